Context: an optimization exercise on an open-source flow, tuned for a short achievable clock period and few clock cycles per item. The choices shown serve that exercise and are no tape-out recipe. Only simulation tests tie the RTL to the original design; equivalence was not proved. Runs are listed by start time; runs that overlapped did not see each other's results, and the first one shown may already differ from the original design. Some runs may be left out. An edit can pass the tests and still lose a function that they never use. Power is estimated from default activity; no workload was simulated.

**config.mk**
```make
export PLATFORM = sky130hd
export DESIGN_NAME = lru_recency_table_unit
export DESIGN_NICKNAME = lru_recency_table_unit
export VERILOG_FILES = /design/flow/design.v
export SDC_FILE = /design/flow/constraint.sdc
export NUM_CORES = 4
export LEC_CHECK = 0
export CAP_MARGIN = 20
export CORE_MARGIN = 2
export CORE_UTILIZATION = 40
export SLEW_MARGIN = 20
```
**constraint.sdc**
```tcl
create_clock -name core_clock -period 6.5 [get_ports {clk_i}]
set_input_delay 1.3000 -clock core_clock [delete_from_list [all_inputs] [get_ports {clk_i}]]
set_output_delay 1.3000 -clock core_clock [all_outputs]
set_load 0.01 [all_outputs]
```
**design.v**
```verilog
`timescale 1ns / 1ps
`default_nettype none
package lrt_pkg;
  localparam int unsigned KIND_W = 2;
  localparam int unsigned KEY_W  = 32;
  localparam int unsigned SLOT_W = 4;
  localparam logic [KIND_W-1:0] KIND_INSERT = 2'd0;
  localparam logic [KIND_W-1:0] KIND_FIND   = 2'd1;
  localparam logic [KIND_W-1:0] KIND_REMOVE = 2'd2;
  typedef enum logic [1:0] {
    OP_HOLD  = 2'd0,
    OP_LEFT  = 2'd1,
    OP_RIGHT = 2'd2,
    OP_LOAD  = 2'd3
  } cell_op_e;
  typedef struct packed {
    cell_op_e op;
    logic     used;
  } cell_ctrl_t;
endpackage
`default_nettype wire
`timescale 1ns / 1ps
`default_nettype none
module lrt_cell #(
  parameter int unsigned INDEX = 0,
  parameter int unsigned IW    = 4,
  parameter int unsigned KW    = 32
) (
  input  wire logic               clk_i,
  input  wire logic               rst_ni,
  input  wire lrt_pkg::cell_ctrl_t ctrl_i,
  input  wire logic [KW-1:0]      cmp_key_i,
  input  wire logic [IW-1:0]      left_slot_i,
  input  wire logic [KW-1:0]      left_key_i,
  input  wire logic [IW-1:0]      right_slot_i,
  input  wire logic [KW-1:0]      right_key_i,
  input  wire logic [IW-1:0]      moved_slot_i,
  input  wire logic [KW-1:0]      moved_key_i,
  output logic [IW-1:0]           slot_o,
  output logic [KW-1:0]           key_o,
  output logic                    match_o
);
  logic [IW-1:0] slot_q, slot_d;
  logic [KW-1:0] key_q, key_d;
  always_comb begin
    slot_d = slot_q;
    key_d  = key_q;
    case (ctrl_i.op)
      lrt_pkg::OP_LEFT: begin
        slot_d = left_slot_i;
        key_d  = left_key_i;
      end
      lrt_pkg::OP_RIGHT: begin
        slot_d = right_slot_i;
        key_d  = right_key_i;
      end
      lrt_pkg::OP_LOAD: begin
        slot_d = moved_slot_i;
        key_d  = moved_key_i;
      end
      default: begin
        slot_d = slot_q;
        key_d  = key_q;
      end
    endcase
  end
  always_ff @(posedge clk_i or negedge rst_ni) begin
    if (!rst_ni) begin
      slot_q <= IW'(INDEX);
    end else begin
      slot_q <= slot_d;
    end
  end
  always_ff @(posedge clk_i) begin
    key_q <= key_d;
  end
  assign slot_o  = slot_q;
  assign key_o   = key_q;
  assign match_o = ctrl_i.used && (key_q == cmp_key_i);
endmodule
`default_nettype wire
`timescale 1ns / 1ps
`default_nettype none
module lru_recency_table_unit #(
  parameter int unsigned ENTRIES  = 16,
  parameter int unsigned KEY_BITS = 32
) (
  input  wire logic                       clk_i,
  input  wire logic                       rst_ni,
  input  wire logic                       in_valid_i,
  output logic                            in_ready_o,
  input  wire logic [lrt_pkg::KIND_W-1:0] kind_i,
  input  wire logic [lrt_pkg::KEY_W-1:0]  key_i,
  output logic                            out_valid_o,
  input  wire logic                       out_ready_i,
  output logic                            hit_o,
  output logic [lrt_pkg::SLOT_W-1:0]      slot_o,
  output logic                            released_o,
  output logic [lrt_pkg::KEY_W-1:0]       released_key_o
);
  localparam int unsigned IW = $clog2(ENTRIES);
  localparam int unsigned CW = $clog2(ENTRIES + 1);
  localparam int unsigned KW = (KEY_BITS < lrt_pkg::KEY_W) ? KEY_BITS : lrt_pkg::KEY_W;
  localparam logic ST_IDLE = 1'b0;
  localparam logic ST_MOVE = 1'b1;
  logic state_q, state_d;
  logic [CW-1:0] used_count_q, used_count_d;
  logic [lrt_pkg::KIND_W-1:0]  kind_q;
  logic [KW-1:0]      key_q;
  logic [ENTRIES-1:0] match_q;
  logic               out_valid_q;
  logic               out_hit_q;
  logic [lrt_pkg::SLOT_W-1:0]  out_slot_q;
  logic               out_rel_q;
  logic [lrt_pkg::KEY_W-1:0]   out_rkey_q;
  logic [KW-1:0]      cmp_key;
  logic               in_xfer;
  logic               move_go;
  logic [IW-1:0]      cell_slot [ENTRIES];
  logic [KW-1:0]      cell_key  [ENTRIES];
  logic [ENTRIES-1:0] cell_match;
  logic [ENTRIES-1:0] tgt_oh;
  logic               hit_w;
  logic               full_w;
  logic [IW-1:0]      pos_bin;
  logic [IW-1:0]      tgt;
  logic [CW-1:0]      cnt_m1;
  logic [IW-1:0]      last_pos;
  logic [IW-1:0]      sel_slot;
  logic [KW-1:0]      sel_key;
  logic               move_front;
  logic               move_back;
  logic [KW-1:0]      moved_key;
  logic               res_hit;
  logic [lrt_pkg::SLOT_W-1:0]  res_slot;
  logic               res_rel;
  logic [lrt_pkg::KEY_W-1:0]   res_rkey;
  logic [IW+lrt_pkg::SLOT_W-1:0] slot_ext;
  logic [KW+lrt_pkg::KEY_W-1:0]  sel_key_ext;
  logic [KW+lrt_pkg::KEY_W-1:0]  req_key_ext;
  assign in_ready_o = (state_q == ST_IDLE);
  assign in_xfer    = in_valid_i && in_ready_o;
  assign cmp_key    = key_i[KW-1:0];
  assign move_go    = (state_q == ST_MOVE) && (!out_valid_q || out_ready_i);
  always_comb begin
    pos_bin = '0;
    for (int p = 0; p < ENTRIES; p++) begin
      pos_bin = pos_bin | (IW'(p) & {IW{match_q[p]}});
    end
  end
  assign hit_w    = |match_q;
  assign full_w   = (used_count_q == CW'(ENTRIES));
  assign cnt_m1   = used_count_q - CW'(1);
  assign last_pos = cnt_m1[IW-1:0];
  always_comb begin
    tgt = pos_bin;
    if ((kind_q == lrt_pkg::KIND_INSERT) && !hit_w) begin
      if (full_w) begin
        tgt = IW'(ENTRIES - 1);
      end else begin
        tgt = used_count_q[IW-1:0];
      end
    end
  end
  always_comb begin
    sel_slot = '0;
    sel_key  = '0;
    for (int p = 0; p < ENTRIES; p++) begin
      sel_slot = sel_slot | (cell_slot[p] & {IW{tgt_oh[p]}});
      sel_key  = sel_key  | (cell_key[p]  & {KW{tgt_oh[p]}});
    end
  end
  assign slot_ext    = {{lrt_pkg::SLOT_W{1'b0}}, sel_slot};
  assign sel_key_ext = {{lrt_pkg::KEY_W{1'b0}}, sel_key};
  assign req_key_ext = {{lrt_pkg::KEY_W{1'b0}}, key_q};
  always_comb begin
    move_front   = 1'b0;
    move_back    = 1'b0;
    moved_key    = sel_key;
    used_count_d = used_count_q;
    res_hit      = 1'b0;
    res_slot     = '0;
    res_rel      = 1'b0;
    res_rkey     = '0;
    if (move_go) begin
      case (kind_q)
        lrt_pkg::KIND_INSERT: begin
          move_front = 1'b1;
          moved_key  = key_q;
          res_hit    = hit_w;
          res_slot   = slot_ext[lrt_pkg::SLOT_W-1:0];
          if (!hit_w) begin
            if (full_w) begin
              res_rel  = 1'b1;
              res_rkey = sel_key_ext[lrt_pkg::KEY_W-1:0];
            end else begin
              used_count_d = used_count_q + CW'(1);
            end
          end
        end
        lrt_pkg::KIND_FIND: begin
          if (hit_w) begin
            move_front = 1'b1;
            res_hit    = 1'b1;
            res_slot   = slot_ext[lrt_pkg::SLOT_W-1:0];
          end
        end
        lrt_pkg::KIND_REMOVE: begin
          if (hit_w) begin
            move_back    = 1'b1;
            res_hit      = 1'b1;
            res_slot     = slot_ext[lrt_pkg::SLOT_W-1:0];
            res_rel      = 1'b1;
            res_rkey     = req_key_ext[lrt_pkg::KEY_W-1:0];
            used_count_d = cnt_m1;
          end
        end
        default: begin
          move_front = 1'b0;
        end
      endcase
    end
  end
  for (genvar p = 0; p < ENTRIES; p++) begin : g_cell
    localparam logic [IW-1:0] PIDX = IW'(p);
    lrt_pkg::cell_ctrl_t    ctrl;
    logic [IW-1:0] left_slot;
    logic [KW-1:0] left_key;
    logic [IW-1:0] right_slot;
    logic [KW-1:0] right_key;
    assign tgt_oh[p] = (tgt == PIDX);
    always_comb begin
      ctrl.used = (CW'(p) < used_count_q);
      ctrl.op   = lrt_pkg::OP_HOLD;
      if (move_front) begin
        if (p == 0) begin
          ctrl.op = lrt_pkg::OP_LOAD;
        end else if (PIDX <= tgt) begin
          ctrl.op = lrt_pkg::OP_LEFT;
        end
      end else if (move_back) begin
        if (PIDX == last_pos) begin
          ctrl.op = lrt_pkg::OP_LOAD;
        end else if ((PIDX >= tgt) && (PIDX < last_pos)) begin
          ctrl.op = lrt_pkg::OP_RIGHT;
        end
      end
    end
    if (p == 0) begin : g_first
      assign left_slot = cell_slot[p];
      assign left_key  = cell_key[p];
    end else begin : g_left
      assign left_slot = cell_slot[p-1];
      assign left_key  = cell_key[p-1];
    end
    if (p == ENTRIES - 1) begin : g_last
      assign right_slot = cell_slot[p];
      assign right_key  = cell_key[p];
    end else begin : g_right
      assign right_slot = cell_slot[p+1];
      assign right_key  = cell_key[p+1];
    end
    lrt_cell #(
      .INDEX (p),
      .IW    (IW),
      .KW    (KW)
    ) u_cell (
      .clk_i        (clk_i),
      .rst_ni       (rst_ni),
      .ctrl_i       (ctrl),
      .cmp_key_i    (cmp_key),
      .left_slot_i  (left_slot),
      .left_key_i   (left_key),
      .right_slot_i (right_slot),
      .right_key_i  (right_key),
      .moved_slot_i (sel_slot),
      .moved_key_i  (moved_key),
      .slot_o       (cell_slot[p]),
      .key_o        (cell_key[p]),
      .match_o      (cell_match[p])
    );
  end
  always_comb begin
    state_d = state_q;
    case (state_q)
      ST_IDLE: begin
        if (in_xfer) begin
          state_d = ST_MOVE;
        end
      end
      ST_MOVE: begin
        if (move_go) begin
          state_d = ST_IDLE;
        end
      end
      default: begin
        state_d = ST_IDLE;
      end
    endcase
  end
  always_ff @(posedge clk_i or negedge rst_ni) begin
    if (!rst_ni) begin
      state_q      <= ST_IDLE;
      used_count_q <= '0;
      out_valid_q  <= 1'b0;
    end else begin
      state_q      <= state_d;
      used_count_q <= used_count_d;
      if (move_go) begin
        out_valid_q <= 1'b1;
      end else if (out_ready_i) begin
        out_valid_q <= 1'b0;
      end
    end
  end
  always_ff @(posedge clk_i) begin
    if (in_xfer) begin
      kind_q  <= kind_i;
      key_q   <= cmp_key;
      match_q <= cell_match;
    end
    if (move_go) begin
      out_hit_q  <= res_hit;
      out_slot_q <= res_slot;
      out_rel_q  <= res_rel;
      out_rkey_q <= res_rkey;
    end
  end
  assign out_valid_o    = out_valid_q;
  assign hit_o          = out_hit_q;
  assign slot_o         = out_slot_q;
  assign released_o     = out_rel_q;
  assign released_key_o = out_rkey_q;
endmodule
`default_nettype wire
```
**run.sh**
```bash
#!/bin/bash
# synth_recipe.tcl (not shown) runs the flow's synth.tcl, then flattens the netlist and writes it again
# the make line also repeats each setting of config.mk as NAME=value (left out here)
make -C /OpenROAD-flow-scripts/flow DESIGN_CONFIG=/design/flow/config.mk WORK_HOME=/design/flow/orfs CLKGATE_MAP_FILE= SYNTH_SCRIPT=/design/flow/synth_recipe.tcl finish
```
==> results.toml, run 1 <==
[run_status]
status = "timing/DRC/antenna clean"

[pwr]
p_leak_nw = 17.5
total_power_w = 0.0149
p_per_area_nw_per_um2 = 306
ir_drop_mv = 0.201

[cts]
cts_tree = "done"
postCtsResizedCells = 0
clk_pin_slew_ns = 0.06
htreeDepth = 3
ctsHoldBuffers = 0
root_buffer = "clkbuf_16"
cts_sinks = 671
clk_latency_ns = 0.71
postCtsSetupBuffers = 0
cts_inserted_buffers = 84
clockBufferDepth = 3

[setup_path]
cp.arrival_ns = 6.05
path_class = "reg -> reg"
crit_path_frequent_cell = "buf_4"
startpoint_type = "flop"
path_buf_inv = 4
rrSetupSlack_ns = 0.87
cpLargestDelayFamily = "simple AND/OR/NAND/NOR gates"
end_kind = "flop"
critPathMaxFanout = 16
required_ns = 6.92
max_stage_delay_ns = 0.83
slowest_stage = "mux2_2"
cp_cell_sequence = "inv_1, ha_1, nor4bb_2, buf_4, nand3b_1, mux2_2, nor3_2, buf_4, a22oi_1, o211ai_1, nor4_1, buf_4, and2_1, o22ai_1"

[sta]
tns_ns = 0
drv_slew = 0
max_slew_margin_pct = 7.96
hold_viol = 0
rsz0062_at_grt = "no"
tightest_slew_ns = 1.37
finClkSkew_ns = 0.0247
fin_crit_sh_pct = 86.6
setup_violations = 0
max_clock_freq_mhz = 178
fin_crit_ns = 5.63

[floorplan]
io_pins = 78
initial_core_util_pct = 40.4
coreArea_um2 = 106000
die_y_um = 331
die_area_um2 = 109000
die_w_um = 331
std_cell_rows = 119

[synth]
syn_area_per_cell_um2 = 9.88
synth_top_area_cell = "edfxtp_1"
synth_cell_types = 90
ys_warn_count = 19
ys_ff_latch = 671
seq_area_frac_synth_pct = 46.5
synth_flop_cell = "edfxtp_1"
synth.area.top_cells = "edfxtp_1 42%, a22oi_1 5.8%, xnor2_1 5.6%, o21ai_0 5.1%, xor2_1 5.1%"
ys_async_sr_fraction_pct = 10.6
syn_inst = 4321
synth_edf_count = 600
synth_area_um2 = 42700
synth_top_area_share_pct = 42.2
synth_nets = 4368

[layout]
nets = 4406
stdcell_count = 5828
area_growth_pct = 14.2
drive_above_1_share_pct = 14.0
utilization_pct = 46.2

[routing]
drc = 0
drtIter0Drc = 8095
drt_wl_total_um = 262000
vias = 42000
avgViaCountPerCell = 7.21
routedWlPerCell_um = 45.0
dr.pass1.iters = 10
ant_nets = 0

[placed_design]
place_congestion = 1.09
dp_hpwl_um = 201000
portBuffers = 77
placed_cells = 5664

[global_routing]
grt_overflow_total = 0
antenna_found_initial = 6
grt_pass1_vias = 37800
grt_max_degree = 73
grt_usage_pct = 47.0
grt_pass1_wl_um = 346000

[hold_path]
min_path_type = "reg -> reg"

[job]
maxCapViolCount = 0
## flip-flops by register name, summed over array words and instances (netlist names), 2 cells and up
| name | count |
|---|---|
| out_rkey_q | 32 |
| used_count_q | 5 |
| g_cell.u_cell.key_q | 512 |
| match_q | 16 |
| g_cell.u_cell.slot_q | 64 |
| kind_q | 2 |
| key_q | 32 |
| out_slot_q | 4 |
## cells in the final DEF, fill, tap and decap left out, drive strengths merged, types with 120 or more instances in the layout
master	instances
a21oi	187
a22oi	331
buf	259
edfxtp	600
nand2	516
nand3	120
nor2	157
o21ai	551
xnor2	272
xor2	249
## cells by family after synthesis
| family | synth area share (%) |
|---|---|
| fa+ha+maj | 0.264 |
| compound gates | 21.1 |
| mux | 4.23 |
| buf+inv | 4.18 |
| xor+xnor | 10.7 |
| flops | 46.5 |
| simple gates | 13.1 |
## cells in the mapped netlist, drive strengths merged, types with 8 or more instances
library cell / number
a22oi: 331
o2bb2ai: 14
a31oi: 26
nand4: 95
and4: 8
a22o: 32
a221oi: 20
o22ai: 65
nand3: 120
inv: 13
o21a: 14
a2111oi: 14
dfrtp: 39
nor3: 34
ha: 9
a21oi: 187
mux2: 92
nor2: 157
nor4: 97
and2: 18
edfxtp: 600
xnor2: 272
buf: 153
a221o: 9
clkbuf: 230
o21ai: 551
nand2: 516
o211ai: 50
xor2: 249
and3: 61
dfstp: 32
or4: 9
mux2i: 77
a32oi: 19
a211oi: 21
a32o: 9
## worst min-delay path: stages, from the launching register on
cell and delay (ns):
dfstp_2 0.38, nand2_1 0.05, a31oi_1 0.08
## cell type report
cell class                      count  area, um2
Fill cell                       10000      56800
Antenna cell                        8       20.0
Sequential cell                   671      19800
Clock buffer                      101       2190
Clock inverter                     55        582
Timing Repair Buffer              335       2810
Tap cell                         1391       1740
Multi-Input combinational cell   3254      21500
Inverter                           13       48.8
## final timing paths
path,from,endpoint,cells after the start
worst max-delay path,used_count_q[1],g_cell[8].u_cell.key_q[11],14
worst min-delay path,g_cell[14].u_cell.slot_q[2],g_cell[13].u_cell.slot_q[2],2
worst max register to register,used_count_q[1],g_cell[8].u_cell.key_q[11],14
worst min register to register,g_cell[14].u_cell.slot_q[2],g_cell[13].u_cell.slot_q[2],2
max in group asynchronous,rst_ni,g_cell[2].u_cell.slot_q[2],1
min in group asynchronous,rst_ni,g_cell[10].u_cell.slot_q[0],1
## through the flow
| stage | hold slack, ns | worst slack [ns] | instance area, um2 |
|---|---|---|---|
| finish | 0.513 | 0.870 | 48800 |
| global route | 0.564 | 0.866 | 48700 |
| CTS | 0.523 | 1.26 | 48700 |
| detailed placement | 0.515 | 1.28 | 46000 |
| global placement | 0.494 | 1.28 | 45900 |
| floorplan | 0.478 | 0.107 | 42700 |
## per-layer routing
metal | routed length [um] | vias to the layer above | global-route usage (%)
met1 | 104000 | 20900 | 65.9
li1 | - | 16400 | -
met3 | 40500 | 653 | 17.8
met4 | 18200 | 2 | 26.9
met5 | 13 | - | 0
met2 | 99700 | 4006 | 61.2
## power by group
part           leakage (nW)  total (W)  internal, W  switching [W]
logic                  9.78    0.00349      0.00107        0.00242
clock network          1.37    0.00493      0.00281        0.00212
registers              6.32    0.00651      0.00547        0.00104
total                  17.5     0.0149      0.00935        0.00557
Testbench counts, summed over its fixed seeds: cycles 24,016, items 12,000.
==> run 2, diff against run 1 <==
==> design.v (replaced) <==
`timescale 1ns / 1ps
`default_nettype none
package lrt_pkg;
  localparam int unsigned KIND_W = 2;
  localparam int unsigned KEY_W  = 32;
  localparam int unsigned SLOT_W = 4;
  localparam logic [KIND_W-1:0] KIND_INSERT = 2'd0;
  localparam logic [KIND_W-1:0] KIND_FIND   = 2'd1;
  localparam logic [KIND_W-1:0] KIND_REMOVE = 2'd2;
  localparam logic [KIND_W-1:0] KIND_NOP    = 2'd3;
  localparam int unsigned QDEPTH = 5;
endpackage
`default_nettype wire
`timescale 1ns / 1ps
`default_nettype none
module lrt_cell #(
  parameter int unsigned KW = 32
) (
  input  wire logic          clk_i,
  input  wire logic          we_i,
  input  wire logic [KW-1:0] wkey_i,
  input  wire logic          used_i,
  input  wire logic [KW-1:0] cmp_key_i,
  output logic [KW-1:0]      key_o,
  output logic               match_o
);
  logic [KW-1:0] key_q;
  always_ff @(posedge clk_i) begin
    if (we_i) begin
      key_q <= wkey_i;
    end
  end
  assign key_o   = key_q;
  assign match_o = used_i && (key_q == cmp_key_i);
endmodule
`default_nettype wire
`timescale 1ns / 1ps
`default_nettype none
module lru_recency_table_unit #(
  parameter int unsigned ENTRIES  = 16,
  parameter int unsigned KEY_BITS = 32
) (
  input  wire logic                       clk_i,
  input  wire logic                       rst_ni,
  input  wire logic                       in_valid_i,
  output logic                            in_ready_o,
  input  wire logic [lrt_pkg::KIND_W-1:0] kind_i,
  input  wire logic [lrt_pkg::KEY_W-1:0]  key_i,
  output logic                            out_valid_o,
  input  wire logic                       out_ready_i,
  output logic                            hit_o,
  output logic [lrt_pkg::SLOT_W-1:0]      slot_o,
  output logic                            released_o,
  output logic [lrt_pkg::KEY_W-1:0]       released_key_o
);
  localparam int unsigned N  = ENTRIES;
  localparam int unsigned IW = $clog2(ENTRIES);
  localparam int unsigned KW = lrt_pkg::KEY_W;
  localparam int unsigned NP = N * (N - 1) / 2;
  localparam int unsigned D  = lrt_pkg::QDEPTH;
  localparam int unsigned CW = $clog2(D + 1);
  localparam int unsigned RW = 1 + lrt_pkg::SLOT_W + 1 + KW;
  function automatic integer pidx(input integer i, input integer j);
    pidx = i * N - (i * (i + 1)) / 2 + (j - i - 1);
  endfunction
  logic [N-1:0]  used_q, used_d;
  logic [NP-1:0] age_q, age_d;        
  logic [N-1:0][N-1:0] mr;            
  logic [KW-1:0] cell_key [N];
  logic [N-1:0]  cell_match;
  logic [N-1:0]  key_we;
  logic [CW-1:0] cnt_q, cnt_d;
  logic          in_ready_q;
  logic          in_xfer;
  logic          pop;
  logic                       va_q;
  logic [lrt_pkg::KIND_W-1:0] kind_a_q;
  logic [KW-1:0]              key_a_q;
  logic          vb_q, act_b_q, ins_b_q, find_b_q, rem_b_q, eq_b_q;
  logic [KW-1:0] key_b_q;
  logic [N-1:0]  mb_q;
  logic          fwd_ins_q, fwd_rem_q;
  logic [N-1:0]  last_t_q;
  logic          vc_q;
  logic [RW-1:0] res_c_q;
  logic [RW-1:0] q_q  [D];
  logic [D-1:0]  qv_q;
  assign in_ready_o = in_ready_q;
  assign in_xfer    = in_valid_i && in_ready_q;
  assign pop        = qv_q[0] && out_ready_i;
  always_comb begin
    cnt_d = cnt_q;
    if (in_xfer && !pop) begin
      cnt_d = cnt_q + CW'(1);
    end else if (!in_xfer && pop) begin
      cnt_d = cnt_q - CW'(1);
    end
  end
  always_ff @(posedge clk_i or negedge rst_ni) begin
    if (!rst_ni) begin
      cnt_q      <= '0;
      in_ready_q <= 1'b1;
    end else begin
      cnt_q      <= cnt_d;
      in_ready_q <= (cnt_d < CW'(D));
    end
  end
  always_ff @(posedge clk_i or negedge rst_ni) begin
    if (!rst_ni) begin
      va_q <= 1'b0;
    end else begin
      va_q <= in_xfer;
    end
  end
  always_ff @(posedge clk_i) begin
    kind_a_q <= kind_i;
    key_a_q  <= key_i;
  end
  for (genvar s = 0; s < N; s++) begin : g_slot
    lrt_cell #(
      .KW (KW)
    ) u_cell (
      .clk_i     (clk_i),
      .we_i      (key_we[s]),
      .wkey_i    (key_b_q),
      .used_i    (used_q[s]),
      .cmp_key_i (key_a_q),
      .key_o     (cell_key[s]),
      .match_o   (cell_match[s])
    );
  end
  logic act_a;
  assign act_a = va_q && (kind_a_q != lrt_pkg::KIND_NOP);
  always_ff @(posedge clk_i or negedge rst_ni) begin
    if (!rst_ni) begin
      vb_q     <= 1'b0;
      act_b_q  <= 1'b0;
      ins_b_q  <= 1'b0;
      find_b_q <= 1'b0;
      rem_b_q  <= 1'b0;
    end else begin
      vb_q     <= va_q;
      act_b_q  <= act_a;
      ins_b_q  <= va_q && (kind_a_q == lrt_pkg::KIND_INSERT);
      find_b_q <= va_q && (kind_a_q == lrt_pkg::KIND_FIND);
      rem_b_q  <= va_q && (kind_a_q == lrt_pkg::KIND_REMOVE);
    end
  end
  always_ff @(posedge clk_i) begin
    key_b_q <= key_a_q;
    eq_b_q  <= (key_a_q == key_b_q);
    mb_q    <= cell_match & {N{act_a}};
  end
  always_comb begin
    for (int i = 0; i < N; i++) begin
      for (int j = 0; j < N; j++) begin
        if (i < j) begin
          mr[i][j] = age_q[pidx(i, j)];
        end else if (i > j) begin
          mr[i][j] = !age_q[pidx(j, i)];
        end else begin
          mr[i][j] = 1'b0;
        end
      end
    end
  end
  logic          full;
  logic [N-1:0]  vict;
  logic [N-1:0]  m;
  logic          hit;
  logic          ins_miss;
  logic [N-1:0]  t;
  assign full = &used_q;
  logic [N-1:0] vfr, vol;
  always_comb begin
    for (int v = 0; v < N; v++) begin
      vfr[v] = !used_q[v];
      vol[v] = full;
      for (int j = 0; j < N; j++) begin
        if (j != v) begin
          vfr[v] = vfr[v] & (used_q[j] | mr[v][j]);
          vol[v] = vol[v] & mr[j][v];
        end
      end
    end
  end
  assign vict = vfr | vol;
  always_comb begin
    if (fwd_ins_q) begin
      m = eq_b_q ? last_t_q : (mb_q & ~last_t_q);
    end else if (fwd_rem_q) begin
      m = eq_b_q ? '0 : mb_q;
    end else begin
      m = mb_q;
    end
    m = m & {N{act_b_q}};
  end
  assign hit      = |m;
  assign ins_miss = ins_b_q && !hit;
  assign t        = m | (vict & {N{ins_miss}});
  assign key_we   = vict & {N{ins_miss}};
  always_comb begin
    for (int i = 0; i < N; i++) begin
      for (int j = i + 1; j < N; j++) begin
        if (t[i]) begin
          age_d[pidx(i, j)] = !rem_b_q || !used_q[j];
        end else if (t[j]) begin
          age_d[pidx(i, j)] = rem_b_q && used_q[i];
        end else begin
          age_d[pidx(i, j)] = age_q[pidx(i, j)];
        end
      end
    end
    for (int s = 0; s < N; s++) begin
      used_d[s] = t[s] ? !rem_b_q : used_q[s];
    end
  end
  always_ff @(posedge clk_i or negedge rst_ni) begin
    if (!rst_ni) begin
      used_q    <= '0;
      age_q     <= '1;
      fwd_ins_q <= 1'b0;
      fwd_rem_q <= 1'b0;
    end else begin
      used_q    <= used_d;
      age_q     <= age_d;
      fwd_ins_q <= ins_b_q;
      fwd_rem_q <= rem_b_q;
    end
  end
  always_ff @(posedge clk_i) begin
    last_t_q <= t;
  end
  logic [IW-1:0] slot_b;
  logic [KW-1:0] vkey;
  logic          evict;
  logic          rel_b;
  logic [KW-1:0] rkey_b;
  always_comb begin
    slot_b = '0;
    vkey   = '0;
    for (int s = 0; s < N; s++) begin
      slot_b = slot_b | (IW'(s) & {IW{t[s]}});
      vkey   = vkey | (cell_key[s] & {KW{vict[s]}});
    end
  end
  assign evict  = ins_miss && full;
  assign rel_b  = evict || (rem_b_q && hit);
  assign rkey_b = evict ? vkey : ((rem_b_q && hit) ? key_b_q : '0);
  always_ff @(posedge clk_i or negedge rst_ni) begin
    if (!rst_ni) begin
      vc_q <= 1'b0;
    end else begin
      vc_q <= vb_q;
    end
  end
  always_ff @(posedge clk_i) begin
    res_c_q <= {hit, lrt_pkg::SLOT_W'(slot_b), rel_b, rkey_b};
  end
  logic [RW-1:0] q_d  [D];
  logic [D-1:0]  qv_d;
  logic placed;
  always_comb begin
    for (int i = 0; i < D; i++) begin
      q_d[i] = q_q[i];
    end
    qv_d = qv_q;
    if (pop) begin
      for (int i = 0; i < D - 1; i++) begin
        q_d[i]  = q_q[i+1];
        qv_d[i] = qv_q[i+1];
      end
      qv_d[D-1] = 1'b0;
    end
    placed = 1'b0;
    for (int i = 0; i < D; i++) begin
      if (vc_q && !placed && !qv_d[i]) begin
        q_d[i]  = res_c_q;
        qv_d[i] = 1'b1;
        placed  = 1'b1;
      end
    end
  end
  always_ff @(posedge clk_i or negedge rst_ni) begin
    if (!rst_ni) begin
      qv_q <= '0;
    end else begin
      qv_q <= qv_d;
    end
  end
  always_ff @(posedge clk_i) begin
    for (int i = 0; i < D; i++) begin
      q_q[i] <= q_d[i];
    end
  end
  assign out_valid_o = qv_q[0];
  assign {hit_o, slot_o, released_o, released_key_o} = q_q[0];
endmodule
`default_nettype wire
==> run 2 against run 1 <==
  * Power up 15%
  * Design area up 12%
  * Clock skew up 0.066 ns
  * Final cell count down 8.3%
  * Worst setup slack better by 0.85 ns
  * Largest cell class is now flip-flops and latches
  * Area after synthesis up 11%
  * Core utilization up 0.14 points
  * Sequential share of layout area up 10 points
  * Synthesized cell count down 16%
  * Non-clock buffer count down 78
  * Hold slack worse by 0.16 ns
==> results.toml, run 2 <==
[run_status]
status = "timing/DRC/antenna clean"

[cts]
clk_pin_slew_ns = 0.06
ctsHoldBuffers = 0
cts_sinks = 992
postCtsSetupBuffers = 0
clk_latency_ns = 0.76
htreeDepth = 3
root_buffer = "clkbuf_16"
cts_inserted_buffers = 110
cts_tree = "done"
clockBufferDepth = 3
postCtsResizedCells = 0

[routing]
ant_nets = 0
routedWlPerCell_um = 41.0
dr.pass1.iters = 8
drc = 0
drtIter0Drc = 6149
avgViaCountPerCell = 6.63
drt_wl_total_um = 219000
vias = 35400

[sta]
max_slew_margin_pct = 9.20
whs_ns = 0.348
max_clock_freq_mhz = 209
setup_violations = 0
fin_crit_sh_pct = 73.5
tightest_slew_ns = 1.36
finClkSkew_ns = 0.0903
rsz0062_at_grt = "no"
hold_viol = 0
drv_slew = 0
fin_crit_ns = 4.78
tns_ns = 0

[setup_path]
required_ns = 6.90
startpoint_type = "flop"
worst-path-stages = 8
cp.arrival_ns = 5.17
r2r_cells = 8
critPathMaxFanout = 32
slowest_stage = "a21oi_4"
cpLargestDelayFamily = "compound AO/OA/AOI/OAI gates"
crit_path_frequent_cell = "buf_4"
rrSetupSlack_ns = 1.72
max_stage_delay_ns = 1.00
cp_cell_sequence = "nor2b_2, a311oi_1, nand4_1, nor4_4, buf_4, nand2_2, a21oi_4, buf_4"
path_buf_inv = 2
path_class = "reg -> reg"
end_kind = "flop"

[layout]
largest-register = "g_slot.u_cell.key_q"
largestRegisters = "g_slot.u_cell.key_q x512, q_q x190, age_q x120"
area_growth_pct = 15.3
drive_above_1_share_pct = 18.5
largest_register_ffs = 512
nets = 3741
fillCellCount = 10500
layout_commonest_cell = "edfxtp_1"
final_cell_mix = "702 x edfxtp_1, 380 x a21boi_0, 290 x xor2_1"

[synth]
synth.area.top_cells = "edfxtp_1 45%, dfstp_2 6.7%, a21boi_0 6.1%, dfxtp_1 5.8%, xor2_1 5.4%"
seq_area_frac_synth_pct = 58.8
synth_edf_count = 702
ys_async_sr_fraction_pct = 15.4
synth.most_common_cell = "edfxtp_1"
synth_top_area_cell = "edfxtp_1"
synth_common_cells = "702 x edfxtp_1, 381 x a21boi_0, 290 x xor2_1"
ys_ff_latch = 992
synth_area_um2 = 47300
synth_top_area_share_pct = 44.6
synth_flop_cell = "edfxtp_1"
syn_area_per_cell_um2 = 13.1
synth_nets = 3655
syn_inst = 3615
ys_warn_count = 7
synth_cell_types = 62

[global_routing]
grt_overflow_total = 0
grt_pass1_wl_um = 295000
antenna_found_initial = 25
grt_pass1_vias = 33500
grt_max_degree = 61
grt_usage_pct = 35.6

[pwr]
p_leak_nw = 20.1
p_per_area_nw_per_um2 = 315
ir_drop_mv = 0.227

[floorplan]
coreArea_um2 = 118000
std_cell_rows = 126
io_pins = 78
die_y_um = 348
initial_core_util_pct = 40.2
die_area_um2 = 121000
die_w_um = 348

[job]
maxCapViolCount = 0

[placed_design]
dp_hpwl_um = 150000
place_congestion = 1.13
portBuffers = 77

[hold_path]
min_path_type = "reg -> reg"
hold_depth = 0
==> run 2: cell types whose count changed after synthesis, sizes merged, moves of 89 or more <==
cell,previous run,this run
buf,153,46
mux2i,77,241
dfstp,32,121
a2111oi,14,161
edfxtp,600,702
a22oi,331,3
nand3,120,7
a21boi,7,382
nand2,516,77
a21oi,187,18
dfxtp,0,137
o21ai,551,22
==> run 2: power by group <==
group / internal (W) / switching (W) / total, W / leakage (nW)
Clock: 0.00380 / 0.00277 / 0.00657 / 1.86
Sequential: 0.00741 / 0.000261 / 0.00767 / 9.33
Combinational: 0.00100 / 0.00190 / 0.00290 / 8.92
Total: 0.0122 / 0.00493 / 0.0171 / 20.1
==> run 2: kinds of logic after synthesis <==
kind of cell	share of synthesized area [%]
simple gates	8.04
xor+xnor	10.0
fa+ha+maj	0.0530
compound gates	11.5
flops	58.8
mux	8.73
buf+inv	2.84
==> run 2: per-layer routing <==
metal	up-vias	global-route usage [%]	share of wire, %
li1	13900	-	-
met1	17900	46.9	38
met2	2947	49.3	40
met3	696	13.5	14
met4	14	21.7	7.3
met5	-	0	0.058
==> run 2: cell type report <==
class                   count  area, um2  area share (%)
repair buffers            257       2220            4.08
clock buffers             146       3090            5.67
multi-input cells        2289      18500            34.0
diodes                      9       22.5          0.0413
inverters                  51        191           0.351
well taps                1536       1920            3.53
flip-flops and latches    992      27800            51.0
clock inverters            64        717            1.32
==> run 2: path summary, 6_finish.rpt <==
check | from | endpoint
hold / removal | vb_q | vc_q
setup / recovery | act_b_q | g_slot[4].u_cell.key_q[1]
setup reg to reg | act_b_q | g_slot[4].u_cell.key_q[1]
max in group asynchronous | rst_ni | vb_q
hold reg to reg | vb_q | vc_q
min in group asynchronous | rst_ni | used_q[14]
==> run 2: through the flow <==
| step | utilization [%] | worst slack, ns | instance area (um2) | std cells | power (W) |
|---|---|---|---|---|---|
| after global placement | 42.9 | 1.75 | 50500 | 5119 | 0.0106 |
| after global routing | 46.3 | 1.59 | 54500 | 5335 | 0.0176 |
| after detailed placement | 43.0 | 1.73 | 50600 | 5124 | 0.0106 |
| final | 46.3 | 1.72 | 54500 | 5344 | 0.0171 |
| after floorplan | - | 1.54 | 47300 | 3615 | 0.00916 |
| after CTS | 46.3 | 1.71 | 54400 | 5334 | 0.0171 |
Testbench counts for the RTL of run 2, summed over its fixed seeds: cycles 12,040, items 12,000.
==> run 3, diff against run 2 <==
--- a/design.v
+++ b/design.v
@@ -82,4 +82,8 @@
   logic          fwd_ins_q, fwd_rem_q;
   logic [N-1:0]  last_t_q;
+  logic          pw_v_q;
+  logic [N-1:0]  pw_slot_q;
+  logic [KW-1:0] pw_key_q;
+  logic          pw_eq;
   logic          vc_q;
   logic [RW-1:0] res_c_q;
@@ -123,5 +127,5 @@
       .clk_i     (clk_i),
       .we_i      (key_we[s]),
-      .wkey_i    (key_b_q),
+      .wkey_i    (pw_key_q),
       .used_i    (used_q[s]),
       .cmp_key_i (key_a_q),
@@ -132,4 +136,5 @@
   logic act_a;
   assign act_a = va_q && (kind_a_q != lrt_pkg::KIND_NOP);
+  assign pw_eq = pw_v_q && (key_a_q == pw_key_q);
   always_ff @(posedge clk_i or negedge rst_ni) begin
     if (!rst_ni) begin
@@ -150,5 +155,5 @@
     key_b_q <= key_a_q;
     eq_b_q  <= (key_a_q == key_b_q);
-    mb_q    <= cell_match & {N{act_a}};
+    mb_q    <= ((cell_match & ~key_we) | (key_we & {N{pw_eq}})) & {N{act_a}};
   end
   always_comb begin
@@ -199,5 +204,5 @@
   assign ins_miss = ins_b_q && !hit;
   assign t        = m | (vict & {N{ins_miss}});
-  assign key_we   = vict & {N{ins_miss}};
+  assign key_we   = pw_slot_q & {N{pw_v_q}};
   always_comb begin
     for (int i = 0; i < N; i++) begin
@@ -222,5 +227,7 @@
       fwd_ins_q <= 1'b0;
       fwd_rem_q <= 1'b0;
+      pw_v_q    <= 1'b0;
     end else begin
+      pw_v_q    <= ins_miss;
       used_q    <= used_d;
       age_q     <= age_d;
@@ -231,4 +238,6 @@
   always_ff @(posedge clk_i) begin
     last_t_q <= t;
+    pw_slot_q <= vict;
+    pw_key_q  <= key_b_q;
   end
   logic [IW-1:0] slot_b;
--- a/config.mk
+++ b/config.mk
@@ -6,6 +6,9 @@
 export NUM_CORES = 4
 export LEC_CHECK = 0
+export ABC_CLOCK_PERIOD_IN_PS = 2500
 export CAP_MARGIN = 20
 export CORE_MARGIN = 2
 export CORE_UTILIZATION = 40
+export SETUP_SLACK_MARGIN = 4.0
 export SLEW_MARGIN = 20
+export TNS_END_PERCENT = 100
==> run 3 against run 2 <==
  * Sequential share of layout area is 5.0 points lower
  * Register-to-register slack better by 1.6 ns
  * Sequential power rose by 4.0%
  * Core utilization rose by 5.4 points
  * Critical path depth increased by 2
  * Non-clock buffer count increased by 278
  * Largest power group unchanged
==> results.toml, run 3 <==
[placed_design]
dpl_worst_slack_ns = 1.86
place_congestion = 1.07
dp_hpwl_um = 156000
portBuffers = 77
placed_cells = 5319

[setup_path]
critPathMaxFanout = 15
cp.arrival_ns = 3.85
startpoint_type = "flop"
r2r-end = "res_c_q[25]"
required_ns = 7.18
r2r_start = "used_q[5]"
rrSetupSlack_ns = 3.33
path_class = "reg -> reg"
end_kind = "flop"
r2r_cells = 10

[synth]
synth.most_common_cell = "edfxtp_1"
synth-xor-area-share_pct = 10.3
syn_area_per_cell_um2 = 13.0
synthMuxAreaShare_pct = 7.44
synth_flop_cell = "edfxtp_1"
yosys.area_share.simple_pct = 8.47
synth_cell_types = 61
post_synth_fa_ha_maj_area_fraction_pct = 0.0514
synth_nets = 3792
synth_comb_area_leader = "compound AO/OA/AOI/OAI gates"
synth.area.top_cells = "edfxtp_1 43%, dfxtp_1 7.6%, dfstp_2 6.5%, xor2_1 6.4%, a21boi_0 5.8%"
ys_async_sr_fraction_pct = 14.8
synth_edf_count = 702
synth_top_area_cell = "edfxtp_1"
synth_area_um2 = 48700
syn_inst = 3752
synth_top_area_share_pct = 43.3
ys_warn_count = 7
synth_compound_area_share_pct = 11.8
seq_area_frac_synth_pct = 59.1
ys_ff_latch = 1041
synth_common_cells = "702 x edfxtp_1, 378 x a21boi_0, 358 x xor2_1"

[sta]
setup_violations = 0
drv_slew = 0
timing.final.ws_setup_ns = 3.33
max_slew_margin_pct = 19.1
rsz0062_at_grt = "yes"
fin_crit_ns = 3.17
tightest_slew_ns = 1.20
max_clock_freq_mhz = 315
hold_viol = 0
tns_ns = 0
finClkSkew_ns = 0.114
fin_crit_sh_pct = 48.8

[global_routing]
grt_overflow_total = 0
grt_pass1_vias = 36900
grt_max_degree = 72
grt_usage_pct = 38.8
antenna_found_initial = 24
grt_pass1_wl_um = 331000

[pwr]
power_frac_clock_pct = 36.8
ir_drop_mv = 0.256
power.internal_w = 0.0127
power_frac_seq_pct = 44.5
p_per_area_nw_per_um2 = 286
swShare_pct = 29.4
p_leak_nw = 23.2
power_switching_w = 0.00528
p_comb_share_pct = 18.7

[floorplan]
die_y_um = 353
std_cell_rows = 128
die_w_um = 353
die_area_um2 = 125000
initial_core_util_pct = 40.2
io_pins = 78
coreArea_um2 = 121000

[cts]
cts_inserted_buffers = 113
clk_latency_ns = 0.81
cts_tree = "done"
root_buffer = "clkbuf_16"
ctsHoldBuffers = 0
htreeDepth = 3
cts_sinks = 1041
clk_pin_slew_ns = 0.07
clockBufferDepth = 3

[job]
maxCapViolCount = 0

[hold_path]
min_to = "vc_q"
hold_start = "vb_q"
hold_depth = 0
min_path_type = "reg -> reg"

[layout]
stdcell_count = 5877
largestRegisters = "g_slot.u_cell.key_q x512, q_q x190, age_q x120"
final_cell_mix = "702 x edfxtp_1, 347 x xor2_1, 343 x a21boi_0"
multi_input_area_um2 = 21200
nets = 4181
largest_register_ffs = 512
largest-register = "g_slot.u_cell.key_q"
seq_area_um2 = 28900
area_growth_pct = 28.7
layout_commonest_cell = "edfxtp_1"
fillCellCount = 10300
drive_above_1_share_pct = 32.2

[routing]
drtIter0Drc = 6752
drt_wl_total_um = 248000
avgViaCountPerCell = 6.63
drc = 0
dr.pass1.iters = 6
ant_nets = 0
routedWlPerCell_um = 42.3
vias = 38900

[run_status]
status = "timing/DRC/antenna clean"
## run 3: routing by layer
layer  vias to the layer above  share of wire (%)  wire length (um)  global-route usage [%]
li1                      15000                  -                 -                       -
met1                     19700                 38             93900                    51.2
met2                      3329                 40            100000                    54.2
met3                       864                 14             34700                    14.0
met4                        28                7.7             19200                    23.8
met5                         -               0.14               351                   0.830
## run 3: kinds of logic after synthesis
group	after synthesis
xor gates and xnor gates	573
AOI/OAI and AO/OA	759
muxes	343
adders and majority gates	2
buffers and inverters	328
and+or+nand+nor	706
DFF	1041
## run 3: per-stage QoR
stage	hold WS [ns]	util (%)	instance area, um2	power, W
after global routing	0.356	51.7	62700	0.0184
after floorplan	0.329	-	49400	0.00958
after detailed placement	0.338	42.8	51900	0.0109
after global placement	0.336	42.8	51900	0.0109
final	0.349	51.7	62700	0.0179
after CTS	0.351	50.8	61600	0.0178
## run 3: final cells by class
| cell class | instances | area share [%] |
|---|---|---|
| repair buffers | 535 | 10.3 |
| clock inverters | 48 | 0.850 |
| flip-flops and latches | 1041 | 46.1 |
| clock buffers | 168 | 5.19 |
| diodes | 10 | 0.0399 |
| inverters | 47 | 0.399 |
| multi-input cells | 2399 | 33.9 |
| repair inverters | 4 | 0.120 |
| well taps | 1625 | 3.24 |
## run 3: worst max-delay path: stages, from the launching register on
cell	delay [ns]
dfrtp_2	0.47
buf_12	0.15
buf_4	0.17
nor2b_1	0.16
a2111oi_2	0.08
nand4_1	0.22
buf_4	0.40
nand2_8	0.21
a2111oi_0	0.78
nand4_1	0.20
a22o_1	0.23
## run 3: power groups by stage
| stage | clock [W] | combinational (W) | sequential (W) |
|---|---|---|---|
| after global placement | 0 | 0.00274 | 0.00811 |
| after global routing | 0.00692 | 0.00343 | 0.00803 |
| after detailed placement | 0 | 0.00273 | 0.00813 |
| final | 0.00661 | 0.00336 | 0.00798 |
| after floorplan | 0 | 0.00151 | 0.00807 |
| after CTS | 0.00664 | 0.00317 | 0.00798 |
## run 3: timing repair
| item | 4_1_cts | 5_1_grt |
|---|---|---|
| pin swaps | 161 | 101 |
| setup buffers | 248 | 35 |
| resized for setup | 888 | 153 |
| cloned | 44 | 4 |
| endpoints found under the setup margin | 555 | 399 |
## run 3: worst max-delay path by stage
stage / start / end / depth (start not counted)
global route: act_b_q / age_q[75] / 13
floorplan: out_ready_i / q_q[2][0] / 8
finish: used_q[5] / res_c_q[25] / 10
CTS: act_b_q / age_q[56] / 14
global placement: used_q[12] / res_c_q[9] / 10
detailed placement: fwd_ins_q / age_q[42] / 9
Testbench counts for the RTL of run 3, summed over its fixed seeds: cycles 12,040, items 12,000.
==> run 4, diff against run 3 <==
--- a/design.v
+++ b/design.v
@@ -64,32 +64,11 @@
     pidx = i * N - (i * (i + 1)) / 2 + (j - i - 1);
   endfunction
-  logic [N-1:0]  used_q, used_d;
-  logic [NP-1:0] age_q, age_d;        
-  logic [N-1:0][N-1:0] mr;            
-  logic [KW-1:0] cell_key [N];
-  logic [N-1:0]  cell_match;
-  logic [N-1:0]  key_we;
   logic [CW-1:0] cnt_q, cnt_d;
-  logic          in_ready_q;
+  logic          busy_q;
   logic          in_xfer;
   logic          pop;
-  logic                       va_q;
-  logic [lrt_pkg::KIND_W-1:0] kind_a_q;
-  logic [KW-1:0]              key_a_q;
-  logic          vb_q, act_b_q, ins_b_q, find_b_q, rem_b_q, eq_b_q;
-  logic [KW-1:0] key_b_q;
-  logic [N-1:0]  mb_q;
-  logic          fwd_ins_q, fwd_rem_q;
-  logic [N-1:0]  last_t_q;
-  logic          pw_v_q;
-  logic [N-1:0]  pw_slot_q;
-  logic [KW-1:0] pw_key_q;
-  logic          pw_eq;
-  logic          vc_q;
-  logic [RW-1:0] res_c_q;
-  logic [RW-1:0] q_q  [D];
   logic [D-1:0]  qv_q;
-  assign in_ready_o = in_ready_q;
-  assign in_xfer    = in_valid_i && in_ready_q;
+  assign in_ready_o = !busy_q;
+  assign in_xfer    = in_valid_i && !busy_q;
   assign pop        = qv_q[0] && out_ready_i;
   always_comb begin
@@ -103,11 +82,47 @@
   always_ff @(posedge clk_i or negedge rst_ni) begin
     if (!rst_ni) begin
-      cnt_q      <= '0;
-      in_ready_q <= 1'b1;
+      cnt_q  <= '0;
+      busy_q <= 1'b0;
     end else begin
-      cnt_q      <= cnt_d;
-      in_ready_q <= (cnt_d < CW'(D));
+      cnt_q  <= cnt_d;
+      busy_q <= (cnt_d >= CW'(D));
+    end
+  end
+  logic [N-1:0]        used_q, used_d;
+  logic [NP-1:0]       age_q, age_d;    
+  logic [N-1:0]        top_q, top_d;    
+  logic [N-2:0][IW-1:0] stk_q;           
+  logic [N-2:0][IW-1:0] stk_d;
+  logic [N:1]          nfree_q, nfree_d;  
+  logic [KW-1:0]       cell_key [N];
+  logic [N-1:0]        cell_match;
+  logic [N-1:0]        key_we;
+  logic                pw_v_q;
+  logic [N-1:0]        pw_slot_q;
+  logic [KW-1:0]       pw_key_q;
+  logic                full;
+  logic [N-1:0]        lru;
+  logic [N-1:0]        vict;
+  assign full   = !nfree_q[1];
+  assign key_we = pw_slot_q & {N{pw_v_q}};
+  always_comb begin
+    for (int v = 0; v < N; v++) begin
+      lru[v] = 1'b1;
+      for (int j = 0; j < N; j++) begin
+        if (j < v) begin
+          lru[v] = lru[v] & age_q[pidx(j, v)];
+        end else if (j > v) begin
+          lru[v] = lru[v] & !age_q[pidx(v, j)];
+        end
+      end
     end
   end
+  assign vict = full ? lru : top_q;
+  logic                       va_q;
+  logic [lrt_pkg::KIND_W-1:0] kind_a_q;
+  logic [KW-1:0]              key_a_q;
+  logic                       act_a;
+  logic                       pw_eq;
+  logic [N-1:0]               ma;
   always_ff @(posedge clk_i or negedge rst_ni) begin
     if (!rst_ni) begin
@@ -134,7 +149,11 @@
     );
   end
-  logic act_a;
   assign act_a = va_q && (kind_a_q != lrt_pkg::KIND_NOP);
   assign pw_eq = pw_v_q && (key_a_q == pw_key_q);
+  assign ma    = ((cell_match & ~key_we) | (key_we & {N{pw_eq}})) & {N{act_a}};
+  logic          vb_q, act_b_q, ins_b_q, find_b_q, rem_b_q;
+  logic          eq_b_q, hr_q, mv_q;
+  logic [KW-1:0] key_b_q;
+  logic [N-1:0]  mb_q;
   always_ff @(posedge clk_i or negedge rst_ni) begin
     if (!rst_ni) begin
@@ -155,45 +174,23 @@
     key_b_q <= key_a_q;
     eq_b_q  <= (key_a_q == key_b_q);
-    mb_q    <= ((cell_match & ~key_we) | (key_we & {N{pw_eq}})) & {N{act_a}};
-  end
-  always_comb begin
-    for (int i = 0; i < N; i++) begin
-      for (int j = 0; j < N; j++) begin
-        if (i < j) begin
-          mr[i][j] = age_q[pidx(i, j)];
-        end else if (i > j) begin
-          mr[i][j] = !age_q[pidx(j, i)];
-        end else begin
-          mr[i][j] = 1'b0;
-        end
-      end
-    end
+    mb_q    <= ma;
+    hr_q    <= |ma;
+    mv_q    <= |(ma & vict);
   end
-  logic          full;
-  logic [N-1:0]  vict;
+  logic          fwd_ins_q, fwd_rem_q, fwd_ev_q;
+  logic [N-1:0]  last_t_q;
+  logic          fwd_eq;
   logic [N-1:0]  m;
   logic          hit;
   logic          ins_miss;
+  logic          mtf_hit;
+  logic          rem_hit;
   logic [N-1:0]  t;
-  assign full = &used_q;
-  logic [N-1:0] vfr, vol;
+  assign fwd_eq = (fwd_ins_q || fwd_rem_q) && eq_b_q;
   always_comb begin
-    for (int v = 0; v < N; v++) begin
-      vfr[v] = !used_q[v];
-      vol[v] = full;
-      for (int j = 0; j < N; j++) begin
-        if (j != v) begin
-          vfr[v] = vfr[v] & (used_q[j] | mr[v][j]);
-          vol[v] = vol[v] & mr[j][v];
-        end
-      end
-    end
-  end
-  assign vict = vfr | vol;
-  always_comb begin
-    if (fwd_ins_q) begin
-      m = eq_b_q ? last_t_q : (mb_q & ~last_t_q);
-    end else if (fwd_rem_q) begin
-      m = eq_b_q ? '0 : mb_q;
+    if (fwd_eq) begin
+      m = last_t_q & {N{fwd_ins_q}};
+    end else if (fwd_ev_q) begin
+      m = mb_q & ~last_t_q;
     end else begin
       m = mb_q;
@@ -201,73 +198,134 @@
     m = m & {N{act_b_q}};
   end
-  assign hit      = |m;
+  assign hit      = act_b_q && (fwd_eq ? fwd_ins_q : (hr_q && !(fwd_ev_q && mv_q)));
   assign ins_miss = ins_b_q && !hit;
-  assign t        = m | (vict & {N{ins_miss}});
-  assign key_we   = pw_slot_q & {N{pw_v_q}};
+  assign mtf_hit  = (ins_b_q || find_b_q) && hit;
+  assign rem_hit  = rem_b_q && hit;
+  assign t        = ins_miss ? vict : m;
+  logic [NP-1:0] age_v, age_m;
   always_comb begin
     for (int i = 0; i < N; i++) begin
       for (int j = i + 1; j < N; j++) begin
-        if (t[i]) begin
-          age_d[pidx(i, j)] = !rem_b_q || !used_q[j];
-        end else if (t[j]) begin
-          age_d[pidx(i, j)] = rem_b_q && used_q[i];
+        if (vict[i]) begin
+          age_v[pidx(i, j)] = 1'b1;
+        end else if (vict[j]) begin
+          age_v[pidx(i, j)] = 1'b0;
+        end else begin
+          age_v[pidx(i, j)] = age_q[pidx(i, j)];
+        end
+        if (m[i]) begin
+          age_m[pidx(i, j)] = 1'b1;
+        end else if (m[j]) begin
+          age_m[pidx(i, j)] = 1'b0;
         end else begin
-          age_d[pidx(i, j)] = age_q[pidx(i, j)];
+          age_m[pidx(i, j)] = age_q[pidx(i, j)];
         end
       end
     end
+  end
+  always_comb begin
+    age_d = age_q;
+    if (ins_miss) begin
+      age_d = age_v;
+    end else if (mtf_hit) begin
+      age_d = age_m;
+    end
+  end
+  logic [N-1:0] top_next;
+  always_comb begin
+    top_next = '0;
+    for (int s = 0; s < N; s++) begin
+      top_next[s] = (stk_q[0] == IW'(s));
+    end
+  end
+  logic [IW-1:0] top_bin;
+  always_comb begin
+    top_bin = '0;
     for (int s = 0; s < N; s++) begin
-      used_d[s] = t[s] ? !rem_b_q : used_q[s];
+      top_bin = top_bin | (IW'(s) & {IW{top_q[s]}});
     end
   end
+  always_comb begin
+    used_d  = used_q;
+    top_d   = top_q;
+    stk_d   = stk_q;
+    nfree_d = nfree_q;
+    if (ins_miss) begin
+      used_d = used_q | vict;
+      if (!full) begin
+        top_d = top_next;
+        for (int k = 0; k < N - 2; k++) begin
+          stk_d[k] = stk_q[k+1];
+        end
+        nfree_d = {1'b0, nfree_q[N:2]};
+      end
+    end else if (rem_hit) begin
+      used_d = used_q & ~m;
+      top_d    = m;
+      stk_d[0] = top_bin;
+      for (int k = 1; k < N - 1; k++) begin
+        stk_d[k] = stk_q[k-1];
+      end
+      nfree_d = {nfree_q[N-1:1], 1'b1};
+    end
+  end
+  logic vc_q;
   always_ff @(posedge clk_i or negedge rst_ni) begin
     if (!rst_ni) begin
       used_q    <= '0;
       age_q     <= '1;
+      top_q     <= N'(1);
+      for (int k = 0; k < N - 1; k++) begin
+        stk_q[k] <= IW'(k + 1);
+      end
+      nfree_q   <= '1;
       fwd_ins_q <= 1'b0;
       fwd_rem_q <= 1'b0;
+      fwd_ev_q  <= 1'b0;
       pw_v_q    <= 1'b0;
+      vc_q      <= 1'b0;
     end else begin
-      pw_v_q    <= ins_miss;
       used_q    <= used_d;
       age_q     <= age_d;
+      top_q     <= top_d;
+      stk_q     <= stk_d;
+      nfree_q   <= nfree_d;
       fwd_ins_q <= ins_b_q;
       fwd_rem_q <= rem_b_q;
+      fwd_ev_q  <= ins_miss && full;
+      pw_v_q    <= ins_miss;
+      vc_q      <= vb_q;
     end
   end
+  logic          hit_c_q, ev_c_q, rh_c_q;
+  logic [N-1:0]  t_c_q;
+  logic [KW-1:0] key_c_q;
   always_ff @(posedge clk_i) begin
-    last_t_q <= t;
+    last_t_q  <= t;
     pw_slot_q <= vict;
     pw_key_q  <= key_b_q;
+    hit_c_q   <= hit;
+    ev_c_q    <= ins_miss && full;
+    rh_c_q    <= rem_hit;
+    t_c_q     <= t;
+    key_c_q   <= key_b_q;
   end
-  logic [IW-1:0] slot_b;
+  logic [IW-1:0] slot_c;
   logic [KW-1:0] vkey;
-  logic          evict;
-  logic          rel_b;
-  logic [KW-1:0] rkey_b;
+  logic [RW-1:0] res_c;
   always_comb begin
-    slot_b = '0;
+    slot_c = '0;
     vkey   = '0;
     for (int s = 0; s < N; s++) begin
-      slot_b = slot_b | (IW'(s) & {IW{t[s]}});
-      vkey   = vkey | (cell_key[s] & {KW{vict[s]}});
+      slot_c = slot_c | (IW'(s) & {IW{t_c_q[s]}});
+      vkey   = vkey | (cell_key[s] & {KW{t_c_q[s]}});
     end
   end
-  assign evict  = ins_miss && full;
-  assign rel_b  = evict || (rem_b_q && hit);
-  assign rkey_b = evict ? vkey : ((rem_b_q && hit) ? key_b_q : '0);
-  always_ff @(posedge clk_i or negedge rst_ni) begin
-    if (!rst_ni) begin
-      vc_q <= 1'b0;
-    end else begin
-      vc_q <= vb_q;
-    end
-  end
-  always_ff @(posedge clk_i) begin
-    res_c_q <= {hit, lrt_pkg::SLOT_W'(slot_b), rel_b, rkey_b};
-  end
+  assign res_c = {hit_c_q, lrt_pkg::SLOT_W'(slot_c), ev_c_q || rh_c_q,
+                  ev_c_q ? vkey : (rh_c_q ? key_c_q : '0)};
+  logic [RW-1:0] q_q  [D];
   logic [RW-1:0] q_d  [D];
   logic [D-1:0]  qv_d;
-  logic placed;
+  logic          placed;
   always_comb begin
     for (int i = 0; i < D; i++) begin
@@ -285,5 +343,5 @@
     for (int i = 0; i < D; i++) begin
       if (vc_q && !placed && !qv_d[i]) begin
-        q_d[i]  = res_c_q;
+        q_d[i]  = res_c;
         qv_d[i] = 1'b1;
         placed  = 1'b1;
==> run 4 against run 3 <==
  * Global-route usage fell by 8.7 points
  * Flip-flop and latch count rose by 61
  * Core utilization fell by 4.1 points
  * Synthesized cell count rose by 7.5%
  * Power rose by 5.7%
  * Fmax rose by 18%
  * Still clean
  * Hold slack improved by 0.0033 ns
  * Non-clock buffer count fell by 269
  * Critical endpoint is now hr_q
  * Design area fell by 8.7%
  * First-iteration DRC count fell by 13%
  * Sequential share of layout area rose by 7.4 points
  * Clock skew fell by 0.078 ns
==> results.toml, run 4 <==
[setup_path]
slowest_stage = "nor3_2"
max_stage_delay_ns = 0.59
required_ns = 7.19
r2r_start = "key_a_q[11]"
path_class = "reg -> reg"
crit_path_frequent_cell = "nand4_1"
cp_cell_sequence = "buf_4, xnor2_1, nand4_1, nor3_2, nand3_1, o211ai_1, nor4_1, nand4_1"
rrSetupSlack_ns = 3.81
cp.arrival_ns = 3.39
crit_path_start = "key_a_q[11]"
end_kind = "flop"
startpoint_type = "flop"
r2r_cells = 8
endpoint = "hr_q"
critPathMaxFanout = 11
r2r-end = "hr_q"

[pwr]
p_per_area_nw_per_um2 = 332
power_switching_w = 0.00532
p_comb_share_pct = 14.6
ir_drop_mv = 0.231
p_leak_nw = 20.1
power.internal_w = 0.0137
total_power_w = 0.0190
power_frac_seq_pct = 48.1
swShare_pct = 28.0
power_frac_clock_pct = 37.4

[layout]
final_cell_mix = "702 x edfxtp_1, 390 x nand2_1, 388 x xnor2_1"
area_growth_pct = 17.8
multi_input_area_um2 = 17800
nets = 4175
layout_commonest_cell = "edfxtp_1"
stdcell_count = 5850
seq_area_um2 = 30600
fillCellCount = 10800
largest_register_ffs = 512
utilization_pct = 47.6
largest-register = "g_slot.u_cell.key_q"
design_area_um2 = 57200
drive_above_1_share_pct = 19.4
largestRegisters = "g_slot.u_cell.key_q x512, q_q x190, age_q x120"

[synth]
ys_warn_count = 7
synth_edf_count = 702
seq_area_frac_synth_pct = 62.9
syn_area_per_cell_um2 = 12.0
synth_nets = 4074
syn_inst = 4034
synth_top_area_cell = "edfxtp_1"
synth_area_um2 = 48600
synth_flop_cell = "edfxtp_1"
synth_common_cells = "702 x edfxtp_1, 421 x xnor2_1, 401 x nand2_1"
synth.area.top_cells = "edfxtp_1 43%, dfstp_2 9.1%, xnor2_1 7.6%, dfxtp_1 6.3%, dfrtp_1 4.1%"
synth.most_common_cell = "edfxtp_1"
ys_async_sr_fraction_pct = 22.5
synth_cell_types = 75
ys_ff_latch = 1102
synth_top_area_share_pct = 43.4

[placed_design]
placed_area_um2 = 51300
place_congestion = 1.07
portBuffers = 77
placed_cells = 5556
dp_hpwl_um = 126000

[sta]
drv_slew = 0
finClkSkew_ns = 0.0361
fin_crit_sh_pct = 41.4
tns_ns = 0
rsz0062_at_grt = "yes"
tightest_slew_ns = 0.924
fin_crit_ns = 2.69
max_clock_freq_mhz = 371
setup_violations = 0
hold_viol = 0
max_slew_margin_pct = 38.4

[routing]
drc = 0
vias = 36900
drt_wl_total_um = 194000
dr.pass1.iters = 8
drtIter0Drc = 5870
ant_nets = 0
routedWlPerCell_um = 33.1
avgViaCountPerCell = 6.30

[global_routing]
grt_max_degree = 183
grt_usage_pct = 30.2
grt_overflow_total = 0
grt_pass1_vias = 34900
antenna_found_initial = 6
grt_pass1_wl_um = 268000

[run_status]
status = "timing/DRC/antenna clean"

[cts]
clk_latency_ns = 0.77
cts_tree = "done"
cts_sinks = 1102
root_buffer = "clkbuf_16"
ctsHoldBuffers = 0
clk_pin_slew_ns = 0.07
cts_inserted_buffers = 114
clockBufferDepth = 3
htreeDepth = 3

[floorplan]
initial_core_util_pct = 40.4
die_w_um = 353
std_cell_rows = 127
die_area_um2 = 124000
io_pins = 78
die_y_um = 353
coreArea_um2 = 120000

[hold_path]
min_path_type = "reg -> reg"

[job]
maxCapViolCount = 0
[run 4: cell types whose count changed in the layout (fill, tap and decap cells not counted), sizes merged, moves of 133 or more]
cell | previous run | this run
a21boi | 378 | 1
o21ai | 22 | 172
mux2i | 191 | 0
a21oi | 48 | 181
mux2 | 152 | 4
nor2 | 94 | 262
buf | 488 | 229
xnor2 | 215 | 421
xor2 | 358 | 157
nand2 | 80 | 405
a2111oi | 163 | 0
[run 4: worst min-delay path by stage]
| stage | from | slack (ns) | to | depth (start not counted) |
|---|---|---|---|---|
| floorplan | key_a_q[0] | 0.33 | key_b_q[0] | 0 |
| global placement | vb_q | 0.34 | vc_q | 0 |
| detailed placement | vb_q | 0.35 | vc_q | 0 |
| CTS | key_b_q[8] | 0.36 | pw_key_q[8] | 0 |
| global route | key_b_q[23] | 0.36 | pw_key_q[23] | 0 |
| finish | key_b_q[14] | 0.35 | pw_key_q[14] | 0 |
[run 4: power by group through the flow]
stage / clock [W] / sequential, W / combinational (W)
detailed placement: 0 / 0.00924 / 0.00260
floorplan: 0 / 0.00905 / 0.00155
global route: 0.00739 / 0.00919 / 0.00296
global placement: 0 / 0.00922 / 0.00256
finish: 0.00709 / 0.00912 / 0.00277
CTS: 0.00712 / 0.00910 / 0.00262
[run 4: routing by layer]
metal / global-route usage (%) / share of wire (%) / vias to the layer above
li1: - / - / 15200
met2: 44.2 / 42 / 2608
met5: 0 / 0.012 / -
met1: 39.0 / 37 / 18400
met4: 19.7 / 8.3 / 4
met3: 8.77 / 12 / 640
[run 4: kinds of logic after synthesis]
family	after synthesis	share of synthesized area [%]
DFF	1102	62.9
and+or+nand+nor	1094	10.7
AOI/OAI and AO/OA	899	12.7
xor gates and xnor gates	578	10.4
buffers and inverters	355	3.10
muxes	4	0.0927
adders and majority gates	2	0.0515
[run 4: what timing repair did]
| item | CTS | global route |
|---|---|---|
| setup endpoints to repair | 615 | 413 |
| gates resized for setup | 350 | 95 |
| setup buffers | 31 | 31 |
| pin swaps | 18 | 21 |
| cloned | 6 | 6 |
| endpoints found under the hold margin | 0 | 0 |
[run 4: critical path, delay by kind of cell (launching register included)]
family | cells | cell delay [ns]
AO/OA/AOI/OAI | 1 | 0.19
buffers and inverters | 1 | 0.23
flip-flops | 1 | 0.42
AND/OR/NAND/NOR | 5 | 1.25
XOR/XNOR | 1 | 0.51
[run 4: metrics by stage]
step / hold slack (ns) / setup slack (ns)
floorplan: 0.326 / 3.61
global placement: 0.340 / 2.07
detailed placement: 0.347 / 2.01
CTS: 0.355 / 3.79
global route: 0.358 / 3.78
finish: 0.353 / 3.81
[run 4: area by class of cell]
class,instances,share of cell area (%)
flip-flops and latches,1102,53.5
well taps,1612,3.52
inverters,63,0.470
clock inverters,46,0.955
repair buffers,266,4.21
multi-input cells,2587,31.1
repair inverters,1,0.0153
clock buffers,170,6.21
diodes,3,0.0131
Testbench counts for the RTL of run 4, summed over its fixed seeds: cycles 12,040, items 12,000.
==> run 5, diff against run 4 <==
--- a/design.v
+++ b/design.v
@@ -68,8 +68,8 @@
   logic          in_xfer;
   logic          pop;
-  logic [D-1:0]  qv_q;
+  logic          hv_q;
   assign in_ready_o = !busy_q;
   assign in_xfer    = in_valid_i && !busy_q;
-  assign pop        = qv_q[0] && out_ready_i;
+  assign pop        = hv_q && out_ready_i;
   always_comb begin
     cnt_d = cnt_q;
@@ -90,9 +90,9 @@
   end
   logic [N-1:0]        used_q, used_d;
-  logic [NP-1:0]       age_q, age_d;    
+  logic [NP-1:0]       old_q, old_d;    
   logic [N-1:0]        top_q, top_d;    
   logic [N-2:0][IW-1:0] stk_q;           
   logic [N-2:0][IW-1:0] stk_d;
-  logic [N:1]          nfree_q, nfree_d;  
+  logic [N:1]          nused_q, nused_d;  
   logic [KW-1:0]       cell_key [N];
   logic [N-1:0]        cell_match;
@@ -104,5 +104,5 @@
   logic [N-1:0]        lru;
   logic [N-1:0]        vict;
-  assign full   = !nfree_q[1];
+  assign full   = nused_q[N];
   assign key_we = pw_slot_q & {N{pw_v_q}};
   always_comb begin
@@ -111,7 +111,7 @@
       for (int j = 0; j < N; j++) begin
         if (j < v) begin
-          lru[v] = lru[v] & age_q[pidx(j, v)];
+          lru[v] = lru[v] & !old_q[pidx(j, v)];
         end else if (j > v) begin
-          lru[v] = lru[v] & !age_q[pidx(v, j)];
+          lru[v] = lru[v] & old_q[pidx(v, j)];
         end
       end
@@ -122,18 +122,11 @@
   logic [lrt_pkg::KIND_W-1:0] kind_a_q;
   logic [KW-1:0]              key_a_q;
-  logic                       act_a;
   logic                       pw_eq;
-  logic [N-1:0]               ma;
-  always_ff @(posedge clk_i or negedge rst_ni) begin
-    if (!rst_ni) begin
-      va_q <= 1'b0;
-    end else begin
-      va_q <= in_xfer;
-    end
-  end
-  always_ff @(posedge clk_i) begin
-    kind_a_q <= kind_i;
-    key_a_q  <= key_i;
-  end
+  logic [N-1:0]               mi;
+  logic [N-1:0]               mi_q;
+  logic [N-1:0]               kw_q;
+  logic                       pweq_q;
+  logic                       eq2_q;
+  logic [KW-1:0]              key_b_q;
   for (genvar s = 0; s < N; s++) begin : g_slot
     lrt_cell #(
@@ -144,16 +137,53 @@
       .wkey_i    (pw_key_q),
       .used_i    (used_q[s]),
-      .cmp_key_i (key_a_q),
+      .cmp_key_i (key_i),
       .key_o     (cell_key[s]),
       .match_o   (cell_match[s])
     );
   end
-  assign act_a = va_q && (kind_a_q != lrt_pkg::KIND_NOP);
-  assign pw_eq = pw_v_q && (key_a_q == pw_key_q);
-  assign ma    = ((cell_match & ~key_we) | (key_we & {N{pw_eq}})) & {N{act_a}};
+  assign pw_eq = pw_v_q && (key_i == pw_key_q);
+  always_ff @(posedge clk_i or negedge rst_ni) begin
+    if (!rst_ni) begin
+      va_q <= 1'b0;
+    end else begin
+      va_q <= in_xfer;
+    end
+  end
+  always_ff @(posedge clk_i) begin
+    kind_a_q <= kind_i;
+    key_a_q  <= key_i;
+    mi_q     <= cell_match;
+    kw_q     <= key_we;
+    pweq_q   <= pw_eq;
+    eq2_q    <= (key_i == key_b_q);
+  end
+  logic          fwd_ins_q, fwd_rem_q, fwd_ev_q;
+  logic [N-1:0]  last_t_q;
+  logic          act_a;
+  logic          fwd2_eq;
+  logic [N-1:0]  ma;
+  logic          eq_ab;
+  logic          fwd1_eq;
+  logic          hr, mv;
   logic          vb_q, act_b_q, ins_b_q, find_b_q, rem_b_q;
-  logic          eq_b_q, hr_q, mv_q;
-  logic [KW-1:0] key_b_q;
+  logic          eq_b_q, h0_q, h1_q;
   logic [N-1:0]  mb_q;
+  assign act_a   = va_q && (kind_a_q != lrt_pkg::KIND_NOP);
+  assign mi      = (mi_q & ~kw_q) | (kw_q & {N{pweq_q}});
+  assign fwd2_eq = (fwd_ins_q || fwd_rem_q) && eq2_q;
+  always_comb begin
+    if (fwd2_eq) begin
+      ma = last_t_q & {N{fwd_ins_q}};
+    end else if (fwd_ev_q) begin
+      ma = mi & ~last_t_q;
+    end else begin
+      ma = mi;
+    end
+    ma = ma & {N{act_a}};
+  end
+  assign eq_ab   = (key_a_q == key_b_q);
+  assign fwd1_eq = (ins_b_q || rem_b_q) && eq_ab;
+  assign hr      = |ma;
+  assign mv      = |(ma & vict);
   always_ff @(posedge clk_i or negedge rst_ni) begin
     if (!rst_ni) begin
@@ -173,11 +203,9 @@
   always_ff @(posedge clk_i) begin
     key_b_q <= key_a_q;
-    eq_b_q  <= (key_a_q == key_b_q);
+    eq_b_q  <= eq_ab;
     mb_q    <= ma;
-    hr_q    <= |ma;
-    mv_q    <= |(ma & vict);
+    h0_q    <= act_a && (fwd1_eq ? ins_b_q : hr);
+    h1_q    <= act_a && (fwd1_eq ? ins_b_q : (hr && !mv));
   end
-  logic          fwd_ins_q, fwd_rem_q, fwd_ev_q;
-  logic [N-1:0]  last_t_q;
   logic          fwd_eq;
   logic [N-1:0]  m;
@@ -198,5 +226,5 @@
     m = m & {N{act_b_q}};
   end
-  assign hit      = act_b_q && (fwd_eq ? fwd_ins_q : (hr_q && !(fwd_ev_q && mv_q)));
+  assign hit      = fwd_ev_q ? h1_q : h0_q;
   assign ins_miss = ins_b_q && !hit;
   assign mtf_hit  = (ins_b_q || find_b_q) && hit;
@@ -208,16 +236,16 @@
       for (int j = i + 1; j < N; j++) begin
         if (vict[i]) begin
-          age_v[pidx(i, j)] = 1'b1;
-        end else if (vict[j]) begin
           age_v[pidx(i, j)] = 1'b0;
+        end else if (vict[j]) begin
+          age_v[pidx(i, j)] = 1'b1;
         end else begin
-          age_v[pidx(i, j)] = age_q[pidx(i, j)];
+          age_v[pidx(i, j)] = old_q[pidx(i, j)];
         end
         if (m[i]) begin
-          age_m[pidx(i, j)] = 1'b1;
-        end else if (m[j]) begin
           age_m[pidx(i, j)] = 1'b0;
+        end else if (m[j]) begin
+          age_m[pidx(i, j)] = 1'b1;
         end else begin
-          age_m[pidx(i, j)] = age_q[pidx(i, j)];
+          age_m[pidx(i, j)] = old_q[pidx(i, j)];
         end
       end
@@ -225,9 +253,9 @@
   end
   always_comb begin
-    age_d = age_q;
+    old_d = old_q;
     if (ins_miss) begin
-      age_d = age_v;
+      old_d = age_v;
     end else if (mtf_hit) begin
-      age_d = age_m;
+      old_d = age_m;
     end
   end
@@ -250,5 +278,5 @@
     top_d   = top_q;
     stk_d   = stk_q;
-    nfree_d = nfree_q;
+    nused_d = nused_q;
     if (ins_miss) begin
       used_d = used_q | vict;
@@ -258,5 +286,5 @@
           stk_d[k] = stk_q[k+1];
         end
-        nfree_d = {1'b0, nfree_q[N:2]};
+        nused_d = {nused_q[N-1:1], 1'b1};
       end
     end else if (rem_hit) begin
@@ -267,5 +295,5 @@
         stk_d[k] = stk_q[k-1];
       end
-      nfree_d = {nfree_q[N-1:1], 1'b1};
+      nused_d = {1'b0, nused_q[N:2]};
     end
   end
@@ -274,10 +302,10 @@
     if (!rst_ni) begin
       used_q    <= '0;
-      age_q     <= '1;
+      old_q     <= '0;
       top_q     <= N'(1);
       for (int k = 0; k < N - 1; k++) begin
         stk_q[k] <= IW'(k + 1);
       end
-      nfree_q   <= '1;
+      nused_q   <= '0;
       fwd_ins_q <= 1'b0;
       fwd_rem_q <= 1'b0;
@@ -287,8 +315,8 @@
     end else begin
       used_q    <= used_d;
-      age_q     <= age_d;
+      old_q     <= old_d;
       top_q     <= top_d;
       stk_q     <= stk_d;
-      nfree_q   <= nfree_d;
+      nused_q   <= nused_d;
       fwd_ins_q <= ins_b_q;
       fwd_rem_q <= rem_b_q;
@@ -299,4 +327,5 @@
   end
   logic          hit_c_q, ev_c_q, rh_c_q;
+  logic [KW-1:0] vkey;
   logic [N-1:0]  t_c_q;
   logic [KW-1:0] key_c_q;
@@ -312,5 +341,4 @@
   end
   logic [IW-1:0] slot_c;
-  logic [KW-1:0] vkey;
   logic [RW-1:0] res_c;
   always_comb begin
@@ -324,43 +352,60 @@
   assign res_c = {hit_c_q, lrt_pkg::SLOT_W'(slot_c), ev_c_q || rh_c_q,
                   ev_c_q ? vkey : (rh_c_q ? key_c_q : '0)};
-  logic [RW-1:0] q_q  [D];
-  logic [RW-1:0] q_d  [D];
-  logic [D-1:0]  qv_d;
-  logic          placed;
-  always_comb begin
+  logic [RW-1:0] mem_q [D];
+  logic [D-1:0]  wr_q, rd_q;            
+  logic [CW-1:0] nq_q;                  
+  logic          nq_any;
+  logic [RW-1:0] mem_rd;
+  logic          head_ld;
+  logic [RW-1:0] head_new;
+  logic [RW-1:0] head_b_q;
+  logic [RW-1:0] head_q;
+  logic          take;
+  always_ff @(posedge clk_i) begin
     for (int i = 0; i < D; i++) begin
-      q_d[i] = q_q[i];
-    end
-    qv_d = qv_q;
-    if (pop) begin
-      for (int i = 0; i < D - 1; i++) begin
-        q_d[i]  = q_q[i+1];
-        qv_d[i] = qv_q[i+1];
+      if (vc_q && wr_q[i]) begin
+        mem_q[i] <= res_c;
       end
-      qv_d[D-1] = 1'b0;
     end
-    placed = 1'b0;
+  end
+  always_comb begin
+    mem_rd = '0;
     for (int i = 0; i < D; i++) begin
-      if (vc_q && !placed && !qv_d[i]) begin
-        q_d[i]  = res_c;
-        qv_d[i] = 1'b1;
-        placed  = 1'b1;
-      end
+      mem_rd = mem_rd | (mem_q[i] & {RW{rd_q[i]}});
     end
   end
+  assign nq_any   = (nq_q != '0);
+  assign head_ld  = pop || !hv_q;
+  assign head_new = nq_any ? mem_rd : res_c;
+  assign take     = head_ld && (nq_any || vc_q);
   always_ff @(posedge clk_i or negedge rst_ni) begin
     if (!rst_ni) begin
-      qv_q <= '0;
+      hv_q <= 1'b0;
+      wr_q <= D'(1);
+      rd_q <= D'(1);
+      nq_q <= '0;
     end else begin
-      qv_q <= qv_d;
+      if (head_ld) begin
+        hv_q <= nq_any || vc_q;
+      end
+      if (vc_q) begin
+        wr_q <= {wr_q[D-2:0], wr_q[D-1]};
+      end
+      if (take) begin
+        rd_q <= {rd_q[D-2:0], rd_q[D-1]};
+      end
+      if (vc_q && !take) begin
+        nq_q <= nq_q + CW'(1);
+      end else if (!vc_q && take) begin
+        nq_q <= nq_q - CW'(1);
+      end
     end
   end
   always_ff @(posedge clk_i) begin
-    for (int i = 0; i < D; i++) begin
-      q_q[i] <= q_d[i];
-    end
+    head_q   <= head_ld ? head_new : head_b_q;
+    head_b_q <= head_ld ? head_new : head_q;
   end
-  assign out_valid_o = qv_q[0];
-  assign {hit_o, slot_o, released_o, released_key_o} = q_q[0];
+  assign out_valid_o = hv_q;
+  assign {hit_o, slot_o, released_o, released_key_o} = head_q;
 endmodule
 `default_nettype wire
--- a/config.mk
+++ b/config.mk
@@ -9,6 +9,6 @@
 export CAP_MARGIN = 20
 export CORE_MARGIN = 2
-export CORE_UTILIZATION = 40
-export SETUP_SLACK_MARGIN = 4.0
+export CORE_UTILIZATION = 60
+export SETUP_SLACK_MARGIN = 4.3
 export SLEW_MARGIN = 20
 export TNS_END_PERCENT = 100
==> run 5 against run 4 <==
  * Still clean
  * Flip-flop and latch count is 119 higher
  * Core utilization is 33 points higher
  * Final cell count is 2.2% lower
  * Sequential power is 9.0% higher
  * Clock power is 6.3% higher
  * Worst setup slack better by 0.0015 ns
  * Largest cell class unchanged
==> results.toml, run 5 <==
[run_status]
status = "timing/DRC/antenna clean"

[sta]
tightest_slew_ns = 1.20
tns_ns = 0
whs_ns = 0.351
fin_crit_ns = 2.69
rsz0062_at_grt = "yes"
max_clock_freq_mhz = 372
setup_violations = 0
fin_crit_sh_pct = 41.4
finClkSkew_ns = 0.0280
hold_viol = 0
drv_slew = 0
max_slew_margin_pct = 19.7

[setup_path]
critPathMaxFanout = 10
required_ns = 7.09
startpoint_type = "primary input"
rrSetupSlack_ns = 3.94
end_kind = "flop"
path_class = "in -> reg"
cp.arrival_ns = 3.29

[synth]
ys_warn_count = 5
syn_inst = 4064
synth_top_area_cell = "edfxtp_1"
ys_ff_latch = 1221
syn_area_per_cell_um2 = 12.8
synth_flop_cell = "edfxtp_1"
synth_nets = 4105
ys_async_sr_fraction_pct = 21.0
synth_common_cells = "702 x edfxtp_1, 429 x xnor2_1, 262 x dfxtp_1"
synth.area.top_cells = "edfxtp_1 41%, dfrtp_1 11%, dfxtp_1 10%, xnor2_1 7.2%, a221oi_1 3.3%"
synth_edf_count = 702
seq_area_frac_synth_pct = 63.0
synth_area_um2 = 52000
synth_top_area_share_pct = 40.5
synth_cell_types = 86
synth.most_common_cell = "edfxtp_1"

[cts]
cts_inserted_buffers = 120
root_buffer = "clkbuf_16"
clk_pin_slew_ns = 0.07
htreeDepth = 3
cts_tree = "done"
ctsHoldBuffers = 0
cts_sinks = 1221
clockBufferDepth = 3
clk_latency_ns = 0.74

[layout]
largestRegisters = "g_slot.u_cell.key_q x512, mem_q x190, old_q x120"
area_growth_pct = 32.3
layout_commonest_cell = "edfxtp_1"
fillCellCount = 4462
nets = 4500
final_cell_mix = "702 x edfxtp_1, 288 x xnor2_1, 263 x buf_4"
drive_above_1_share_pct = 33.1
largest-register = "g_slot.u_cell.key_q"
largest_register_ffs = 512

[hold_path]
min_path_type = "reg -> reg"

[routing]
drt_wl_total_um = 245000
ant_nets = 0
routedWlPerCell_um = 42.7
drc = 0
dr.pass1.iters = 10
vias = 44400
drtIter0Drc = 8601
avgViaCountPerCell = 7.76

[global_routing]
grt_overflow_total = 0
grt_pass1_vias = 40500
antenna_found_initial = 23
grt_pass1_wl_um = 319000
grt_usage_pct = 51.4
grt_max_degree = 180

[placed_design]
place_congestion = 1.11
portBuffers = 77
dp_hpwl_um = 138000

[floorplan]
die_y_um = 298
std_cell_rows = 107
coreArea_um2 = 85500
initial_core_util_pct = 60.8
die_area_um2 = 89100
io_pins = 78
die_w_um = 298

[pwr]
p_leak_nw = 24.9
p_per_area_nw_per_um2 = 314
ir_drop_mv = 0.402

[job]
maxCapViolCount = 0
run 5: changes by cell type after synthesis, sizes merged, moves of 48 or more:
cell	delta
dfstp	-134
o21ai	-48
dfrtp	+143
o22ai	-90
nand2	-163
a22oi	+64
mux2i	+53
dfxtp	+110
a21oi	-98
a221oi	+107
run 5: cells by family (layout without fill, tap and decap cells):
logic type | after synthesis | in the layout | share of synthesized area (%)
and+or+nand+nor | 977 | 988 | 9.62
DFF | 1221 | 1221 | 63.0
AOI/OAI and AO/OA | 851 | 853 | 12.7
xor gates and xnor gates | 610 | 610 | 10.3
other | 0 | 13 | 0
buffers and inverters | 320 | 807 | 2.61
adders and majority gates | 3 | 3 | 0.0866
muxes | 82 | 82 | 1.65
run 5: worst max-delay path: stages:
cell,delay (ns)
buf_2,0.23
buf_12,0.21
xnor2_1,0.13
nand4_1,0.42
nor4_4,0.47
nand4_1,0.22
nor4_4,0.28
run 5: stage by stage:
step	util [%]	total power (W)	instance area (um2)	worst slack, ns	instances
CTS	76.9	0.0207	65800	3.89	5608
global route	80.4	0.0219	68800	3.90	5709
detailed placement	63.3	0.0126	54200	1.74	5111
floorplan	-	0.0113	53200	4.00	4064
global placement	63.3	0.0125	54200	1.77	5111
finish	80.5	0.0216	68800	3.81	5721
run 5: final timing paths:
check	from	to	cells after the start
setup reg to reg	key_b_q[1]	h1_q	7
setup / recovery	key_i[0]	mi_q[15]	7
min in group asynchronous	rst_ni	cnt_q[1]	1
hold reg to reg	vb_q	vc_q	0
hold / removal	vb_q	vc_q	0
max in group asynchronous	rst_ni	stk_q[51]	2
run 5: area by class of cell:
| type | count | area, um2 | share of cell area [%] |
|---|---|---|---|
| flip-flops and latches | 1221 | 32900 | 47.8 |
| multi-input cells | 2536 | 23200 | 33.7 |
| repair buffers | 547 | 6860 | 9.96 |
| clock buffers | 169 | 3440 | 5.00 |
| well taps | 1144 | 1430 | 2.08 |
| clock inverters | 58 | 763 | 1.11 |
| inverters | 29 | 145 | 0.211 |
| repair inverters | 4 | 63.8 | 0.0927 |
| diodes | 13 | 32.5 | 0.0473 |
run 5: routing by layer:
layer	GRT usage, %	up-vias	wire [um]
li1	-	16300	-
met1	64.8	21700	79400
met2	70.6	4911	95700
met3	27.6	1465	47200
met4	28.3	30	21600
met5	0	-	545
run 5: what timing repair did:
item                       in CTS  in global routing
gates resized for setup      1136                369
setup endpoints to repair     552                495
gates cloned                   40                 22
setup buffers                 230                 78
pin swaps                     235                204
run 5: where the power goes:
part | switching [W] | total (W) | internal [W]
clock network | 0.00320 | 0.00754 | 0.00434
registers | 0.000926 | 0.00994 | 0.00901
logic | 0.00240 | 0.00412 | 0.00172
total | 0.00653 | 0.0216 | 0.0151
Testbench counts for the RTL of run 5, summed over its fixed seeds: cycles 12,040, items 12,000.
==> run 6, diff against run 5 <==
--- a/design.v
+++ b/design.v
@@ -90,9 +90,9 @@
   end
   logic [N-1:0]        used_q, used_d;
-  logic [NP-1:0]       old_q, old_d;    
+  logic [NP-1:0]       age_q, age_d;    
   logic [N-1:0]        top_q, top_d;    
   logic [N-2:0][IW-1:0] stk_q;           
   logic [N-2:0][IW-1:0] stk_d;
-  logic [N:1]          nused_q, nused_d;  
+  logic [N:1]          nfree_q, nfree_d;  
   logic [KW-1:0]       cell_key [N];
   logic [N-1:0]        cell_match;
@@ -104,5 +104,5 @@
   logic [N-1:0]        lru;
   logic [N-1:0]        vict;
-  assign full   = nused_q[N];
+  assign full   = !nfree_q[1];
   assign key_we = pw_slot_q & {N{pw_v_q}};
   always_comb begin
@@ -111,7 +111,7 @@
       for (int j = 0; j < N; j++) begin
         if (j < v) begin
-          lru[v] = lru[v] & !old_q[pidx(j, v)];
+          lru[v] = lru[v] & age_q[pidx(j, v)];
         end else if (j > v) begin
-          lru[v] = lru[v] & old_q[pidx(v, j)];
+          lru[v] = lru[v] & !age_q[pidx(v, j)];
         end
       end
@@ -122,11 +122,18 @@
   logic [lrt_pkg::KIND_W-1:0] kind_a_q;
   logic [KW-1:0]              key_a_q;
+  logic                       act_a;
   logic                       pw_eq;
-  logic [N-1:0]               mi;
-  logic [N-1:0]               mi_q;
-  logic [N-1:0]               kw_q;
-  logic                       pweq_q;
-  logic                       eq2_q;
-  logic [KW-1:0]              key_b_q;
+  logic [N-1:0]               ma;
+  always_ff @(posedge clk_i or negedge rst_ni) begin
+    if (!rst_ni) begin
+      va_q <= 1'b0;
+    end else begin
+      va_q <= in_xfer;
+    end
+  end
+  always_ff @(posedge clk_i) begin
+    kind_a_q <= kind_i;
+    key_a_q  <= key_i;
+  end
   for (genvar s = 0; s < N; s++) begin : g_slot
     lrt_cell #(
@@ -137,53 +144,16 @@
       .wkey_i    (pw_key_q),
       .used_i    (used_q[s]),
-      .cmp_key_i (key_i),
+      .cmp_key_i (key_a_q),
       .key_o     (cell_key[s]),
       .match_o   (cell_match[s])
     );
   end
-  assign pw_eq = pw_v_q && (key_i == pw_key_q);
-  always_ff @(posedge clk_i or negedge rst_ni) begin
-    if (!rst_ni) begin
-      va_q <= 1'b0;
-    end else begin
-      va_q <= in_xfer;
-    end
-  end
-  always_ff @(posedge clk_i) begin
-    kind_a_q <= kind_i;
-    key_a_q  <= key_i;
-    mi_q     <= cell_match;
-    kw_q     <= key_we;
-    pweq_q   <= pw_eq;
-    eq2_q    <= (key_i == key_b_q);
-  end
-  logic          fwd_ins_q, fwd_rem_q, fwd_ev_q;
-  logic [N-1:0]  last_t_q;
-  logic          act_a;
-  logic          fwd2_eq;
-  logic [N-1:0]  ma;
-  logic          eq_ab;
-  logic          fwd1_eq;
-  logic          hr, mv;
+  assign act_a = va_q && (kind_a_q != lrt_pkg::KIND_NOP);
+  assign pw_eq = pw_v_q && (key_a_q == pw_key_q);
+  assign ma    = ((cell_match & ~key_we) | (key_we & {N{pw_eq}})) & {N{act_a}};
   logic          vb_q, act_b_q, ins_b_q, find_b_q, rem_b_q;
-  logic          eq_b_q, h0_q, h1_q;
+  logic          eq_b_q, hr_q, mv_q;
+  logic [KW-1:0] key_b_q;
   logic [N-1:0]  mb_q;
-  assign act_a   = va_q && (kind_a_q != lrt_pkg::KIND_NOP);
-  assign mi      = (mi_q & ~kw_q) | (kw_q & {N{pweq_q}});
-  assign fwd2_eq = (fwd_ins_q || fwd_rem_q) && eq2_q;
-  always_comb begin
-    if (fwd2_eq) begin
-      ma = last_t_q & {N{fwd_ins_q}};
-    end else if (fwd_ev_q) begin
-      ma = mi & ~last_t_q;
-    end else begin
-      ma = mi;
-    end
-    ma = ma & {N{act_a}};
-  end
-  assign eq_ab   = (key_a_q == key_b_q);
-  assign fwd1_eq = (ins_b_q || rem_b_q) && eq_ab;
-  assign hr      = |ma;
-  assign mv      = |(ma & vict);
   always_ff @(posedge clk_i or negedge rst_ni) begin
     if (!rst_ni) begin
@@ -203,9 +173,11 @@
   always_ff @(posedge clk_i) begin
     key_b_q <= key_a_q;
-    eq_b_q  <= eq_ab;
+    eq_b_q  <= (key_a_q == key_b_q);
     mb_q    <= ma;
-    h0_q    <= act_a && (fwd1_eq ? ins_b_q : hr);
-    h1_q    <= act_a && (fwd1_eq ? ins_b_q : (hr && !mv));
+    hr_q    <= |ma;
+    mv_q    <= |(ma & vict);
   end
+  logic          fwd_ins_q, fwd_rem_q, fwd_ev_q;
+  logic [N-1:0]  last_t_q;
   logic          fwd_eq;
   logic [N-1:0]  m;
@@ -226,5 +198,5 @@
     m = m & {N{act_b_q}};
   end
-  assign hit      = fwd_ev_q ? h1_q : h0_q;
+  assign hit      = act_b_q && (fwd_eq ? fwd_ins_q : (hr_q && !(fwd_ev_q && mv_q)));
   assign ins_miss = ins_b_q && !hit;
   assign mtf_hit  = (ins_b_q || find_b_q) && hit;
@@ -236,16 +208,16 @@
       for (int j = i + 1; j < N; j++) begin
         if (vict[i]) begin
-          age_v[pidx(i, j)] = 1'b0;
-        end else if (vict[j]) begin
           age_v[pidx(i, j)] = 1'b1;
+        end else if (vict[j]) begin
+          age_v[pidx(i, j)] = 1'b0;
         end else begin
-          age_v[pidx(i, j)] = old_q[pidx(i, j)];
+          age_v[pidx(i, j)] = age_q[pidx(i, j)];
         end
         if (m[i]) begin
-          age_m[pidx(i, j)] = 1'b0;
-        end else if (m[j]) begin
           age_m[pidx(i, j)] = 1'b1;
+        end else if (m[j]) begin
+          age_m[pidx(i, j)] = 1'b0;
         end else begin
-          age_m[pidx(i, j)] = old_q[pidx(i, j)];
+          age_m[pidx(i, j)] = age_q[pidx(i, j)];
         end
       end
@@ -253,9 +225,9 @@
   end
   always_comb begin
-    old_d = old_q;
+    age_d = age_q;
     if (ins_miss) begin
-      old_d = age_v;
+      age_d = age_v;
     end else if (mtf_hit) begin
-      old_d = age_m;
+      age_d = age_m;
     end
   end
@@ -278,5 +250,5 @@
     top_d   = top_q;
     stk_d   = stk_q;
-    nused_d = nused_q;
+    nfree_d = nfree_q;
     if (ins_miss) begin
       used_d = used_q | vict;
@@ -286,5 +258,5 @@
           stk_d[k] = stk_q[k+1];
         end
-        nused_d = {nused_q[N-1:1], 1'b1};
+        nfree_d = {1'b0, nfree_q[N:2]};
       end
     end else if (rem_hit) begin
@@ -295,5 +267,5 @@
         stk_d[k] = stk_q[k-1];
       end
-      nused_d = {1'b0, nused_q[N:2]};
+      nfree_d = {nfree_q[N-1:1], 1'b1};
     end
   end
@@ -302,10 +274,10 @@
     if (!rst_ni) begin
       used_q    <= '0;
-      old_q     <= '0;
+      age_q     <= '1;
       top_q     <= N'(1);
       for (int k = 0; k < N - 1; k++) begin
         stk_q[k] <= IW'(k + 1);
       end
-      nused_q   <= '0;
+      nfree_q   <= '1;
       fwd_ins_q <= 1'b0;
       fwd_rem_q <= 1'b0;
@@ -315,8 +287,8 @@
     end else begin
       used_q    <= used_d;
-      old_q     <= old_d;
+      age_q     <= age_d;
       top_q     <= top_d;
       stk_q     <= stk_d;
-      nused_q   <= nused_d;
+      nfree_q   <= nfree_d;
       fwd_ins_q <= ins_b_q;
       fwd_rem_q <= rem_b_q;
@@ -327,5 +299,4 @@
   end
   logic          hit_c_q, ev_c_q, rh_c_q;
-  logic [KW-1:0] vkey;
   logic [N-1:0]  t_c_q;
   logic [KW-1:0] key_c_q;
@@ -341,4 +312,5 @@
   end
   logic [IW-1:0] slot_c;
+  logic [KW-1:0] vkey;
   logic [RW-1:0] res_c;
   always_comb begin
==> run 6 against run 5 <==
  * Power shrank 8.1%
  * Critical path depth grew 1
  * Sequential share of layout area is 3.4 points higher
  * Wire length decreased by 13%
  * Non-clock buffer count shrank 93
  * Area after synthesis fell by 2.9%
  * Core utilization fell by 4.7 points
  * Combinational power decreased by 22%
  * First-iteration DRC count is 12% lower
  * Via count is 7.1% lower
  * Largest cell class unchanged
==> results.toml, run 6 <==
[sta]
whs_ns = 0.351
finClkSkew_ns = 0.0295
drv_slew = 0
max_slew_margin_pct = 24.2
max_clock_freq_mhz = 378
tightest_slew_ns = 1.14
setup_violations = 0
tns_ns = 0
fin_crit_ns = 2.65
rsz0062_at_grt = "yes"
hold_viol = 0
fin_crit_sh_pct = 40.7

[global_routing]
grt_pass1_vias = 37800
grt_max_degree = 168
antenna_found_initial = 17
grt_pass1_wl_um = 287000
grt_usage_pct = 47.5
grt_overflow_total = 0

[cts]
clk_latency_ns = 0.74
cts_inserted_buffers = 119
root_buffer = "clkbuf_16"
ctsHoldBuffers = 0
cts_sinks = 1187
cts_tree = "done"
clockBufferDepth = 3
clk_pin_slew_ns = 0.06
htreeDepth = 3

[synth]
ys_ff_latch = 1187
synth_flop_cell = "edfxtp_1"
synth_cell_types = 77
synth.most_common_cell = "edfxtp_1"
seq_area_frac_synth_pct = 63.9
synth_top_area_cell = "edfxtp_1"
ys_async_sr_fraction_pct = 21.7
synth_edf_count = 702
syn_inst = 4053
synth_common_cells = "702 x edfxtp_1, 447 x nand2_1, 320 x xnor2_1"
synth_top_area_share_pct = 41.7
synth_area_um2 = 50500
synth_nets = 4094
ys_warn_count = 5
synth.area.top_cells = "edfxtp_1 42%, dfxtp_1 9.0%, dfstp_2 8.9%, xnor2_1 5.5%, xor2_1 4.5%"
syn_area_per_cell_um2 = 12.5

[placed_design]
dp_hpwl_um = 131000
place_congestion = 1.08
portBuffers = 77
placed_area_um2 = 52400

[routing]
drt_wl_total_um = 214000
drtIter0Drc = 7609
ant_nets = 0
routedWlPerCell_um = 38.6
drc = 0
avgViaCountPerCell = 7.44
dr.pass1.iters = 7
vias = 41200

[layout]
area_growth_pct = 25.3
fillCellCount = 5171
layout_commonest_cell = "edfxtp_1"
design_area_um2 = 63300
largest-register = "g_slot.u_cell.key_q"
largest_register_ffs = 512
drive_above_1_share_pct = 29.4
nets = 4389
largestRegisters = "g_slot.u_cell.key_q x512, mem_q x190, age_q x120"
final_cell_mix = "702 x edfxtp_1, 403 x nand2_1, 280 x xnor2_1"

[setup_path]
end_kind = "flop"
r2r_start = "key_a_q[18]"
r2r-end = "mv_q"
required_ns = 7.15
critPathMaxFanout = 19
r2r_cells = 8
startpoint_type = "flop"
rrSetupSlack_ns = 3.85
path_class = "reg -> reg"
cp.arrival_ns = 3.30

[floorplan]
die_w_um = 294
coreArea_um2 = 83600
std_cell_rows = 106
die_area_um2 = 86500
io_pins = 78
die_y_um = 294
initial_core_util_pct = 60.5

[pwr]
ir_drop_mv = 0.388
p_per_area_nw_per_um2 = 313
total_power_w = 0.0198
p_leak_nw = 22.7

[hold_path]
hold_start = "key_b_q[2]"
min_to = "pw_key_q[2]"
min_path_type = "reg -> reg"
hold_depth = 0

[run_status]
status = "timing/DRC/antenna clean"

[job]
maxCapViolCount = 0
run 6: cell count changes in the layout (fill, tap and decap cells not counted), sizes merged, moves of 37 or more:
| cell | previous run | this run |
|---|---|---|
| a31oi | 22 | 66 |
| xor2 | 181 | 257 |
| nand4 | 156 | 116 |
| o22ai | 1 | 114 |
| a221oi | 211 | 118 |
| nor2 | 282 | 157 |
| xnor2 | 429 | 320 |
| buf | 510 | 398 |
| mux2i | 53 | 0 |
| dfstp | 35 | 171 |
| nand2 | 240 | 453 |
| dfrtp | 222 | 86 |
| o21ai | 123 | 160 |
run 6: logic make-up after synthesis:
kind of cell	count (synthesis)	synth area share, %
and+or+nand+nor	1033	9.94
adders and majority gates	3	0.0891
xor gates and xnor gates	577	10.0
buffers and inverters	327	2.74
AOI/OAI and AO/OA	915	13.1
DFF	1187	63.9
muxes	11	0.245
run 6: repair_timing:
item,CTS,global route
pin swaps,83,142
setup buffers,124,110
setup endpoints to repair,769,373
gates resized for setup,768,313
cloned,21,20
run 6: critical path, stage by stage, from the launching register on:
cell and delay (ns):
dfxtp_1 0.32, buf_12 0.17, xnor2_1 0.48, nand4_1 0.47
or4_1 0.61, nand2b_1 0.18, o22ai_1 0.20, nor4_1 0.08
nand4_1 0.07
run 6: per-stage QoR:
| step | setup WS, ns | instances | utilization, % |
|---|---|---|---|
| 2_1_floorplan | 4.13 | 4053 | - |
| 3_3_place_gp | 2.67 | 5032 | 62.7 |
| 3_5_place_dp | 2.49 | 5032 | 62.8 |
| 4_1_cts | 3.89 | 5405 | 72.6 |
| 5_1_grt | 3.92 | 5536 | 75.8 |
| 6_report | 3.85 | 5543 | 75.8 |
run 6: report_power, final:
part	switching, W	total [W]	internal, W
logic	0.00188	0.00322	0.00134
clock network	0.00308	0.00712	0.00404
registers	0.000655	0.00951	0.00885
total	0.00562	0.0198	0.0142
run 6: layer usage:
layer	global-route usage [%]	vias to the layer above	share of wire, %
met5	1.64	-	0.21
met4	27.0	34	7.9
met3	22.7	1001	18
met2	64.6	4141	40
met1	61.8	20100	34
li1	-	15900	-
run 6: layout make-up:
| type | instances | area (um2) | share of cell area (%) |
|---|---|---|---|
| antenna | 8 | 20.0 | 0.0316 |
| timing repair buffer | 454 | 5220 | 8.25 |
| timing repair inverter | 2 | 13.8 | 0.0217 |
| inverter | 28 | 151 | 0.239 |
| clock inverter | 56 | 452 | 0.713 |
| clock buffer | 172 | 3620 | 5.71 |
| sequential | 1187 | 32500 | 51.3 |
| tap | 1080 | 1350 | 2.13 |
| multi-input combinational | 2556 | 20000 | 31.6 |
run 6: worst max-delay path by stage:
stage                     start  depth (start not counted)    endpoint
floorplan           out_ready_i                          5     nq_q[2]
global placement      fwd_ins_q                          7    stk_q[3]
detailed placement    fwd_ins_q                          7   top_q[15]
CTS                      busy_q                          2  in_ready_o
global route             busy_q                          2  in_ready_o
finish              key_a_q[18]                          8        mv_q
Testbench counts for the RTL of run 6, summed over its fixed seeds: cycles 12,040, items 12,000.
==> run 7, diff against run 6 <==
==> design.v: back to that of run 5 <==
--- a/config.mk
+++ b/config.mk
@@ -10,5 +10,5 @@
 export CORE_MARGIN = 2
 export CORE_UTILIZATION = 60
-export SETUP_SLACK_MARGIN = 4.3
+export SETUP_SLACK_MARGIN = 4.6
 export SLEW_MARGIN = 20
 export TNS_END_PERCENT = 100
==> run 7 against run 6 <==
  * Synthesized cell count up 0.27%
  * The flow now stops in global routing (5_1_grt)
  * Area after synthesis up 3.0%
==> results.toml, run 7 <==
[placed_design]
portBuffers = 77
dpl_worst_slack_ns = 2.20
dp_hpwl_um = 143000
place_congestion = 1.12

[floorplan]
die_w_um = 298
die_y_um = 298
std_cell_rows = 107
io_pins = 78
initial_core_util_pct = 60.8

[synth]
ys_warn_count = 5
synth_edf_count = 702
syn_area_per_cell_um2 = 12.8
synth_cell_types = 86
synth_flop_cell = "edfxtp_1"
synth_top_area_cell = "edfxtp_1"
syn_inst = 4064
synth_nets = 4105
synth_area_um2 = 52000
synth.most_common_cell = "edfxtp_1"
ys_ff_latch = 1221
synth_common_cells = "702 x edfxtp_1, 429 x xnor2_1, 262 x dfxtp_1"
seq_area_frac_synth_pct = 63.0
ys_async_sr_fraction_pct = 21.0
synth.area.top_cells = "edfxtp_1 41%, dfrtp_1 11%, dfxtp_1 10%, xnor2_1 7.2%, a221oi_1 3.3%"
synth_top_area_share_pct = 40.5

[cts]
root_buffer = "clkbuf_16"
cts_sinks = 1221
clockBufferDepth = 3
cts_inserted_buffers = 121
htreeDepth = 3

[run_status]
firstError = "[ERROR GRT-0232] Routing congestion too high. Check the congestion heatmap in the GUI."
haltStage = "global routing (5_1_grt)"
status = "aborted with a tool error"

[global_routing]
grt_overflow_total = 75
grt_max_degree = 138
grt_usage_pct = 74.1
run 7: metal layers:
| layer | global-route usage [%] | GRT overflow |
|---|---|---|
| met1 | 75.4 | 0 |
| met5 | 43.1 | 0 |
| met2 | 87.0 | 35 |
| met3 | 63.8 | 0 |
| met4 | 67.1 | 40 |
run 7: how the worst max path moves through the flow:
stage / startpoint / to / slack [ns] / cells past startpoint
4_1_cts: busy_q / in_ready_o / 3.81 / 2
3_5_place_dp: key_i[19] / mi_q[2] / 2.20 / 7
3_3_place_gp: key_i[17] / mi_q[2] / 2.24 / 7
2_1_floorplan: out_ready_i / nq_q[2] / 4.00 / 6
run 7: stage by stage:
stage	cells	cell area, um2
CTS	5886	71500
detailed placement	5127	54900
global placement	5127	54900
floorplan	4064	54100
run 7: power groups by stage:
stage | combinational, W | sequential (W) | clock [W]
4_1_cts | 0.00425 | 0.00978 | 0.00728
3_5_place_dp | 0.00281 | 0.00984 | 0
3_3_place_gp | 0.00269 | 0.00979 | 0
2_1_floorplan | 0.00180 | 0.00958 | 0
run 7: cell families after synthesis:
family | count (synthesis) | share of synthesized area (%)
AOI/OAI and AO/OA | 851 | 12.7
and+or+nand+nor | 977 | 9.62
muxes | 82 | 1.65
buffers and inverters | 320 | 2.61
xor gates and xnor gates | 610 | 10.3
DFF | 1221 | 63.0
adders and majority gates | 3 | 0.0866
run 7: timing repair:
action | CTS
setup buffers | 439
pin swaps | 438
hold buffers | 0
resized for setup | 1716
gates cloned | 90
setup endpoints to repair | 1336
Testbench counts for the RTL of run 7, summed over its fixed seeds: cycles 12,040, items 12,000.
==> run 8, diff against run 7 <==
--- a/design.v
+++ b/design.v
@@ -9,5 +9,5 @@
   localparam logic [KIND_W-1:0] KIND_REMOVE = 2'd2;
   localparam logic [KIND_W-1:0] KIND_NOP    = 2'd3;
-  localparam int unsigned QDEPTH = 5;
+  localparam int unsigned QDEPTH = 6;
 endpackage
 `default_nettype wire
@@ -15,13 +15,14 @@
 `default_nettype none
 module lrt_cell #(
-  parameter int unsigned KW = 32
+  parameter int unsigned KW = 32,
+  parameter int unsigned GW = 8
 ) (
-  input  wire logic          clk_i,
-  input  wire logic          we_i,
-  input  wire logic [KW-1:0] wkey_i,
-  input  wire logic          used_i,
-  input  wire logic [KW-1:0] cmp_key_i,
-  output logic [KW-1:0]      key_o,
-  output logic               match_o
+  input  wire logic             clk_i,
+  input  wire logic             we_i,
+  input  wire logic [KW-1:0]    wkey_i,
+  input  wire logic             used_i,
+  input  wire logic [KW-1:0]    cmp_key_i,
+  output logic [KW-1:0]         key_o,
+  output logic [KW/GW-1:0]      match_o
 );
   logic [KW-1:0] key_q;
@@ -31,6 +32,11 @@
     end
   end
-  assign key_o   = key_q;
-  assign match_o = used_i && (key_q == cmp_key_i);
+  always_comb begin
+    for (int g = 0; g < KW / GW; g++) begin
+      match_o[g] = (key_q[g*GW +: GW] == cmp_key_i[g*GW +: GW]);
+    end
+    match_o[0] = match_o[0] && used_i;
+  end
+  assign key_o = key_q;
 endmodule
 `default_nettype wire
@@ -95,6 +101,8 @@
   logic [N-2:0][IW-1:0] stk_d;
   logic [N:1]          nused_q, nused_d;  
+  localparam int unsigned GW = 8;
+  localparam int unsigned NG = KW / GW;
   logic [KW-1:0]       cell_key [N];
-  logic [N-1:0]        cell_match;
+  logic [NG-1:0]       cell_match [N];
   logic [N-1:0]        key_we;
   logic                pw_v_q;
@@ -119,17 +127,18 @@
   end
   assign vict = full ? lru : top_q;
-  logic                       va_q;
-  logic [lrt_pkg::KIND_W-1:0] kind_a_q;
-  logic [KW-1:0]              key_a_q;
-  logic                       pw_eq;
-  logic [N-1:0]               mi;
-  logic [N-1:0]               mi_q;
+  logic          fwd_ins_q, fwd_rem_q, fwd_ev_q;
+  logic [N-1:0]  last_t_q;
+  logic                       vp_q;
+  logic [lrt_pkg::KIND_W-1:0] kind_p_q;
+  logic [KW-1:0]              key_p_q;
+  logic [NG-1:0]              pi_q [N];
+  logic [NG-1:0]              pwp_q;
+  logic [NG-1:0]              e3p_q;
   logic [N-1:0]               kw_q;
-  logic                       pweq_q;
-  logic                       eq2_q;
   logic [KW-1:0]              key_b_q;
   for (genvar s = 0; s < N; s++) begin : g_slot
     lrt_cell #(
-      .KW (KW)
+      .KW (KW),
+      .GW (GW)
     ) u_cell (
       .clk_i     (clk_i),
@@ -142,22 +151,61 @@
     );
   end
-  assign pw_eq = pw_v_q && (key_i == pw_key_q);
+  always_ff @(posedge clk_i or negedge rst_ni) begin
+    if (!rst_ni) begin
+      vp_q <= 1'b0;
+    end else begin
+      vp_q <= in_xfer;
+    end
+  end
+  always_ff @(posedge clk_i) begin
+    kind_p_q <= kind_i;
+    key_p_q  <= key_i;
+    for (int s = 0; s < N; s++) begin
+      pi_q[s] <= cell_match[s];
+    end
+    for (int g = 0; g < NG; g++) begin
+      pwp_q[g] <= (key_i[g*GW +: GW] == pw_key_q[g*GW +: GW]);
+      e3p_q[g] <= (key_i[g*GW +: GW] == key_b_q[g*GW +: GW]);
+    end
+    kw_q <= key_we;
+  end
+  logic                       va_q;
+  logic [lrt_pkg::KIND_W-1:0] kind_a_q;
+  logic [KW-1:0]              key_a_q;
+  logic [N-1:0]               mi;
+  logic [N-1:0]               mp;
+  logic                       pw_eq;
+  logic                       fwd3_eq;
+  logic [N-1:0]               mp_q;
+  logic                       eq2_q;
+  assign pw_eq = &pwp_q;
+  always_comb begin
+    for (int s = 0; s < N; s++) begin
+      mi[s] = kw_q[s] ? pw_eq : &pi_q[s];
+    end
+  end
+  assign fwd3_eq = (fwd_ins_q || fwd_rem_q) && (&e3p_q);
+  always_comb begin
+    if (fwd3_eq) begin
+      mp = last_t_q & {N{fwd_ins_q}};
+    end else if (fwd_ev_q) begin
+      mp = mi & ~last_t_q;
+    end else begin
+      mp = mi;
+    end
+  end
   always_ff @(posedge clk_i or negedge rst_ni) begin
     if (!rst_ni) begin
       va_q <= 1'b0;
     end else begin
-      va_q <= in_xfer;
+      va_q <= vp_q;
     end
   end
   always_ff @(posedge clk_i) begin
-    kind_a_q <= kind_i;
-    key_a_q  <= key_i;
-    mi_q     <= cell_match;
-    kw_q     <= key_we;
-    pweq_q   <= pw_eq;
-    eq2_q    <= (key_i == key_b_q);
+    kind_a_q <= kind_p_q;
+    key_a_q  <= key_p_q;
+    mp_q     <= mp;
+    eq2_q    <= (key_p_q == key_b_q);
   end
-  logic          fwd_ins_q, fwd_rem_q, fwd_ev_q;
-  logic [N-1:0]  last_t_q;
   logic          act_a;
   logic          fwd2_eq;
@@ -170,5 +218,4 @@
   logic [N-1:0]  mb_q;
   assign act_a   = va_q && (kind_a_q != lrt_pkg::KIND_NOP);
-  assign mi      = (mi_q & ~kw_q) | (kw_q & {N{pweq_q}});
   assign fwd2_eq = (fwd_ins_q || fwd_rem_q) && eq2_q;
   always_comb begin
@@ -176,7 +223,7 @@
       ma = last_t_q & {N{fwd_ins_q}};
     end else if (fwd_ev_q) begin
-      ma = mi & ~last_t_q;
+      ma = mp_q & ~last_t_q;
     end else begin
-      ma = mi;
+      ma = mp_q;
     end
     ma = ma & {N{act_a}};
--- a/config.mk
+++ b/config.mk
@@ -10,5 +10,7 @@
 export CORE_MARGIN = 2
 export CORE_UTILIZATION = 60
-export SETUP_SLACK_MARGIN = 4.6
+export CTS_CLUSTER_DIAMETER = 80
+export CTS_CLUSTER_SIZE = 20
+export SETUP_SLACK_MARGIN = 4.3
 export SLEW_MARGIN = 20
 export TNS_END_PERCENT = 100
==> run 8 against run 7 <==
  * Now clean on timing, DRC and antenna
  * Area after synthesis grew 7.7%
  * Synthesized cell count grew 7.1%
==> results.toml, run 8 <==
[sta]
drv_slew = 0
hold_viol = 0
finClkSkew_ns = 0.0301
fin_crit_ns = 2.53
whs_ns = 0.332
tns_ns = 0
timing.final.ws_setup_ns = 3.97
setup_violations = 0
tightest_slew_ns = 1.08
fin_crit_sh_pct = 38.9
max_slew_margin_pct = 27.9
max_clock_freq_mhz = 395
rsz0062_at_grt = "yes"

[hold_path]
min_path_type = "reg -> reg"

[setup_path]
slowest_stage = "dfrtp_2"
cpLargestDelayFamily = "flip-flops"
required_ns = 5.20
endpoint = "out_valid_o"
end_kind = "output port"
crit_path_start = "hv_q"
r2r_cells = 7
cp.arrival_ns = 1.23
worst-path-stages = 1
r2r_start = "old_q[76]"
path_class = "reg -> out"
critPathMaxFanout = 2
rrSetupSlack_ns = 4.09
max_stage_delay_ns = 0.42
cp_cell_sequence = "buf_6"
path_buf_inv = 1
r2r-end = "old_q[91]"
startpoint_type = "flop"

[cts]
cts_tree = "done"
ctsHoldBuffers = 0
cts_inserted_buffers = 78
clockBufferDepth = 3
clk_latency_ns = 0.70
htreeDepth = 3
root_buffer = "clkbuf_16"
cts_sinks = 1367
clk_pin_slew_ns = 0.08

[run_status]
status = "timing/DRC/antenna clean"

[pwr]
p_leak_nw = 22.5
p_per_area_nw_per_um2 = 281
total_power_w = 0.0184
ir_drop_mv = 0.219

[routing]
vias = 39900
drtIter0Drc = 5810
routedWlPerCell_um = 31.3
dr.pass1.iters = 6
avgViaCountPerCell = 6.80
ant_nets = 0
drt_wl_total_um = 184000
drc = 0

[layout]
largest-register = "g_slot.u_cell.key_q"
area_growth_pct = 16.8
fillCellCount = 6529
drive_above_1_share_pct = 19.9
largest_register_ffs = 512
largestRegisters = "g_slot.u_cell.key_q x512, mem_q x228, old_q x120"
nets = 4589
layout_commonest_cell = "edfxtp_1"
final_cell_mix = "740 x edfxtp_1, 508 x xnor2_1, 305 x dfxtp_1"

[synth]
synth_flop_cell = "edfxtp_1"
syn_area_per_cell_um2 = 12.9
ys_warn_count = 8
ys_ff_latch = 1367
synth_top_area_share_pct = 39.7
ys_async_sr_fraction_pct = 19.0
synth_top_area_cell = "edfxtp_1"
synth_cell_types = 76
synth_nets = 4392
synth.most_common_cell = "edfxtp_1"
seq_area_frac_synth_pct = 64.5
syn_inst = 4351
synth_edf_count = 740
synth_common_cells = "740 x edfxtp_1, 512 x xnor2_1, 367 x dfxtp_1"
synth.area.top_cells = "edfxtp_1 40%, dfxtp_1 13%, dfrtp_1 10%, xnor2_1 8.0%, a221oi_1 3.1%"
synth_area_um2 = 56000

[floorplan]
io_pins = 78
coreArea_um2 = 92900
die_w_um = 310
die_y_um = 310
initial_core_util_pct = 60.3
std_cell_rows = 112
die_area_um2 = 95800

[placed_design]
place_congestion = 0.927
dpl_worst_slack_ns = 2.61
dp_hpwl_um = 110000
portBuffers = 77

[global_routing]
gr-usage-met1_pct = 54.1
grt_max_degree = 144
grt_use_met3_pct = 8.16
gr-max-usage-layer = "met2"
grt_pass1_wl_um = 261000
antenna_found_initial = 8
grt_usage_pct = 37.5
grt_overflow_total = 0
grt_pass1_vias = 37500
use_met2_pct = 55.8

[job]
maxCapViolCount = 0
run 8: routing by layer:
metal	part of all wire (%)	vias up	wire [um]
li1	-	16700	-
met1	40	20000	73100
met2	44	2606	81100
met3	11	531	20500
met4	4.8	8	8810
met5	0.026	-	48
run 8: worst reg2reg max path, stage by stage, from the launching register on:
cell      delay (ns)
dfrtp_1         0.40
or4b_4          0.54
o41a_1          0.52
clkinv_2        0.12
nor2_4          0.08
a221oi_2        0.30
and2_4          0.29
nor2_2          0.05
run 8: metrics by stage:
stage	area [um2]	std cells	util, %
after floorplan	56400	4351	-
after global placement	58300	5513	62.7
after detailed placement	58300	5513	62.7
after CTS	63600	5790	68.4
after global routing	65400	5867	70.4
final	65400	5868	70.4
run 8: layout make-up:
cell class | instances | area, um2 | area share, %
Sequential cell | 1367 | 36200 | 55.4
Timing Repair Buffer | 417 | 4560 | 6.97
Clock inverter | 7 | 58.8 | 0.0899
Clock buffer | 138 | 2220 | 3.39
Tap cell | 1254 | 1570 | 2.40
Multi-Input combinational cell | 2653 | 20600 | 31.5
Timing Repair inverter | 2 | 20.0 | 0.0306
Antenna cell | 1 | 2.50 | 0.00382
Inverter | 29 | 139 | 0.212
run 8: what timing repair did:
action                     CTS  global route
setup endpoints to repair  558           347
gates cloned                21             9
pin swaps                   83            97
setup buffers              111            68
resized for setup          584           246
run 8: how the worst min path moves through the flow:
stage           startpoint          end  slack, ns  cells past startpoint
2_1_floorplan  kind_p_q[0]  kind_a_q[0]       0.31                      0
3_3_place_gp   kind_p_q[0]  kind_a_q[0]       0.31                      0
3_5_place_dp   kind_p_q[0]  kind_a_q[0]       0.31                      0
4_1_cts        kind_p_q[0]  kind_a_q[0]       0.33                      0
5_1_grt        kind_p_q[0]  kind_a_q[0]       0.34                      0
6_report       kind_p_q[0]  kind_a_q[0]       0.33                      0
run 8: kinds of logic after synthesis:
kind of cell             synth area share (%)
buffers and inverters                    2.46
XOR/XNOR                                 10.1
AND/OR/NAND/NOR                          8.66
flip-flops                               64.5
AO/OA/AOI/OAI                            13.0
multiplexers                             1.25
adder cells (fa/ha/maj)                0.0804
run 8: power breakdown:
part / internal [W] / switching (W)
clock network: 0.00235 / 0.00285
registers: 0.00983 / 0.000705
logic: 0.00125 / 0.00144
total: 0.0134 / 0.00499
Testbench counts for the RTL of run 8, summed over its fixed seeds: cycles 12,048, items 12,000.
==> run 9, diff against run 8 <==
--- a/design.v
+++ b/design.v
@@ -100,6 +100,6 @@
   logic [N-2:0][IW-1:0] stk_q;           
   logic [N-2:0][IW-1:0] stk_d;
-  logic [N:1]          nused_q, nused_d;  
-  localparam int unsigned GW = 8;
+  logic [IW:0]         nused_q, nused_d;  
+  localparam int unsigned GW = 16;
   localparam int unsigned NG = KW / GW;
   logic [KW-1:0]       cell_key [N];
@@ -112,5 +112,5 @@
   logic [N-1:0]        lru;
   logic [N-1:0]        vict;
-  assign full   = nused_q[N];
+  assign full   = nused_q[IW];
   assign key_we = pw_slot_q & {N{pw_v_q}};
   always_comb begin
@@ -333,5 +333,5 @@
           stk_d[k] = stk_q[k+1];
         end
-        nused_d = {nused_q[N-1:1], 1'b1};
+        nused_d = nused_q + (IW+1)'(1);
       end
     end else if (rem_hit) begin
@@ -342,5 +342,5 @@
         stk_d[k] = stk_q[k-1];
       end
-      nused_d = {1'b0, nused_q[N:2]};
+      nused_d = nused_q - (IW+1)'(1);
     end
   end
@@ -376,5 +376,4 @@
   logic [KW-1:0] vkey;
   logic [N-1:0]  t_c_q;
-  logic [KW-1:0] key_c_q;
   always_ff @(posedge clk_i) begin
     last_t_q  <= t;
@@ -385,5 +384,4 @@
     rh_c_q    <= rem_hit;
     t_c_q     <= t;
-    key_c_q   <= key_b_q;
   end
   logic [IW-1:0] slot_c;
@@ -398,7 +396,8 @@
   end
   assign res_c = {hit_c_q, lrt_pkg::SLOT_W'(slot_c), ev_c_q || rh_c_q,
-                  ev_c_q ? vkey : (rh_c_q ? key_c_q : '0)};
-  logic [RW-1:0] mem_q [D];
-  logic [D-1:0]  wr_q, rd_q;            
+                  vkey & {KW{ev_c_q || rh_c_q}}};
+  localparam int unsigned DM = D - 1;
+  logic [RW-1:0] mem_q [DM];
+  logic [DM-1:0] wr_q, rd_q;            
   logic [CW-1:0] nq_q;                  
   logic          nq_any;
@@ -410,5 +409,5 @@
   logic          take;
   always_ff @(posedge clk_i) begin
-    for (int i = 0; i < D; i++) begin
+    for (int i = 0; i < DM; i++) begin
       if (vc_q && wr_q[i]) begin
         mem_q[i] <= res_c;
@@ -418,5 +417,5 @@
   always_comb begin
     mem_rd = '0;
-    for (int i = 0; i < D; i++) begin
+    for (int i = 0; i < DM; i++) begin
       mem_rd = mem_rd | (mem_q[i] & {RW{rd_q[i]}});
     end
@@ -429,6 +428,6 @@
     if (!rst_ni) begin
       hv_q <= 1'b0;
-      wr_q <= D'(1);
-      rd_q <= D'(1);
+      wr_q <= DM'(1);
+      rd_q <= DM'(1);
       nq_q <= '0;
     end else begin
@@ -437,8 +436,8 @@
       end
       if (vc_q) begin
-        wr_q <= {wr_q[D-2:0], wr_q[D-1]};
+        wr_q <= {wr_q[DM-2:0], wr_q[DM-1]};
       end
       if (take) begin
-        rd_q <= {rd_q[D-2:0], rd_q[D-1]};
+        rd_q <= {rd_q[DM-2:0], rd_q[DM-1]};
       end
       if (vc_q && !take) begin
==> run 9 against run 8 <==
  * Clock skew rose by 0.0061 ns
  * Still clean on timing, DRC and antenna
  * Fmax down 1.0%
  * Largest power group unchanged
  * Combinational power grew 23%
  * First-iteration DRC count rose by 8.3%
  * Hold slack better by 0.020 ns
==> results.toml, run 9 <==
[routing]
dr.pass1.iters = 8
met2_wirelength_um = 87900
drc = 0
top_layer = "met5"
vias = 40900
drt_wl_total_um = 202000
routedWlPerCell_um = 35.3
m1WireLength_um = 71200
avgViaCountPerCell = 7.17
ant_nets = 0
drtIter0Drc = 6290
wl_met3_um = 27300

[layout]
drive_above_1_share_pct = 24.3
multi_input_area_um2 = 20700
final_cell_mix = "702 x edfxtp_1, 489 x xnor2_1, 294 x buf_4"
area_growth_pct = 21.2
seq_area_um2 = 34000
layout_commonest_cell = "edfxtp_1"
nets = 4519
design_area_um2 = 64400
largestRegisters = "g_slot.u_cell.key_q x512, mem_q x190, old_q x120"
fillCellCount = 5872
largest-register = "g_slot.u_cell.key_q"
largest_register_ffs = 512

[synth]
synth_common_cells = "702 x edfxtp_1, 517 x xnor2_1, 331 x dfxtp_1"
synth_area_um2 = 53200
post_synth_fa_ha_maj_area_fraction_pct = 0.132
ys_warn_count = 8
syn_inst = 4154
synth-xor-area-share_pct = 10.7
synth_cell_types = 71
synth.area.top_cells = "edfxtp_1 40%, dfxtp_1 12%, dfrtp_1 10%, xnor2_1 8.5%, a221oi_1 3.1%"
synth.most_common_cell = "edfxtp_1"
syn_area_per_cell_um2 = 12.8
synth_nets = 4197
synth_compound_area_share_pct = 12.7
ys_ff_latch = 1280
yosys.area_share.simple_pct = 8.88
synth_top_area_cell = "edfxtp_1"
seq_area_frac_synth_pct = 63.8
ys_async_sr_fraction_pct = 19.3
synth_comb_area_leader = "compound AO/OA/AOI/OAI gates"
synth_edf_count = 702
synth_flop_cell = "edfxtp_1"
synthMuxAreaShare_pct = 1.37
synth_top_area_share_pct = 39.7

[cts]
cts_sinks = 1280
htreeDepth = 3
ctsHoldBuffers = 0
root_buffer = "clkbuf_16"
clockBufferDepth = 3
cts_tree = "done"
clk_latency_ns = 0.69
clk_pin_slew_ns = 0.08
cts_inserted_buffers = 74

[floorplan]
std_cell_rows = 109
io_pins = 78
die_w_um = 302
initial_core_util_pct = 60.3
die_y_um = 302
die_area_um2 = 91000
coreArea_um2 = 88100

[sta]
fin_crit_ns = 2.56
max_slew_margin_pct = 28.5
fin_crit_sh_pct = 39.3
drv_slew = 0
max_clock_freq_mhz = 391
setup_violations = 0
tns_ns = 0
hold_viol = 0
tightest_slew_ns = 1.07
rsz0062_at_grt = "yes"
finClkSkew_ns = 0.0361

[placed_design]
placed_area_um2 = 55200
place_congestion = 0.991
portBuffers = 77
dp_hpwl_um = 119000

[hold_path]
min_path_type = "reg -> reg"
hold_start = "vb_q"

[pwr]
p_leak_nw = 22.6
power.internal_w = 0.0131
swShare_pct = 28.5
ir_drop_mv = 0.412
power_switching_w = 0.00522
p_per_area_nw_per_um2 = 284
power_frac_seq_pct = 54.7
power_frac_clock_pct = 27.3
p_comb_share_pct = 18.0

[setup_path]
path_class = "reg -> out"
startpoint_type = "flop"
cp_cell_sequence = "buf_6"
cpLargestDelayFamily = "flip-flops"
cp.arrival_ns = 1.26
end_kind = "output port"
max_stage_delay_ns = 0.45
crit_path_start = "hv_q"
critPathMaxFanout = 2
r2r_start = "nused_q[4]"
slowest_stage = "dfrtp_2"
path_buf_inv = 1
required_ns = 5.20

[job]
maxCapViolCount = 0

[global_routing]
antenna_found_initial = 10
grt_max_degree = 148
grt_pass1_vias = 38800
grt_overflow_total = 0
grt_pass1_wl_um = 278000
grt_usage_pct = 42.8

[run_status]
status = "timing/DRC/antenna clean"
-- run 9: changes by cell type in the layout (fill, tap and decap cells not counted), moves of 23 or more --
cell             previous run  this run
dfxtp_1                   305       277
buf_4                     219       294
a222oi_1                    0        38
xnor2_2                     3        27
a22oi_1                   198       110
nand2_1                   209       236
nor2_1                    262       158
clkdlybuf4s50_1            30         7
edfxtp_1                  740       702
-- run 9: worst paths after layout --
path	to	slack [ns]	depth (start not counted)
setup / recovery	out_valid_o	3.94	1
hold / removal	vc_q	0.35	0
setup reg to reg	old_q[84]	3.95	12
hold reg to reg	vc_q	0.35	0
max in group asynchronous	stk_q[54]	4.77	2
min in group asynchronous	nq_q[2]	0.60	1
-- run 9: cell type report --
type / instances / area share (%)
Sequential cell: 1280 / 52.8
Inverter: 38 / 0.272
Clock inverter: 10 / 0.167
Antenna cell: 4 / 0.0155
Tap cell: 1165 / 2.26
Timing Repair Buffer: 528 / 8.96
Clock buffer: 126 / 3.26
Multi-Input combinational cell: 2554 / 32.2
-- run 9: power groups by stage --
stage	logic, W	registers [W]	clock network (W)
6_report	0.00330	0.0100	0.00500
5_1_grt	0.00348	0.0101	0.00528
4_1_cts	0.00290	0.00995	0.00499
3_5_place_dp	0.00231	0.0101	0
3_3_place_gp	0.00224	0.0100	0
2_1_floorplan	0.00149	0.00981	0
-- run 9: timing repair --
item	in CTS	in global routing
gates cloned	18	16
setup endpoints to repair	549	350
pin swaps	86	169
gates resized for setup	729	300
setup buffers	208	105
-- run 9: logic make-up after synthesis --
family	count (synthesis)
DFF	1280
and+or+nand+nor	927
AOI/OAI and AO/OA	892
xor gates and xnor gates	647
buffers and inverters	332
muxes	71
adders and majority gates	5
-- run 9: metal layers --
layer	GRT usage (%)	vias up
met4	22.8	6
met1	57.5	20200
met2	64.8	3505
met5	0	-
li1	-	16300
met3	10.2	861
-- run 9: through the flow --
step                utilization, %  setup WS (ns)  instances  hold WS, ns  total power, W
floorplan                        -           4.00       4154        0.310          0.0113
global placement              62.7           2.64       5214        0.334          0.0123
detailed placement            62.7           2.53       5214        0.339          0.0124
CTS                           70.0           3.92       5576        0.352          0.0178
global route                  73.1           3.90       5701        0.353          0.0188
finish                        73.1           3.94       5705        0.352          0.0183
Testbench counts for the RTL of run 9, summed over its fixed seeds: cycles 12,048, items 12,000.
==> run 10, diff against run 9 <==
--- a/design.v
+++ b/design.v
@@ -72,8 +72,10 @@
   logic [CW-1:0] cnt_q, cnt_d;
   logic          busy_q;
+  logic          ready_q;
   logic          in_xfer;
   logic          pop;
   logic          hv_q;
-  assign in_ready_o = !busy_q;
+  logic          ov_q;
+  assign in_ready_o = ready_q;
   assign in_xfer    = in_valid_i && !busy_q;
   assign pop        = hv_q && out_ready_i;
@@ -89,8 +91,10 @@
     if (!rst_ni) begin
       cnt_q  <= '0;
-      busy_q <= 1'b0;
+      busy_q  <= 1'b1;
+      ready_q <= 1'b0;
     end else begin
       cnt_q  <= cnt_d;
-      busy_q <= (cnt_d >= CW'(D));
+      busy_q  <= (cnt_d >= CW'(D));
+      ready_q <= (cnt_d < CW'(D));
     end
   end
@@ -428,11 +432,11 @@
     if (!rst_ni) begin
       hv_q <= 1'b0;
+      ov_q <= 1'b0;
       wr_q <= DM'(1);
       rd_q <= DM'(1);
       nq_q <= '0;
     end else begin
-      if (head_ld) begin
-        hv_q <= nq_any || vc_q;
-      end
+      hv_q <= head_ld ? (nq_any || vc_q) : ov_q;
+      ov_q <= head_ld ? (nq_any || vc_q) : hv_q;
       if (vc_q) begin
         wr_q <= {wr_q[DM-2:0], wr_q[DM-1]};
@@ -452,5 +456,5 @@
     head_b_q <= head_ld ? head_new : head_q;
   end
-  assign out_valid_o = hv_q;
+  assign out_valid_o = ov_q;
   assign {hit_o, slot_o, released_o, released_key_o} = head_q;
 endmodule
==> run 10 against run 9 <==
  * Global-route usage grew 0.79 points
  * Highest routed layer unchanged
  * Non-clock buffer count shrank 3
  * Core utilization grew 1.5 points
  * Critical path type is now reg -> reg
  * First-iteration DRC count grew 3.5%
  * Clock-buffer cell count grew 1
  * Still clean on timing, DRC and antenna
  * Largest power group unchanged
==> results.toml, run 10 <==
[routing]
met2_wirelength_um = 89500
routedWlPerCell_um = 36.1
vias = 41300
drc = 0
dr.pass1.iters = 8
ant_nets = 0
m1WireLength_um = 71900
drt_wl_total_um = 206000
top_layer = "met5"
drtIter0Drc = 6513
avgViaCountPerCell = 7.23
wl_met3_um = 28700

[layout]
nets = 4533
drive_above_1_share_pct = 27.3
layout_commonest_cell = "edfxtp_1"
area_growth_pct = 23.5
final_cell_mix = "702 x edfxtp_1, 479 x xnor2_1, 277 x dfxtp_1"
largest_register_ffs = 512
fillCellCount = 5497
largest-register = "g_slot.u_cell.key_q"
largestRegisters = "g_slot.u_cell.key_q x512, mem_q x190, old_q x120"
stdcell_count = 5715

[pwr]
power.internal_w = 0.0132
ir_drop_mv = 0.321
power_frac_seq_pct = 54.4
p_per_area_nw_per_um2 = 284
p_leak_nw = 23.6
swShare_pct = 29.4
power_frac_clock_pct = 27.0
p_comb_share_pct = 18.6
power_switching_w = 0.00549
total_power_w = 0.0187

[setup_path]
end_kind = "flop"
cp.arrival_ns = 3.18
required_ns = 7.07
path_class = "reg -> reg"
startpoint_type = "flop"
critPathMaxFanout = 7

[synth]
synth_area_um2 = 53300
synth.area.top_cells = "edfxtp_1 40%, dfxtp_1 12%, dfrtp_1 10%, xnor2_1 8.5%, a221oi_1 3.2%"
synth_common_cells = "702 x edfxtp_1, 516 x xnor2_1, 331 x dfxtp_1"
synth.most_common_cell = "edfxtp_1"
ys_async_sr_fraction_pct = 19.4
synth_nets = 4197
synth_top_area_share_pct = 39.6
synth_flop_cell = "edfxtp_1"
ys_warn_count = 8
seq_area_frac_synth_pct = 63.8
syn_area_per_cell_um2 = 12.8
ys_ff_latch = 1282
synth_edf_count = 702
synth_cell_types = 80
synth_top_area_cell = "edfxtp_1"
syn_inst = 4154

[placed_design]
dpl_worst_slack_ns = 2.12
placed_cells = 5212
dp_hpwl_um = 121000
place_congestion = 1.03
portBuffers = 77

[floorplan]
std_cell_rows = 109
die_y_um = 302
die_w_um = 302
die_area_um2 = 91200
initial_core_util_pct = 60.4
io_pins = 78
coreArea_um2 = 88200

[job]
maxCapViolCount = 0

[sta]
tns_ns = 0
fin_crit_sh_pct = 40.3
max_clock_freq_mhz = 382
tightest_slew_ns = 1.01
timing.final.ws_setup_ns = 3.88
setup_violations = 0
drv_slew = 0
rsz0062_at_grt = "yes"
fin_crit_ns = 2.62
whs_ns = 0.356
hold_viol = 0
finClkSkew_ns = 0.0226
max_slew_margin_pct = 32.4

[cts]
clk_pin_slew_ns = 0.09
cts_inserted_buffers = 74
htreeDepth = 3
clockBufferDepth = 3
root_buffer = "clkbuf_16"
cts_tree = "done"
cts_sinks = 1282
clk_latency_ns = 0.69

[global_routing]
grt_pass1_wl_um = 284000
grt_usage_pct = 43.6
grt_overflow_total = 0
grt_max_degree = 152
antenna_found_initial = 4
grt_pass1_vias = 39500

[hold_path]
min_path_type = "reg -> reg"

[run_status]
status = "timing/DRC/antenna clean"
[run 10: worst paths after layout]
check | startpoint | to | slack (ns) | depth (start not counted)
max | nused_q[4] | old_q[9] | 3.88 | 9
min | vb_q | vc_q | 0.36 | 0
max reg2reg | nused_q[4] | old_q[9] | 3.88 | 9
min reg2reg | vb_q | vc_q | 0.36 | 0
max in group asynchronous | rst_ni | stk_q[51] | 4.73 | 2
min in group asynchronous | rst_ni | cnt_q[0] | 0.63 | 1
[run 10: metrics by stage]
step | utilization (%) | instance area, um2
after floorplan | - | 53900
after global placement | 62.7 | 55300
after detailed placement | 62.7 | 55300
after CTS | 70.9 | 62500
after global routing | 74.6 | 65800
final | 74.6 | 65800
[run 10: layout make-up]
type | count | area, um2 | area share, %
well taps | 1165 | 1460 | 2.22
repair buffers | 525 | 6180 | 9.40
clock buffers | 127 | 2120 | 3.23
flip-flops and latches | 1282 | 34100 | 51.8
inverters | 35 | 181 | 0.276
diodes | 2 | 5.00 | 0.00761
repair inverters | 6 | 77.6 | 0.118
clock inverters | 7 | 105 | 0.160
multi-input cells | 2566 | 21500 | 32.7
[run 10: critical path, cell delays in order (launching register included)]
cell	delay, ns
dfrtp_4	0.54
buf_6	0.13
nand4_1	0.29
o41a_4	0.57
buf_6	0.15
inv_8	0.07
nor3_4	0.05
a311oi_4	0.31
and2_4	0.32
nor2_1	0.08
[run 10: logic make-up (layout without fill, tap and decap cells)]
logic type | count (synthesis) | count (layout) | share of synthesized area [%]
adder cells (fa/ha/maj) | 5 | 5 | 0.132
buffers and inverters | 326 | 700 | 2.45
XOR/XNOR | 647 | 647 | 10.6
flip-flops | 1282 | 1282 | 63.8
AND/OR/NAND/NOR | 936 | 953 | 8.90
multiplexers | 67 | 67 | 1.29
other | 0 | 2 | 0
AO/OA/AOI/OAI | 891 | 894 | 12.8
[run 10: per-layer routing]
metal | vias up | track usage, %
met2 | 3507 | 65.5
met4 | 8 | 25.6
met1 | 20500 | 56.8
li1 | 16400 | -
met5 | - | 0
met3 | 962 | 12.4
[run 10: repair_timing]
action	4_1_cts	5_1_grt
resized for setup	884	504
setup buffers	203	106
setup endpoints to repair	557	359
hold buffers	0	0
cloned	43	13
pin swaps	111	231
[run 10: power groups by stage]
| stage | combinational (W) | sequential [W] | clock (W) |
|---|---|---|---|
| after floorplan | 0.00158 | 0.00986 | 0 |
| after global placement | 0.00236 | 0.0102 | 0 |
| after detailed placement | 0.00245 | 0.0102 | 0 |
| after CTS | 0.00302 | 0.0101 | 0.00502 |
| after global routing | 0.00367 | 0.0102 | 0.00531 |
| final | 0.00348 | 0.0102 | 0.00504 |
Testbench counts for the RTL of run 10, summed over its fixed seeds: cycles 12,048, items 12,000.
==> run 11, diff against run 10 <==
--- a/design.v
+++ b/design.v
@@ -104,6 +104,6 @@
   logic [N-2:0][IW-1:0] stk_q;           
   logic [N-2:0][IW-1:0] stk_d;
-  logic [IW:0]         nused_q, nused_d;  
-  localparam int unsigned GW = 16;
+  logic [N:1]          nused_q, nused_d;  
+  localparam int unsigned GW = 8;
   localparam int unsigned NG = KW / GW;
   logic [KW-1:0]       cell_key [N];
@@ -116,5 +116,5 @@
   logic [N-1:0]        lru;
   logic [N-1:0]        vict;
-  assign full   = nused_q[IW];
+  assign full   = nused_q[N];
   assign key_we = pw_slot_q & {N{pw_v_q}};
   always_comb begin
@@ -337,5 +337,5 @@
           stk_d[k] = stk_q[k+1];
         end
-        nused_d = nused_q + (IW+1)'(1);
+        nused_d = {nused_q[N-1:1], 1'b1};
       end
     end else if (rem_hit) begin
@@ -346,5 +346,5 @@
         stk_d[k] = stk_q[k-1];
       end
-      nused_d = nused_q - (IW+1)'(1);
+      nused_d = {1'b0, nused_q[N:2]};
     end
   end
@@ -380,4 +380,5 @@
   logic [KW-1:0] vkey;
   logic [N-1:0]  t_c_q;
+  logic [KW-1:0] key_c_q;
   always_ff @(posedge clk_i) begin
     last_t_q  <= t;
@@ -388,4 +389,5 @@
     rh_c_q    <= rem_hit;
     t_c_q     <= t;
+    key_c_q   <= key_b_q;
   end
   logic [IW-1:0] slot_c;
@@ -400,8 +402,7 @@
   end
   assign res_c = {hit_c_q, lrt_pkg::SLOT_W'(slot_c), ev_c_q || rh_c_q,
-                  vkey & {KW{ev_c_q || rh_c_q}}};
-  localparam int unsigned DM = D - 1;
-  logic [RW-1:0] mem_q [DM];
-  logic [DM-1:0] wr_q, rd_q;            
+                  ev_c_q ? vkey : (rh_c_q ? key_c_q : '0)};
+  logic [RW-1:0] mem_q [D];
+  logic [D-1:0]  wr_q, rd_q;            
   logic [CW-1:0] nq_q;                  
   logic          nq_any;
@@ -413,5 +414,5 @@
   logic          take;
   always_ff @(posedge clk_i) begin
-    for (int i = 0; i < DM; i++) begin
+    for (int i = 0; i < D; i++) begin
       if (vc_q && wr_q[i]) begin
         mem_q[i] <= res_c;
@@ -421,5 +422,5 @@
   always_comb begin
     mem_rd = '0;
-    for (int i = 0; i < DM; i++) begin
+    for (int i = 0; i < D; i++) begin
       mem_rd = mem_rd | (mem_q[i] & {RW{rd_q[i]}});
     end
@@ -433,6 +434,6 @@
       hv_q <= 1'b0;
       ov_q <= 1'b0;
-      wr_q <= DM'(1);
-      rd_q <= DM'(1);
+      wr_q <= D'(1);
+      rd_q <= D'(1);
       nq_q <= '0;
     end else begin
@@ -440,8 +441,8 @@
       ov_q <= head_ld ? (nq_any || vc_q) : hv_q;
       if (vc_q) begin
-        wr_q <= {wr_q[DM-2:0], wr_q[DM-1]};
+        wr_q <= {wr_q[D-2:0], wr_q[D-1]};
       end
       if (take) begin
-        rd_q <= {rd_q[DM-2:0], rd_q[DM-1]};
+        rd_q <= {rd_q[D-2:0], rd_q[D-1]};
       end
       if (vc_q && !take) begin
==> run 11 against run 10 <==
  * Clock skew increased by 0.033 ns
  * Critical path depth is 8 lower
  * Wire length decreased by 7.5%
  * Still clean
  * Highest routed layer is now met4
  * Final cell count increased by 4.2%
  * Largest power group unchanged
  * Sequential share of layout area up 3.0 points
  * Power decreased by 1.0%
  * Critical endpoint is now out_valid_o
==> results.toml, run 11 <==
[pwr]
ir_drop_mv = 0.220
p_per_area_nw_per_um2 = 280
p_leak_nw = 22.8

[layout]
largest-register = "g_slot.u_cell.key_q"
largest_register_ffs = 512
fillCellCount = 6323
drive_above_1_share_pct = 21.8
multi_input_area_um2 = 20800
final_cell_mix = "740 x edfxtp_1, 500 x xnor2_1, 310 x dfxtp_1"
layout_commonest_cell = "edfxtp_1"
nets = 4677
area_growth_pct = 18.0
design_area_um2 = 66200
seq_area_um2 = 36300
largestRegisters = "g_slot.u_cell.key_q x512, mem_q x228, old_q x120"

[setup_path]
cpLargestDelayFamily = "flip-flops"
startpoint_type = "flop"
cp_cell_sequence = "buf_6"
end_kind = "output port"
critPathMaxFanout = 2
path_buf_inv = 1
slowest_stage = "dfrtp_1"
cp.arrival_ns = 1.20
required_ns = 5.20
path_class = "reg -> out"
max_stage_delay_ns = 0.40

[placed_design]
portBuffers = 77
placed_area_um2 = 58300
place_congestion = 0.941
dp_hpwl_um = 112000

[synth]
synth_cell_types = 74
syn_area_per_cell_um2 = 12.9
synth_flop_cell = "edfxtp_1"
ys_warn_count = 8
synth.most_common_cell = "edfxtp_1"
synth_common_cells = "740 x edfxtp_1, 503 x xnor2_1, 367 x dfxtp_1"
synth_area_um2 = 56100
ys_ff_latch = 1369
synth_edf_count = 740
synth_top_area_share_pct = 39.6
synth.area.top_cells = "edfxtp_1 40%, dfxtp_1 13%, dfrtp_1 10%, xnor2_1 7.9%, a221oi_1 3.1%"
synth_top_area_cell = "edfxtp_1"
synth_nets = 4401
seq_area_frac_synth_pct = 64.5
syn_inst = 4360
ys_async_sr_fraction_pct = 19.1

[routing]
drtIter0Drc = 6372
dr.pass1.iters = 6
drc = 0
vias = 40900
drt_wl_total_um = 191000
ant_nets = 0
routedWlPerCell_um = 32.0
avgViaCountPerCell = 6.87

[floorplan]
die_area_um2 = 95900
die_y_um = 310
die_w_um = 310
io_pins = 78
coreArea_um2 = 92900
std_cell_rows = 112
initial_core_util_pct = 60.3

[run_status]
status = "timing/DRC/antenna clean"

[sta]
hold_viol = 0
max_clock_freq_mhz = 400
rsz0062_at_grt = "yes"
setup_violations = 0
finClkSkew_ns = 0.0551
tightest_slew_ns = 0.871
fin_crit_ns = 2.50
drv_slew = 0
tns_ns = 0
fin_crit_sh_pct = 38.5
max_slew_margin_pct = 41.9

[global_routing]
grt_pass1_vias = 37800
grt_overflow_total = 0
grt_max_degree = 127
grt_usage_pct = 38.1
grt_pass1_wl_um = 264000
antenna_found_initial = 8

[cts]
clk_pin_slew_ns = 0.08
clk_latency_ns = 0.72
ctsHoldBuffers = 0
cts_tree = "done"
clockBufferDepth = 3
htreeDepth = 3
root_buffer = "clkbuf_16"
cts_inserted_buffers = 78
cts_sinks = 1369

[job]
maxCapViolCount = 0

[hold_path]
min_path_type = "reg -> reg"
-- run 11: worst reg2reg max path, cell delays in order, from the launching register on --
cell and delay, ns:
dfrtp_2 0.43, buf_4 0.15, buf_4 0.17, buf_4 0.16, nand2_1 0.12, a32o_2 0.38, nand2_2 0.26, a221oi_4 0.36
and2_4 0.28, nor2_1 0.07
-- run 11: worst paths after layout --
check                      cells past startpoint          end        start  slack (ns)
setup / recovery                               1  out_valid_o         ov_q        4.00
hold / removal                                 0  key_b_q[12]  key_a_q[12]        0.36
setup reg to reg                               9    old_q[90]     fwd_ev_q        4.01
hold reg to reg                                0  key_b_q[12]  key_a_q[12]        0.36
max in group asynchronous                      2    old_q[13]       rst_ni        4.80
min in group asynchronous                      1         ov_q       rst_ni        0.55
-- run 11: power breakdown --
| part | switching (W) | internal (W) |
|---|---|---|
| sequential | 0.000663 | 0.00982 |
| clock | 0.00291 | 0.00234 |
| combinational | 0.00151 | 0.00128 |
| total | 0.00509 | 0.0134 |
-- run 11: metrics by stage --
stage / hold slack (ns) / instances / utilization [%] / setup WS [ns] / power (W)
3_5_place_dp: 0.336 / 5519 / 62.8 / 2.33 / 0.0128
2_1_floorplan: 0.310 / 4360 / - / 3.99 / 0.0118
6_report: 0.358 / 5953 / 71.2 / 4.00 / 0.0185
5_1_grt: 0.366 / 5950 / 71.2 / 3.96 / 0.0191
3_3_place_gp: 0.341 / 5519 / 62.8 / 2.43 / 0.0127
4_1_cts: 0.357 / 5791 / 68.2 / 3.98 / 0.0182
-- run 11: what timing repair did --
item / in CTS / in global routing
resized for setup: 559 / 394
gates cloned: 18 / 17
setup endpoints to repair: 656 / 440
pin swaps: 83 / 126
setup buffers: 114 / 142
-- run 11: per-layer routing --
metal  wire (um)  GRT usage [%]  vias up  part of all wire, %
li1            -              -    17000                    -
met1       73400           54.0    20400                   39
met2       82400           56.7     2902                   43
met3       23700           8.57      638                   12
met4       11100           16.9        0                  5.8
met5           0              0        -                    0
-- run 11: logic make-up (layout without fill, tap and decap cells) --
kind of cell    after synthesis  after routing  synth area share, %
mux                          68             68                 1.25
simple gates                982            995                 8.75
xor+xnor                    645            645                 10.1
other cells                   0              3                    0
buf+inv                     335            658                 2.44
compound gates              958            958                 12.9
fa+ha+maj                     3              3               0.0803
flops                      1369           1369                 64.5
-- run 11: layout make-up --
type	instances	share of cell area, %
Clock inverter	5	0.0813
Multi-Input combinational cell	2669	31.4
Timing Repair inverter	2	0.0246
Sequential cell	1369	54.8
Timing Repair Buffer	489	7.76
Antenna cell	3	0.0113
Tap cell	1254	2.37
Inverter	27	0.202
Clock buffer	135	3.34
Testbench counts for the RTL of run 11, summed over its fixed seeds: cycles 12,048, items 12,000.
==> run 12, diff against run 11 <==
--- a/design.v
+++ b/design.v
@@ -193,8 +193,6 @@
     if (fwd3_eq) begin
       mp = last_t_q & {N{fwd_ins_q}};
-    end else if (fwd_ev_q) begin
-      mp = mi & ~last_t_q;
     end else begin
-      mp = mi;
+      mp = mi & ~key_we;
     end
   end
@@ -219,5 +217,5 @@
   logic          hr, mv;
   logic          vb_q, act_b_q, ins_b_q, find_b_q, rem_b_q;
-  logic          eq_b_q, h0_q, h1_q;
+  logic          meq_q, h0_q, h1_q;
   logic [N-1:0]  mb_q;
   assign act_a   = va_q && (kind_a_q != lrt_pkg::KIND_NOP);
@@ -226,8 +224,6 @@
     if (fwd2_eq) begin
       ma = last_t_q & {N{fwd_ins_q}};
-    end else if (fwd_ev_q) begin
-      ma = mp_q & ~last_t_q;
     end else begin
-      ma = mp_q;
+      ma = mp_q & ~key_we;
     end
     ma = ma & {N{act_a}};
@@ -254,10 +250,9 @@
   always_ff @(posedge clk_i) begin
     key_b_q <= key_a_q;
-    eq_b_q  <= eq_ab;
-    mb_q    <= ma;
+    meq_q   <= act_a && fwd1_eq && ins_b_q;
+    mb_q    <= ma & {N{!fwd1_eq}};
     h0_q    <= act_a && (fwd1_eq ? ins_b_q : hr);
     h1_q    <= act_a && (fwd1_eq ? ins_b_q : (hr && !mv));
   end
-  logic          fwd_eq;
   logic [N-1:0]  m;
   logic          hit;
@@ -266,20 +261,10 @@
   logic          rem_hit;
   logic [N-1:0]  t;
-  assign fwd_eq = (fwd_ins_q || fwd_rem_q) && eq_b_q;
-  always_comb begin
-    if (fwd_eq) begin
-      m = last_t_q & {N{fwd_ins_q}};
-    end else if (fwd_ev_q) begin
-      m = mb_q & ~last_t_q;
-    end else begin
-      m = mb_q;
-    end
-    m = m & {N{act_b_q}};
-  end
+  assign m = (last_t_q & {N{meq_q}}) | mb_q;
   assign hit      = fwd_ev_q ? h1_q : h0_q;
   assign ins_miss = ins_b_q && !hit;
   assign mtf_hit  = (ins_b_q || find_b_q) && hit;
   assign rem_hit  = rem_b_q && hit;
-  assign t        = ins_miss ? vict : m;
+  assign t        = ins_miss ? vict : (m & {N{hit}});
   logic [NP-1:0] age_v, age_m;
   always_comb begin
==> run 12 against run 11 <==
  * Still clean on timing, DRC and antenna
  * Clock-buffer cell count increased by 4
  * Global-route usage decreased by 0.45 points
  * Register-to-register slack about the same
  * Clock skew decreased by 0.024 ns
  * Critical path type is now reg -> reg
  * Critical endpoint is now old_q[20]
  * Highest routed layer is now met5
==> results.toml, run 12 <==
[run_status]
status = "timing/DRC/antenna clean"

[synth]
synth_top_area_share_pct = 39.7
synth.area.top_cells = "edfxtp_1 40%, dfxtp_1 13%, dfrtp_1 10%, xnor2_1 8.3%, a221oi_1 3.5%"
synth_common_cells = "740 x edfxtp_1, 530 x xnor2_1, 367 x dfxtp_1"
ys_warn_count = 8
synth_nets = 4423
ys_async_sr_fraction_pct = 19.1
synth_flop_cell = "edfxtp_1"
seq_area_frac_synth_pct = 64.6
synth_top_area_cell = "edfxtp_1"
ys_ff_latch = 1368
synth_area_um2 = 56000
synth.most_common_cell = "edfxtp_1"
syn_area_per_cell_um2 = 12.8
synth_cell_types = 73
syn_inst = 4382
synth_edf_count = 740

[setup_path]
path_class = "reg -> reg"
required_ns = 7.06
critPathMaxFanout = 8
max_stage_delay_ns = 0.54
cp_cell_sequence = "buf_6, buf_6, nand4_1, o41a_1, inv_2, nor2_2, buf_6, or3_4, o21a_1"
cp.arrival_ns = 3.06
crit_path_start = "nused_q[16]"
startpoint_type = "flop"
end_kind = "flop"
crit_path_frequent_cell = "buf_6"
path_buf_inv = 4
r2r_start = "nused_q[16]"
slowest_stage = "dfrtp_4"
cpLargestDelayFamily = "simple AND/OR/NAND/NOR gates"

[floorplan]
die_w_um = 309
die_y_um = 309
initial_core_util_pct = 60.3
coreArea_um2 = 92900
io_pins = 78
die_area_um2 = 95800
std_cell_rows = 112

[routing]
avgViaCountPerCell = 6.84
routedWlPerCell_um = 31.4
drtIter0Drc = 5855
vias = 40200
drt_wl_total_um = 185000
ant_nets = 0
dr.pass1.iters = 6
drc = 0

[global_routing]
grt_pass1_vias = 37300
grt_pass1_wl_um = 261000
antenna_found_initial = 9
grt_overflow_total = 0
grt_usage_pct = 37.7
grt_max_degree = 151

[sta]
hold_viol = 0
whs_ns = 0.347
fin_crit_sh_pct = 38.3
max_slew_margin_pct = 17.4
tns_ns = 0
setup_violations = 0
rsz0062_at_grt = "yes"
drv_slew = 0
fin_crit_ns = 2.49
tightest_slew_ns = 1.24
finClkSkew_ns = 0.0314
max_clock_freq_mhz = 401

[pwr]
p_per_area_nw_per_um2 = 311
p_leak_nw = 21.8
ir_drop_mv = 0.277

[placed_design]
placed_cells = 5535
dp_hpwl_um = 111000
portBuffers = 77
place_congestion = 0.933

[cts]
cts_sinks = 1368
cts_inserted_buffers = 78
clk_pin_slew_ns = 0.09
htreeDepth = 3
clockBufferDepth = 3
root_buffer = "clkbuf_16"
cts_tree = "done"
clk_latency_ns = 0.69
ctsHoldBuffers = 0

[hold_path]
min_path_type = "reg -> reg"
hold_start = "kind_p_q[0]"

[layout]
fillCellCount = 6631
largest_register_ffs = 512
seq_area_um2 = 36300
largest-register = "g_slot.u_cell.key_q"
drive_above_1_share_pct = 18.6
area_growth_pct = 15.5
stdcell_count = 5872
nets = 4593
layout_commonest_cell = "edfxtp_1"
final_cell_mix = "740 x edfxtp_1, 528 x xnor2_1, 314 x nor2_1"
multi_input_area_um2 = 20100
largestRegisters = "g_slot.u_cell.key_q x512, mem_q x228, old_q x120"

[job]
maxCapViolCount = 0
==> run 12: changes by cell type after synthesis, moves of 17 or more <==
cell	delta
nand2_1	+19
a221oi_1	+28
nor2_1	+17
xnor2_1	+27
o21ai_0	-82
mux2i_1	-55
xor2_1	-27
a32o_1	-32
a31oi_1	+26
nor3_1	+30
o21a_1	+55
o31ai_1	+22
a32oi_1	-22
==> run 12: area by class of cell <==
type / count / area share [%]
diodes: 2 / 0.00774
clock buffers: 139 / 3.54
clock inverters: 5 / 0.0697
inverters: 39 / 0.273
multi-input cells: 2665 / 31.1
flip-flops and latches: 1368 / 56.1
well taps: 1254 / 2.43
repair buffers: 399 / 6.51
repair inverters: 1 / 0.0116
==> run 12: metrics by stage <==
stage	total power [W]	util [%]	worst slack [ns]	cell area (um2)
5_1_grt	0.0208	69.6	3.96	64700
2_1_floorplan	0.0129	-	4.11	56200
3_5_place_dp	0.0142	62.7	2.81	58300
4_1_cts	0.0198	67.5	3.98	62700
3_3_place_gp	0.0142	62.7	2.82	58200
6_report	0.0201	69.6	4.01	64700
==> run 12: worst paths after layout <==
kind                            depth (start not counted)  slack (ns)           to
worst max register to register                          9        4.01    old_q[20]
worst max-delay path                                    9        4.01    old_q[20]
worst min register to register                          0        0.35  kind_a_q[0]
worst min-delay path                                    0        0.35  kind_a_q[0]
max in group asynchronous                               2        4.59    fwd_rem_q
min in group asynchronous                               1        0.56         ov_q
==> run 12: power breakdown <==
group	total, W	internal (W)	leakage (nW)	switching [W]
clock network	0.00525	0.00241	1.11	0.00284
registers	0.0112	0.0102	12.5	0.000942
logic	0.00365	0.00164	8.20	0.00202
==> run 12: layer usage <==
| metal | vias to the layer above | routed length [um] | GRT usage [%] |
|---|---|---|---|
| met5 | - | 110 | 0 |
| met2 | 2759 | 80500 | 55.3 |
| met1 | 20100 | 72500 | 54.5 |
| met3 | 510 | 23000 | 8.94 |
| met4 | 14 | 8530 | 14.7 |
| li1 | 16800 | - | - |
==> run 12: cells by family (layout without fill, tap and decap cells) <==
kind of cell             count (synthesis)  count (layout)  synth area share (%)
XOR/XNOR                               645             645                  10.1
other                                    0               2                     0
flip-flops                            1368            1368                  64.6
adder cells (fa/ha/maj)                  3               3                0.0805
AO/OA/AOI/OAI                          955             958                  13.2
buffers and inverters                  360             583                  2.58
AND/OR/NAND/NOR                       1038            1046                  9.20
multiplexers                            13              13                 0.282
==> run 12: what timing repair did <==
| item | CTS | global route |
|---|---|---|
| cloned | 14 | 12 |
| pin swaps | 33 | 59 |
| setup endpoints to repair | 738 | 464 |
| setup buffers | 82 | 82 |
| resized for setup | 485 | 240 |
==> run 12: worst reg2reg max path: cells and delay by family, from the launching register on <==
family | cells | cell delay (ns)
simple gates | 3 | 0.73
compound gates | 2 | 0.66
flops | 1 | 0.54
buf+inv | 4 | 0.45
Testbench counts for the RTL of run 12, summed over its fixed seeds: cycles 12,048, items 12,000.
==> run 13, diff against run 12 <==
--- a/config.mk
+++ b/config.mk
@@ -12,5 +12,5 @@
 export CTS_CLUSTER_DIAMETER = 80
 export CTS_CLUSTER_SIZE = 20
-export SETUP_SLACK_MARGIN = 4.3
+export SETUP_SLACK_MARGIN = 4.4
 export SLEW_MARGIN = 20
 export TNS_END_PERCENT = 100
==> run 13 against run 12 <==
  * Still clean on timing, DRC and antenna
  * Design area increased by 4.7%
  * Wire length increased by 5.3%
  * Die area unchanged
==> results.toml, run 13 <==
[setup_path]
path_class = "reg -> reg"
cpLargestDelayFamily = "simple AND/OR/NAND/NOR gates"
cp_cell_sequence = "buf_12, buf_12, or4b_1, o41a_1, buf_4, buf_6, nor3_2, nor4_1, nand4_1, a211oi_2"
critPathMaxFanout = 5
end_kind = "flop"
max_stage_delay_ns = 0.49
rrSetupSlack_ns = 3.96
r2r_start = "nused_q[16]"
slowest_stage = "dfrtp_4"
crit_path_frequent_cell = "buf_12"
r2r_cells = 10
path_buf_inv = 4
required_ns = 7.07
startpoint_type = "flop"
r2r-end = "h1_q"
cp.arrival_ns = 3.11

[sta]
setup_violations = 0
hold_viol = 0
tightest_slew_ns = 1.17
finClkSkew_ns = 0.0396
max_slew_margin_pct = 22.0
max_clock_freq_mhz = 394
timing.final.ws_setup_ns = 3.96
rsz0062_at_grt = "yes"
drv_slew = 0
tns_ns = 0
fin_crit_ns = 2.54
fin_crit_sh_pct = 39.1

[layout]
largest_register_ffs = 512
final_cell_mix = "740 x edfxtp_1, 528 x xnor2_1, 310 x dfxtp_1"
layout_commonest_cell = "edfxtp_1"
area_growth_pct = 20.9
largestRegisters = "g_slot.u_cell.key_q x512, mem_q x228, old_q x120"
largest-register = "g_slot.u_cell.key_q"
stdcell_count = 6004
drive_above_1_share_pct = 23.5
nets = 4724

[cts]
cts_sinks = 1368
cts_tree = "done"
htreeDepth = 3
clockBufferDepth = 3
clk_latency_ns = 0.70
clk_pin_slew_ns = 0.09
root_buffer = "clkbuf_16"
ctsHoldBuffers = 0
cts_inserted_buffers = 78

[hold_path]
hold_depth = 0
min_to = "kind_a_q[1]"
min_path_type = "reg -> reg"
hold_start = "kind_p_q[1]"

[synth]
syn_inst = 4382
synth_edf_count = 740
synth_nets = 4423
synth_top_area_cell = "edfxtp_1"
synth_area_um2 = 56000
seq_area_frac_synth_pct = 64.6
synth_flop_cell = "edfxtp_1"
ys_warn_count = 8
syn_area_per_cell_um2 = 12.8
synth_top_area_share_pct = 39.7
ys_async_sr_fraction_pct = 19.1
synth_common_cells = "740 x edfxtp_1, 530 x xnor2_1, 367 x dfxtp_1"
synth.most_common_cell = "edfxtp_1"
ys_ff_latch = 1368
synth.area.top_cells = "edfxtp_1 40%, dfxtp_1 13%, dfrtp_1 10%, xnor2_1 8.3%, a221oi_1 3.5%"
synth_cell_types = 73

[global_routing]
grt_overflow_total = 0
grt_usage_pct = 38.3
grt_pass1_wl_um = 265000
antenna_found_initial = 6
grt_pass1_vias = 38200
grt_max_degree = 122

[placed_design]
place_congestion = 0.952
placed_cells = 5527
dp_hpwl_um = 110000
portBuffers = 77
dpl_worst_slack_ns = 2.74

[routing]
avgViaCountPerCell = 6.89
dr.pass1.iters = 6
drt_wl_total_um = 195000
routedWlPerCell_um = 32.4
ant_nets = 0
drtIter0Drc = 6707
vias = 41400
drc = 0

[pwr]
p_per_area_nw_per_um2 = 307
swShare_pct = 29.8
power_switching_w = 0.00617
power_frac_seq_pct = 54.5
p_leak_nw = 23.0
p_comb_share_pct = 19.8
power_frac_clock_pct = 25.8
power.internal_w = 0.0146
ir_drop_mv = 0.244

[floorplan]
coreArea_um2 = 92900
initial_core_util_pct = 60.3
die_w_um = 309
io_pins = 78
die_area_um2 = 95800
std_cell_rows = 112
die_y_um = 309

[job]
maxCapViolCount = 0

[run_status]
status = "timing/DRC/antenna clean"
[run 13: kinds of logic (layout without fill, tap and decap cells)]
| group | Yosys count | in the layout | synth area share, % |
|---|---|---|---|
| buffers and inverters | 360 | 716 | 2.58 |
| flip-flops | 1368 | 1368 | 64.6 |
| AO/OA/AOI/OAI | 955 | 955 | 13.2 |
| XOR/XNOR | 645 | 645 | 10.1 |
| AND/OR/NAND/NOR | 1038 | 1049 | 9.20 |
| adder cells (fa/ha/maj) | 3 | 3 | 0.0805 |
| multiplexers | 13 | 13 | 0.282 |
| other | 0 | 1 | 0 |
[run 13: worst max-delay path by stage]
stage                      startpoint          end  slack, ns  cells past startpoint
final                     nused_q[16]         h1_q       3.96                     10
after global placement       fwd_ev_q    top_q[15]       2.87                      7
after global routing      nused_q[16]         h1_q       3.94                      9
after detailed placement     fwd_ev_q    top_q[11]       2.74                      7
after CTS                        ov_q  out_valid_o       3.99                      1
after floorplan           out_ready_i      nq_q[2]       4.11                      7
[run 13: timing repair]
action                                  CTS  global route
setup buffers                           129           142
endpoints found under the setup margin  917           405
endpoints found under the hold margin     0             0
resized for setup                       628           399
pin swaps                                63           115
cloned                                   21            38
[run 13: per-layer routing]
layer  up-vias  global-route usage, %  share of wire (%)
met5         -                      0              0.020
met4         6                   17.6                6.2
met3       679                   8.55                 12
met2      2972                   57.9                 44
met1     20600                   53.1                 37
li1      17100                      -                  -
[run 13: power groups by stage]
stage / Combinational [W] / Sequential [W] / Clock (W)
after detailed placement: 0.00298 / 0.0113 / 0
after floorplan: 0.00196 / 0.0110 / 0
after CTS: 0.00346 / 0.0112 / 0.00536
after global routing: 0.00435 / 0.0114 / 0.00566
final: 0.00411 / 0.0113 / 0.00534
after global placement: 0.00292 / 0.0113 / 0
[run 13: final cells by class]
type	count	area (um2)
Tap cell	1254	1570
Clock buffer	140	2300
Multi-Input combinational cell	2665	21000
Fill cell	6159	25200
Sequential cell	1368	36300
Timing Repair Buffer	529	6190
Timing Repair inverter	2	18.8
Antenna cell	1	2.50
Inverter	39	190
Clock inverter	6	73.8
[run 13: through the flow]
stage	hold WS (ns)	util (%)	total power, W	area [um2]
5_1_grt	0.350	72.8	0.0214	67700
6_report	0.331	72.8	0.0208	67700
3_5_place_dp	0.319	62.7	0.0143	58200
3_3_place_gp	0.314	62.7	0.0142	58200
4_1_cts	0.331	68.8	0.0200	63900
2_1_floorplan	0.310	-	0.0129	56500
[run 13: worst reg2reg max path: stages, from the launching register on]
cell      delay [ns]
dfrtp_4         0.49
buf_12          0.12
buf_12          0.10
or4b_1          0.44
o41a_1          0.45
buf_4           0.20
buf_6           0.12
nor3_2          0.19
nor4_1          0.08
nand4_1         0.13
a211oi_2        0.08

-- separate check: timing with driven ports --
No port has a modelled driver above. Below, the same layouts with a new extraction and two added sets of constraints. Step 1 assumes that a clkbuf_16 drives the clock port and a buf_2 every other input. Step 2 adds t to the input delays and takes it off the output delays; t is the mean of the earliest and latest rising clock arrival at the registers after step 1. Input paths then give back, and output paths get back, about the clock's delay inside the block. Slacks: ideal / step 1 / step 2; pairs: ideal / step 1.
run | t, ns | slack for setup (ns) | worst slew at a driven data input, ns | pins driven straight from the clock port
run 1 | 0.778 | 0.870 / 0.870 / 0.870 | 0.09 | 1
run 2 | 0.792 | 1.722 / 1.722 / 1.722 | 0.05 | 1
run 3 | 0.832 | 3.327 / 3.327 / 3.319 | 0.05 | 1
run 4 | 0.835 | 3.807 / 3.746 / 3.317 | 0.07 | 1
run 5 | 0.798 | 3.808 / 3.850 / 3.064 | 0.07 | 1
run 6 | 0.789 | 3.854 / 3.854 / 3.734 | 0.15 | 1
run 8 | 0.762 | 3.971 / 3.894 / 3.561 | 0.08 | 1
run 9 | 0.751 | 3.944 / 3.868 / 3.480 | 0.06 | 1
run 10 | 0.746 | 3.882 / 3.882 / 3.471 | 0.05 | 1
run 11 | 0.774 | 3.998 / 3.922 / 3.547 | 0.08 | 1
run 12 | 0.745 | 4.009 / 3.946 / 3.473 | 0.09 | 1
run 13 | 0.754 | 3.962 / 3.942 / 3.623 | 0.09 | 1
After both steps every run listed still meets setup and hold. For run 5, which loses most, drivers alone change the setup slack by +0.042 ns; drivers and shift together by -0.744 ns.
